This design comes from an exercise in tuning for a short achievable clock period and few clock cycles on the open sky130 flow, not from production work. RTL that was checked went through simulation tests only; none was proved equivalent to the original. The runs stand in the order in which they began. Some may have run side by side, so a run need not build on the results above it, and the first need not be the original design. Some runs may be left out. An edit can pass the tests and still lose a function that they never use. Function not checked in runs 4 to 7 and 10 to 12: the RTL went through the layout flow alone. No driver is modelled on the clock port, so clocking that relies on it looks cheaper here than on a real chip. No activity file was given, so power comes from the tool's default toggle rates.

==> design.v <==
package sad_pkg;
  localparam int PixelWidth = 8;
  localparam int SadWidth   = 17;   
  localparam int SAddrWidth = 10;   
  localparam int RAddrWidth = 8;
  typedef logic [PixelWidth-1:0] pixel_t;
  typedef logic [SadWidth-1:0] sad_t;
  typedef logic [SAddrWidth-1:0] saddr_t;
  typedef logic [RAddrWidth-1:0] raddr_t;
endpackage
`timescale 1ns/1ns
module sad_scan_decode #(
  parameter int SImgSize = 19,
  parameter int RImgSize = 4,
  parameter int PeNum    = 8
) (
  input  logic   clk_i,
  input  logic   rst_ni,
  input  logic   start_i,
  input  logic   finish_i,
  output logic   busy_o,
  output sad_pkg::saddr_t smem_raddr_o,
  output sad_pkg::raddr_t ref_raddr_o,
  output logic   beat_valid_o,
  output logic   ref_valid_o,
  output logic   first_beat_o,
  output logic   strip_last_o,
  output logic   job_last_o,
  output sad_pkg::saddr_t strip_base_o
);
  localparam int BeatNum = RImgSize + PeNum - 1;    
  localparam int CandNum = SImgSize - RImgSize + 1;  
  localparam int GrpNum  = CandNum / PeNum;          
  localparam int BeatW   = $clog2(BeatNum + 1);
  localparam int RowW    = $clog2(RImgSize + 1);
  localparam int GrpW    = $clog2(GrpNum + 1);
  localparam int CandW   = $clog2(CandNum + 1);
  localparam sad_pkg::saddr_t RowStep  = sad_pkg::SAddrWidth'(SImgSize);
  localparam sad_pkg::saddr_t GrpStep  = sad_pkg::SAddrWidth'(PeNum);
  localparam sad_pkg::saddr_t WrapStep = sad_pkg::SAddrWidth'(BeatNum);  
  logic             active;    
  logic [BeatW-1:0] beat_cnt;
  logic [RowW-1:0]  row_cnt;
  logic [GrpW-1:0]  grp_cnt;
  logic [CandW-1:0] cand_row;
  sad_pkg::saddr_t           row_addr;    
  sad_pkg::saddr_t           strip_base;
  sad_pkg::saddr_t           next_base;
  logic             beat_last;
  logic             row_last;
  logic             grp_last;
  logic             cand_last;
  logic             strip_end;
  logic             job_end;
  always_comb begin
    beat_last = beat_cnt == BeatW'(BeatNum - 1);
    row_last  = row_cnt == RowW'(RImgSize - 1);
    grp_last  = grp_cnt == GrpW'(GrpNum - 1);
    cand_last = cand_row == CandW'(CandNum - 1);
    strip_end = beat_last && row_last;
    job_end   = strip_end && grp_last && cand_last;
    if (job_end) begin
      next_base = '0;   
    end else if (grp_last) begin
      next_base = strip_base + WrapStep;
    end else begin
      next_base = strip_base + GrpStep;
    end
  end
  always_ff @(posedge clk_i) begin
    if (!rst_ni) begin
      busy_o       <= 1'b0;
      active       <= 1'b0;
      beat_cnt     <= '0;
      row_cnt      <= '0;
      grp_cnt      <= '0;
      cand_row     <= '0;
      row_addr     <= '0;
      strip_base   <= '0;
      smem_raddr_o <= '0;
      ref_raddr_o  <= '0;
      beat_valid_o <= 1'b0;
      ref_valid_o  <= 1'b0;
      first_beat_o <= 1'b0;
      strip_last_o <= 1'b0;
      job_last_o   <= 1'b0;
      strip_base_o <= '0;
    end else begin
      beat_valid_o <= active;
      ref_valid_o  <= beat_cnt < BeatW'(RImgSize);
      first_beat_o <= active && (beat_cnt == '0) && (row_cnt == '0);
      strip_last_o <= active && strip_end;
      job_last_o   <= active && job_end;
      strip_base_o <= strip_base;
      if (finish_i) begin
        busy_o <= 1'b0;
      end
      if (start_i && !busy_o) begin
        busy_o <= 1'b1;
        active <= 1'b1;   
      end else if (active) begin
        if (!beat_last) begin
          beat_cnt     <= beat_cnt + 1'b1;
          smem_raddr_o <= smem_raddr_o + 1'b1;
          if (beat_cnt < BeatW'(RImgSize - 1)) begin
            ref_raddr_o <= ref_raddr_o + 1'b1;
          end
        end else if (!row_last) begin
          beat_cnt     <= '0;
          row_cnt      <= row_cnt + 1'b1;
          row_addr     <= row_addr + RowStep;
          smem_raddr_o <= row_addr + RowStep;
          ref_raddr_o  <= ref_raddr_o + 1'b1;
        end else begin
          beat_cnt     <= '0;
          row_cnt      <= '0;
          ref_raddr_o  <= '0;
          strip_base   <= next_base;
          row_addr     <= next_base;
          smem_raddr_o <= next_base;
          grp_cnt      <= grp_last ? '0 : grp_cnt + 1'b1;
          if (grp_last) begin
            cand_row <= cand_last ? '0 : cand_row + 1'b1;
          end
          if (job_end) begin
            active <= 1'b0;
          end
        end
      end
    end
  end
endmodule
`timescale 1ns/1ns
module sad_pe_array #(
  parameter int PeNum = 8
) (
  input  logic   clk_i,
  input  logic   rst_ni,
  input  logic   beat_valid_i,
  input  logic   ref_valid_i,
  input  logic   first_beat_i,
  input  logic   strip_last_i,
  input  logic   job_last_i,
  input  sad_pkg::saddr_t strip_base_i,
  input  sad_pkg::pixel_t search_pix_i,
  input  sad_pkg::pixel_t ref_pix_i,
  output sad_pkg::sad_t [PeNum-1:0] sad_o,
  output logic   done_o,
  output logic   job_done_o,
  output sad_pkg::saddr_t base_o
);
  sad_pkg::pixel_t stage_pix   [PeNum];   
  logic   stage_vld   [PeNum];
  logic   stage_first [PeNum];
  sad_pkg::pixel_t dly_pix     [PeNum-1];
  logic   dly_vld     [PeNum-1];
  logic   dly_first   [PeNum-1];
  sad_pkg::sad_t   acc         [PeNum];
  logic   strip_last_q;
  logic   job_last_q;
  sad_pkg::saddr_t base_q;
  function automatic logic [sad_pkg::PixelWidth-1:0] abs_diff(
    input logic [sad_pkg::PixelWidth-1:0] a,
    input logic [sad_pkg::PixelWidth-1:0] b
  );
    abs_diff = (a > b) ? a - b : b - a;
  endfunction
  always_comb begin
    stage_pix[0]   = ref_pix_i;
    stage_vld[0]   = beat_valid_i && ref_valid_i;
    stage_first[0] = first_beat_i;
    for (int k = 1; k < PeNum; k++) begin
      stage_pix[k]   = dly_pix[k-1];
      stage_vld[k]   = dly_vld[k-1];
      stage_first[k] = dly_first[k-1];
    end
  end
  always_ff @(posedge clk_i) begin
    if (!rst_ni) begin
      for (int k = 0; k < PeNum - 1; k++) begin
        dly_vld[k]   <= 1'b0;
        dly_first[k] <= 1'b0;
      end
      strip_last_q <= 1'b0;
      job_last_q   <= 1'b0;
      done_o       <= 1'b0;
      job_done_o   <= 1'b0;
    end else begin
      for (int k = 0; k < PeNum - 1; k++) begin
        dly_vld[k]   <= stage_vld[k];
        dly_first[k] <= stage_first[k];
      end
      strip_last_q <= strip_last_i;   
      job_last_q   <= job_last_i;
      done_o       <= strip_last_q;
      job_done_o   <= job_last_q;
    end
  end
  always_ff @(posedge clk_i) begin
    for (int k = 0; k < PeNum - 1; k++) begin
      dly_pix[k] <= stage_pix[k];
    end
    for (int k = 0; k < PeNum; k++) begin
      if (stage_vld[k]) begin
        if (stage_first[k]) begin
          acc[k] <= sad_pkg::SadWidth'(abs_diff(search_pix_i, stage_pix[k]));
        end else begin
          acc[k] <= acc[k] + sad_pkg::SadWidth'(abs_diff(search_pix_i, stage_pix[k]));
        end
      end
    end
    base_q <= strip_base_i;
    if (strip_last_q) begin
      for (int k = 0; k < PeNum; k++) begin
        sad_o[k] <= acc[k];
      end
      base_o <= base_q;
    end
  end
endmodule
`timescale 1ns/1ns
module sad_min_select #(
  parameter int PeNum = 8
) (
  input  logic   clk_i,
  input  logic   rst_ni,
  input  logic   done_i,
  input  logic   job_done_i,
  input  sad_pkg::sad_t [PeNum-1:0] sad_i,
  input  sad_pkg::saddr_t base_i,
  output logic   finish_o,
  output sad_pkg::sad_t   min_sad_o,
  output sad_pkg::saddr_t min_addr_o
);
  localparam int NodeNum = 2 * PeNum - 1;   
  sad_pkg::sad_t   best_sad  [PeNum];
  sad_pkg::saddr_t best_addr [PeNum];
  sad_pkg::sad_t   next_sad  [PeNum];
  sad_pkg::saddr_t next_addr [PeNum];
  sad_pkg::sad_t   tree_sad  [NodeNum];
  sad_pkg::saddr_t tree_addr [NodeNum];
  logic   first_strip;   
  logic   take_right;
  always_comb begin
    for (int k = 0; k < PeNum; k++) begin
      next_sad[k]  = best_sad[k];
      next_addr[k] = best_addr[k];
      if (done_i && (first_strip || sad_i[k] < best_sad[k])) begin
        next_sad[k]  = sad_i[k];
        next_addr[k] = base_i + sad_pkg::SAddrWidth'(k);
      end
    end
  end
  always_comb begin
    take_right = 1'b0;
    for (int k = 0; k < PeNum; k++) begin
      tree_sad[PeNum-1+k]  = next_sad[k];
      tree_addr[PeNum-1+k] = next_addr[k];
    end
    for (int i = PeNum - 2; i >= 0; i--) begin
      take_right = (tree_sad[2*i+2] < tree_sad[2*i+1]) ||
                   ((tree_sad[2*i+2] == tree_sad[2*i+1]) &&
                    (tree_addr[2*i+2] < tree_addr[2*i+1]));
      if (take_right) begin
        tree_sad[i]  = tree_sad[2*i+2];
        tree_addr[i] = tree_addr[2*i+2];
      end else begin
        tree_sad[i]  = tree_sad[2*i+1];
        tree_addr[i] = tree_addr[2*i+1];
      end
    end
  end
  always_ff @(posedge clk_i) begin
    for (int k = 0; k < PeNum; k++) begin
      best_sad[k]  <= next_sad[k];
      best_addr[k] <= next_addr[k];
    end
  end
  always_ff @(posedge clk_i) begin
    if (!rst_ni) begin
      first_strip <= 1'b1;
      finish_o    <= 1'b0;
      min_sad_o   <= '0;
      min_addr_o  <= '0;
    end else begin
      finish_o <= job_done_i;
      if (job_done_i) begin
        first_strip <= 1'b1;
        min_sad_o   <= tree_sad[0];   
        min_addr_o  <= tree_addr[0];
      end else if (done_i) begin
        first_strip <= 1'b0;
      end
    end
  end
endmodule
`timescale 1ns/1ns
module motion_search_top #(
  parameter int SImgSize = 19,
  parameter int RImgSize = 4,
  parameter int PeNum    = 8
) (
  input  logic   clk_i,
  input  logic   rst_ni,
  input  logic   start_i,
  input  sad_pkg::pixel_t smem_rdata_i,
  input  sad_pkg::pixel_t ref_rdata_i,
  output sad_pkg::saddr_t smem_raddr_o,
  output sad_pkg::raddr_t ref_raddr_o,
  output logic   busy_o,
  output logic   finish_o,
  output sad_pkg::sad_t   min_sad_o,
  output sad_pkg::saddr_t min_addr_o
);
  logic   beat_valid;
  logic   ref_valid;
  logic   first_beat;
  logic   strip_last;
  logic   job_last;
  sad_pkg::saddr_t strip_base;
  sad_pkg::sad_t [PeNum-1:0] pe_sad;
  logic   strip_done;
  logic   job_done;
  sad_pkg::saddr_t done_base;
  sad_scan_decode #(
    .SImgSize(SImgSize),
    .RImgSize(RImgSize),
    .PeNum   (PeNum)
  ) i_decode (
    .clk_i       (clk_i),
    .rst_ni      (rst_ni),
    .start_i     (start_i),
    .finish_i    (finish_o),
    .busy_o      (busy_o),
    .smem_raddr_o(smem_raddr_o),
    .ref_raddr_o (ref_raddr_o),
    .beat_valid_o(beat_valid),
    .ref_valid_o (ref_valid),
    .first_beat_o(first_beat),
    .strip_last_o(strip_last),
    .job_last_o  (job_last),
    .strip_base_o(strip_base)
  );
  sad_pe_array #(
    .PeNum(PeNum)
  ) i_execute (
    .clk_i       (clk_i),
    .rst_ni      (rst_ni),
    .beat_valid_i(beat_valid),
    .ref_valid_i (ref_valid),
    .first_beat_i(first_beat),
    .strip_last_i(strip_last),
    .job_last_i  (job_last),
    .strip_base_i(strip_base),
    .search_pix_i(smem_rdata_i),   
    .ref_pix_i   (ref_rdata_i),
    .sad_o       (pe_sad),
    .done_o      (strip_done),
    .job_done_o  (job_done),
    .base_o      (done_base)
  );
  sad_min_select #(
    .PeNum(PeNum)
  ) i_result (
    .clk_i     (clk_i),
    .rst_ni    (rst_ni),
    .done_i    (strip_done),
    .job_done_i(job_done),
    .sad_i     (pe_sad),
    .base_i    (done_base),
    .finish_o  (finish_o),
    .min_sad_o (min_sad_o),
    .min_addr_o(min_addr_o)
  );
endmodule
==> run.sh <==
#!/bin/bash
# synth_recipe.tcl (not shown) runs the flow's synth.tcl, then flattens the netlist and writes it again
# the make line also repeats each setting of config.mk as NAME=value (left out here)
make -C /OpenROAD-flow-scripts/flow DESIGN_CONFIG=/design/flow/config.mk WORK_HOME=/design/flow/orfs CLKGATE_MAP_FILE= SYNTH_SCRIPT=/design/flow/synth_recipe.tcl finish
==> config.mk <==
export PLATFORM = sky130hd
export DESIGN_NAME = motion_search_top
export DESIGN_NICKNAME = motion_search_top
export VERILOG_FILES = /design/flow/design.v
export SDC_FILE = /design/flow/constraint.sdc
export NUM_CORES = 4
export LEC_CHECK = 0
export CAP_MARGIN = 20
export CORE_MARGIN = 2
export CORE_UTILIZATION = 40
export SLEW_MARGIN = 20
==> constraint.sdc <==
create_clock -name core_clock -period 10.0 [get_ports {clk_i}]
set_input_delay 2.0000 -clock core_clock [delete_from_list [all_inputs] [get_ports {clk_i}]]
set_output_delay 2.0000 -clock core_clock [all_outputs]
set_load 0.01 [all_outputs]
==> summary.md, run 1 <==
| Metric | Value |
|---|---|
| Outcome | finished clean |
| Crit Path Category | flop to flop |
| Vias/cell | about 5.3 |
| FF+latch count, synth | roughly 700 |
| GR Layer Usage met3 | 0.0250 |
| Maximum root-to-sink buffer count | 3 |
| Max incr delay on CP | about 0.64 ns |
| Total gr overflow | 0 |
| Fillers | 9638 |
| GR met1 Demand/Resource | 0.300 |
| Final HPWL DP | 90200 microns |
| Crit Path Max Fanout | 15 |
| Ys Warns | 16 |
| First-pass GRT wire length | 178000 microns |
| Hold Path Class | flop to flop |
| PortBufs | 65 |
| Slew HR | 0.296 |
| Prevailing post-synth register cell | dfxtp_1 |
| Worst endpoint data arrival time | between 10 and 15 ns |
| Worst VDD drop | 107 uV |
| Worst-skew pair later-pin latency | between 0.6 and 0.7 ns |
| Slew Viols, Final | 0 |
| Yosys cell types | 85 |
| Post-synthesis sequential area ratio | 0.392 |
| CP Launch Point | i_execute.sad_o[109]$_DFFE_PP_ |
| Clock transition at path regs | 0.06 ns |
| R2R setup slack | between 0.3 and 0.4 ns |
| Die X | approximately 330 microns |
| Max Cap Viol | 0 |
| GR Layer Usage met2 | 0.334 |
| Drt pass-1 iters | 5 |
| Total track usage | 0.211 |
| GP Congestion | approximately 0.90 |
| Core area | 104000 sq um |
| Die area | between 100000 and 150000 sq um |
| ANT nets after route | 0 |
| Post-synthesis cell count | between 4k and 5k |
| Root Driver | clkbuf_16 |
| FF-to-FF End | i_result.min_addr_o[5]$_SDFFE_PN0P_ |
| H-Tree Depth | 3 |
| Static Leakage | about 22 nW |
| Initial antenna violation count | 1 |
| Startpoint type of the worst setup path | flop |
| Ys async rst share | 0 |
| TritonCTS clock tree | done |
| Crit path capture | i_result.min_addr_o[5]$_SDFFE_PN0P_ |
| Final nets | about 5.3k |
| FP Rows | approximately 120 |
| Reg2Reg Launch Point | i_execute.sad_o[109]$_DFFE_PP_ |
| Vias in the first global route | ~31k |
| Number of flops mapped to enable cells by yosys | ~280 |
| Final period utilization | 0.960 |
| Number of CTS-inserted buffers | 79 |
| Final hold violations | 0 |
| Synth Area per Inst | roughly 9.6 sq um |
| Min Clock Period, post-route | around 9.6 ns |
| Wire per inst | between 15 and 20 microns |
| Final WL | 116000 microns |
| Initial Utilization | 0.404 |
| Setup TNS Final | 0 ns |
| Num Clock Sinks | 680 |
| Worst slew pin tran | 1.05 ns |
| Io pins | 66 |
| Die Y | around 330 microns |
| Fin Hold WS | 0.323 ns |
| Vias | 32.6k |
| Critical Path RT | between 10 and 15 ns |
| F_max | 104 MHz |
| DRC | 0 |
| Post-Route Skew | ~0.034 ns |
| DRT iter0 DRCs | 2266 |
| Critical Path End Type | flop |
| Cell mode on critical path | a21oi_1 |
| Syn-to-layout area delta | 18.7% |
| Pwr dens | around 140 nW/um^2 |
| Largest net degree at the start of global routing | 70 |
| Most crowded layer after global routing | met2 |
| Share of cells above drive strength 1 | 0.149 |
| Cell area after synthesis | 41900 sq um |
| Cell count of the worst reg-to-reg path | 46 |
| Critical-path top delay cell | or4b_2 |
| Final Setup Violations | 0 |
kinds of logic (layout without fill, tap and decap cells):
logic type	Yosys count	count (layout)	synth area share
and+or+nand+nor	1081	1082	0.122
AOI/OAI and AO/OA	971	971	0.153
DFF	680	680	0.392
buffers and inverters	634	1063	0.0574
adders and majority gates	533	533	0.163
muxes	252	252	0.0638
xor gates and xnor gates	231	231	0.0482
other	0	3	0
layout by cell type, fill, tap and decap left out, types with 88 or more instances in the layout:
cell type / synthesis / routed
buf_4: 0 / 326
nand2_1: 332 / 329
nor2_1: 293 / 285
a21o_1: 119 / 119
mux2_2: 124 / 124
xnor2_1: 143 / 143
xor2_1: 88 / 88
mux2i_1: 128 / 126
dfxtp_1: 397 / 395
edfxtp_1: 283 / 283
a21oi_1: 299 / 291
ha_1: 508 / 503
inv_1: 500 / 499
o21ai_0: 216 / 199
layer usage:
metal / vias up / part of all wire / wire length (microns)
met4: 0 / 0.028 / 3220
met1: 15600 / 0.48 / 55900
met5: - / 0 / 0
met3: 171 / 0.044 / 5070
met2: 690 / 0.45 / 51500
li1: 16200 / - / -
cells in the mapped netlist (7+ instances only):
library cell,n,area share
a211oi_1,26,0.0047
a21o_1,119,0.021
a21oi_1,299,0.036
a221o_1,14,0.0033
a221oi_1,8,0.0017
a22oi_1,8,0.0014
a31oi_1,8,0.0012
a32o_1,7,0.0017
a32oi_2,19,0.0074
and2_1,44,0.0066
and3_1,35,0.0052
and4_1,8,0.0017
buf_1,17,0.0015
buf_2,11,0.0013
clkbuf_1,101,0.0090
dfxtp_1,397,0.19
edfxtp_1,283,0.20
fa_1,24,0.011
ha_1,508,0.15
inv_1,500,0.045
mux2_2,124,0.033
mux2i_1,128,0.031
nand2_1,332,0.030
nand2b_1,17,0.0025
nand3_1,58,0.0069
nand4_1,84,0.013
nor2_1,293,0.026
nor2b_1,71,0.011
nor3_1,64,0.0076
nor3b_1,7,0.0013
nor4_1,13,0.0019
o211ai_1,18,0.0032
o21a_1,34,0.0061
o21ai_0,216,0.026
o21bai_1,50,0.0089
o221ai_1,28,0.0058
o31ai_1,30,0.0054
or2_2,11,0.0016
or3_1,16,0.0024
xnor2_1,143,0.030
xor2_1,88,0.018
per-stage QoR:
step	cells	power, mW	instance area (sq um)	setup slack, ns	util
floorplan	4382	3.66	42000	0.109	-
global placement	6003	3.85	46300	0.0534	0.446
detailed placement	6003	3.87	46300	-0.111	0.446
CTS	6155	6.90	49100	0.00518	0.473
global route	6192	7.11	49800	-0.0780	0.480
finish	6195	6.82	49800	0.400	0.480
flip-flops by register name (all words and copies together), names as in the netlist, 2 cells and up, named ones only:
name and cells:
i_execute.acc 136, i_execute.sad_o 136, i_result.best_sad 135, i_result.best_addr 80, i_execute.dly_pix 56, i_result.min_sad_o 17, i_decode.row_addr 10, i_decode.smem_raddr_o 10
i_decode.strip_base 10, i_decode.strip_base_o 10, i_execute.base_o 10, i_execute.base_q 10, i_result.min_addr_o 10, i_decode.ref_raddr_o 8, i_execute.dly_first 7, i_execute.dly_vld 7
i_decode.cand_row 5, i_decode.beat_cnt 4, i_decode.row_cnt 3, i_decode.grp_cnt 2
final cells by class:
class / count / area, sq um / share of cell area
Clock inverter: 38 / 432 / 0.00867
Inverter: 503 / 1890 / 0.0379
Tap cell: 1380 / 1730 / 0.0347
Multi-Input combinational cell: 3069 / 23500 / 0.472
Timing Repair Buffer: 412 / 3490 / 0.0701
Antenna cell: 3 / 7.51 / 0.000151
Clock buffer: 110 / 2270 / 0.0457
Sequential cell: 680 / 16500 / 0.330
worst max-delay path, delay by kind of cell, from the launching register on:
| kind | cells | cell delay [ns] |
|---|---|---|
| compound gates | 20 | 2.85 |
| simple gates | 15 | 3.99 |
| fa+ha+maj | 4 | 1.13 |
| buf+inv | 6 | 0.83 |
| mux | 1 | 0.35 |
| flops | 1 | 0.39 |
power breakdown:
group          internal, mW  switching (mW)
clock                  1.78            1.23
combinational         0.374           0.474
sequential             2.94          0.0249
total                  5.10            1.73
worst min path at each step:
| stage | endpoint | startpoint | cells after the start |
|---|---|---|---|
| floorplan | i_execute.base_q[0]$_DFF_P_ | i_decode.strip_base_o[0]$_SDFF_PN0_ | 0 |
| global placement | i_execute.base_q[7]$_DFF_P_ | i_decode.strip_base_o[7]$_SDFF_PN0_ | 0 |
| detailed placement | i_execute.base_q[2]$_DFF_P_ | i_decode.strip_base_o[2]$_SDFF_PN0_ | 0 |
| CTS | i_execute.base_q[7]$_DFF_P_ | i_decode.strip_base_o[7]$_SDFF_PN0_ | 0 |
| global route | i_execute.base_q[1]$_DFF_P_ | i_decode.strip_base_o[1]$_SDFF_PN0_ | 0 |
| finish | i_execute.base_q[7]$_DFF_P_ | i_decode.strip_base_o[7]$_SDFF_PN0_ | 0 |
what timing repair did:
item / 4_1_cts / 5_1_grt
endpoints found under the setup margin: 11 / 27
hold buffers: 0 / 0
gates resized for setup: 4 / 92
pin swaps: 1 / 43
cloned: 0 / 4
setup buffers: 4 / 34
Testbench counts, summed over its fixed seeds: cycles 90,424.
==> inputs of run 2 (changes only) <==
==> design.v (replaced) <==
package sad_pkg;
  localparam int PixelWidth = 8;
  localparam int SadWidth   = 17;   
  localparam int SAddrWidth = 10;   
  localparam int RAddrWidth = 8;
  typedef logic [PixelWidth-1:0] pixel_t;
  typedef logic [SadWidth-1:0] sad_t;
  typedef logic [SAddrWidth-1:0] saddr_t;
  typedef logic [RAddrWidth-1:0] raddr_t;
endpackage
`timescale 1ns/1ns
module sad_scan_decode #(
  parameter int SImgSize = 19,
  parameter int RImgSize = 4
) (
  input  logic            clk_i,
  input  logic            rst_ni,
  input  logic            start_i,
  output logic            busy_o,
  output logic            finish_o,
  output sad_pkg::saddr_t smem_raddr_o,
  output sad_pkg::raddr_t ref_raddr_o,
  output logic [RImgSize*RImgSize-1:0] ref_wr_o,
  output logic            cand_o,
  output logic            cand_valid_o,
  output logic            cand_first_o,
  output sad_pkg::saddr_t cand_addr_o
);
  localparam int CandNum  = SImgSize - RImgSize + 1;             
  localparam int LastPix  = SImgSize * SImgSize - 1;             
  localparam int LastCand = (CandNum - 1) * (SImgSize + 1);      
  localparam int Lat      = (RImgSize - 1) * SImgSize + RImgSize + 3;   
  logic       accept;
  logic [4:0] cand_x;
  assign accept = start_i && !busy_o;
  assign ref_raddr_o = sad_pkg::RAddrWidth'(smem_raddr_o[3:0]);
  always_ff @(posedge clk_i) begin
    if (!rst_ni) begin
      busy_o       <= 1'b0;
      finish_o     <= 1'b0;
      smem_raddr_o <= '0;
      cand_o       <= 1'b0;
    end else begin
      finish_o <= cand_o && (cand_addr_o == sad_pkg::SAddrWidth'(LastCand));
      if (!busy_o) begin
        busy_o       <= start_i;
        smem_raddr_o <= sad_pkg::SAddrWidth'(start_i);
      end else begin
        if (finish_o) busy_o <= 1'b0;
        if (smem_raddr_o != '0 && smem_raddr_o != sad_pkg::SAddrWidth'(LastPix)) begin
          smem_raddr_o <= smem_raddr_o + 1'b1;
        end else begin
          smem_raddr_o <= '0;
        end
      end
      if (accept) begin
        cand_o <= 1'b0;
      end else if (busy_o && smem_raddr_o == sad_pkg::SAddrWidth'(Lat - 1)) begin
        cand_o <= 1'b1;
      end else if (cand_o && cand_addr_o == sad_pkg::SAddrWidth'(LastCand)) begin
        cand_o <= 1'b0;
      end
    end
  end
  always_ff @(posedge clk_i) begin
    if (accept) begin
      ref_wr_o    <= 1;
      cand_x      <= '0;
      cand_addr_o <= '0;
    end else begin
      ref_wr_o <= ref_wr_o << 1;
      if (cand_o) begin
        cand_addr_o <= cand_addr_o + 1'b1;
        cand_x      <= (cand_x == 5'(SImgSize - 1)) ? '0 : cand_x + 1'b1;
      end
    end
  end
  assign cand_valid_o = cand_x < 5'(CandNum);
  assign cand_first_o = cand_addr_o == '0;
endmodule
`timescale 1ns/1ns
module sad_pe_array #(
  parameter int SImgSize = 19,
  parameter int RImgSize = 4
) (
  input  logic            clk_i,
  input  logic [RImgSize*RImgSize-1:0] ref_wr_i,
  input  sad_pkg::pixel_t search_pix_i,
  input  sad_pkg::pixel_t ref_pix_i,
  output logic [11:0]     sad_o
);
  localparam int N      = RImgSize * RImgSize;
  localparam int SW     = 12;                     
  localparam int DlyLen = SImgSize - RImgSize;    
  sad_pkg::pixel_t ref_q [N];
  sad_pkg::pixel_t pix_q;
  sad_pkg::pixel_t diff_q [N];
  logic [SW-1:0]   acc_q [N];
  logic [SW-1:0]   dly_q [RImgSize-1][DlyLen];
  function automatic logic [7:0] abs_diff(input logic [7:0] a, input logic [7:0] b);
    abs_diff = (a > b) ? a - b : b - a;
  endfunction
  always_ff @(posedge clk_i) begin
    for (int j = 0; j < N; j++) begin
      if (ref_wr_i[j]) ref_q[j] <= ref_pix_i;
    end
    pix_q <= search_pix_i;
    for (int j = 0; j < N; j++) begin
      diff_q[j] <= abs_diff(pix_q, ref_q[j]);
    end
  end
  for (genvar ry = 0; ry < RImgSize; ry++) begin : g_row
    for (genvar rx = 0; rx < RImgSize; rx++) begin : g_col
      localparam int W = $clog2(255 * (RImgSize * ry + rx + 1) + 1);   
      logic [W-1:0] in_sum;
      if (rx > 0) begin : g_in
        assign in_sum = W'(acc_q[ry*RImgSize+rx-1]);
      end else if (ry > 0) begin : g_dly
        assign in_sum = W'(dly_q[ry-1][DlyLen-1]);
      end else begin : g_zero
        assign in_sum = '0;
      end
      always_ff @(posedge clk_i) begin
        acc_q[ry*RImgSize+rx] <= SW'(in_sum + W'(diff_q[ry*RImgSize+rx]));
      end
    end
    if (ry < RImgSize - 1) begin : g_line
      localparam int LW = $clog2(255 * (RImgSize * ry + RImgSize) + 1);
      always_ff @(posedge clk_i) begin
        dly_q[ry][0] <= SW'(LW'(acc_q[ry*RImgSize+RImgSize-1]));
        for (int i = 1; i < DlyLen; i++) dly_q[ry][i] <= dly_q[ry][i-1];
      end
    end
  end
  assign sad_o = acc_q[N-1];
endmodule
`timescale 1ns/1ns
module sad_min_select (
  input  logic            clk_i,
  input  logic            cand_i,
  input  logic            cand_valid_i,
  input  logic            cand_first_i,
  input  sad_pkg::saddr_t cand_addr_i,
  input  logic [11:0]     sad_i,
  output sad_pkg::sad_t   min_sad_o,
  output sad_pkg::saddr_t min_addr_o
);
  logic [11:0] min_q;
  always_ff @(posedge clk_i) begin
    if (cand_i && cand_valid_i && (cand_first_i || sad_i < min_q)) begin
      min_q      <= sad_i;
      min_addr_o <= cand_addr_i;
    end
  end
  assign min_sad_o = sad_pkg::SadWidth'(min_q);
endmodule
`timescale 1ns/1ns
module motion_search_top #(
  parameter int SImgSize = 19,
  parameter int RImgSize = 4,
  parameter int PeNum    = 8
) (
  input  logic   clk_i,
  input  logic   rst_ni,
  input  logic   start_i,
  input  sad_pkg::pixel_t smem_rdata_i,
  input  sad_pkg::pixel_t ref_rdata_i,
  output sad_pkg::saddr_t smem_raddr_o,
  output sad_pkg::raddr_t ref_raddr_o,
  output logic   busy_o,
  output logic   finish_o,
  output sad_pkg::sad_t   min_sad_o,
  output sad_pkg::saddr_t min_addr_o
);
  logic [RImgSize*RImgSize-1:0] ref_wr;
  logic            cand;
  logic            cand_valid;
  logic            cand_first;
  sad_pkg::saddr_t cand_addr;
  logic [11:0]     sad;
  sad_scan_decode #(
    .SImgSize(SImgSize),
    .RImgSize(RImgSize)
  ) i_decode (
    .clk_i       (clk_i),
    .rst_ni      (rst_ni),
    .start_i     (start_i),
    .busy_o      (busy_o),
    .finish_o    (finish_o),
    .smem_raddr_o(smem_raddr_o),
    .ref_raddr_o (ref_raddr_o),
    .ref_wr_o    (ref_wr),
    .cand_o      (cand),
    .cand_valid_o(cand_valid),
    .cand_first_o(cand_first),
    .cand_addr_o (cand_addr)
  );
  sad_pe_array #(
    .SImgSize(SImgSize),
    .RImgSize(RImgSize)
  ) i_execute (
    .clk_i       (clk_i),
    .ref_wr_i    (ref_wr),
    .search_pix_i(smem_rdata_i),
    .ref_pix_i   (ref_rdata_i),
    .sad_o       (sad)
  );
  sad_min_select i_result (
    .clk_i       (clk_i),
    .cand_i      (cand),
    .cand_valid_i(cand_valid),
    .cand_first_i(cand_first),
    .cand_addr_i (cand_addr),
    .sad_i       (sad),
    .min_sad_o   (min_sad_o),
    .min_addr_o  (min_addr_o)
  );
endmodule
==> run 2 against run 1 <==
  * Worst hold slack lost 0.015 ns
  * Flip-flop and latch count grew 322
  * Register-to-register slack gained 6.2 ns
  * Non-clock buffer count shrank 340
  * Core utilization shrank 2.2 points
  * Routed wire length shrank 35%
  * Combinational power grew to 3.1 times the previous value
  * Critical path depth shrank 45
  * Clock power grew 21%
  * First-iteration DRC count shrank 45%
==> summary.md, run 2 <==
| Metric | Value |
|---|---|
| GR Layer Usage met2 | 0.251 (-0.0836) |
| Vias | 22.4k (-31%) |
| Syn-to-layout area delta | 13.4% |
| Post-synthesis sequential area ratio | 0.561 (+0.169) |
| Critical Path RT | 8.00 ns (-2.58 ns) |
| Slew HR | 0.246 (-0.0499) |
| Startpoint type of the worst setup path | flop |
| Number of flops mapped to enable cells by yosys | 150 (-47%) |
| Largest cells by area after synthesis | dfxtp_1, ha_1, edfxtp_1 |
| Post-synthesis cell count | 3207 (-27%) |
| Ys Warns | 7 (-9) |
| DRC | 0 (unchanged) |
| TritonCTS clock tree | done |
| Count leader, synth | dfxtp_1 |
| Die Y | 314 microns (-4.2%) |
| CP cell instances | clkdlybuf4s50_1 |
| Largest net degree at the start of global routing | 34 (-51%) |
| Crit path capture | ref_raddr_o[0] |
| Vias/cell | 4.80 (-8.9%) |
| Commonest non-fill, non-tap cell in the layout | dfxtp_1 |
| Post-CTS Repair Setup Buffers | 0 (-4) |
| Sw Pwr | 3.52 mW (+100%) |
| Total Power | 12.4 mW (+82%) |
| Root Driver | clkbuf_16 |
| PortBufs | 56 (-14%) |
| Layout Cells excl Fill | 4658 (-25%) |
| FF+latch count, synth | 1002 (+47%) |
| Number of CTS-inserted buffers | 96 (+22%) |
| Initial Utilization | 0.404 (about the same) |
| Hold Path Class | flop to flop |
| FP Rows | 113 (-4.2%) |
| Num Clock Sinks | 1002 (+47%) |
| Cell area after synthesis | 38400 sq um (-8.4%) |
| Final Setup Violations | 0 (unchanged) |
| Top flop regs | i_execute.dly_q: 495 flops, i_execute.acc_q: 177 flops |
| Reg power frac | 0.493 (+0.058) |
| Core area | 95200 sq um (-8.3%) |
| Static Leakage | 18.7 nW (-15%) |
| Cell count of the worst reg-to-reg path | 9 (-80%) |
| RSZ-0062 raised after global routing | no |
| Worst-skew pair later-pin latency | 0.67 ns (about the same) |
| H-Tree Depth | 3 (unchanged) |
| Final hold violations | 0 (unchanged) |
| Slew Viols, Final | 0 (unchanged) |
| Max Cap Viol | 0 (unchanged) |
| Initial antenna violation count | 0 (-1) |
| Drt pass-1 iters | 5 (unchanged) |
| Vias in the first global route | 22.0k (-29%) |
| Io pins | 66 (unchanged) |
| FF-to-FF End | i_execute.diff_q[11][5]$_DFF_P_ |
| Ys async rst share | 0 (unchanged) |
| Crit Path Category | flop to primary output |
| Most crowded layer after global routing | met2 |
| Worst slew pin tran | 1.13 ns (+0.0728 ns) |
| Clock power share | 0.294 (-0.147) |
| Crit Path Max Fanout | 7 (-8) |
| Critical-path top delay cell | clkdlybuf4s50_1 |
| Final WL | 75100 microns (-35%) |
| Die area | 98600 sq um (-8.3%) |
| DRT iter0 DRCs | 1246 (-45%) |
| First-pass GRT wire length | 118000 microns (-34%) |
| CTS hold repair buffers | 0 (unchanged) |
| Synth area leader | dfxtp_1 |
| Biggest register | i_execute.dly_q |
| Total track usage | 0.152 (-0.0588) |
| Die X | 314 microns (-4.2%) |
| Antenna Cells | 0 (-3) |
| Yosys cell types | 70 (-18%) |
| Final period utilization | 0.370 (-0.590) |
| Stages on worst setup path | 1 (-98%) |
| Maximum root-to-sink buffer count | 3 (unchanged) |
| Cells after DPL | 4477 (-25%) |
| Sw Ratio | 0.283 (+0.0297) |
| ANT nets after route | 0 (unchanged) |
| Post-layout util | 0.458 (-0.0216) |
| Final HPWL DP | 51300 microns (-43%) |
| GR met1 Demand/Resource | 0.205 (-0.0951) |
| Synth Area per Inst | 12.0 sq um (+25%) |
| Outcome | finished clean |
| Post-synth top cells | dfxtp_1, ha_1, inv_1, a21oi_1, nor2_1 |
| Max incr delay on CP | 0.59 ns (-0.05 ns) |
| Critical Path End Type | primary output |
| Wire per inst | 16.1 microns (-14%) |
| Worst VDD drop | 184 uV (+72%) |
| Worst endpoint data arrival time | 1.70 ns (-8.48 ns) |
| Reg2Reg Launch Point | i_execute.pix_q[1]$_DFF_P_ |
| Share of cells above drive strength 1 | 0.0704 (-0.0781) |
| Total gr overflow | 0 (unchanged) |
| Post-Route Skew | 0.0265 ns (-0.00749 ns) |
| Setup TNS Final | 0 ns (unchanged) |
| Post-CTS Resized | 0 (-4) |
| F_max | 270 MHz (+160%) |
| Final nets | 3754 (-29%) |
| Max reg flops | 495 |
| Int Pwr | 8.92 mW (+75%) |
| R2R setup slack | 6.58 ns (+6.18 ns) |
| Min Clock Period, post-route | 3.70 ns (-5.90 ns) |
| Prevailing post-synth register cell | dfxtp_1 |
| Pwr dens | 285 nW/um^2 (+110%) |
| GR Layer Usage met3 | 0.0221 (-0.00290) |
| Area share of the largest cell type after synthesis | 0.444 (+0.241) |
| Clock transition at path regs | 0.06 ns (about the same) |
| Crit path max-delay family | buffers and inverters |
| Combinational share of power | 0.213 (+0.089) |
| CP Launch Point | i_decode.smem_raddr_o[0]$_SDFF_PN0_ |
| Count of buffer and inverter cells on the critical path | 1 (-5) |
| GP Congestion | 0.863 (-4.3%) |
| Most frequent cells in the layout | dfxtp_1, ha_1, inv_1 |
[run 2: cell types whose count changed after synthesis, sizes merged, moves of 51 or more]
cell	delta
a21oi	-137
clkbuf	-98
dfxtp	+455
edfxtp	-133
ha	-131
inv	-281
mux2	-124
nand2	-201
nand4	-51
nor2	-132
nor3	-51
o21ai	-89
[run 2: cell type report]
cell class | instances | area [sq um]
Clock buffer | 128 | 2730
Clock inverter | 52 | 564
Fill cell | 8722 | 51600
Inverter | 219 | 822
Multi-Input combinational cell | 1920 | 15600
Sequential cell | 1002 | 21600
Tap cell | 1265 | 1580
Timing Repair Buffer | 72 | 679
[run 2: routing by layer]
layer / up-vias / wire length (microns)
met4: 0 / 1800
met1: 10500 / 36200
met5: - / 0
met2: 348 / 34500
met3: 121 / 2520
li1: 11400 / -
[run 2: worst min path at each step]
stage / cells after the start / slack, ns / end / startpoint
6_report: 0 / 0.31 / i_execute.dly_q[14][6]$_DFF_P_ / i_execute.dly_q[13][6]$_DFF_P_
5_1_grt: 0 / 0.31 / i_execute.dly_q[15][0]$_DFF_P_ / i_execute.acc_q[7][0]$_DFF_P_
4_1_cts: 0 / 0.30 / i_execute.dly_q[15][0]$_DFF_P_ / i_execute.acc_q[7][0]$_DFF_P_
3_5_place_dp: 0 / 0.31 / i_execute.dly_q[1][9]$_DFF_P_ / i_execute.dly_q[0][9]$_DFF_P_
3_3_place_gp: 0 / 0.31 / i_execute.dly_q[14][3]$_DFF_P_ / i_execute.dly_q[13][3]$_DFF_P_
2_1_floorplan: 0 / 0.31 / i_execute.acc_q[0][0]$_DFF_P_ / i_execute.diff_q[0][0]$_DFF_P_
[run 2: per-stage QoR]
| stage | hold WS, ns | cell area [sq um] | worst slack [ns] |
|---|---|---|---|
| 6_report | 0.308 | 43600 | 6.30 |
| 2_1_floorplan | 0.310 | 38500 | 5.93 |
| 3_3_place_gp | 0.310 | 40300 | 6.26 |
| 3_5_place_dp | 0.312 | 40300 | 6.26 |
| 5_1_grt | 0.312 | 43600 | 6.21 |
| 4_1_cts | 0.301 | 43600 | 6.25 |
[run 2: kinds of logic after synthesis]
kind of cell    Yosys count  synth area share
buf+inv                 293            0.0331
xor+xnor                214            0.0488
other cells               1         0.0000976
fa+ha+maj               424             0.147
simple gates            499            0.0637
flops                  1002             0.561
mux                      99            0.0258
compound gates          675             0.120
[run 2: power groups by stage]
stage / logic, mW / registers, mW / clock network, mW
CTS: 2.69 / 6.18 / 3.76
floorplan: 2.11 / 6.00 / 0
global placement: 2.65 / 6.23 / 0
detailed placement: 2.66 / 6.24 / 0
finish: 2.65 / 6.14 / 3.65
global route: 3.03 / 6.29 / 3.92
Testbench counts for the RTL of run 2, summed over its fixed seeds: cycles 23,416.
==> inputs of run 3 (changes only) <==
==> flow/run.sh (new file) <==
#!/bin/bash
set -euo pipefail
cd "$(dirname "$0")/.."
bash standard.sh \
  BUFFER_PORTS_ARGS="-buffer_cell sky130_fd_sc_hd__buf_4" \
  SETUP_SLACK_MARGIN=7.3 \
  ABC_CLOCK_PERIOD_IN_PS=2700 \
  finish > make_flow.log 2>&1
==> standard.sh (new file) <==
#!/bin/bash
# synth_recipe.tcl (not shown) runs the flow's synth.tcl, then flattens the netlist and writes it again
# the make line also repeats each setting of config.mk as NAME=value (left out here)
make -C /OpenROAD-flow-scripts/flow DESIGN_CONFIG=/design/flow/config.mk WORK_HOME=/design/flow/orfs CLKGATE_MAP_FILE= SYNTH_SCRIPT=/design/flow/synth_recipe.tcl "${@:-finish}"
removed: run.sh
==> run 3 against run 2 <==
  * Still clean
  * First-iteration DRC count rose by 20%
  * Combinational power is essentially flat
  * Die area did not move
  * Critical path depth did not move
  * Core utilization grew 0.75 points
  * Sequential share of layout area shrank 0.69 points
  * Flip-flop and latch count unchanged
  * Area after synthesis stayed put
  * Synthesized cell count unchanged
  * Total power rose by 0.29%
  * Critical path type unchanged
  * Largest power group unchanged
==> summary.md, run 3 <==
| Metric | Value |
|---|---|
| Hold path cells | 0 (unchanged) |
| Layout Cells excl Fill | 4695 (+0.79%) |
| Number of flops mapped to enable cells by yosys | 150 (unchanged) |
| Top flop regs | i_execute.dly_q: 495 flops, i_execute.acc_q: 177 flops |
| Max incr delay on CP | 0.45 ns (-0.14 ns) |
| Cell count of the worst reg-to-reg path | 10 (+1) |
| Crit Path Max Fanout | 2 (-5) |
| Critical Path RT | 8.00 ns (about the same) |
| Crit path max-delay family | flip-flops |
| Pwr dens | 282 nW/um^2 (-1.3%) |
| TritonCTS clock tree | done |
| Post-synthesis mux area share | 0.0258 (unchanged) |
| Post-synthesis sequential area ratio | 0.561 (unchanged) |
| Number of CTS-inserted buffers | 98 (+2.1%) |
| CP cell instances | buf_6 |
| Outcome | finished clean |
| Final instance area | 44300 sq um (+1.6%) |
| Startpoint type of the worst setup path | flop |
| RSZ-0062 raised after global routing | yes |
| Prevailing post-synth register cell | dfxtp_1 |
| Max Cap Viol | 0 (unchanged) |
| Worst-skew pair later-pin latency | 0.69 ns (+0.02 ns) |
| Sw Pwr | 3.49 mW (-0.77%) |
| Maximum root-to-sink buffer count | 3 (unchanged) |
| PnR worst setup slack | 6.72 ns (+0.425 ns) |
| Commonest non-fill, non-tap cell in the layout | dfxtp_1 |
| Critical Path End Type | primary output |
| Final WL | 74000 microns (-1.4%) |
| Yosys cell types | 70 (unchanged) |
| Vias | 22.5k (+0.63%) |
| Area share of the largest cell type after synthesis | 0.444 (unchanged) |
| Combinational share of power | 0.212 (about the same) |
| GP Congestion | 0.826 (-4.3%) |
| Worst slew pin tran | 0.890 ns (-0.237 ns) |
| Worst Hold Endpoint | i_execute.dly_q[5][2]$_DFF_P_ |
| F_max | 305 MHz (+13%) |
| Die area | 98600 sq um (unchanged) |
| Reg2Reg Launch Point | i_execute.pix_q[0]$_DFF_P_ |
| FF+latch count, synth | 1002 (unchanged) |
| Slew HR | 0.406 (+0.160) |
| Initial antenna violation count | 2 (+2) |
| Most frequent cells in the layout | dfxtp_1, ha_1, inv_1 |
| PortBufs | 56 (unchanged) |
| Dpl cell area | 40400 sq um (+0.16%) |
| Ys Warns | 7 (unchanged) |
| Final HPWL DP | 49400 microns (-3.8%) |
| Static Leakage | 19.0 nW (+1.6%) |
| DRC | 0 (unchanged) |
| Worst endpoint data arrival time | 1.28 ns (-0.42 ns) |
| Slew Viols, Final | 0 (unchanged) |
| Wire per inst | 15.8 microns (-2.2%) |
| Final hold violations | 0 (unchanged) |
| Worst VDD drop | 163 uV (-12%) |
| Initial Utilization | 0.404 (unchanged) |
| FP Rows | 113 (unchanged) |
| Synth Area per Inst | 12.0 sq um (unchanged) |
| Reg power frac | 0.490 (-0.003) |
| Vias/cell | 4.79 (-0.17%) |
| Clock power share | 0.298 (+0.004) |
| Syn-to-layout area delta | 15.3% |
| R2R setup slack | 7.41 ns (+0.83 ns) |
| Crit Path Category | flop to primary output |
| DRT iter0 DRCs | 1501 (+20%) |
| Min Clock Period, post-route | 3.28 ns (-0.425 ns) |
| Sw Ratio | 0.280 (-0.00302) |
| Io pins | 66 (unchanged) |
| Int Pwr | 8.99 mW (+0.72%) |
| Vias in the first global route | 22.0k (+0.12%) |
| Die Y | 314 microns (unchanged) |
| Fraction of synthesized cell area in xor and xnor cells | 0.0488 (unchanged) |
| Num Clock Sinks | 1002 (unchanged) |
| Post-synth top cells | dfxtp_1, ha_1, inv_1, a21oi_1, nor2_1 |
| Post-Route Skew | 0.0377 ns (+0.0112 ns) |
| Cells after DPL | 4474 (-0.067%) |
| Count of buffer and inverter cells on the critical path | 1 (unchanged) |
| Die X | 314 microns (unchanged) |
| Root Driver | clkbuf_16 |
| Total track usage | 0.150 (-0.00194) |
| Cell area after synthesis | 38400 sq um (unchanged) |
| Count leader, synth | dfxtp_1 |
| H-Tree Depth | 3 (unchanged) |
| Adder-cell share of the synthesized area | 0.147 (unchanged) |
| Max reg flops | 495 (unchanged) |
| Synth area leader | dfxtp_1 |
| First-pass GRT wire length | 117000 microns (-0.82%) |
| Post-synthesis cell count | 3207 (unchanged) |
| Largest family of logic cells by synthesized area | adder cells |
| Final nets | 3790 (+0.96%) |
| Drt pass-1 iters | 5 (unchanged) |
| Ys async rst share | 0 (unchanged) |
| Clock transition at path regs | 0.06 ns (about the same) |
| Min-delay src | i_execute.dly_q[4][2]$_DFF_P_ |
| Dpl ws | 6.30 ns (+0.0413 ns) |
| Setup TNS Final | 0 ns (unchanged) |
| Fillers | 8577 (-1.7%) |
| ANT nets after route | 0 (unchanged) |
| CTS hold repair buffers | 0 (unchanged) |
| Total gr overflow | 0 (unchanged) |
| Final Setup Violations | 0 (unchanged) |
| Critical-path top delay cell | edfxtp_1 |
| Core area | 95200 sq um (unchanged) |
| FF-to-FF End | i_execute.diff_q[0][7]$_DFF_P_ |
| Largest cells by area after synthesis | dfxtp_1, ha_1, edfxtp_1 |
| Simple-Gate Fraction of Synth Area | 0.0637 (unchanged) |
| Post-synthesis compound-gate area fraction | 0.120 (unchanged) |
| Largest net degree at the start of global routing | 33 (-2.9%) |
| Biggest register | i_execute.dly_q |
| Share of cells above drive strength 1 | 0.110 (+0.0396) |
| Hold Path Class | flop to flop |
| Final period utilization | 0.328 (-0.0425) |
run 3: worst max path at each step:
stage / slack (ns) / depth (start not counted) / startpoint / to
after global routing: 6.69 / 1 / i_result.min_q[1]$_DFFE_PP_ / min_sad_o[1]
after CTS: 6.69 / 1 / i_result.min_q[1]$_DFFE_PP_ / min_sad_o[1]
after detailed placement: 6.30 / 5 / start_i / i_decode.smem_raddr_o[0]$_SDFF_PN0_
final: 6.72 / 1 / i_result.min_q[1]$_DFFE_PP_ / min_sad_o[1]
after global placement: 6.31 / 5 / start_i / i_decode.smem_raddr_o[0]$_SDFF_PN0_
after floorplan: 7.10 / 7 / i_execute.pix_q[1]$_DFF_P_ / i_execute.diff_q[3][2]$_DFF_P_
run 3: per-stage QoR:
step           hold slack [ns]  power, mW   util
6_report                 0.315       12.5  0.466
5_1_grt                  0.322       13.3  0.465
4_1_cts                  0.323       12.7  0.464
3_5_place_dp             0.312       8.87  0.424
3_3_place_gp             0.310       8.83  0.424
2_1_floorplan            0.310       8.12      -
run 3: power groups by stage:
stage / combinational, mW / clock [mW] / sequential (mW)
detailed placement: 2.64 / 0 / 6.23
global route: 3.04 / 3.99 / 6.28
floorplan: 2.12 / 0 / 6.00
finish: 2.65 / 3.71 / 6.11
global placement: 2.63 / 0 / 6.21
CTS: 2.68 / 3.84 / 6.16
run 3: logic make-up after synthesis:
family	after synthesis
flip-flops	1002
AO/OA/AOI/OAI	675
XOR/XNOR	214
adder cells (fa/ha/maj)	424
AND/OR/NAND/NOR	499
multiplexers	99
buffers and inverters	293
other	1
run 3: metal layers:
| metal | part of all wire | wire length, microns | vias up | global-route usage |
|---|---|---|---|---|
| li1 | - | - | 11500 | - |
| met1 | 0.47 | 34800 | 10500 | 0.202 |
| met2 | 0.46 | 34100 | 404 | 0.248 |
| met3 | 0.046 | 3430 | 102 | 0.0243 |
| met4 | 0.021 | 1590 | 0 | 0.0450 |
| met5 | 0 | 0 | - | 0 |
run 3: what timing repair did:
item                                   in CTS  in global routing
pin swaps                                   2                  2
gates resized for setup                    65                 14
setup buffers                              32                  6
setup endpoints to repair                 186                 76
endpoints found under the hold margin       0                  0
run 3: final cells by class:
type / count / area (sq um) / area share
Sequential cell: 1002 / 21600 / 0.488
Multi-Input combinational cell: 1920 / 15900 / 0.358
Clock buffer: 130 / 2730 / 0.0615
Tap cell: 1265 / 1580 / 0.0357
Timing Repair Buffer: 106 / 1040 / 0.0234
Inverter: 219 / 845 / 0.0191
Clock inverter: 50 / 617 / 0.0139
Antenna cell: 3 / 7.51 / 0.000169
==> inputs of run 4 (changes only) <==
--- a/design.v
+++ b/design.v
@@ -29,23 +29,27 @@
   localparam int CandNum  = SImgSize - RImgSize + 1;             
   localparam int LastPix  = SImgSize * SImgSize - 1;             
   localparam int LastCand = (CandNum - 1) * (SImgSize + 1);      
-  localparam int Lat      = (RImgSize - 1) * SImgSize + RImgSize + 3;   
+  localparam int Lat      = (RImgSize - 1) * SImgSize + RImgSize + 2;   
   logic       accept;
   logic [4:0] cand_x;
+  logic [3:0] ref_next;
+  assign ref_next = ref_raddr_o[3:0] + 1'b1;   
   assign accept = start_i && !busy_o;
-  assign ref_raddr_o = sad_pkg::RAddrWidth'(smem_raddr_o[3:0]);
   always_ff @(posedge clk_i) begin
     if (!rst_ni) begin
       busy_o       <= 1'b0;
       finish_o     <= 1'b0;
       smem_raddr_o <= '0;
+      ref_raddr_o  <= '0;
       cand_o       <= 1'b0;
     end else begin
       finish_o <= cand_o && (cand_addr_o == sad_pkg::SAddrWidth'(LastCand));
       if (!busy_o) begin
         busy_o       <= start_i;
         smem_raddr_o <= sad_pkg::SAddrWidth'(start_i);
+        ref_raddr_o  <= sad_pkg::RAddrWidth'(start_i);
       end else begin
+        if (ref_raddr_o != '0) ref_raddr_o <= sad_pkg::RAddrWidth'(ref_next);
         if (finish_o) busy_o <= 1'b0;
         if (smem_raddr_o != '0 && smem_raddr_o != sad_pkg::SAddrWidth'(LastPix)) begin
           smem_raddr_o <= smem_raddr_o + 1'b1;
@@ -94,7 +98,6 @@
   localparam int DlyLen = SImgSize - RImgSize;    
   sad_pkg::pixel_t ref_q [N];
   sad_pkg::pixel_t pix_q;
-  sad_pkg::pixel_t diff_q [N];
   logic [SW-1:0]   acc_q [N];
   logic [SW-1:0]   dly_q [RImgSize-1][DlyLen];
   function automatic logic [7:0] abs_diff(input logic [7:0] a, input logic [7:0] b);
@@ -105,9 +108,6 @@
       if (ref_wr_i[j]) ref_q[j] <= ref_pix_i;
     end
     pix_q <= search_pix_i;
-    for (int j = 0; j < N; j++) begin
-      diff_q[j] <= abs_diff(pix_q, ref_q[j]);
-    end
   end
   for (genvar ry = 0; ry < RImgSize; ry++) begin : g_row
     for (genvar rx = 0; rx < RImgSize; rx++) begin : g_col
@@ -121,7 +121,7 @@
         assign in_sum = '0;
       end
       always_ff @(posedge clk_i) begin
-        acc_q[ry*RImgSize+rx] <= SW'(in_sum + W'(diff_q[ry*RImgSize+rx]));
+        acc_q[ry*RImgSize+rx] <= SW'(in_sum + W'(abs_diff(pix_q, ref_q[ry*RImgSize+rx])));
       end
     end
     if (ry < RImgSize - 1) begin : g_line
@@ -145,14 +145,20 @@
   output sad_pkg::sad_t   min_sad_o,
   output sad_pkg::saddr_t min_addr_o
 );
-  logic [11:0] min_q;
-  always_ff @(posedge clk_i) begin
-    if (cand_i && cand_valid_i && (cand_first_i || sad_i < min_q)) begin
-      min_q      <= sad_i;
-      min_addr_o <= cand_addr_i;
-    end
-  end
-  assign min_sad_o = sad_pkg::SadWidth'(min_q);
+  logic [11:0]     min_q;
+  sad_pkg::saddr_t addr_q;
+  logic [11:0]     min_out_q;
+  logic            take;
+  assign take = cand_i && cand_valid_i && (cand_first_i || sad_i < min_q);
+  always_ff @(posedge clk_i) begin
+    if (take) begin
+      min_q  <= sad_i;
+      addr_q <= cand_addr_i;
+    end
+    min_out_q  <= take ? sad_i : min_q;
+    min_addr_o <= take ? cand_addr_i : addr_q;
+  end
+  assign min_sad_o = sad_pkg::SadWidth'(min_out_q);
 endmodule
 `timescale 1ns/1ns
 module motion_search_top #(
--- a/config.mk
+++ b/config.mk
@@ -7,5 +7,7 @@
 export LEC_CHECK = 0
 export CAP_MARGIN = 20
 export CORE_MARGIN = 2
-export CORE_UTILIZATION = 40
+export CORE_UTILIZATION = 65
+export CTS_CLUSTER_DIAMETER = 100
+export CTS_CLUSTER_SIZE = 30
 export SLEW_MARGIN = 20
==> run 4 against run 3 <==
  * Still clean
  * Sequential share of layout area decreased by 5.4 points
  * Global-route usage increased by 15 points
  * Setup slack got worse by 0.52 ns
  * Worst hold slack got worse by 0.0066 ns
  * Largest power group unchanged
==> summary.md, run 4 <==
| Metric | Value |
|---|---|
| Post-synthesis sequential area ratio | 0.536 (-0.0255) |
| Initial antenna violation count | 1 (-1) |
| Static Leakage | 18.9 nW (-0.23%) |
| Synth area leader | dfxtp_1 |
| Final nets | 3856 (+1.7%) |
| H-Tree Depth | 2 (-1) |
| Post-synthesis cell count | 3052 (-4.8%) |
| Total gr overflow | 0 (unchanged) |
| Prevailing post-synth register cell | dfxtp_1 |
| Antenna Cells | 0 (-3) |
| Crit Path Max Fanout | 8 (+6) |
| Synth Area per Inst | 11.7 sq um (-2.6%) |
| Number of flops mapped to enable cells by yosys | 150 (unchanged) |
| Cell area after synthesis | 35600 sq um (-7.3%) |
| Area share of the largest cell type after synthesis | 0.409 (-0.0347) |
| Post-synth top cells | dfxtp_1, ha_1, inv_1, a21oi_1, nor2_1 |
| Worst-skew pair later-pin latency | 0.61 ns (-0.08 ns) |
| Largest net degree at the start of global routing | 32 (-3.0%) |
| FP Rows | 85 (-25%) |
| Number of CTS-inserted buffers | 37 (-62%) |
| F_max | 263 MHz (-14%) |
| Total track usage | 0.296 (+0.145) |
| GP Congestion | 0.931 (+13%) |
| Num Clock Sinks | 878 (-12%) |
| Slew HR | 0.510 (+0.105) |
| Final WL | 89400 microns (+21%) |
| DRT iter0 DRCs | 1673 (+11%) |
| Most frequent cells in the layout | dfxtp_1, ha_1, buf_4 |
| FF+latch count, synth | 878 (-12%) |
| ANT nets after route | 0 (unchanged) |
| Root Driver | clkbuf_16 |
| Slew Viols, Final | 0 (unchanged) |
| Worst VDD drop | 247 uV (+52%) |
| Worst endpoint data arrival time | 4.32 ns (+3.04 ns) |
| Pwr dens | 275 nW/um^2 (-2.5%) |
| Drt pass-1 iters | 7 (+2) |
| Io pins | 66 (unchanged) |
| Commonest non-fill, non-tap cell in the layout | dfxtp_1 |
| Die area | 56700 sq um (-42%) |
| Startpoint type of the worst setup path | flop |
| RSZ-0062 raised after global routing | yes |
| Fin Hold WS | 0.308 ns (-0.00664 ns) |
| Min Clock Period, post-route | 3.80 ns (+0.522 ns) |
| Share of cells above drive strength 1 | 0.287 (+0.177) |
| Max Cap Viol | 0 (unchanged) |
| Vias in the first global route | 23.6k (+7.4%) |
| Core area | 54000 sq um (-43%) |
| Outcome | finished clean |
| Vias | 23.9k (+6.3%) |
| Post-Route Skew | 0.0290 ns (-0.00871 ns) |
| Yosys cell types | 72 (+2.9%) |
| TritonCTS clock tree | done |
| Worst slew pin tran | 0.733 ns (-0.157 ns) |
| Critical Path End Type | flop |
| Final period utilization | 0.380 (+0.0522) |
| Clock transition at path regs | 0.12 ns (+0.06 ns) |
| Die X | 238 microns (-24%) |
| Initial Utilization | 0.659 (+0.255) |
| Ys Warns | 6 (-1) |
| Vias/cell | 5.79 (+21%) |
| Final hold violations | 0 (unchanged) |
| Critical Path RT | 10.52 ns (+2.52 ns) |
| Die Y | 238 microns (-24%) |
| Largest cells by area after synthesis | dfxtp_1, ha_1, edfxtp_1 |
| Top flop regs | i_execute.dly_q: 495 flops, i_execute.acc_q: 177 flops, i_execute.ref_q: 128 flops |
| Biggest register | i_execute.dly_q |
| Hold Path Class | flop to flop |
| Syn-to-layout area delta | 23.9% |
| CTS hold repair buffers | 0 (unchanged) |
| Ys async rst share | 0 (unchanged) |
| Maximum root-to-sink buffer count | 3 (unchanged) |
| Wire per inst | 21.6 microns (+37%) |
| Count leader, synth | dfxtp_1 |
| DRC | 0 (unchanged) |
| PortBufs | 56 (unchanged) |
| Final Setup Violations | 0 (unchanged) |
| Crit Path Category | flop to flop |
| Setup TNS Final | 0 ns (unchanged) |
| First-pass GRT wire length | 130000 microns (+11%) |
| Final HPWL DP | 53000 microns (+7.2%) |
| Max reg flops | 495 (unchanged) |
| Post-layout util | 0.817 (+0.351) |
## run 4: stage by stage
| stage | power [mW] | std cells | cell area [sq um] | worst slack [ns] |
|---|---|---|---|---|
| 6_report | 12.1 | 4129 | 44100 | 6.20 |
| 5_1_grt | 12.7 | 4129 | 44100 | 6.10 |
| 4_1_cts | 11.1 | 4008 | 41600 | 6.36 |
| 3_5_place_dp | 8.58 | 3751 | 37500 | 5.51 |
| 3_3_place_gp | 8.42 | 3751 | 37500 | 5.71 |
| 2_1_floorplan | 7.70 | 3060 | 36400 | 6.24 |
## run 4: final timing paths
check                                  endpoint                     startpoint  slack, ns  cells after the start
setup / recovery  i_execute.acc_q[8][9]$_DFF_P_     i_execute.pix_q[0]$_DFF_P_       6.20                     17
hold / removal    i_execute.dly_q[5][0]$_DFF_P_  i_execute.dly_q[4][0]$_DFF_P_       0.31                      0
setup reg to reg  i_execute.acc_q[8][9]$_DFF_P_     i_execute.pix_q[0]$_DFF_P_       6.20                     17
hold reg to reg   i_execute.dly_q[5][0]$_DFF_P_  i_execute.dly_q[4][0]$_DFF_P_       0.31                      0
## run 4: cells by family after synthesis
| logic type | synth area share |
|---|---|
| and+or+nand+nor | 0.0639 |
| muxes | 0.0296 |
| DFF | 0.536 |
| adders and majority gates | 0.160 |
| AOI/OAI and AO/OA | 0.121 |
| buffers and inverters | 0.0343 |
| xor gates and xnor gates | 0.0551 |
| other | 0.000105 |
## run 4: cell type report
cell class	instances	area (sq um)
Inverter	236	918
Tap cell	696	871
Fill cell	2993	9890
Timing Repair inverter	1	16.3
Sequential cell	878	19200
Timing Repair Buffer	378	3510
Clock buffer	56	1070
Multi-Input combinational cell	1877	18500
Clock inverter	7	93.8
## run 4: per-layer routing
layer	global-route usage	vias up	share of wire	wire (microns)
met5	0	-	0	0
met4	0.0888	0	0.035	3160
met3	0.0394	174	0.056	5000
met2	0.492	744	0.48	42800
met1	0.405	11700	0.43	38400
li1	-	11300	-	-
## run 4: power by group
group / switching, mW / internal (mW)
sequential: 0.595 / 5.02
clock: 1.10 / 0.776
combinational: 2.36 / 2.27
## run 4: critical path: stages (launching register included)
cell      delay, ns
dfxtp_4        0.52
buf_6          0.15
buf_12         0.15
ha_4           0.14
inv_1          0.05
fa_2           0.37
a21o_1         0.18
a21oi_2        0.18
o21a_1         0.18
o22ai_2        0.11
xor2_2         0.19
ha_1           0.36
buf_4          0.17
a21oi_1        0.18
o21ai_1        0.16
a31oi_1        0.31
nand2b_4       0.19
xnor2_1        0.11
## run 4: timing repair
action | 4_1_cts | 5_1_grt
endpoints found under the setup margin | 199 | 216
pin swaps | 193 | 251
resized for setup | 322 | 323
cloned | 1 | 0
setup buffers | 193 | 121
==> inputs of run 5 (changes only) <==
--- a/config.mk
+++ b/config.mk
@@ -7,7 +7,7 @@
 export LEC_CHECK = 0
 export CAP_MARGIN = 20
 export CORE_MARGIN = 2
-export CORE_UTILIZATION = 65
+export CORE_UTILIZATION = 40
 export CTS_CLUSTER_DIAMETER = 100
 export CTS_CLUSTER_SIZE = 30
 export SLEW_MARGIN = 20
==> run 5 against run 4 <==
  * Synthesized cell count stayed put
  * Final cell count is 11% higher
  * Non-clock buffer count is 29 lower
  * Global-route usage is 13 points lower
  * Setup slack better by 0.20 ns
  * First-iteration DRC count is 25% lower
  * Largest cell class unchanged
  * Still clean on timing, DRC and antenna
  * Area after synthesis stayed put
  * Routed wire length is 11% lower
==> summary.md, run 5 <==
| Metric | Value |
|---|---|
| Synth area leader | dfxtp_1 |
| Most crowded layer after global routing | met2 |
| Area share of the largest cell type after synthesis | 0.409 (unchanged) |
| Hold path cells | 0 (unchanged) |
| Final WL | 79100 microns (-11%) |
| Ys async rst share | 0 (unchanged) |
| Core area | 88400 sq um (+64%) |
| FF+latch count, synth | 878 (unchanged) |
| CTS hold repair buffers | 0 (unchanged) |
| Die X | 302 microns (+27%) |
| Initial Utilization | 0.403 (-0.256) |
| Most frequent cells in the layout | dfxtp_1, ha_1, buf_4 |
| Ys Warns | 6 (unchanged) |
| Top flop regs | i_execute.dly_q: 495 flops, i_execute.acc_q: 177 flops, i_execute.ref_q: 128 flops |
| Wire per inst | 17.3 microns (-20%) |
| DRT iter0 DRCs | 1247 (-25%) |
| Worst slew pin tran | 0.832 ns (+0.0987 ns) |
| Count leader, synth | dfxtp_1 |
| Max reg flops | 495 (unchanged) |
| Number of flops mapped to enable cells by yosys | 150 (unchanged) |
| GR Layer Usage met2 | 0.267 (-0.225) |
| FF-to-FF End | i_execute.acc_q[9][11]$_DFF_P_ |
| R2R setup slack | 6.40 ns (+0.20 ns) |
| TritonCTS clock tree | done |
| CP Launch Point | i_execute.pix_q[0]$_DFF_P_ |
| GR Layer Usage met3 | 0.0211 (-0.0183) |
| Final HPWL DP | 49100 microns (-7.3%) |
| Prevailing post-synth register cell | dfxtp_1 |
| Final Setup Violations | 0 (unchanged) |
| Total track usage | 0.164 (-0.131) |
| F_max | 278 MHz (+5.6%) |
| Yosys cell types | 72 (unchanged) |
| ANT nets after route | 0 (unchanged) |
| Final nets | 3829 (-0.70%) |
| Number of CTS-inserted buffers | 39 (+5.4%) |
| H-Tree Depth | 2 (unchanged) |
| Drt pass-1 iters | 5 (-2) |
| RSZ-0062 raised after global routing | yes |
| Largest cells by area after synthesis | dfxtp_1, ha_1, edfxtp_1 |
| Vias in the first global route | 21.6k (-8.4%) |
| Clock transition at path regs | 0.11 ns (about the same) |
| Critical Path RT | 10.54 ns (+0.02 ns) |
| Max Cap Viol | 0 (unchanged) |
| Num Clock Sinks | 878 (unchanged) |
| Crit path capture | i_execute.acc_q[9][11]$_DFF_P_ |
| Initial antenna violation count | 1 (unchanged) |
| Slew HR | 0.445 (-0.0654) |
| Die area | 91500 sq um (+61%) |
| PortBufs | 56 (unchanged) |
| Setup TNS Final | 0 ns (unchanged) |
| Total gr overflow | 0 (unchanged) |
| Cell area after synthesis | 35600 sq um (unchanged) |
| Root Driver | clkbuf_16 |
| Final hold violations | 0 (unchanged) |
| Syn-to-layout area delta | 23.9% (about the same) |
| First-pass GRT wire length | 118000 microns (-9.4%) |
| Vias | 22.6k (-5.3%) |
| Biggest register | i_execute.dly_q |
| Worst endpoint data arrival time | 4.13 ns (-0.19 ns) |
| Die Y | 302 microns (+27%) |
| Outcome | finished clean |
| Critical Path End Type | flop |
| Worst-skew pair later-pin latency | 0.61 ns (about the same) |
| Crit Path Max Fanout | 8 (unchanged) |
| FP Rows | 109 (+28%) |
| Commonest non-fill, non-tap cell in the layout | dfxtp_1 |
| Min Clock Period, post-route | 3.60 ns (-0.203 ns) |
| Hold Path Class | flop to flop |
| Maximum root-to-sink buffer count | 3 (unchanged) |
| Reg2Reg Launch Point | i_execute.pix_q[0]$_DFF_P_ |
| Largest net degree at the start of global routing | 32 (unchanged) |
| Vias/cell | 4.96 (-14%) |
| GR met1 Demand/Resource | 0.230 (-0.175) |
| Startpoint type of the worst setup path | flop |
| Final period utilization | 0.360 (-0.0203) |
| Static Leakage | 18.7 nW (-1.0%) |
| Post-Route Skew | 0.0322 ns (+0.00325 ns) |
| Post-synth top cells | dfxtp_1, ha_1, inv_1, a21oi_1, nor2_1 |
| DRC | 0 (unchanged) |
| Slew Viols, Final | 0 (unchanged) |
| Crit Path Category | flop to flop |
| Post-layout util | 0.499 (-0.318) |
| Worst VDD drop | 219 uV (-11%) |
| Share of cells above drive strength 1 | 0.263 (-0.0241) |
| Io pins | 66 (unchanged) |
| GP Congestion | 0.859 (-7.8%) |
| Post-synthesis sequential area ratio | 0.536 (unchanged) |
| Post-synthesis cell count | 3052 (unchanged) |
| Pwr dens | 263 nW/um^2 (-4.4%) |
| Cell count of the worst reg-to-reg path | 18 (+1) |
| Fillers | 7755 (+160%) |
| Synth Area per Inst | 11.7 sq um (unchanged) |
-- run 5: metal layers --
layer  up-vias  routed length [microns]
li1      11200                        -
met1     10900                    37400
met2       380                    36500
met3       107                     3300
met4         0                     1880
met5         -                        0
-- run 5: how the worst min path moves through the flow --
stage                                               from                        endpoint
after floorplan            i_execute.acc_q[3][0]$_DFF_P_   i_execute.dly_q[0][0]$_DFF_P_
after global routing      i_execute.dly_q[42][2]$_DFF_P_  i_execute.dly_q[43][2]$_DFF_P_
after detailed placement  i_execute.dly_q[10][2]$_DFF_P_  i_execute.dly_q[11][2]$_DFF_P_
after CTS                  i_execute.acc_q[3][0]$_DFF_P_   i_execute.dly_q[0][0]$_DFF_P_
final                      i_execute.acc_q[3][0]$_DFF_P_   i_execute.dly_q[0][0]$_DFF_P_
after global placement    i_execute.dly_q[38][8]$_DFF_P_  i_execute.dly_q[39][8]$_DFF_P_
-- run 5: repair_timing --
| item | in CTS | in global routing |
|---|---|---|
| endpoints found under the setup margin | 211 | 218 |
| resized for setup | 328 | 235 |
| setup buffers | 186 | 94 |
| pin swaps | 243 | 189 |
| cloned | 1 | 2 |
-- run 5: stage by stage --
| stage | cells | power [mW] | setup slack [ns] | instance area (sq um) | hold WS (ns) |
|---|---|---|---|---|---|
| 5_1_grt | 4566 | 12.3 | 6.25 | 44100 | 0.327 |
| 3_5_place_dp | 4223 | 8.48 | 5.83 | 38100 | 0.312 |
| 6_report | 4567 | 11.6 | 6.40 | 44100 | 0.320 |
| 2_1_floorplan | 3060 | 7.70 | 6.24 | 36400 | 0.310 |
| 3_3_place_gp | 4223 | 8.44 | 5.90 | 38100 | 0.310 |
| 4_1_cts | 4470 | 11.1 | 6.41 | 42300 | 0.324 |
-- run 5: power by group --
part | leakage [nW] | switching (mW) | internal (mW)
logic | 10.7 | 2.07 | 2.11
clock network | 0.598 | 1.11 | 0.798
registers | 7.49 | 0.472 | 5.01
total | 18.7 | 3.66 | 7.93
-- run 5: final cells by class --
cell class | instances | area, sq um | area share
sequential | 878 | 19100 | 0.434
multi-input combinational | 1877 | 18000 | 0.409
timing repair buffer | 349 | 3320 | 0.0752
tap | 1165 | 1460 | 0.0330
clock buffer | 49 | 1070 | 0.0242
inverter | 236 | 913 | 0.0207
clock inverter | 11 | 164 | 0.00371
timing repair inverter | 1 | 16.3 | 0.000369
antenna | 1 | 2.50 | 0.0000567
-- run 5: worst max-delay path: stages, from the launching register on --
cell       delay (ns)
dfxtp_4          0.44
inv_12           0.13
buf_4            0.12
buf_6            0.08
ha_4             0.11
inv_1            0.05
fa_2             0.36
nand3_2          0.09
a21oi_2          0.07
o41ai_4          0.23
buf_6            0.19
buf_4            0.12
mux2i_1          0.20
xor2_1           0.11
ha_2             0.21
or4_4            0.43
o221a_4          0.24
o2111ai_2        0.18
xnor2_1          0.14
-- run 5: kinds of logic (layout without fill, tap and decap cells) --
| kind of cell | after synthesis | in the layout | synth area share |
|---|---|---|---|
| flip-flops | 878 | 878 | 0.536 |
| AO/OA/AOI/OAI | 643 | 643 | 0.121 |
| AND/OR/NAND/NOR | 470 | 470 | 0.0639 |
| adder cells (fa/ha/maj) | 428 | 428 | 0.160 |
| buffers and inverters | 305 | 646 | 0.0343 |
| XOR/XNOR | 224 | 224 | 0.0551 |
| multiplexers | 103 | 103 | 0.0296 |
| other | 1 | 10 | 0.000105 |
==> inputs of run 6 (changes only) <==
--- a/design.v
+++ b/design.v
@@ -100,9 +100,6 @@
   sad_pkg::pixel_t pix_q;
   logic [SW-1:0]   acc_q [N];
   logic [SW-1:0]   dly_q [RImgSize-1][DlyLen];
-  function automatic logic [7:0] abs_diff(input logic [7:0] a, input logic [7:0] b);
-    abs_diff = (a > b) ? a - b : b - a;
-  endfunction
   always_ff @(posedge clk_i) begin
     for (int j = 0; j < N; j++) begin
       if (ref_wr_i[j]) ref_q[j] <= ref_pix_i;
@@ -120,8 +117,21 @@
       end else begin : g_zero
         assign in_sum = '0;
       end
+      logic [W-1:0] p_w, r_w, s_ge, c_ge, s_lt, c_lt, sum_ge, sum_lt;
+      logic         ge;
+      assign p_w    = W'(pix_q);
+      assign r_w    = W'(ref_q[ry*RImgSize+rx]);
+      assign s_ge   = in_sum ^ p_w ^ ~r_w;
+      assign c_ge   = {(in_sum[W-2:0] & p_w[W-2:0]) | (in_sum[W-2:0] & ~r_w[W-2:0]) |
+                       (p_w[W-2:0] & ~r_w[W-2:0]), 1'b1};
+      assign s_lt   = in_sum ^ r_w ^ ~p_w;
+      assign c_lt   = {(in_sum[W-2:0] & r_w[W-2:0]) | (in_sum[W-2:0] & ~p_w[W-2:0]) |
+                       (r_w[W-2:0] & ~p_w[W-2:0]), 1'b1};
+      assign sum_ge = s_ge + c_ge;
+      assign sum_lt = s_lt + c_lt;
+      assign ge     = pix_q >= ref_q[ry*RImgSize+rx];
       always_ff @(posedge clk_i) begin
-        acc_q[ry*RImgSize+rx] <= SW'(in_sum + W'(abs_diff(pix_q, ref_q[ry*RImgSize+rx])));
+        acc_q[ry*RImgSize+rx] <= SW'(ge ? sum_ge : sum_lt);
       end
     end
     if (ry < RImgSize - 1) begin : g_line
@@ -145,18 +155,22 @@
   output sad_pkg::sad_t   min_sad_o,
   output sad_pkg::saddr_t min_addr_o
 );
-  logic [11:0]     min_q;
+  logic [11:0] min_q;
+  logic [11:0] min_out_q;
+  logic        smaller;
+  logic        take;
+  assign smaller = cand_valid_i && (cand_first_i || sad_i < min_q);
+  assign take    = cand_i && smaller;
   sad_pkg::saddr_t addr_q;
-  logic [11:0]     min_out_q;
-  logic            take;
-  assign take = cand_i && cand_valid_i && (cand_first_i || sad_i < min_q);
   always_ff @(posedge clk_i) begin
     if (take) begin
       min_q  <= sad_i;
       addr_q <= cand_addr_i;
     end
-    min_out_q  <= take ? sad_i : min_q;
-    min_addr_o <= take ? cand_addr_i : addr_q;
+  end
+  always_ff @(posedge clk_i) begin
+    min_out_q  <= smaller ? sad_i : min_q;
+    min_addr_o <= smaller ? cand_addr_i : addr_q;
   end
   assign min_sad_o = sad_pkg::SadWidth'(min_out_q);
 endmodule
--- a/config.mk
+++ b/config.mk
@@ -8,6 +8,4 @@
 export CAP_MARGIN = 20
 export CORE_MARGIN = 2
 export CORE_UTILIZATION = 40
-export CTS_CLUSTER_DIAMETER = 100
-export CTS_CLUSTER_SIZE = 30
 export SLEW_MARGIN = 20
==> run 6 against run 5 <==
  * Count of clock-buffer cells in the layout increased by 84
  * Largest cell class is now multi-input combinational cells
  * Clock power increased by 86%
  * Global-route usage increased by 2.0 points
  * Die area increased by 22%
  * Highest routed layer unchanged
  * Critical path type is now flop to primary output
==> summary.md, run 6 <==
| Metric | Value |
|---|---|
| Outcome | finished clean |
| Share of cells above drive strength 1 | 0.254 (-0.00936) |
| Initial Utilization | 0.402 (-0.00136) |
| Initial antenna violation count | 4 (+3) |
| Io pins | 66 (unchanged) |
| Top flop regs | i_execute.dly_q: 495 flops, i_execute.acc_q: 177 flops, i_execute.ref_q: 128 flops |
| RSZ-0062 raised after global routing | yes |
| Post-synthesis compound-gate area fraction | 0.104 (-0.0173) |
| Slew HR | 0.439 (-0.00599) |
| Post-synth top cells | dfxtp_1, inv_1, ha_1, fa_1, o21ai_0 |
| Worst endpoint data arrival time | 1.18 ns (-2.95 ns) |
| Met1 WL | 46700 microns (+25%) |
| Final hold violations | 0 (unchanged) |
| FP Rows | 121 (+11%) |
| Cells after DPL | 5460 (+29%) |
| Simple-Gate Fraction of Synth Area | 0.0703 (+0.00633) |
| Dpl cell area | 45900 sq um (+21%) |
| Setup TNS Final | 0 ns (unchanged) |
| Final Setup Violations | 0 (unchanged) |
| Critical Path End Type | primary output |
| Number of flops mapped to enable cells by yosys | 150 (unchanged) |
| Die X | 334 microns (+10%) |
| Crit Path Category | flop to primary output |
| Detail Route met2 WL | 49700 microns (+36%) |
| DRC | 0 (unchanged) |
| Final instance area | 55400 sq um (+26%) |
| Crit Path Max Fanout | 1 (-7) |
| DRT iter0 DRCs | 1430 (+15%) |
| Pwr dens | 353 nW/um^2 (+35%) |
| Num Clock Sinks | 900 (+2.5%) |
| Vias | 28.6k (+26%) |
| F_max | 315 MHz (+13%) |
| ANT nets after route | 0 (unchanged) |
| Fraction of synthesized cell area in xor and xnor cells | 0.0489 (-0.00620) |
| H-Tree Depth | 3 (+1) |
| Layout Cells excl Fill | 5982 (+31%) |
| Area share of the largest cell type after synthesis | 0.345 (-0.0643) |
| Total track usage | 0.184 (+0.0198) |
| Hold Path Class | flop to flop |
| R2R setup slack | 6.84 ns (+0.44 ns) |
| Synth Area per Inst | 10.9 sq um (-6.7%) |
| Synth area leader | dfxtp_1 |
| Min Clock Period, post-route | 3.18 ns (-0.419 ns) |
| Biggest register | i_execute.dly_q |
| Prevailing post-synth register cell | dfxtp_1 |
| GP Congestion | 0.831 (-3.2%) |
| Area of the multi-input gates | 23800 sq um (+32%) |
| Die Y | 334 microns (+10%) |
| FF+latch count, synth | 900 (+2.5%) |
| Worst-skew pair later-pin latency | 0.73 ns (+0.12 ns) |
| Total gr overflow | 0 (unchanged) |
| Critical-path top delay cell | dfxtp_2 |
| Ys async rst share | 0 (unchanged) |
| Count of buffer and inverter cells on the critical path | 1 (-5) |
| DR top layer | met4 |
| Drt pass-1 iters | 5 (unchanged) |
| Adder-cell share of the synthesized area | 0.253 (+0.0931) |
| Vias/cell | 4.78 (-3.6%) |
| Post-synthesis sequential area ratio | 0.448 (-0.0873) |
| Worst slew pin tran | 0.835 ns (+0.00390 ns) |
| Most frequent cells in the layout | dfxtp_1, inv_1, ha_1 |
| Commonest non-fill, non-tap cell in the layout | dfxtp_1 |
| Slew Viols, Final | 0 (unchanged) |
| Core area | 108000 sq um (+23%) |
| Number of CTS-inserted buffers | 94 (+140%) |
| Largest cells by area after synthesis | dfxtp_1, fa_1, ha_1 |
| Post-synthesis mux area share | 0.00986 (-0.0197) |
| Cell area after synthesis | 43500 sq um (+22%) |
| Largest family of logic cells by synthesized area | adder cells |
| Post-Route Skew | 0.0899 ns (+0.0576 ns) |
| CP cell instances | buf_6 |
| Antenna Cells | 0 (-1) |
| Critical Path RT | 8.00 ns (-2.54 ns) |
| Max incr delay on CP | 0.35 ns (-0.09 ns) |
| Max reg flops | 495 (unchanged) |
| Post-layout util | 0.511 (+0.0117) |
| Worst VDD drop | 185 uV (-16%) |
| Startpoint type of the worst setup path | flop |
| Max Cap Viol | 0 (unchanged) |
| Largest net degree at the start of global routing | 32 (unchanged) |
| Count leader, synth | dfxtp_1 |
| Maximum root-to-sink buffer count | 3 (unchanged) |
| Die area | 112000 sq um (+22%) |
| Static Leakage | 25.1 nW (+34%) |
| Vias in the first global route | 29.2k (+35%) |
| Crit path max-delay family | flip-flops |
| Root Driver | clkbuf_16 |
| Syn-to-layout area delta | 27.2% |
| Clock transition at path regs | 0.06 ns (-0.05 ns) |
| Final WL | 104000 microns (+31%) |
| Ys Warns | 6 (unchanged) |
| Wire per inst | 17.4 microns (+0.36%) |
| Final HPWL DP | 64000 microns (+30%) |
| Register Area | 19600 sq um (+2.5%) |
| Final period utilization | 0.318 (-0.0419) |
| Yosys cell types | 75 (+4.2%) |
| TritonCTS clock tree | done |
| Post-synthesis cell count | 3999 (+31%) |
| Final nets | 5225 (+36%) |
| WL met3 | 4860 microns (+47%) |
| Fillers | 9375 (+21%) |
| PortBufs | 56 (unchanged) |
| First-pass GRT wire length | 161000 microns (+36%) |
run 6: layout make-up:
| class | count | share of cell area |
|---|---|---|
| clock buffers | 133 | 0.0496 |
| clock inverters | 41 | 0.00849 |
| inverters | 713 | 0.0491 |
| multi-input cells | 2359 | 0.429 |
| flip-flops and latches | 900 | 0.354 |
| well taps | 1414 | 0.0319 |
| repair buffers | 422 | 0.0779 |
run 6: timing repair:
action,CTS,global route
gates resized for setup,604,296
hold buffers,0,0
setup buffers,249,90
cloned,8,1
pin swaps,288,297
endpoints found under the setup margin,220,201
run 6: final timing paths:
path,startpoint,to,cells after the start
hold reg to reg,i_execute.dly_q[4][7]$_DFF_P_,i_execute.dly_q[5][7]$_DFF_P_,0
setup reg to reg,i_execute.pix_q[1]$_DFF_P_,i_execute.acc_q[7][10]$_DFF_P_,14
hold / removal,i_execute.dly_q[4][7]$_DFF_P_,i_execute.dly_q[5][7]$_DFF_P_,0
setup / recovery,i_result.min_out_q[1]$_DFF_P_,min_sad_o[1],1
run 6: kinds of logic (layout without fill, tap and decap cells):
logic type	Yosys count	in the layout
DFF	900	900
buffers and inverters	749	1309
AOI/OAI and AO/OA	726	726
adders and majority gates	716	716
and+or+nand+nor	623	624
xor gates and xnor gates	243	243
muxes	41	41
other	1	9
run 6: worst reg2reg max path, stage by stage (launching register included):
cell	delay (ns)
dfxtp_4	0.39
buf_8	0.14
clkinvlp_4	0.09
buf_8	0.14
fa_2	0.34
inv_2	0.07
ha_4	0.20
nor2b_4	0.12
o21ai_2	0.14
a21boi_2	0.10
o311a_4	0.36
o311a_1	0.28
or3_1	0.31
a31oi_1	0.22
xnor2_1	0.09
run 6: through the flow:
step | hold WS (ns) | power (mW) | setup slack (ns)
after floorplan | 0.310 | 11.6 | 6.52
after global placement | 0.310 | 13.3 | 5.88
after detailed placement | 0.312 | 13.4 | 5.85
after CTS | 0.271 | 18.6 | 6.78
after global routing | 0.275 | 21.0 | 6.75
final | 0.276 | 19.6 | 6.82
run 6: power breakdown:
group          internal (mW)  switching, mW  leakage [nW]
clock network           2.04           1.51          1.56
registers               5.22          0.456          7.69
logic                   4.95           5.39          15.9
run 6: layer usage:
metal / track usage / up-vias
li1: - / 14000
met1: 0.244 / 13900
met2: 0.313 / 539
met3: 0.0270 / 186
met4: 0.0507 / 0
met5: 0 / -
==> inputs of run 7 (changes only) <==
--- a/config.mk
+++ b/config.mk
@@ -8,4 +8,6 @@
 export CAP_MARGIN = 20
 export CORE_MARGIN = 2
 export CORE_UTILIZATION = 40
+export CTS_CLUSTER_DIAMETER = 100
+export CTS_CLUSTER_SIZE = 30
 export SLEW_MARGIN = 20
==> run 7 against run 6 <==
  * Combinational power barely moved
  * Core utilization fell by 1.3 points
  * Via count fell by 1.1%
  * First-iteration DRC count is 3.1% higher
  * Flip-flop and latch count stayed put
  * Design area down 2.6%
  * Largest power group unchanged
  * Count of clock-buffer cells in the layout shrank 77
  * Setup slack improved by 0.010 ns
  * Critical endpoint is now i_execute.acc_q[9][8]$_DFF_P_
  * Sequential power about the same
  * Global-route usage decreased by 0.28 points
  * Clock power down 41%
==> summary.md, run 7 <==
| Metric | Value |
|---|---|
| Outcome | finished clean |
| RSZ-0062 raised after global routing | yes |
| Worst endpoint data arrival time | 3.73 ns (+2.55 ns) |
| Hold Path Class | flop to flop |
| Dpl cell area | 45900 sq um (unchanged) |
| PortBufs | 56 (unchanged) |
| PnR worst setup slack | 6.83 ns (+0.00999 ns) |
| Post-synthesis sequential area ratio | 0.448 (unchanged) |
| Total Power | 18.2 mW (-7.2%) |
| Final WL | 103000 microns (-0.88%) |
| Initial antenna violation count | 5 (+1) |
| Io pins | 66 (unchanged) |
| Final HPWL DP | 64000 microns (unchanged) |
| Fillers | 9530 (+1.7%) |
| Total track usage | 0.181 (-0.00276) |
| Startpoint type of the worst setup path | flop |
| Final hold violations | 0 (unchanged) |
| Post-synthesis cell count | 3999 (unchanged) |
| Crit path max-delay family | adder cells |
| GP Congestion | 0.831 (unchanged) |
| Drt pass-1 iters | 5 (unchanged) |
| Number of flops mapped to enable cells by yosys | 150 (unchanged) |
| Vias in the first global route | 28.7k (-1.9%) |
| Final Setup Violations | 0 (unchanged) |
| Critical Path End Type | flop |
| F_max | 316 MHz (+0.32%) |
| Ys Warns | 6 (unchanged) |
| Critical Path RT | 10.56 ns (+2.56 ns) |
| Max Cap Viol | 0 (unchanged) |
| Max incr delay on CP | 0.61 ns (+0.26 ns) |
| Root Driver | clkbuf_16 |
| Ys async rst share | 0 (unchanged) |
| Post-Route Skew | 0.0477 ns (-0.0422 ns) |
| First-pass GRT wire length | 158000 microns (-1.4%) |
| Prevailing post-synth register cell | dfxtp_1 |
| Setup TNS Final | 0 ns (unchanged) |
| Cell mode on critical path | buf_6 |
| Commonest non-fill, non-tap cell in the layout | dfxtp_1 |
| Area share of the largest cell type after synthesis | 0.345 (unchanged) |
| Critical-path top delay cell | fa_1 |
| ANT nets after route | 0 (unchanged) |
| Crit Path Category | flop to flop |
| Die area | 112000 sq um (unchanged) |
| Pwr dens | 337 nW/um^2 (-4.7%) |
| DRT iter0 DRCs | 1474 (+3.1%) |
| H-Tree Depth | 2 (-1) |
| DRC | 0 (unchanged) |
| Top flop regs | i_execute.dly_q: 495 flops, i_execute.acc_q: 177 flops, i_execute.ref_q: 128 flops |
| Vias | 28.3k (-1.1%) |
| Largest cells by area after synthesis | dfxtp_1, fa_1, ha_1 |
| Worst slew pin tran | 0.747 ns (-0.0889 ns) |
| Die X | 334 microns (unchanged) |
| Static Leakage | 24.4 nW (-3.0%) |
| GR Layer Usage met3 | 0.0211 (-0.00591) |
| Final instance area | 54000 sq um (-2.6%) |
| TritonCTS clock tree | done |
| Dpl ws | 5.85 ns (unchanged) |
| FF+latch count, synth | 900 (unchanged) |
| Wire per inst | 17.5 microns (+0.63%) |
| Slew Viols, Final | 0 (unchanged) |
| GR met1 Demand/Resource | 0.249 (+0.00454) |
| Post-synth top cells | dfxtp_1, inv_1, ha_1, fa_1, o21ai_0 |
| Share of cells above drive strength 1 | 0.245 (-0.00825) |
| Biggest register | i_execute.dly_q |
| CTS hold repair buffers | 0 (unchanged) |
| Maximum root-to-sink buffer count | 3 (unchanged) |
| Num Clock Sinks | 900 (unchanged) |
| Total gr overflow | 0 (unchanged) |
| Min Clock Period, post-route | 3.17 ns (-0.00999 ns) |
| Crit Path Max Fanout | 4 (+3) |
| FP Rows | 121 (unchanged) |
| Most crowded layer after global routing | met2 |
| Count leader, synth | dfxtp_1 |
| CP cell instances | buf_6 -> buf_6 -> buf_6 -> fa_1 -> inv_4 -> fa_2 -> a21o_1 -> a31oi_4 -> a21oi_2 -> o21a_1 -> or3_1 -> a31o_2 |
| Final period utilization | 0.317 (-0.000999) |
| Largest net degree at the start of global routing | 32 (unchanged) |
| Max reg flops | 495 (unchanged) |
| Number of CTS-inserted buffers | 41 (-56%) |
| Vias/cell | 4.80 (+0.37%) |
| Most frequent cells in the layout | dfxtp_1, inv_1, ha_1 |
| Slew HR | 0.499 (+0.0597) |
| Initial Utilization | 0.402 (unchanged) |
| Clock transition at path regs | 0.11 ns (+0.05 ns) |
| Cell area after synthesis | 43500 sq um (unchanged) |
| Worst-skew pair later-pin latency | 0.67 ns (-0.06 ns) |
| Yosys cell types | 75 (unchanged) |
| Syn-to-layout area delta | 23.9% |
| Die Y | 334 microns (unchanged) |
| Worst VDD drop | 157 uV (-15%) |
| Core area | 108000 sq um (unchanged) |
| Synth area leader | dfxtp_1 |
| Final nets | 5184 (-0.78%) |
| GR Layer Usage met2 | 0.308 (-0.00540) |
| Count of buffer and inverter cells on the critical path | 4 (+3) |
| Synth Area per Inst | 10.9 sq um (unchanged) |
[run 7: cell counts after synthesis]
Identical to the previous run, type by type.
[run 7: logic make-up after synthesis]
family | count (synthesis) | synth area share
flops | 900 | 0.448
other cells | 1 | 0.0000861
xor+xnor | 243 | 0.0489
buf+inv | 749 | 0.0655
fa+ha+maj | 716 | 0.253
simple gates | 623 | 0.0703
mux | 41 | 0.00986
compound gates | 726 | 0.104
[run 7: final timing paths]
check | from | end | slack (ns) | cells past startpoint
setup / recovery | i_execute.pix_q[1]$_DFF_P_ | i_execute.acc_q[9][8]$_DFF_P_ | 6.83 | 12
hold / removal | i_execute.dly_q[6][9]$_DFF_P_ | i_execute.dly_q[7][9]$_DFF_P_ | 0.32 | 0
setup reg to reg | i_execute.pix_q[1]$_DFF_P_ | i_execute.acc_q[9][8]$_DFF_P_ | 6.83 | 12
hold reg to reg | i_execute.dly_q[6][9]$_DFF_P_ | i_execute.dly_q[7][9]$_DFF_P_ | 0.32 | 0
[run 7: where the power goes]
group          internal (mW)  switching [mW]
clock                  0.874            1.24
sequential              5.21           0.457
combinational           4.98            5.40
total                   11.1            7.10
[run 7: routing by layer]
metal | wire [microns] | up-vias | part of all wire
li1 | - | 13800 | -
met1 | 47400 | 13800 | 0.46
met2 | 49100 | 477 | 0.48
met3 | 4380 | 112 | 0.042
met4 | 2180 | 0 | 0.021
met5 | 0 | - | 0
[run 7: stage by stage]
stage | instances | utilization | hold WS [ns]
floorplan | 4007 | - | 0.310
global placement | 5460 | 0.423 | 0.310
detailed placement | 5460 | 0.423 | 0.312
CTS | 5798 | 0.478 | 0.316
global route | 5891 | 0.498 | 0.330
finish | 5892 | 0.498 | 0.316
[run 7: timing repair]
| item | CTS | global route |
|---|---|---|
| pin swaps | 258 | 316 |
| setup buffers | 258 | 90 |
| gates resized for setup | 604 | 328 |
| cloned | 9 | 3 |
| setup endpoints to repair | 219 | 200 |
[run 7: final cells by class]
cell class / instances / area (sq um) / share of cell area
Antenna cell: 1 / 2.50 / 0.0000464
Sequential cell: 900 / 19600 / 0.364
Clock buffer: 56 / 1160 / 0.0214
Timing Repair Buffer: 433 / 4600 / 0.0852
Clock inverter: 15 / 238 / 0.00441
Tap cell: 1414 / 1770 / 0.0328
Multi-Input combinational cell: 2360 / 23900 / 0.442
Inverter: 713 / 2720 / 0.0504
==> inputs of run 8 (changes only) <==
--- a/design.v
+++ b/design.v
@@ -29,7 +29,7 @@
   localparam int CandNum  = SImgSize - RImgSize + 1;             
   localparam int LastPix  = SImgSize * SImgSize - 1;             
   localparam int LastCand = (CandNum - 1) * (SImgSize + 1);      
-  localparam int Lat      = (RImgSize - 1) * SImgSize + RImgSize + 2;   
+  localparam int Lat      = (RImgSize - 1) * SImgSize + RImgSize + 3;   
   logic       accept;
   logic [4:0] cand_x;
   logic [3:0] ref_next;
@@ -98,13 +98,20 @@
   localparam int DlyLen = SImgSize - RImgSize;    
   sad_pkg::pixel_t ref_q [N];
   sad_pkg::pixel_t pix_q;
+  sad_pkg::pixel_t diff_q [N];
   logic [SW-1:0]   acc_q [N];
   logic [SW-1:0]   dly_q [RImgSize-1][DlyLen];
+  function automatic logic [7:0] abs_diff(input logic [7:0] a, input logic [7:0] b);
+    abs_diff = (a > b) ? a - b : b - a;
+  endfunction
   always_ff @(posedge clk_i) begin
     for (int j = 0; j < N; j++) begin
       if (ref_wr_i[j]) ref_q[j] <= ref_pix_i;
     end
     pix_q <= search_pix_i;
+    for (int j = 0; j < N; j++) begin
+      diff_q[j] <= abs_diff(pix_q, ref_q[j]);
+    end
   end
   for (genvar ry = 0; ry < RImgSize; ry++) begin : g_row
     for (genvar rx = 0; rx < RImgSize; rx++) begin : g_col
@@ -117,21 +124,8 @@
       end else begin : g_zero
         assign in_sum = '0;
       end
-      logic [W-1:0] p_w, r_w, s_ge, c_ge, s_lt, c_lt, sum_ge, sum_lt;
-      logic         ge;
-      assign p_w    = W'(pix_q);
-      assign r_w    = W'(ref_q[ry*RImgSize+rx]);
-      assign s_ge   = in_sum ^ p_w ^ ~r_w;
-      assign c_ge   = {(in_sum[W-2:0] & p_w[W-2:0]) | (in_sum[W-2:0] & ~r_w[W-2:0]) |
-                       (p_w[W-2:0] & ~r_w[W-2:0]), 1'b1};
-      assign s_lt   = in_sum ^ r_w ^ ~p_w;
-      assign c_lt   = {(in_sum[W-2:0] & r_w[W-2:0]) | (in_sum[W-2:0] & ~p_w[W-2:0]) |
-                       (r_w[W-2:0] & ~p_w[W-2:0]), 1'b1};
-      assign sum_ge = s_ge + c_ge;
-      assign sum_lt = s_lt + c_lt;
-      assign ge     = pix_q >= ref_q[ry*RImgSize+rx];
       always_ff @(posedge clk_i) begin
-        acc_q[ry*RImgSize+rx] <= SW'(ge ? sum_ge : sum_lt);
+        acc_q[ry*RImgSize+rx] <= SW'(in_sum + W'(diff_q[ry*RImgSize+rx]));
       end
     end
     if (ry < RImgSize - 1) begin : g_line
==> flow/run.sh (replaced) <==
#!/bin/bash
set -euo pipefail
cd "$(dirname "$0")/.."
bash standard.sh \
  BUFFER_PORTS_ARGS="-buffer_cell sky130_fd_sc_hd__buf_4" \
  SETUP_SLACK_MARGIN=7.3 \
  POST_CTS_TCL="$PWD/flow/unroot.tcl" \
  finish > make_flow.log 2>&1
==> flow/unroot.tcl (new file) <==
set port_net [get_nets clk_i]
set root_pins [get_pins -of_objects $port_net -filter "direction == input"]
if {[llength $root_pins] == 1} {
  set root [get_cells -of_objects [lindex $root_pins 0]]
  set root_name [get_full_name $root]
  set out_pin [get_pins -of_objects $root -filter "direction == output"]
  set out_net [get_nets -of_objects $out_pin]
  set loads [get_pins -of_objects $out_net -filter "direction == input"]
  puts "unroot: $root_name drives [llength $loads] pins"
  if {[llength $loads] <= 4} {
    foreach p $loads {
      disconnect_pin [get_full_name $out_net] $p
      connect_pin [get_full_name $port_net] $p
    }
    delete_instance $root
    delete_net $out_net
    puts "unroot: removed $root_name"
  }
}
--- a/config.mk
+++ b/config.mk
@@ -5,9 +5,10 @@
 export SDC_FILE = /design/flow/constraint.sdc
 export NUM_CORES = 4
 export LEC_CHECK = 0
+export ABC_CLOCK_PERIOD_IN_PS = 2700
 export CAP_MARGIN = 20
 export CORE_MARGIN = 2
-export CORE_UTILIZATION = 40
+export CORE_UTILIZATION = 55
 export CTS_CLUSTER_DIAMETER = 100
 export CTS_CLUSTER_SIZE = 30
 export SLEW_MARGIN = 20
==> run 8 against run 7 <==
  * Flip-flop and latch count increased by 128
  * Fmax increased by 9.2%
  * Combinational power decreased by 71%
  * Routed wire length decreased by 22%
  * Non-clock buffer count decreased by 325
  * Via count decreased by 16%
  * Core utilization increased by 11 points
  * Die area decreased by 33%
  * Worst hold slack improved by 0.0073 ns
  * Critical path type is now flop to primary output
  * Largest cell class is now flip-flops and latches
  * Highest routed layer unchanged
==> summary.md, run 8 <==
| Metric | Value |
|---|---|
| Startpoint type of the worst setup path | flop |
| Critical Path RT | 8.00 ns (-2.56 ns) |
| FP Rows | 98 (-19%) |
| Simple-Gate Fraction of Synth Area | 0.0672 (-0.00300) |
| Reg power frac | 0.558 (+0.246) |
| Worst-skew pair later-pin latency | 0.43 ns (-0.24 ns) |
| Final HPWL DP | 54200 microns (-15%) |
| Count of buffer and inverter cells on the critical path | 1 (-3) |
| DRC | 0 (unchanged) |
| Combinational share of power | 0.264 (-0.308) |
| Total track usage | 0.214 (+0.0328) |
| Hold Path Class | flop to flop |
| Largest family of logic cells by synthesized area | adder cells |
| Cells after DPL | 4290 (-21%) |
| Largest cells by area after synthesis | dfxtp_1, ha_1, edfxtp_1 |
| Slew HR | 0.487 (-0.0122) |
| Crit Path Category | flop to primary output |
| ANT nets after route | 0 (unchanged) |
| Post-synth top cells | dfxtp_1, ha_1, inv_1, nor2_1, a21oi_1 |
| Post-synthesis sequential area ratio | 0.557 (+0.109) |
| DRT iter0 DRCs | 1332 (-9.6%) |
| Fraction of synthesized cell area in xor and xnor cells | 0.0493 (+0.000410) |
| Post-Route Skew | 0.0242 ns (-0.0235 ns) |
| Clock power share | 0.178 (+0.062) |
| Outcome | finished clean |
| Worst endpoint data arrival time | 0.90 ns (-2.83 ns) |
| Max Cap Viol | 0 (unchanged) |
| Area share of the largest cell type after synthesis | 0.444 (+0.0987) |
| Clock transition at path regs | 0.11 ns (about the same) |
| Fin Hold WS | 0.323 ns (+0.00726 ns) |
| Post-synthesis cell count | 3340 (-16%) |
| Die X | 272 microns (-18%) |
| Synth Area per Inst | 11.9 sq um (+9.0%) |
| TritonCTS clock tree | done |
| Final hold violations | 0 (unchanged) |
| Final instance area | 43100 sq um (-20%) |
| Final Setup Violations | 0 (unchanged) |
| Number of flops mapped to enable cells by yosys | 150 (unchanged) |
| Post-synthesis mux area share | 0.0298 (+0.0199) |
| Num Clock Sinks | 1028 (+14%) |
| Worst VDD drop | 217 uV (+39%) |
| Commonest non-fill, non-tap cell in the layout | dfxtp_1 |
| Sw Pwr | 3.39 mW (-52%) |
| Share of cells above drive strength 1 | 0.0870 (-0.158) |
| Area of the multi-input gates | 16700 sq um (-30%) |
| Dpl cell area | 41300 sq um (-10%) |
| Critical-path top delay cell | dfxtp_4 |
| Total Power | 11.2 mW (-38%) |
| Worst slew pin tran | 0.769 ns (+0.0226 ns) |
| Drt pass-1 iters | 5 (unchanged) |
| Vias in the first global route | 23.5k (-18%) |
| Ys Warns | 7 (+1) |
| Fillers | 5758 (-40%) |
| FF+latch count, synth | 1028 (+14%) |
| Wire per inst | 18.3 microns (+4.6%) |
| RSZ-0062 raised after global routing | yes |
| Adder-cell share of the synthesized area | 0.143 (-0.110) |
| Total gr overflow | 0 (unchanged) |
| Io pins | 66 (unchanged) |
| Slew Viols, Final | 0 (unchanged) |
| Synth area leader | dfxtp_1 |
| R2R setup slack | 7.42 ns (+0.59 ns) |
| PortBufs | 56 (unchanged) |
| CP cell instances | buf_6 |
| Vias/cell | 5.42 (+13%) |
| Initial Utilization | 0.555 (+0.154) |
| Most frequent cells in the layout | dfxtp_1, ha_1, inv_1 |
| Yosys cell types | 69 (-8.0%) |
| Max incr delay on CP | 0.36 ns (-0.25 ns) |
| Register Area | 22200 sq um (+13%) |
| Syn-to-layout area delta | 8.72% |
| Prevailing post-synth register cell | dfxtp_1 |
| Vias | 23.8k (-16%) |
| Layout Cells excl Fill | 4391 (-25%) |
| Int Pwr | 7.86 mW (-29%) |
| Initial antenna violation count | 1 (-4) |
| Post-synthesis compound-gate area fraction | 0.123 (+0.0194) |
| Top flop regs | i_execute.dly_q: 495 flops, i_execute.acc_q: 177 flops |
| Final period utilization | 0.290 (-0.0267) |
| GP Congestion | 0.863 (+3.9%) |
| Max reg flops | 495 (unchanged) |
| Cell area after synthesis | 39600 sq um (-9.0%) |
| Pwr dens | 261 nW/um^2 (-22%) |
| Crit Path Max Fanout | 2 (-2) |
| Die area | 74200 sq um (-33%) |
| First-pass GRT wire length | 126000 microns (-20%) |
| Core area | 71400 sq um (-34%) |
| Die Y | 272 microns (-18%) |
| Min Clock Period, post-route | 2.90 ns (-0.267 ns) |
| Crit path max-delay family | flip-flops |
| Critical Path End Type | primary output |
| Final WL | 80300 microns (-22%) |
| Count leader, synth | dfxtp_1 |
| Ys async rst share | 0 (unchanged) |
| Final nets | 3864 (-25%) |
| Sw Ratio | 0.301 (-0.0896) |
| Static Leakage | 18.6 nW (-24%) |
| Setup TNS Final | 0 ns (unchanged) |
| Largest net degree at the start of global routing | 41 (+28%) |
| F_max | 345 MHz (+9.2%) |
| Biggest register | i_execute.dly_q |
-- run 8: changes by cell type after synthesis, moves of 25 or more --
cell	previous run	this run
inv_1	713	206
fa_1	276	47
dfxtp_1	750	878
mux2i_1	26	118
o21ai_0	211	129
ha_1	440	379
a21oi_1	203	153
a31oi_1	21	70
a211oi_1	21	64
nand2b_1	74	34
xnor2_1	148	109
buf_2	5	37
a21o_1	69	94
-- run 8: worst paths after layout --
kind / startpoint / end / cells past startpoint
worst max-delay path: i_decode.smem_raddr_o[0]$_SDFF_PN0_ / smem_raddr_o[0] / 1
worst min-delay path: i_execute.dly_q[39][10]$_DFF_P_ / i_execute.dly_q[40][10]$_DFF_P_ / 0
worst max register to register: i_execute.pix_q[0]$_DFF_P_ / i_execute.diff_q[1][1]$_DFF_P_ / 10
worst min register to register: i_execute.dly_q[39][10]$_DFF_P_ / i_execute.dly_q[40][10]$_DFF_P_ / 0
-- run 8: area by class of cell --
cell class / instances / share of cell area
repair buffers: 108 / 0.0237
inverters: 206 / 0.0184
clock inverters: 11 / 0.00302
flip-flops and latches: 1028 / 0.514
diodes: 3 / 0.000174
well taps: 950 / 0.0276
clock buffers: 51 / 0.0252
multi-input cells: 2034 / 0.388
-- run 8: power groups by stage --
stage | clock, mW | sequential [mW] | combinational, mW
finish | 2.01 | 6.28 | 2.97
floorplan | 0 | 6.14 | 2.24
detailed placement | 0 | 6.38 | 2.90
global placement | 0 | 6.36 | 2.87
global route | 2.20 | 6.43 | 3.33
-- run 8: per-layer routing --
metal	vias up	wire length, microns	track usage
met4	0	1860	0.0577
met2	460	37500	0.359
li1	11800	-	-
met1	11400	37800	0.294
met3	116	3220	0.0266
met5	-	0	0
-- run 8: kinds of logic (layout without fill, tap and decap cells) --
kind of cell | after synthesis | count (layout)
muxes | 118 | 118
AOI/OAI and AO/OA | 715 | 715
DFF | 1028 | 1028
xor gates and xnor gates | 223 | 223
and+or+nand+nor | 543 | 543
other | 1 | 12
buffers and inverters | 286 | 376
adders and majority gates | 426 | 426
-- run 8: through the flow --
| step | setup WS, ns | utilization |
|---|---|---|
| after floorplan | 7.17 | - |
| after global placement | 6.30 | 0.578 |
| after detailed placement | 6.26 | 0.578 |
| after global routing | 7.06 | 0.604 |
| final | 7.10 | 0.604 |
Testbench counts for the RTL of run 8, summed over its fixed seeds: cycles 23,416.
==> inputs of run 9 (changes only) <==
--- a/config.mk
+++ b/config.mk
@@ -8,7 +8,7 @@
 export ABC_CLOCK_PERIOD_IN_PS = 2700
 export CAP_MARGIN = 20
 export CORE_MARGIN = 2
-export CORE_UTILIZATION = 55
+export CORE_UTILIZATION = 40
 export CTS_CLUSTER_DIAMETER = 100
 export CTS_CLUSTER_SIZE = 30
 export SLEW_MARGIN = 20
==> run 9 against run 8 <==
  * Highest routed layer unchanged
  * Clock power about the same
  * Combinational power decreased by 4%
  * Register-to-register slack is essentially flat
  * Design area increased by 0.98%
  * Via count is 2.0% lower
  * Core utilization is 16 points lower
  * Area after synthesis stayed put
  * Setup slack better by 0.0071 ns
  * Final cell count increased by 7.7%
  * Clock skew rose by 0.013 ns
==> summary.md, run 9 <==
| Metric | Value |
|---|---|
| CP cell instances | buf_6 |
| Crit Path Max Fanout | 2 (unchanged) |
| Reg power frac | 0.562 (+0.004) |
| Initial Utilization | 0.403 (-0.152) |
| Post-synthesis sequential area ratio | 0.557 (unchanged) |
| Syn-to-layout area delta | 9.78% |
| GP Congestion | 0.840 (-2.7%) |
| Outcome | finished clean |
| Clock transition at path regs | 0.11 ns (about the same) |
| RSZ-0062 raised after global routing | yes |
| Startpoint type of the worst setup path | flop |
| Critical Path RT | 8.00 ns (about the same) |
| Worst endpoint data arrival time | 0.89 ns (about the same) |
| R2R setup slack | 7.43 ns (about the same) |
| Ys Warns | 7 (unchanged) |
| Crit Path Category | flop to primary output |
| Number of flops mapped to enable cells by yosys | 150 (unchanged) |
| Top flop regs | i_execute.dly_q: 495 flops, i_execute.acc_q: 177 flops |
| Count leader, synth | dfxtp_1 |
| Worst VDD drop | 163 uV (-25%) |
| Initial antenna violation count | 3 (+2) |
| Static Leakage | 18.6 nW (about the same) |
| Setup TNS Final | 0 ns (unchanged) |
| Core area | 98300 sq um (+38%) |
| Max Cap Viol | 0 (unchanged) |
| Final WL | 79200 microns (-1.5%) |
| Critical-path top delay cell | dfxtp_4 |
| Biggest register | i_execute.dly_q |
| Wire per inst | 16.7 microns (-8.5%) |
| Post-Route Skew | 0.0370 ns (+0.0127 ns) |
| TritonCTS clock tree | done |
| Area share of the largest cell type after synthesis | 0.444 (unchanged) |
| Cell area after synthesis | 39600 sq um (unchanged) |
| Vias/cell | 4.93 (-9.0%) |
| Most frequent cells in the layout | dfxtp_1, ha_1, inv_1 |
| FF+latch count, synth | 1028 (unchanged) |
| Largest net degree at the start of global routing | 39 (-4.9%) |
| Max reg flops | 495 (unchanged) |
| Num Clock Sinks | 1028 (unchanged) |
| PortBufs | 56 (unchanged) |
| FP Rows | 115 (+17%) |
| Min Clock Period, post-route | 2.89 ns (-0.00712 ns) |
| Drt pass-1 iters | 5 (unchanged) |
| Slew HR | 0.482 (-0.00433) |
| Combinational share of power | 0.255 (-0.009) |
| Pwr dens | 256 nW/um^2 (-2.0%) |
| Ys async rst share | 0 (unchanged) |
| Die Y | 319 microns (+17%) |
| Slew Viols, Final | 0 (unchanged) |
| Sw Ratio | 0.294 (-0.00727) |
| Sw Pwr | 3.27 mW (-3.4%) |
| Fin Hold WS | 0.318 ns (-0.00539 ns) |
| Dpl cell area | 41700 sq um (+0.98%) |
| Hold Path Class | flop to flop |
| Clock power share | 0.183 (+0.005) |
| ANT nets after route | 0 (unchanged) |
| Final nets | 3866 (+0.052%) |
| Prevailing post-synth register cell | dfxtp_1 |
| Vias in the first global route | 22.6k (-3.9%) |
| First-pass GRT wire length | 125000 microns (-1.3%) |
| Final HPWL DP | 52600 microns (-3.0%) |
| Final Setup Violations | 0 (unchanged) |
| PnR worst setup slack | 7.11 ns (+0.00712 ns) |
| Synth Area per Inst | 11.9 sq um (unchanged) |
| Count of buffer and inverter cells on the critical path | 1 (unchanged) |
| Total gr overflow | 0 (unchanged) |
| Yosys cell types | 69 (unchanged) |
| DRC | 0 (unchanged) |
| Final hold violations | 0 (unchanged) |
| Vias | 23.3k (-2.0%) |
| Worst slew pin tran | 0.777 ns (+0.00754 ns) |
| Dpl ws | 6.43 ns (+0.165 ns) |
| Critical Path End Type | primary output |
| Post-synth top cells | dfxtp_1, ha_1, inv_1, nor2_1, a21oi_1 |
| Int Pwr | 7.86 mW (about the same) |
| Final period utilization | 0.289 (-0.000712) |
| Share of cells above drive strength 1 | 0.0886 (+0.00162) |
| Max incr delay on CP | 0.37 ns (about the same) |
| Post-layout util | 0.443 (-0.161) |
| DRT iter0 DRCs | 1391 (+4.4%) |
| Io pins | 66 (unchanged) |
| Worst-skew pair later-pin latency | 0.45 ns (+0.02 ns) |
| Commonest non-fill, non-tap cell in the layout | dfxtp_1 |
| Total track usage | 0.154 (-0.0608) |
| Largest cells by area after synthesis | dfxtp_1, ha_1, edfxtp_1 |
| Crit path max-delay family | flip-flops |
| Final instance area | 43500 sq um (+0.98%) |
| Die area | 102000 sq um (+37%) |
| Post-synthesis cell count | 3340 (unchanged) |
| F_max | 346 MHz (+0.25%) |
| Die X | 319 microns (+17%) |
| Fillers | 9068 (+57%) |
| Synth area leader | dfxtp_1 |
[run 9: cell counts after synthesis]
No cell type changed its count.
[run 9: worst paths after layout]
path                                             from                        endpoint  cells after the start
setup / recovery  i_decode.smem_raddr_o[4]$_SDFF_PN0_                 smem_raddr_o[4]                      1
hold / removal          i_execute.dly_q[8][7]$_DFF_P_   i_execute.dly_q[9][7]$_DFF_P_                      0
setup reg to reg           i_execute.pix_q[7]$_DFF_P_  i_execute.diff_q[3][7]$_DFF_P_                      6
hold reg to reg         i_execute.dly_q[8][7]$_DFF_P_   i_execute.dly_q[9][7]$_DFF_P_                      0
[run 9: logic make-up after synthesis]
logic type | Yosys count | share of synthesized area
AO/OA/AOI/OAI | 715 | 0.123
adder cells (fa/ha/maj) | 426 | 0.143
buffers and inverters | 286 | 0.0297
other | 1 | 0.0000946
multiplexers | 118 | 0.0298
XOR/XNOR | 223 | 0.0493
AND/OR/NAND/NOR | 543 | 0.0672
flip-flops | 1028 | 0.557
[run 9: area by class of cell]
class	count	area (sq um)	area share
well taps	1287	1610	0.0370
flip-flops and latches	1028	22200	0.510
repair buffers	110	1030	0.0236
clock buffers	54	1120	0.0257
multi-input cells	2034	16700	0.383
clock inverters	11	105	0.00242
diodes	1	2.50	0.0000575
inverters	206	788	0.0181
[run 9: per-layer routing]
layer | routed length (microns) | GRT usage | vias up
met5 | 0 | 0 | -
li1 | - | - | 11800
met4 | 1420 | 0.0329 | 0
met2 | 36200 | 0.254 | 396
met3 | 2980 | 0.0156 | 77
met1 | 38600 | 0.217 | 11000
[run 9: metrics by stage]
stage / instances / power [mW]
final: 4731 / 11.1
after global routing: 4730 / 11.9
after detailed placement: 4624 / 9.20
after global placement: 4623 / 9.17
after floorplan: 3348 / 8.38
[run 9: worst register-to-register path, cell delays in order, from the launching register on]
cell	delay, ns
dfxtp_2	0.84
ha_1	0.43
and4_1	0.24
o2bb2ai_1	0.20
a41oi_4	0.37
mux2i_1	0.27
xor2_1	0.16
[run 9: power by group through the flow]
stage / Sequential [mW] / Clock [mW] / Combinational (mW)
6_report: 6.26 / 2.04 / 2.84
5_1_grt: 6.42 / 2.25 / 3.25
3_5_place_dp: 6.39 / 0 / 2.81
3_3_place_gp: 6.38 / 0 / 2.79
2_1_floorplan: 6.14 / 0 / 2.24
==> inputs of run 10 (changes only) <==
--- a/design.v
+++ b/design.v
@@ -28,42 +28,41 @@
 );
   localparam int CandNum  = SImgSize - RImgSize + 1;             
   localparam int LastPix  = SImgSize * SImgSize - 1;             
+  localparam int LastRef  = RImgSize * RImgSize - 1;             
+  localparam int Lat      = (RImgSize - 1) * SImgSize + RImgSize + 3;   
   localparam int LastCand = (CandNum - 1) * (SImgSize + 1);      
-  localparam int Lat      = (RImgSize - 1) * SImgSize + RImgSize + 3;   
-  logic       accept;
-  logic [4:0] cand_x;
-  logic [3:0] ref_next;
-  assign ref_next = ref_raddr_o[3:0] + 1'b1;   
-  assign accept = start_i && !busy_o;
+  localparam int FinCyc   = LastCand + Lat + 1;                  
+  localparam int CntW     = $clog2(FinCyc + 1);
+  logic            idle_q;
+  logic [CntW-1:0] cnt_q;
+  logic            accept;
+  logic [4:0]      cand_x;
+  assign accept = start_i && idle_q;
   always_ff @(posedge clk_i) begin
     if (!rst_ni) begin
+      idle_q       <= 1'b1;
       busy_o       <= 1'b0;
       finish_o     <= 1'b0;
+      cnt_q        <= '0;
       smem_raddr_o <= '0;
       ref_raddr_o  <= '0;
       cand_o       <= 1'b0;
+    end else if (idle_q) begin
+      idle_q       <= !start_i;
+      busy_o       <= start_i;
+      finish_o     <= 1'b0;
+      cnt_q        <= CntW'(start_i);
+      smem_raddr_o <= sad_pkg::SAddrWidth'(start_i);
+      ref_raddr_o  <= sad_pkg::RAddrWidth'(start_i);
+      cand_o       <= 1'b0;
     end else begin
-      finish_o <= cand_o && (cand_addr_o == sad_pkg::SAddrWidth'(LastCand));
-      if (!busy_o) begin
-        busy_o       <= start_i;
-        smem_raddr_o <= sad_pkg::SAddrWidth'(start_i);
-        ref_raddr_o  <= sad_pkg::RAddrWidth'(start_i);
-      end else begin
-        if (ref_raddr_o != '0) ref_raddr_o <= sad_pkg::RAddrWidth'(ref_next);
-        if (finish_o) busy_o <= 1'b0;
-        if (smem_raddr_o != '0 && smem_raddr_o != sad_pkg::SAddrWidth'(LastPix)) begin
-          smem_raddr_o <= smem_raddr_o + 1'b1;
-        end else begin
-          smem_raddr_o <= '0;
-        end
-      end
-      if (accept) begin
-        cand_o <= 1'b0;
-      end else if (busy_o && smem_raddr_o == sad_pkg::SAddrWidth'(Lat - 1)) begin
-        cand_o <= 1'b1;
-      end else if (cand_o && cand_addr_o == sad_pkg::SAddrWidth'(LastCand)) begin
-        cand_o <= 1'b0;
-      end
+      idle_q       <= cnt_q == CntW'(FinCyc);
+      busy_o       <= cnt_q != CntW'(FinCyc);
+      finish_o     <= cnt_q == CntW'(FinCyc - 1);
+      cnt_q        <= cnt_q + 1'b1;
+      smem_raddr_o <= (cnt_q < CntW'(LastPix)) ? sad_pkg::SAddrWidth'(cnt_q + 1'b1) : '0;
+      ref_raddr_o  <= (cnt_q < CntW'(LastRef)) ? sad_pkg::RAddrWidth'(cnt_q + 1'b1) : '0;
+      cand_o       <= cnt_q >= CntW'(Lat - 1) && cnt_q < CntW'(FinCyc - 1);
     end
   end
   always_ff @(posedge clk_i) begin
==> run 10 against run 9 <==
  * Clock power grew 9%
  * Synthesized cell count fell by 1.6%
  * Sequential power up 0.8%
  * Flip-flop and latch count is 14 higher
  * Critical path type unchanged
  * Combinational power fell by 3%
  * Critical path depth is the same
  * Sequential share of layout area is 0.51 points higher
  * Register-to-register slack got worse by 0.07 ns
  * Worst hold slack got worse by 0.011 ns
  * Core utilization is 0.62 points higher
  * Count of clock-buffer cells in the layout rose by 10
  * Die area down 0.82%
==> summary.md, run 10 <==
| Metric | Value |
|---|---|
| Initial Utilization | 0.405 (+0.00195) |
| Startpoint type of the worst setup path | flop |
| Post-synthesis cell count | 3286 (-1.6%) |
| Crit path max-delay family | flip-flops |
| Ys Warns | 7 (unchanged) |
| ANT nets after route | 0 (unchanged) |
| Prevailing post-synth register cell | dfxtp_1 |
| WL met3 | 3260 microns (+9.5%) |
| Core area | 97000 sq um (-1.3%) |
| RSZ-0062 raised after global routing | yes |
| Yosys cell types | 70 (+1.4%) |
| Synth area leader | dfxtp_1 |
| Clock transition at path regs | 0.12 ns (about the same) |
| Total track usage | 0.149 (-0.00487) |
| Pwr dens | 260 nW/um^2 (+1.4%) |
| Final WL | 77200 microns (-2.5%) |
| Cell area after synthesis | 39300 sq um (-0.83%) |
| Final Setup Violations | 0 (unchanged) |
| Max Cap Viol | 0 (unchanged) |
| Post-Route Skew | 0.0321 ns (-0.00484 ns) |
| DRC | 0 (unchanged) |
| Critical Path RT | 8.00 ns (about the same) |
| Fillers | 8859 (-2.3%) |
| Synth Area per Inst | 12.0 sq um (+0.80%) |
| Met1 WL | 36200 microns (-6.2%) |
| PortBufs | 60 (+7.1%) |
| CP cell instances | buf_6 |
| Die X | 317 microns (-0.41%) |
| Drt pass-1 iters | 6 (+1) |
| Critical Path End Type | primary output |
| Critical-path top delay cell | dfxtp_2 |
| Number of flops mapped to enable cells by yosys | 150 (unchanged) |
| First-pass GRT wire length | 120000 microns (-4.1%) |
| Detail Route met2 WL | 36000 microns (-0.70%) |
| F_max | 345 MHz (-0.12%) |
| Post-synth top cells | dfxtp_1, ha_1, inv_1, nor2_1, edfxtp_1 |
| Dpl ws | 5.98 ns (-0.448 ns) |
| Final HPWL DP | 52300 microns (-0.61%) |
| Ys async rst share | 0 (unchanged) |
| Worst endpoint data arrival time | 0.90 ns (about the same) |
| Die area | 101000 sq um (-0.82%) |
| Vias in the first global route | 21.9k (-3.0%) |
| Die Y | 317 microns (-0.41%) |
| Worst slew pin tran | 0.881 ns (+0.104 ns) |
| Syn-to-layout area delta | 10.8% |
| Share of cells above drive strength 1 | 0.0956 (+0.00703) |
| Min Clock Period, post-route | 2.90 ns (+0.00354 ns) |
| Num Clock Sinks | 1042 (+1.4%) |
| Wire per inst | 16.5 microns (-1.3%) |
| Commonest non-fill, non-tap cell in the layout | dfxtp_1 |
| Outcome | finished clean |
| TritonCTS clock tree | done |
| Biggest register | i_execute.dly_q |
| Final hold violations | 0 (unchanged) |
| Worst VDD drop | 153 uV (-6.1%) |
| Total gr overflow | 0 (unchanged) |
| Initial antenna violation count | 5 (+2) |
| FF+latch count, synth | 1042 (+1.4%) |
| DRT iter0 DRCs | 1316 (-5.4%) |
| Top flop regs | i_execute.dly_q: 495 flops, i_execute.acc_q: 177 flops |
| Count of buffer and inverter cells on the critical path | 1 (unchanged) |
| Final nets | 3814 (-1.3%) |
| Count leader, synth | dfxtp_1 |
| Crit Path Category | flop to primary output |
| Vias | 22.8k (-2.1%) |
| Slew Viols, Final | 0 (unchanged) |
| Largest net degree at the start of global routing | 33 (-15%) |
| Final period utilization | 0.290 (+0.000354) |
| Area share of the largest cell type after synthesis | 0.454 (+0.0108) |
| Worst-skew pair later-pin latency | 0.46 ns (about the same) |
| Io pins | 66 (unchanged) |
| Max reg flops | 495 (unchanged) |
| FP Rows | 114 (-0.87%) |
| Post-layout util | 0.449 (+0.00619) |
| Max incr delay on CP | 0.35 ns (-0.02 ns) |
| Most frequent cells in the layout | dfxtp_1, ha_1, inv_1 |
| Static Leakage | 18.7 nW (+0.32%) |
| Hold Path Class | flop to flop |
| GP Congestion | 0.848 (+1.1%) |
| DR top layer | met4 |
| Setup TNS Final | 0 ns (unchanged) |
| Post-synthesis sequential area ratio | 0.569 (+0.0118) |
| PnR worst setup slack | 7.10 ns (-0.00354 ns) |
| Largest cells by area after synthesis | dfxtp_1, ha_1, edfxtp_1 |
| Slew HR | 0.412 (-0.0704) |
| Crit Path Max Fanout | 1 (-1) |
| Vias/cell | 4.88 (-0.98%) |
[run 10: cell types whose count changed in the layout (fill, tap and decap cells not counted), sizes merged, moves of 8 or more]
cell and delta:
mux2i -26, nor2 +16, mux2 +16, buf -10, nand2 -12, clkbuf +11, a31oi -11, dfxtp +14
a221oi -13, nor3 +11, xnor2 -13, a21o -8, nand2b -15
[run 10: worst reg2reg max path, cell delays in order, from the launching register on]
cell and delay (ns):
dfxtp_2 0.36, buf_12 0.12, clkinvlp_4 0.10, buf_12 0.15, buf_6 0.11, ha_2 0.18, fa_2 0.42, nor2b_4 0.16
o2111ai_4 0.14, a41oi_4 0.38, mux2i_1 0.25, xor2_1 0.18
[run 10: layer usage]
layer,vias up,track usage
li1,11600,-
met1,10700,0.198
met4,0,0.0410
met2,417,0.253
met5,-,0
met3,104,0.0198
[run 10: cell type report]
cell class | instances | area [sq um] | share of cell area
inverter | 204 | 785 | 0.0180
sequential | 1042 | 22400 | 0.515
timing repair buffer | 101 | 1000 | 0.0230
clock inverter | 11 | 180 | 0.00414
clock buffer | 64 | 1270 | 0.0292
multi-input combinational | 1977 | 16300 | 0.374
tap | 1276 | 1600 | 0.0367
antenna | 1 | 2.50 | 0.0000575
[run 10: logic make-up after synthesis]
kind of cell    count (synthesis)  share of synthesized area
simple gates                  531                     0.0648
fa+ha+maj                     425                      0.144
flops                        1042                      0.569
mux                           108                     0.0293
buf+inv                       275                     0.0281
xor+xnor                      211                     0.0470
compound gates                693                      0.118
other cells                     1                  0.0000954
[run 10: final timing paths]
| check | from | to | slack, ns | cells after the start |
|---|---|---|---|---|
| worst min-delay path | i_execute.dly_q[11][0]$_DFF_P_ | i_execute.dly_q[12][0]$_DFF_P_ | 0.31 | 0 |
| worst min register to register | i_execute.dly_q[11][0]$_DFF_P_ | i_execute.dly_q[12][0]$_DFF_P_ | 0.31 | 0 |
| worst max-delay path | i_result.min_out_q[11]$_DFF_P_ | min_sad_o[11] | 7.10 | 1 |
| worst max register to register | i_execute.pix_q[0]$_DFF_P_ | i_execute.diff_q[13][7]$_DFF_P_ | 7.36 | 11 |
[run 10: power breakdown]
part           leakage (nW)  internal [mW]  total, mW  switching (mW)
sequential             8.87           5.80       6.31           0.513
clock                 0.698          0.935       2.23            1.30
combinational          9.09           1.26       2.76            1.50
[run 10: metrics by stage]
| step | power, mW | instance area, sq um | instances | hold WS [ns] |
|---|---|---|---|---|
| 2_1_floorplan | 8.29 | 39600 | 3294 | 0.310 |
| 3_3_place_gp | 9.10 | 41400 | 4573 | 0.310 |
| 3_5_place_dp | 9.13 | 41400 | 4573 | 0.312 |
| 5_1_grt | 12.1 | 43500 | 4675 | 0.311 |
| 6_report | 11.3 | 43500 | 4676 | 0.307 |
==> inputs of run 11 (changes only) <==
--- a/design.v
+++ b/design.v
@@ -29,7 +29,7 @@
   localparam int CandNum  = SImgSize - RImgSize + 1;             
   localparam int LastPix  = SImgSize * SImgSize - 1;             
   localparam int LastRef  = RImgSize * RImgSize - 1;             
-  localparam int Lat      = (RImgSize - 1) * SImgSize + RImgSize + 3;   
+  localparam int Lat      = (RImgSize - 1) * SImgSize + RImgSize + 2;   
   localparam int LastCand = (CandNum - 1) * (SImgSize + 1);      
   localparam int FinCyc   = LastCand + Lat + 1;                  
   localparam int CntW     = $clog2(FinCyc + 1);
@@ -90,7 +90,8 @@
   input  logic [RImgSize*RImgSize-1:0] ref_wr_i,
   input  sad_pkg::pixel_t search_pix_i,
   input  sad_pkg::pixel_t ref_pix_i,
-  output logic [11:0]     sad_o
+  output logic [11:0]     part_o,   
+  output sad_pkg::pixel_t last_o    
 );
   localparam int N      = RImgSize * RImgSize;
   localparam int SW     = 12;                     
@@ -114,17 +115,19 @@
   end
   for (genvar ry = 0; ry < RImgSize; ry++) begin : g_row
     for (genvar rx = 0; rx < RImgSize; rx++) begin : g_col
-      localparam int W = $clog2(255 * (RImgSize * ry + rx + 1) + 1);   
-      logic [W-1:0] in_sum;
-      if (rx > 0) begin : g_in
-        assign in_sum = W'(acc_q[ry*RImgSize+rx-1]);
-      end else if (ry > 0) begin : g_dly
-        assign in_sum = W'(dly_q[ry-1][DlyLen-1]);
-      end else begin : g_zero
-        assign in_sum = '0;
-      end
-      always_ff @(posedge clk_i) begin
-        acc_q[ry*RImgSize+rx] <= SW'(in_sum + W'(diff_q[ry*RImgSize+rx]));
+      if (ry * RImgSize + rx < N - 1) begin : g_acc
+        localparam int W = $clog2(255 * (RImgSize * ry + rx + 1) + 1);   
+        logic [W-1:0] in_sum;
+        if (rx > 0) begin : g_in
+          assign in_sum = W'(acc_q[ry*RImgSize+rx-1]);
+        end else if (ry > 0) begin : g_dly
+          assign in_sum = W'(dly_q[ry-1][DlyLen-1]);
+        end else begin : g_zero
+          assign in_sum = '0;
+        end
+        always_ff @(posedge clk_i) begin
+          acc_q[ry*RImgSize+rx] <= SW'(in_sum + W'(diff_q[ry*RImgSize+rx]));
+        end
       end
     end
     if (ry < RImgSize - 1) begin : g_line
@@ -135,7 +138,8 @@
       end
     end
   end
-  assign sad_o = acc_q[N-1];
+  assign part_o = acc_q[N-2];
+  assign last_o = diff_q[N-1];
 endmodule
 `timescale 1ns/1ns
 module sad_min_select (
@@ -144,7 +148,8 @@
   input  logic            cand_valid_i,
   input  logic            cand_first_i,
   input  sad_pkg::saddr_t cand_addr_i,
-  input  logic [11:0]     sad_i,
+  input  logic [11:0]     part_i,   
+  input  sad_pkg::pixel_t last_i,
   output sad_pkg::sad_t   min_sad_o,
   output sad_pkg::saddr_t min_addr_o
 );
@@ -152,7 +157,17 @@
   logic [11:0] min_out_q;
   logic        smaller;
   logic        take;
-  assign smaller = cand_valid_i && (cand_first_i || sad_i < min_q);
+  logic [11:0] sad_i;
+  logic [12:0] cs_x, cs_y, cs_z, cs_s, cs_c;
+  logic [13:0] cs_t;
+  assign sad_i = part_i + 12'(last_i);
+  assign cs_x  = 13'(part_i);
+  assign cs_y  = 13'(last_i);
+  assign cs_z  = ~{1'b0, min_q};
+  assign cs_s  = cs_x ^ cs_y ^ cs_z;
+  assign cs_c  = (cs_x & cs_y) | (cs_x & cs_z) | (cs_y & cs_z);
+  assign cs_t  = {1'b0, cs_s} + {cs_c, 1'b1};   
+  assign smaller = cand_valid_i && (cand_first_i || !cs_t[13]);
   assign take    = cand_i && smaller;
   sad_pkg::saddr_t addr_q;
   always_ff @(posedge clk_i) begin
@@ -190,7 +205,8 @@
   logic            cand_valid;
   logic            cand_first;
   sad_pkg::saddr_t cand_addr;
-  logic [11:0]     sad;
+  logic [11:0]     sad_part;
+  sad_pkg::pixel_t sad_last;
   sad_scan_decode #(
     .SImgSize(SImgSize),
     .RImgSize(RImgSize)
@@ -216,7 +232,8 @@
     .ref_wr_i    (ref_wr),
     .search_pix_i(smem_rdata_i),
     .ref_pix_i   (ref_rdata_i),
-    .sad_o       (sad)
+    .part_o      (sad_part),
+    .last_o      (sad_last)
   );
   sad_min_select i_result (
     .clk_i       (clk_i),
@@ -224,7 +241,8 @@
     .cand_valid_i(cand_valid),
     .cand_first_i(cand_first),
     .cand_addr_i (cand_addr),
-    .sad_i       (sad),
+    .part_i      (sad_part),
+    .last_i      (sad_last),
     .min_sad_o   (min_sad_o),
     .min_addr_o  (min_addr_o)
   );
--- a/config.mk
+++ b/config.mk
@@ -10,5 +10,5 @@
 export CORE_MARGIN = 2
 export CORE_UTILIZATION = 40
 export CTS_CLUSTER_DIAMETER = 100
-export CTS_CLUSTER_SIZE = 30
+export CTS_CLUSTER_SIZE = 25
 export SLEW_MARGIN = 20
==> run 11 against run 10 <==
  * Routed wire length shrank 2.3%
  * Core utilization up 0.094 points
  * Global-route usage up 0.18 points
  * Area after synthesis decreased by 0.77%
  * Clock skew grew 0.022 ns
  * Sequential power fell by 1%
  * Clock power about the same
  * First-iteration DRC count shrank 10%
  * Die area fell by 0.76%
==> summary.md, run 11 <==
| Metric | Value |
|---|---|
| Final nets | 3822 (+0.21%) |
| Commonest non-fill, non-tap cell in the layout | dfxtp_1 |
| Die Y | 316 microns (-0.38%) |
| Sw Ratio | 0.286 (-0.00730) |
| Vias | 22.1k (-3.1%) |
| Final period utilization | 0.291 (+0.00167) |
| Largest net degree at the start of global routing | 27 (-18%) |
| FF+latch count, synth | 1030 (-1.2%) |
| Vias in the first global route | 21.8k (-0.88%) |
| Count leader, synth | dfxtp_1 |
| FP Rows | 114 (unchanged) |
| Top flop regs | i_execute.dly_q: 495 flops, i_execute.acc_q: 165 flops |
| RSZ-0062 raised after global routing | yes |
| Largest cells by area after synthesis | dfxtp_1, ha_1, edfxtp_1 |
| Pwr dens | 258 nW/um^2 (-0.41%) |
| Int Pwr | 8.03 mW (+0.53%) |
| Die area | 100000 sq um (-0.76%) |
| Number of flops mapped to enable cells by yosys | 150 (unchanged) |
| CP cell instances | buf_6 |
| Max reg flops | 495 (unchanged) |
| Syn-to-layout area delta | 11.5% |
| Max incr delay on CP | 0.34 ns (about the same) |
| Post-Route Skew | 0.0537 ns (+0.0216 ns) |
| Cell area after synthesis | 39000 sq um (-0.77%) |
| Slew Viols, Final | 0 (unchanged) |
| Die X | 316 microns (-0.38%) |
| Slew HR | 0.502 (+0.0906) |
| Final HPWL DP | 49700 microns (-4.9%) |
| Ys Warns | 7 (unchanged) |
| Fillers | 8873 (+0.16%) |
| PortBufs | 60 (unchanged) |
| DRC | 0 (unchanged) |
| Min Clock Period, post-route | 2.91 ns (+0.0167 ns) |
| Crit path max-delay family | flip-flops |
| Post-synthesis cell count | 3235 (-1.6%) |
| Share of cells above drive strength 1 | 0.0947 (-0.000870) |
| Sw Pwr | 3.21 mW (-3.0%) |
| Critical-path top delay cell | dfxtp_2 |
| Worst endpoint data arrival time | 0.91 ns (about the same) |
| Final Setup Violations | 0 (unchanged) |
| Critical Path End Type | primary output |
| Io pins | 66 (unchanged) |
| TritonCTS clock tree | done |
| Ys async rst share | 0 (unchanged) |
| Yosys cell types | 66 (-5.7%) |
| Reg2Reg Launch Point | i_result.min_q[1]$_DFFE_PP_ |
| Hold Path Class | flop to flop |
| Biggest register | i_execute.dly_q |
| Max Cap Viol | 0 (unchanged) |
| Clock transition at path regs | 0.09 ns (-0.03 ns) |
| Final WL | 75400 microns (-2.3%) |
| Worst slew pin tran | 0.745 ns (-0.136 ns) |
| Total track usage | 0.150 (+0.00182) |
| Drt pass-1 iters | 5 (-1) |
| Register Area | 22200 sq um (-1.0%) |
| Total Power | 11.2 mW (-0.49%) |
| Final hold violations | 0 (unchanged) |
| Most frequent cells in the layout | dfxtp_1, ha_1, inv_1 |
| Crit Path Max Fanout | 1 (unchanged) |
| Area of the multi-input gates | 16000 sq um (-1.5%) |
| Critical Path RT | 8.00 ns (about the same) |
| Worst-skew pair later-pin latency | 0.47 ns (about the same) |
| Min-delay src | i_execute.dly_q[18][0]$_DFF_P_ |
| Wire per inst | 16.2 microns (-2.2%) |
| CP Launch Point | i_decode.smem_raddr_o[0]$_SDFF_PN0_ |
| Setup TNS Final | 0 ns (unchanged) |
| Startpoint type of the worst setup path | flop |
| Worst VDD drop | 155 uV (+1.1%) |
| GP Congestion | 0.825 (-2.8%) |
| DRT iter0 DRCs | 1181 (-10%) |
| Post-synth top cells | dfxtp_1, ha_1, inv_1, edfxtp_1, a21oi_1 |
| Synth area leader | dfxtp_1 |
| Total gr overflow | 0 (unchanged) |
| Count of buffer and inverter cells on the critical path | 1 (unchanged) |
| Combinational share of power | 0.249 (+0.004) |
| Reg power frac | 0.554 (-0.004) |
| Initial antenna violation count | 3 (-2) |
| Initial Utilization | 0.403 (-0.00194) |
| Area share of the largest cell type after synthesis | 0.452 (-0.00263) |
| Clock power share | 0.197 (about the same) |
| Static Leakage | 18.7 nW (about the same) |
| Synth Area per Inst | 12.1 sq um (+0.79%) |
| Outcome | finished clean |
| Core area | 96700 sq um (-0.29%) |
| Num Clock Sinks | 1030 (-1.2%) |
| Crit Path Category | flop to primary output |
| Prevailing post-synth register cell | dfxtp_1 |
| Post-synthesis sequential area ratio | 0.567 (-0.00174) |
| Vias/cell | 4.74 (-3.0%) |
| F_max | 343 MHz (-0.57%) |
| ANT nets after route | 0 (unchanged) |
| First-pass GRT wire length | 119000 microns (-0.82%) |
[run 11: cell count changes in the layout (fill, tap and decap cells not counted), sizes merged, moves of 21 or more]
cell,before,now
a211oi,72,24
a21o,86,33
a221oi,9,30
a31oi,64,12
and2,16,59
inv,207,259
mux2i,92,113
nand2,137,95
nand2b,19,59
nor2,187,122
nor2b,29,106
xnor2,96,135
[run 11: cells by family (layout without fill, tap and decap cells)]
kind of cell | after synthesis | count (layout) | synth area share
buf+inv | 302 | 446 | 0.0304
flops | 1030 | 1030 | 0.567
mux | 135 | 135 | 0.0354
compound gates | 504 | 504 | 0.0843
fa+ha+maj | 437 | 437 | 0.151
simple gates | 595 | 596 | 0.0798
xor+xnor | 231 | 231 | 0.0519
other cells | 1 | 14 | 0.0000962
[run 11: routing by layer]
layer / track usage / wire [microns]
met1: 0.215 / 37700
met3: 0.0158 / 2070
met2: 0.244 / 34000
met4: 0.0382 / 1620
met5: 0 / 0
[run 11: layout make-up]
class                           instances  share of cell area
Inverter                              264              0.0231
Antenna cell                            5            0.000288
Timing Repair Buffer                  108              0.0272
Multi-Input combinational cell       1912               0.369
Clock buffer                           63              0.0299
Sequential cell                      1030               0.510
Clock inverter                         10             0.00368
Tap cell                             1276              0.0367
Timing Repair inverter                  1            0.000173
[run 11: worst paths after layout]
check	to	slack, ns	depth (start not counted)
worst max-delay path	smem_raddr_o[0]	7.09	1
worst min register to register	i_execute.dly_q[19][0]$_DFF_P_	0.31	0
worst max register to register	i_result.addr_q[2]$_DFFE_PP_	7.13	12
worst min-delay path	i_execute.dly_q[19][0]$_DFF_P_	0.31	0
[run 11: through the flow]
step	cells	hold WS (ns)	worst slack [ns]	instance area, sq um	utilization
5_1_grt	4665	0.316	7.03	43500	0.450
2_1_floorplan	3243	0.310	7.09	39200	-
6_report	4669	0.306	7.09	43500	0.450
3_3_place_gp	4550	0.310	6.05	41100	0.425
3_5_place_dp	4550	0.312	5.98	41100	0.425
[run 11: power by group through the flow]
stage | registers, mW | logic (mW) | clock network (mW)
2_1_floorplan | 6.12 | 2.13 | 0
3_3_place_gp | 6.32 | 2.67 | 0
3_5_place_dp | 6.34 | 2.69 | 0
5_1_grt | 6.38 | 3.19 | 2.47
6_report | 6.23 | 2.80 | 2.21
==> inputs of run 12 (changes only) <==
--- a/design.v
+++ b/design.v
@@ -153,7 +153,7 @@
   output sad_pkg::sad_t   min_sad_o,
   output sad_pkg::saddr_t min_addr_o
 );
-  logic [11:0] min_q;
+  logic [11:0] nmin_q;   
   logic [11:0] min_out_q;
   logic        smaller;
   logic        take;
@@ -163,7 +163,7 @@
   assign sad_i = part_i + 12'(last_i);
   assign cs_x  = 13'(part_i);
   assign cs_y  = 13'(last_i);
-  assign cs_z  = ~{1'b0, min_q};
+  assign cs_z  = {1'b1, nmin_q};   
   assign cs_s  = cs_x ^ cs_y ^ cs_z;
   assign cs_c  = (cs_x & cs_y) | (cs_x & cs_z) | (cs_y & cs_z);
   assign cs_t  = {1'b0, cs_s} + {cs_c, 1'b1};   
@@ -172,12 +172,12 @@
   sad_pkg::saddr_t addr_q;
   always_ff @(posedge clk_i) begin
     if (take) begin
-      min_q  <= sad_i;
+      nmin_q <= ~sad_i;
       addr_q <= cand_addr_i;
     end
   end
   always_ff @(posedge clk_i) begin
-    min_out_q  <= smaller ? sad_i : min_q;
+    min_out_q  <= smaller ? sad_i : ~nmin_q;
     min_addr_o <= smaller ? cand_addr_i : addr_q;
   end
   assign min_sad_o = sad_pkg::SadWidth'(min_out_q);
==> run 12 against run 11 <==
  * Via count shrank 1.3%
  * Register-to-register slack better by 0.30 ns
  * Clock skew grew 0.014 ns
  * Global-route usage is 0.55 points lower
  * Critical endpoint is now smem_raddr_o[4]
  * Setup slack got worse by 0.0049 ns
  * Core utilization decreased by 0.40 points
==> summary.md, run 12 <==
| Metric | Value |
|---|---|
| Final HPWL DP | 49500 microns (-0.48%) |
| Slew Viols, Final | 0 (unchanged) |
| Crit path max-delay family | flip-flops |
| Cell count of the worst reg-to-reg path | 10 (-2) |
| Hold Path Class | flop to flop |
| Most frequent cells in the layout | dfxtp_1, ha_1, inv_1 |
| Worst endpoint data arrival time | 0.92 ns (about the same) |
| Post-synthesis cell count | 3228 (-0.22%) |
| Final nets | 3799 (-0.60%) |
| Worst VDD drop | 160 uV (+3.2%) |
| Total track usage | 0.145 (-0.00551) |
| Syn-to-layout area delta | 10.1% |
| Max Cap Viol | 0 (unchanged) |
| Final WL | 73000 microns (-3.2%) |
| Synth Area per Inst | 12.2 sq um (+0.90%) |
| Crit Path Max Fanout | 1 (unchanged) |
| Critical Path RT | 8.00 ns (about the same) |
| TritonCTS clock tree | done |
| RSZ-0062 raised after global routing | yes |
| Post-synthesis sequential area ratio | 0.563 (-0.00387) |
| Num Clock Sinks | 1030 (unchanged) |
| Cell area after synthesis | 39300 sq um (+0.69%) |
| Max reg flops | 495 (unchanged) |
| Commonest non-fill, non-tap cell in the layout | dfxtp_1 |
| Fin Hold WS | 0.322 ns (+0.0161 ns) |
| Pwr dens | 258 nW/um^2 (-0.25%) |
| Synth area leader | dfxtp_1 |
| DRC | 0 (unchanged) |
| Wire per inst | 15.7 microns (-2.6%) |
| Max incr delay on CP | 0.34 ns (about the same) |
| Min Clock Period, post-route | 2.92 ns (+0.00489 ns) |
| FF-to-FF End | i_result.min_addr_o[2]$_DFF_P_ |
| Min-delay src | i_execute.dly_q[1][5]$_DFF_P_ |
| Antenna Cells | 0 (-5) |
| Share of cells above drive strength 1 | 0.0972 (+0.00243) |
| R2R setup slack | 7.43 ns (+0.30 ns) |
| Crit Path Category | flop to primary output |
| Vias/cell | 4.70 (-0.75%) |
| Prevailing post-synth register cell | dfxtp_1 |
| Critical-path top delay cell | dfxtp_2 |
| Number of flops mapped to enable cells by yosys | 150 (unchanged) |
| Top flop regs | i_execute.dly_q: 495 flops, i_execute.acc_q: 165 flops |
| GP Congestion | 0.826 (+0.19%) |
| Count leader, synth | dfxtp_1 |
| Vias | 21.8k (-1.3%) |
| Post-Route Skew | 0.0677 ns (+0.0139 ns) |
| Ys Warns | 7 (unchanged) |
| FP Rows | 114 (unchanged) |
| Core area | 97000 sq um (+0.29%) |
| PnR worst setup slack | 7.08 ns (-0.00489 ns) |
| Reg2Reg Launch Point | i_execute.acc_q[14][3]$_DFF_P_ |
| Die Y | 317 microns (+0.34%) |
| DRT iter0 DRCs | 928 (-21%) |
| Largest cells by area after synthesis | dfxtp_1, ha_1, edfxtp_1 |
| Outcome | finished clean |
| FF+latch count, synth | 1030 (unchanged) |
| Static Leakage | 18.5 nW (-0.93%) |
| Initial Utilization | 0.405 (+0.00157) |
| Die area | 101000 sq um (+0.68%) |
| Vias in the first global route | 21.5k (-1.2%) |
| Dpl ws | 6.39 ns (+0.405 ns) |
| Count of buffer and inverter cells on the critical path | 1 (unchanged) |
| Worst-skew pair later-pin latency | 0.47 ns (about the same) |
| Die X | 317 microns (+0.34%) |
| First-pass GRT wire length | 115000 microns (-2.9%) |
| Area share of the largest cell type after synthesis | 0.449 (-0.00308) |
| Worst Hold Endpoint | i_execute.dly_q[2][5]$_DFF_P_ |
| Clock transition at path regs | 0.10 ns (about the same) |
| Slew HR | 0.563 (+0.0604) |
| Biggest register | i_execute.dly_q |
| Ys async rst share | 0 (unchanged) |
| Final hold violations | 0 (unchanged) |
| Yosys cell types | 69 (+4.5%) |
| Final period utilization | 0.292 (+0.000489) |
| Critical Path End Type | primary output |
| Post-synth top cells | dfxtp_1, ha_1, inv_1, a21oi_1, edfxtp_1 |
| Layout Cells excl Fill | 4641 (-0.60%) |
| Setup TNS Final | 0 ns (unchanged) |
| Total gr overflow | 0 (unchanged) |
| ANT nets after route | 0 (unchanged) |
| CP cell instances | buf_6 |
| Hold path cells | 0 (unchanged) |
| Worst slew pin tran | 0.653 ns (-0.0914 ns) |
| Cells after DPL | 4549 (-0.022%) |
| PortBufs | 60 (unchanged) |
| Io pins | 66 (unchanged) |
| Largest net degree at the start of global routing | 27 (unchanged) |
| F_max | 343 MHz (-0.17%) |
| Startpoint type of the worst setup path | flop |
| Initial antenna violation count | 4 (+1) |
| Final Setup Violations | 0 (unchanged) |
| Drt pass-1 iters | 5 (unchanged) |
==> run 12: cell count changes after synthesis, moves of 8 or more <==
cell,before,now
o211ai_1,27,15
o21ai_4,1,16
mux2_1,20,0
o22ai_1,17,3
mux2i_1,113,124
nor2_1,122,130
a21oi_1,139,151
o22ai_2,0,13
o211ai_2,0,14
o21ai_2,13,0
==> run 12: logic make-up after synthesis <==
family,share of synthesized area
adders and majority gates,0.150
and+or+nand+nor,0.0799
xor gates and xnor gates,0.0520
buffers and inverters,0.0295
DFF,0.563
other,0.0000955
AOI/OAI and AO/OA,0.0911
muxes,0.0341
==> run 12: power breakdown <==
| part | leakage (nW) | internal, mW | switching, mW |
|---|---|---|---|
| combinational | 9.02 | 1.30 | 1.44 |
| sequential | 8.77 | 5.73 | 0.495 |
| clock | 0.692 | 0.945 | 1.24 |
==> run 12: final cells by class <==
| cell class | count | area [sq um] |
|---|---|---|
| Timing Repair Buffer | 88 | 921 |
| Inverter | 258 | 983 |
| Tap cell | 1276 | 1600 |
| Multi-Input combinational cell | 1917 | 16100 |
| Fill cell | 8897 | 53800 |
| Clock inverter | 12 | 169 |
| Sequential cell | 1030 | 22200 |
| Clock buffer | 60 | 1250 |
==> run 12: worst max path at each step <==
stage / from / end / slack (ns) / depth (start not counted)
after global routing: i_decode.ref_raddr_o[2]$_SDFF_PP0_ / ref_raddr_o[2] / 7.06 / 1
after global placement: start_i / i_decode.smem_raddr_o[0]$_SDFF_PN0_ / 6.41 / 5
final: i_decode.smem_raddr_o[4]$_SDFF_PP0_ / smem_raddr_o[4] / 7.08 / 1
after floorplan: i_execute.pix_q[1]$_DFF_P_ / i_execute.diff_q[14][6]$_DFF_P_ / 7.17 / 8
after detailed placement: start_i / i_decode.smem_raddr_o[0]$_SDFF_PN0_ / 6.39 / 5
==> run 12: through the flow <==
| stage | power (mW) | cell area [sq um] | util |
|---|---|---|---|
| 3_5_place_dp | 9.05 | 41300 | 0.426 |
| 2_1_floorplan | 8.28 | 39400 | - |
| 3_3_place_gp | 9.01 | 41300 | 0.426 |
| 5_1_grt | 11.9 | 43200 | 0.446 |
| 6_report | 11.1 | 43200 | 0.446 |
==> run 12: routing by layer <==
metal	vias to the layer above	wire length, microns	global-route usage
met3	90	2120	0.0151
li1	11200	-	-
met1	10300	37000	0.208
met2	268	32300	0.234
met5	-	0	0
met4	0	1590	0.0365
==> inputs of run 13 (changes only) <==
--- a/design.v
+++ b/design.v
@@ -37,6 +37,8 @@
   logic [CntW-1:0] cnt_q;
   logic            accept;
   logic [4:0]      cand_x;
+  logic [3:0]      ref_next;   
+  assign ref_next = cnt_q[3:0] + 1'b1;
   assign accept = start_i && idle_q;
   always_ff @(posedge clk_i) begin
     if (!rst_ni) begin
@@ -61,7 +63,7 @@
       finish_o     <= cnt_q == CntW'(FinCyc - 1);
       cnt_q        <= cnt_q + 1'b1;
       smem_raddr_o <= (cnt_q < CntW'(LastPix)) ? sad_pkg::SAddrWidth'(cnt_q + 1'b1) : '0;
-      ref_raddr_o  <= (cnt_q < CntW'(LastRef)) ? sad_pkg::RAddrWidth'(cnt_q + 1'b1) : '0;
+      ref_raddr_o  <= (cnt_q < CntW'(LastRef)) ? sad_pkg::RAddrWidth'(ref_next) : '0;
       cand_o       <= cnt_q >= CntW'(Lat - 1) && cnt_q < CntW'(FinCyc - 1);
     end
   end
@@ -99,7 +101,7 @@
   sad_pkg::pixel_t ref_q [N];
   sad_pkg::pixel_t pix_q;
   sad_pkg::pixel_t diff_q [N];
-  logic [SW-1:0]   acc_q [N];
+  logic [SW-1:0]   acc_q [N-1];
   logic [SW-1:0]   dly_q [RImgSize-1][DlyLen];
   function automatic logic [7:0] abs_diff(input logic [7:0] a, input logic [7:0] b);
     abs_diff = (a > b) ? a - b : b - a;
==> run 13 against run 12 <==
  * Still clean on timing, DRC and antenna
  * Total power down 0.53%
  * Critical path depth unchanged
  * Sequential power about the same
  * Design area down 0.16%
  * Non-clock buffer count up 16
  * Global-route usage up 0.19 points
  * Flip-flop and latch count down 4
  * Final cell count up 0.15%
  * Sequential share of layout area down 0.11 points
  * Routed wire length up 1.5%
  * Critical path type unchanged
==> summary.md, run 13 <==
| Metric | Value |
|---|---|
| Outcome | finished clean |
| Area share of the largest cell type after synthesis | 0.449 (+0.000580) |
| Critical Path RT | 8.00 ns (about the same) |
| Final WL | 74100 microns (+1.5%) |
| Drt pass-1 iters | 5 (unchanged) |
| Dpl cell area | 41000 sq um (-0.75%) |
| CP Launch Point | i_decode.ref_raddr_o[0]$_SDFF_PN0_ |
| Post-synthesis sequential area ratio | 0.565 (+0.00125) |
| Register Area | 22100 sq um (-0.38%) |
| Post-synth top cells | dfxtp_1, ha_1, inv_1, a21oi_1, edfxtp_1 |
| DRC | 0 (unchanged) |
| Prevailing post-synth register cell | dfxtp_1 |
| Die area | 100000 sq um (-0.58%) |
| Sw Ratio | 0.283 (-0.00148) |
| FF-to-FF End | i_result.nmin_q[10]$_DFFE_PP_ |
| Setup TNS Final | 0 ns (unchanged) |
| Top flop regs | i_execute.dly_q: 495 flops, i_execute.acc_q: 165 flops |
| Ys async rst share | 0 (unchanged) |
| Initial antenna violation count | 0 (-4) |
| Cell area after synthesis | 39000 sq um (-0.58%) |
| Slew HR | 0.422 (-0.140) |
| Reg power frac | 0.559 (about the same) |
| Io pins | 66 (unchanged) |
| Post-synthesis cell count | 3222 (-0.19%) |
| Final period utilization | 0.289 (-0.00323) |
| Detail Route met2 WL | 33400 microns (+3.3%) |
| Commonest non-fill, non-tap cell in the layout | dfxtp_1 |
| Biggest register | i_execute.dly_q |
| Met1 WL | 37300 microns (+0.88%) |
| Number of flops mapped to enable cells by yosys | 150 (unchanged) |
| Total gr overflow | 0 (unchanged) |
| Wire per inst | 15.9 microns (+1.3%) |
| Most frequent cells in the layout | dfxtp_1, ha_1, inv_1 |
| Crit Path Max Fanout | 1 (unchanged) |
| Sw Pwr | 3.14 mW (-1.1%) |
| Max reg flops | 495 (unchanged) |
| Crit path capture | ref_raddr_o[0] |
| Initial Utilization | 0.404 (-0.00117) |
| Cell count of the worst reg-to-reg path | 11 (+1) |
| Share of cells above drive strength 1 | 0.0970 (-0.000173) |
| Hold path cells | 0 (unchanged) |
| Vias | 21.8k (-0.21%) |
| Cells after DPL | 4534 (-0.33%) |
| Area of the multi-input gates | 16000 sq um (-0.64%) |
| RSZ-0062 raised after global routing | yes |
| Dpl ws | 6.13 ns (-0.263 ns) |
| Count of buffer and inverter cells on the critical path | 1 (unchanged) |
| Yosys cell types | 58 (-16%) |
| Worst slew pin tran | 0.866 ns (+0.213 ns) |
| Layout Cells excl Fill | 4648 (+0.15%) |
| Int Pwr | 7.95 mW (-0.33%) |
| ANT nets after route | 0 (unchanged) |
| Final Setup Violations | 0 (unchanged) |
| Post-Route Skew | 0.0419 ns (-0.0258 ns) |
| Critical Path End Type | primary output |
| GP Congestion | 0.842 (+1.9%) |
| Hold Path Class | flop to flop |
| Crit path max-delay family | flip-flops |
| Worst-skew pair later-pin latency | 0.45 ns (-0.02 ns) |
| Clock power share | 0.193 (-0.003) |
| Min Clock Period, post-route | 2.89 ns (-0.0323 ns) |
| Fillers | 8955 (+0.65%) |
| F_max | 347 MHz (+1.1%) |
| Vias in the first global route | 21.2k (-1.3%) |
| Vias/cell | 4.69 (-0.36%) |
| Clock transition at path regs | 0.10 ns (about the same) |
| Slew Viols, Final | 0 (unchanged) |
| DRT iter0 DRCs | 1166 (+26%) |
| TritonCTS clock tree | done |
| Max Cap Viol | 0 (unchanged) |
| Combinational share of power | 0.247 (about the same) |
| First-pass GRT wire length | 116000 microns (+0.22%) |
| Synth area leader | dfxtp_1 |
| Core area | 96700 sq um (-0.29%) |
| FF+latch count, synth | 1026 (-0.39%) |
| Ys Warns | 7 (unchanged) |
| PortBufs | 56 (-6.7%) |
| Die X | 316 microns (-0.29%) |
| PnR worst setup slack | 7.11 ns (+0.0323 ns) |
| Synth Area per Inst | 12.1 sq um (-0.40%) |
| Largest cells by area after synthesis | dfxtp_1, ha_1, edfxtp_1 |
| Count leader, synth | dfxtp_1 |
| Final nets | 3805 (+0.16%) |
| Largest net degree at the start of global routing | 27 (unchanged) |
| Critical-path top delay cell | dfxtp_2 |
| Worst endpoint data arrival time | 0.89 ns (-0.03 ns) |
| Static Leakage | 18.4 nW (-0.28%) |
| Final HPWL DP | 49200 microns (-0.59%) |
| Die Y | 316 microns (-0.29%) |
| R2R setup slack | 7.32 ns (-0.11 ns) |
| Reg2Reg Launch Point | i_execute.acc_q[14][1]$_DFF_P_ |
| Syn-to-layout area delta | 10.6% |
| Total track usage | 0.147 (+0.00195) |
| Startpoint type of the worst setup path | flop |
| Pwr dens | 257 nW/um^2 (-0.37%) |
| Worst VDD drop | 152 uV (-5.1%) |
| Crit Path Category | flop to primary output |
| Num Clock Sinks | 1026 (-0.39%) |
| Max incr delay on CP | 0.34 ns (about the same) |
| Final instance area | 43200 sq um (-0.16%) |
| Final hold violations | 0 (unchanged) |
| Stages on worst setup path | 1 (unchanged) |
| WL met3 | 2050 microns (-3.3%) |
| CP cell instances | buf_6 |
| FP Rows | 114 (unchanged) |
| DR top layer | met4 |
## run 13: cell types whose count changed after synthesis, sizes merged, moves of 3 or more
| cell | change |
|---|---|
| a21oi | +3 |
| buf | +4 |
| dfxtp | -4 |
| mux2i | -3 |
| nand2 | +4 |
| nor2 | -14 |
| o21ai | -3 |
| xor2 | +3 |
## run 13: logic make-up (layout without fill, tap and decap cells)
group                    count (synthesis)  count (layout)  share of synthesized area
XOR/XNOR                               235             235                     0.0527
multiplexers                           129             129                     0.0333
adder cells (fa/ha/maj)                437             437                      0.151
AO/OA/AOI/OAI                          508             508                     0.0868
flip-flops                            1026            1026                      0.565
buffers and inverters                  293             432                     0.0311
AND/OR/NAND/NOR                        593             594                     0.0806
other                                    1              11                  0.0000961
## run 13: area by class of cell
type                    instances  share of cell area
diodes                          1           0.0000580
clock buffers                  64              0.0299
repair buffers                104              0.0248
well taps                    1276              0.0370
flip-flops and latches       1026               0.512
clock inverters                 7             0.00194
repair inverters                1            0.000174
inverters                     256              0.0228
multi-input cells            1913               0.371
## run 13: worst min path at each step
stage                                   start                        endpoint  slack (ns)
6_report       i_execute.dly_q[15][1]$_DFF_P_  i_execute.dly_q[16][1]$_DFF_P_        0.32
5_1_grt        i_execute.dly_q[27][5]$_DFF_P_  i_execute.dly_q[28][5]$_DFF_P_        0.33
3_5_place_dp   i_execute.dly_q[10][7]$_DFF_P_  i_execute.dly_q[11][7]$_DFF_P_        0.31
3_3_place_gp   i_execute.dly_q[15][9]$_DFF_P_  i_execute.dly_q[16][9]$_DFF_P_        0.31
2_1_floorplan  i_execute.diff_q[0][0]$_DFF_P_   i_execute.acc_q[0][0]$_DFF_P_        0.31
## run 13: metal layers
| layer | GRT usage | up-vias |
|---|---|---|
| li1 | - | 11200 |
| met1 | 0.208 | 10300 |
| met2 | 0.242 | 221 |
| met3 | 0.0172 | 81 |
| met4 | 0.0317 | 0 |
| met5 | 0 | - |
## run 13: stage by stage
step	utilization	power (mW)	hold slack [ns]
final	0.446	11.1	0.321
after global routing	0.446	11.9	0.328
after detailed placement	0.424	8.98	0.312
after global placement	0.424	8.93	0.310
after floorplan	-	8.22	0.310
## run 13: power groups by stage
| stage | clock network, mW | registers, mW | logic [mW] |
|---|---|---|---|
| after floorplan | 0 | 6.10 | 2.12 |
| after global placement | 0 | 6.29 | 2.64 |
| after detailed placement | 0 | 6.32 | 2.66 |
| after global routing | 2.38 | 6.36 | 3.14 |
| final | 2.14 | 6.20 | 2.74 |
Testbench counts for the RTL of run 13, summed over its fixed seeds: cycles 23,352.

==> what the ideal ports hide <==
How much do the figures lean on ideal ports? The routed layouts below were timed once more, with nothing changed but the port constraints.
Step 1 (the two cells are an assumption about what drives the block):
set clk [get_ports {clk_i}]
set_driving_cell -lib_cell sky130_fd_sc_hd__clkbuf_16 $clk
set_driving_cell -lib_cell sky130_fd_sc_hd__buf_2 [delete_from_list [all_inputs] $clk]
Step 2 times the ports against the registers' clock, not the clock port: input delays grow and output delays shrink by t, the midpoint of the rising clock arrivals with the driver on.
Three values: ideal, step 1, step 2; two values: the first two.
run	shift t [ns]	setup slack, ns	worst setup path at the end
run 1	0.712	0.400 / 0.400 / 0.400	register to register
run 2	0.724	6.299 / 6.234 / 6.282	input to register
run 3	0.736	6.724 / 6.661 / 6.794	input to register
run 4	0.661	6.201 / 6.201 / 6.201	register to register
run 5	0.653	6.404 / 6.404 / 6.404	register to register
run 6	0.754	6.823 / 6.752 / 6.827	input to register
run 7	0.709	6.833 / 6.788 / 6.833	register to register
run 8	0.538	7.100 / 6.976 / 6.991	input to register
run 9	0.560	7.107 / 6.971 / 7.065	input to register
run 10	0.574	7.103 / 6.966 / 6.925	input to register
run 11	0.568	7.087 / 6.956 / 6.980	input to register
run 12	0.561	7.082 / 6.955 / 6.933	input to register
run 13	0.555	7.114 / 6.984 / 6.921	input to register
After both steps setup and hold are still met in every run listed. The setup slack of run 13, which loses most, moves by -0.130 ns with the drivers and by -0.193 ns with both steps.
